From an optimization exercise on the open Yosys and OpenROAD flow, aimed at small area; shortcuts taken in it are not production practice.
At most, simulation tests tie the RTL to the original design; equivalence was not proved.
Order is by start time. A run may have started before the one above it ended, and the first run may already hold edits.
The series may have gaps, and a smaller design here may also do less where the tests do not look.
Only the layout flow was run in runs 2 to 7; the RTL was not checked for function there.
The flow treats the clock pin as an ideal source, which a real chip does not have.
No activity file was given, so power comes from the tool's default toggle rates.

==> design/flow/config.mk <==
export PLATFORM = sky130hd
export DESIGN_NAME = adq_regs_top
export DESIGN_NICKNAME = adq_regs_top
export VERILOG_FILES = /design/flow/design.v
export SDC_FILE = /design/flow/constraint.sdc
export NUM_CORES = 4
export LEC_CHECK = 0
export CAP_MARGIN = 20
export CORE_MARGIN = 2
export CORE_UTILIZATION = 40
export PLACE_DENSITY = 0.6
export SLEW_MARGIN = 20
==> design/flow/constraint.sdc <==
create_clock -name core_clock -period 5.0 [get_ports {clk_i}]
set_input_delay 1.0000 -clock core_clock [delete_from_list [all_inputs] [get_ports {clk_i}]]
set_output_delay 1.0000 -clock core_clock [all_outputs]
set_load 0.01 [all_outputs]
==> design/flow/design.v <==
`timescale 1ns/1ps
`default_nettype none
module adq_regs_top (
    input  wire                                clk_i,
    input  wire                                rst_i,
    input  wire [15-1:0]              paddr_i,
    input  wire                                psel_i,
    input  wire                                penable_i,
    input  wire                                pwrite_i,
    input  wire [16-1:0]              pwdata_i,
    output wire [16-1:0]              prdata_o,
    output wire                                pready_o,
    output wire                                pslverr_o,
    input  wire [8*16-1:0]   user_status_i,
    output wire [8*16-1:0]  user_ctrl_o,
    output wire [8-1:0]              user_strobe_o,
    output wire [36-1:0]                   sys_o,
    output wire [2*64-1:0]  cal_o,
    output wire [3-1:0]                idelay_o
);
    localparam int DW = 16;
    localparam int NW       = 23;
    localparam int W_CTRL   = 0;
    localparam int W_SKIP   = 8;
    localparam int W_IDELAY = 9;
    localparam int W_AFE    = 10;
    localparam int W_DECIM  = 11;
    localparam int W_LED    = 12;
    localparam int W_PD     = 13;
    localparam int W_DF     = 14;
    localparam int W_CAL    = 15;    
    function automatic logic [15-1:0] waddr(int w);
        case (w)
            W_SKIP:   waddr = 15'h2AA0;
            W_IDELAY: waddr = 15'h2AA1;
            W_AFE:    waddr = 15'h2AA2;
            W_DECIM:  waddr = 15'h2AA3;
            W_LED:    waddr = 15'h2AAA;
            W_PD:     waddr = 15'h2AAB;
            W_DF:     waddr = 15'h2AAC;
            15:       waddr = 15'h2AB0;
            16:       waddr = 15'h2AB0 + 1;
            17:       waddr = 15'h2AC0;
            18:       waddr = 15'h2AC0 + 1;
            19:       waddr = 15'h2AD0;
            20:       waddr = 15'h2AD0 + 1;
            21:       waddr = 15'h2AD2;
            22:       waddr = 15'h2AD2 + 1;
            default:  waddr = 15'h0030 + w[14:0];
        endcase
    endfunction
    function automatic int wwidth(int w);
        case (w)
            W_IDELAY: wwidth = 3;
            W_AFE:    wwidth = 4;
            W_DECIM:  wwidth = 9;
            W_LED:    wwidth = 3;
            W_PD:     wwidth = 2;
            W_DF:     wwidth = 2;
            default:  wwidth = DW;
        endcase
    endfunction
    function automatic logic [DW-1:0] wreset(int w);
        case (w)
            15, 16:  wreset = 16'sd1024;
            17, 18:  wreset = 16'sd0;
            19, 20:  wreset = 16'sd8191;
            21, 22:  wreset = (-16'sd8192);
            default: wreset = '0;
        endcase
    endfunction
    logic setup_q;
    logic done;
    logic wr;
    always_ff @(posedge clk_i) begin
        setup_q <= psel_i && !penable_i && !rst_i;
    end
    assign done = psel_i && penable_i && !setup_q && !rst_i;
    assign wr   = done && pwrite_i;
    logic [NW-1:0] hit;
    logic [3:0]    hit_ver;
    logic [7:0]    hit_status;
    logic          mapped;
    logic          read_only;
    always_comb begin
        for (int w = 0; w < NW; w++) begin
            hit[w] = (paddr_i == waddr(w));
        end
        for (int v = 0; v < 4; v++) begin
            hit_ver[v] = (paddr_i == 15'h0000 + v);
        end
        for (int s = 0; s < 8; s++) begin
            hit_status[s] = (paddr_i == 15'h0020 + s);
        end
    end
    assign read_only = |hit_ver || |hit_status;
    assign mapped    = |hit || read_only;
    assign pready_o  = done;
    assign pslverr_o = done && (!mapped || (pwrite_i && read_only));
    logic [DW-1:0] wdata0;    
    logic [DW-1:0] wdata1;    
    logic [NW-1:0] we;
    logic [NW-1:0] load;
    logic [DW-1:0] word_q [NW];
    assign wdata0 = pwdata_i & {DW{!rst_i}};
    assign wdata1 = pwdata_i | {DW{rst_i}};
    assign we     = {NW{wr}} & hit;
    assign load   = we | {NW{rst_i}};
    for (genvar w = 0; w < NW; w++) begin : g_word
        localparam int WW = wwidth(w);
        localparam logic [DW-1:0] RV = wreset(w);
        for (genvar b = 0; b < DW; b++) begin : g_bit
            if (b < WW) begin : g_used
                logic q;
                always_ff @(posedge clk_i) begin
                    if (load[w]) begin
                        q <= RV[b] ? wdata1[b] : wdata0[b];
                    end
                end
                assign word_q[w][b] = q;
            end else begin : g_unused
                assign word_q[w][b] = 1'b0;
            end
        end
    end
    for (genvar i = 0; i < 8; i++) begin : g_ctrl_out
        assign user_ctrl_o[i*DW +: DW] = word_q[W_CTRL + i];
    end
    assign sys_o = {word_q[W_SKIP],
                    word_q[W_AFE][4-1:0],
                    word_q[W_DECIM][9-1:0],
                    word_q[W_LED][3-1:0],
                    word_q[W_PD][2-1:0],
                    word_q[W_DF][2-1:0]};
    for (genvar ch = 0; ch < 2; ch++) begin : g_cal_out
        assign cal_o[ch*64 +: 64] = {word_q[W_CAL + ch],
                                                       word_q[W_CAL + 2 + ch],
                                                       word_q[W_CAL + 4 + ch],
                                                       word_q[W_CAL + 6 + ch]};
    end
    logic [8-1:0] strobe_q;
    always_ff @(posedge clk_i) begin
        strobe_q <= we[W_CTRL +: 8];
    end
    assign user_strobe_o = strobe_q;
    logic [DW-1:0] rd_mux;
    logic [DW-1:0] rdata_q;
    logic          cap;
    always_comb begin
        rd_mux = '0;
        if (hit_ver[0]) rd_mux = rd_mux | {8'h07, 8'h01};
        if (hit_ver[1]) rd_mux = rd_mux | {6'h11, 4'h2, 6'h03};
        if (hit_ver[3]) rd_mux = rd_mux | {8'hA5, 8'h00};
        for (int s = 0; s < 8; s++) begin
            rd_mux = rd_mux | ({DW{hit_status[s]}} & user_status_i[s*DW +: DW]);
        end
        for (int w = 0; w < NW; w++) begin
            rd_mux = rd_mux | ({DW{hit[w]}} & word_q[w]);
        end
    end
    assign cap = !penable_i;
    always_ff @(posedge clk_i) begin
        if (cap) begin
            rdata_q <= rd_mux;
        end
    end
    assign prdata_o = rdata_q;
    logic       rise;
    logic       rise1_q;
    logic       rise2_q;
    logic       load_q;
    logic [1:0] tap_q;
    logic       tap_load;
    assign rise = we[W_IDELAY] && pwdata_i[2] && !word_q[W_IDELAY][2];
    assign tap_load = rise2_q || rst_i;
    always_ff @(posedge clk_i) begin
        rise1_q <= rise;
        rise2_q <= rise1_q;
        load_q  <= rise2_q && !rst_i;
        if (tap_load) begin
            tap_q <= word_q[W_IDELAY][1:0] & {2{!rst_i}};
        end
    end
    assign idelay_o = {load_q, tap_q};
endmodule
`default_nettype wire
==> design/flow/run.sh <==
#!/bin/bash
# synth_recipe.tcl (not shown) runs the flow's synth.tcl, then flattens the netlist and writes it again
# the make line also repeats each setting of config.mk as NAME=value (left out here)
make -C /OpenROAD-flow-scripts/flow DESIGN_CONFIG=/design/flow/config.mk WORK_HOME=/design/flow/orfs CLKGATE_MAP_FILE= SYNTH_SCRIPT=/design/flow/synth_recipe.tcl finish
==> summary.md, run 1 <==
| Metric | Value |
|---|---|
| Status | complete, no violations |
| Drt wl/cell | 36.9 um |
| Worst Setup Start Kind | input pin |
| Routed vias | 12800 |
| Main flop type after synthesis | edfxtp_1 |
| CTS Buf Count | 36 |
| Setup Viol. Count Final | 0 |
| DRT Wirelength | 76.5 mm |
| PD cells | 328 mW/mm2 |
| Global-route wire length before repair | 101 mm |
| Vias in the first global route | 12600 |
| Vias per inst | 6.20 |
| Max-slew violations | 0 |
| Clock Latency Late Sink | 540 ps |
| Leakage | 7.51 nW |
| IO Pins | 485 |
| Sequential cell area fraction in the yosys report | 58.9% |
| CTS tree | done |
| H-Tree Level Count | 2 |
| Fin util | 52.7% |
| Initial antenna violation count | 2 |
| Worst Setup SP | paddr_i[2] |
| Die W | 206 um |
| Final Hold Fails | 0 |
| Core Region | 0.0406 mm2 |
| Hold Crit Class | reg2reg |
| IO buf count | 484 |
| Mapped Area | 0.0164 mm2 |
| Fmax | 215 MHz |
| Largest net degree at the start of global routing | 61 |
| Reg clk slew, reported paths | 60 ps |
| Mapped Cells | 1232 |
| Area growth syn-to-layout | 30.8% |
| Crit Path Class | in2out |
| # rows | 74 |
| Synth warn | 2 |
| Yosys reg bits | 325 |
| Pre-antenna DRT Iters | 8 |
| Post-CTS Hold Buffers | 0 |
| Fin crit share | 93.1% |
| HPWL after DPL | 57.4 mm |
| Root Driver | clkbuf_16 |
| Final Power | 7.02 mW |
| CP max FO | 9 |
| Gr usage total | 35.1% |
| PostCTS Resize Cnt | 0 |
| CTS Buffer Depth | 3 |
| Height of the die | 206 um |
| Setup bufs post-CTS | 0 |
| Die area | 0.0426 mm2 |
| FILL cells | 3480 |
| DR iter-0 viols | 1914 |
| Final min period | 4660 ps |
| Starting Density | 40.3% |
| Layout cell share with drive strength beyond 1 | 16.0% |
| Crit path capture type | output pin |
| Worst slew margin | 21.2% |
| Max IR drop VDD | 190 uV |
| Post-synthesis cell type count | 67 |
| Critical path arrival | 3660 ps |
| Antenna-violating nets left | 0 |
| Ys async rst share | 0% |
| RSZ-0062 raised after global routing | no |
| Clock sink total | 325 |
| Critical path capture point | pslverr_o |
| RR Endpoint | g_word[5].g_bit[1].g_used.q$_DFFE_PP_ |
| Most frequent cells in the layout | clkdlybuf4s50_1 (483), edfxtp_1 (313), buf_4 (105) |
| Post-Place Setup Slack | 344 ps |
| Smallest setup slack after layout | 343 ps |
| Gr ovfl total | 0 |
| Final Skew | 27.8 ps |
| Setup_tns | 0 ps |
| FF-to-FF Start | setup_q$_DFF_P_ |
| EDFF count, synth | 313 |
| R2R Setup Slk | 2150 ps |
| Worst-Margin Slew | 1180 ps |
| Most common cell after layout, fill and taps aside | clkdlybuf4s50_1 |
| DRC viols | 0 |
| Max-cap viol count | 0 |
| Req. time, crit path | 4000 ps |
| Nets | 1673 |
| Final GP Congestion | 0.924 |
| FF-to-FF path depth | 7 |
| Syn avg cell area | 13.3 um2 |
report_power, final:
group	switching (mW)	total (mW)	leakage, nW	internal (mW)
clock network	1.11	2.66	0.562	1.55
logic	0.489	0.982	3.80	0.493
registers	0.157	3.38	3.14	3.22
worst min-delay path by stage:
| stage | from | to | slack, ps | depth (start not counted) |
|---|---|---|---|---|
| final | rise1_q$_DFF_P_ | rise2_q$_DFF_P_ | 330 | 0 |
| after global routing | rise1_q$_DFF_P_ | rise2_q$_DFF_P_ | 340 | 0 |
| after CTS | rise1_q$_DFF_P_ | rise2_q$_DFF_P_ | 330 | 0 |
| after detailed placement | rise1_q$_DFF_P_ | rise2_q$_DFF_P_ | 320 | 0 |
| after global placement | rise1_q$_DFF_P_ | rise2_q$_DFF_P_ | 310 | 0 |
| after floorplan | rise1_q$_DFF_P_ | rise2_q$_DFF_P_ | 310 | 0 |
sequential cells by signal, indices dropped and copies added (netlist names):
signal                 count
rdata_q                   16
rise1_q                    1
g_word.g_bit.g_used.q    295
tap_q                      2
setup_q                    1
strobe_q                   8
rise2_q                    1
load_q                     1
cell usage after synthesis, drive strengths merged, types with 10 or more instances:
cell type,instances,area share (%)
nand2,36,0.83
nor4,47,3.9
dfxtp,12,1.5
edfxtp,313,57
a21oi,14,0.43
nor2,32,0.73
mux2i,11,0.67
a22oi,79,3.6
nand4,19,0.73
nor2b,25,0.96
a21o,10,0.46
a22o,32,1.7
nor3,22,0.67
a222oi,16,0.98
or3,10,0.38
buf,338,15
a32oi,14,0.75
clkbuf,15,0.35
a221oi,31,1.7
or2,25,0.96
nand3,33,1.0
cells by family after synthesis:
logic type | synth area share, %
AO/OA/AOI/OAI | 11.5
multiplexers | 1.02
AND/OR/NAND/NOR | 13.0
flip-flops | 58.9
buffers and inverters | 15.7
area by class of cell:
cell class,instances,area (um2),share of cell area (%)
Timing Repair Buffer,592,5690,26.6
Sequential cell,325,9640,45.0
Multi-Input combinational cell,551,4240,19.8
Tap cell,532,666,3.11
Inverter,3,11.3,0.0526
Antenna cell,2,5.00,0.0234
Clock buffer,48,988,4.62
Clock inverter,18,173,0.806
metrics by stage:
step / instance area [um2] / hold slack [ps] / cells
floorplan: 16400 / 310 / 1232
global route: 21400 / 338 / 2070
CTS: 21400 / 333 / 2069
detailed placement: 20200 / 318 / 2003
finish: 21400 / 330 / 2071
global placement: 20200 / 311 / 2003
worst max-delay path, cell delays in order:
cell	delay (ps)
clkdlybuf4s50_1	690
or4b_1	370
nor4_2	90
or4_1	530
nor4_1	260
buf_4	180
clkdlybuf4s50_1	530
layer usage:
| metal | wire length (um) | track usage [%] |
|---|---|---|
| met2 | 36000 | 56.4 |
| met4 | 2860 | 12.7 |
| met3 | 7800 | 6.51 |
| met1 | 29800 | 47.5 |
| met5 | 0 | 0 |
==> run 2, diff against run 1 <==
--- a/design/flow/design.v
+++ b/design/flow/design.v
@@ -146,18 +146,18 @@
     logic [DW-1:0] rd_mux;
     logic [DW-1:0] rdata_q;
     logic          cap;
-    always_comb begin
-        rd_mux = '0;
-        if (hit_ver[0]) rd_mux = rd_mux | {8'h07, 8'h01};
-        if (hit_ver[1]) rd_mux = rd_mux | {6'h11, 4'h2, 6'h03};
-        if (hit_ver[3]) rd_mux = rd_mux | {8'hA5, 8'h00};
-        for (int s = 0; s < 8; s++) begin
-            rd_mux = rd_mux | ({DW{hit_status[s]}} & user_status_i[s*DW +: DW]);
-        end
-        for (int w = 0; w < NW; w++) begin
-            rd_mux = rd_mux | ({DW{hit[w]}} & word_q[w]);
-        end
-    end
+    logic [NW*DW-1:0] word_flat;
+    for (genvar w = 0; w < NW; w++) begin : g_flat
+        assign word_flat[w*DW +: DW] = word_q[w];
+    end
+    adq_rd_mux u_rd_mux (
+        .sel_ver_i    (hit_ver),
+        .sel_status_i (hit_status),
+        .sel_word_i   (hit),
+        .status_i     (user_status_i),
+        .word_i       (word_flat),
+        .rd_o         (rd_mux)
+    );
     assign cap = !penable_i;
     always_ff @(posedge clk_i) begin
         if (cap) begin
@@ -183,4 +183,41 @@
     end
     assign idelay_o = {load_q, tap_q};
 endmodule
+module adq_rd_mux (
+    input  wire [4-1:0]           sel_ver_i,
+    input  wire [8-1:0]            sel_status_i,
+    input  wire [22:0]                      sel_word_i,
+    input  wire [8*16-1:0] status_i,
+    input  wire [23*16-1:0]        word_i,
+    output logic [16-1:0]          rd_o
+);
+    localparam int DW = 16;
+    function automatic int wwidth(int w);
+        case (w)
+            9:       wwidth = 3;
+            10:      wwidth = 4;
+            11:      wwidth = 9;
+            12:      wwidth = 3;
+            13:      wwidth = 2;
+            14:      wwidth = 2;
+            default: wwidth = DW;
+        endcase
+    endfunction
+    always_comb begin
+        rd_o = '0;
+        if (sel_ver_i[0]) rd_o = rd_o | {8'h07, 8'h01};
+        if (sel_ver_i[1]) rd_o = rd_o | {6'h11, 4'h2, 6'h03};
+        if (sel_ver_i[3]) rd_o = rd_o | {8'hA5, 8'h00};
+        for (int s = 0; s < 8; s++) begin
+            rd_o = rd_o | ({DW{sel_status_i[s]}} & status_i[s*DW +: DW]);
+        end
+        for (int w = 0; w < 23; w++) begin
+            for (int b = 0; b < DW; b++) begin
+                if (b < wwidth(w)) begin
+                    rd_o[b] = rd_o[b] | (sel_word_i[w] & word_i[w*DW + b]);
+                end
+            end
+        end
+    end
+endmodule
 `default_nettype wire
==> design/flow/flow/run.sh (new file) <==
#!/bin/bash
# Standard ORFS layout (standard.sh, standard synthesis), with the
# port buffers made from the smallest buffer cell. Full make output goes to
# flow_make.log in the work folder; ORFS's own per-step logs stay under orfs/logs.
set -euo pipefail
bash standard.sh "BUFFER_PORTS_ARGS=-buffer_cell sky130_fd_sc_hd__buf_1" finish > flow_make.log 2>&1
==> design/flow/standard.sh (new file) <==
#!/bin/bash
# synth_recipe.tcl (not shown) runs the flow's synth.tcl, then flattens the netlist and writes it again
# the make line also repeats each setting of config.mk as NAME=value (left out here)
make -C /OpenROAD-flow-scripts/flow DESIGN_CONFIG=/design/flow/config.mk WORK_HOME=/design/flow/orfs CLKGATE_MAP_FILE= SYNTH_SCRIPT=/design/flow/synth_recipe.tcl "${@:-finish}"
--- a/design/flow/config.mk
+++ b/design/flow/config.mk
@@ -8,5 +8,8 @@
 export CAP_MARGIN = 20
 export CORE_MARGIN = 2
 export CORE_UTILIZATION = 40
+export CTS_BUF_LIST = sky130_fd_sc_hd__clkbuf_2 sky130_fd_sc_hd__clkbuf_4
 export PLACE_DENSITY = 0.6
 export SLEW_MARGIN = 20
+export SYNTH_HIERARCHICAL = 1
+export SYNTH_MINIMUM_KEEP_SIZE = 0
removed: design/flow/run.sh
==> run 2 against run 1 <==
  * Register-to-register slack got worse by 100 ps
  * Critical endpoint unchanged
  * Largest cell class unchanged
  * Non-clock buffer count decreased by 42
  * Total power decreased by 13%
  * Still clean
  * First-iteration DRC count decreased by 35%
  * Clock power decreased by 17%
  * Fmax increased by 9.1%
  * Critical path depth increased by 1
  * Die area decreased by 6.8%
==> summary.md, run 2 <==
| Metric | Value |
|---|---|
| Status | complete, no violations |
| Final min period | 4270 ps |
| Setup bufs post-CTS | 0 |
| Req. time, crit path | 4000 ps |
| Top flop regs | g_word.g_bit.g_used.q x295, rdata_q x16, strobe_q x8 |
| Crit path capture type | output pin |
| Final Skew | 41.2 ps |
| CP max FO | 12 |
| Routed wl met3 | 7.85 mm |
| Crit Path Class | in2out |
| Vias in the first global route | 11500 |
| Post-CTS Hold Buffers | 0 |
| IO Pins | 485 |
| Synth warn | 9 |
| Setup Viol. Count Final | 0 |
| Gr ovfl total | 0 |
| Pre-antenna DRT Iters | 7 |
| Setup_tns | 0 ps |
| Die W | 199 um |
| RSZ-0062 raised after global routing | no |
| Initial antenna violation count | 4 |
| Reg with most FFs | g_word.g_bit.g_used.q |
| Layout cell share with drive strength beyond 1 | 18.3% |
| Vias per inst | 5.88 |
| DRT Wirelength | 65.1 mm |
| Most common cell after layout, fill and taps aside | buf_1 |
| Max-cap viol count | 0 |
| Root Driver | clkbuf_4 |
| Clock Latency Late Sink | 790 ps |
| Worst-Margin Slew | 1040 ps |
| DRC viols | 0 |
| Drt wl/cell | 32.9 um |
| PD cells | 361 mW/mm2 |
| Core Region | 0.0376 mm2 |
| Height of the die | 199 um |
| Hold Crit Class | reg2reg |
| Met1 wire length | 23.9 mm |
| Mapped Area | 0.0152 mm2 |
| Reg clk slew, reported paths | 60 ps |
| IO buf count | 484 |
| Final Hold Fails | 0 |
| Worst Setup Start Kind | input pin |
| PostCTS Resize Cnt | 0 |
| Max IR drop VDD | 207 uV |
| Antenna-violating nets left | 0 |
| CTS Buffer Depth | 3 |
| Final GP Congestion | 0.961 |
| # rows | 71 |
| Critical path arrival | 3270 ps |
| Most frequent cells in the layout | buf_1 (483), edfxtp_1 (313), a22oi_1 (121) |
| Die area | 0.0397 mm2 |
| Syn avg cell area | 13.4 um2 |
| Fin crit share | 85.3% |
| Leakage | 5.59 nW |
| H-Tree Level Count | 3 |
| Worst slew margin | 30.6% |
| DR iter-0 viols | 1246 |
| Largest net degree at the start of global routing | 61 |
| HPWL after DPL | 45.6 mm |
| Max-slew violations | 0 |
| CTS tree | done |
| Top Metal Used | met5 |
| Routed vias | 11600 |
| Fin util | 44.8% |
| CTS Buf Count | 85 |
| Gr usage total | 31.9% |
| Fmax | 234 MHz |
| Clock sink total | 325 |
| Starting Density | 40.6% |
| Global-route wire length before repair | 85.5 mm |
| Max reg flops | 295 |
| Nets | 1573 |
| Area growth syn-to-layout | 10.6% |
| Mapped Cells | 1135 |
| Met2 routed WL | 30.0 mm |
## run 2: report_power, final
| group | switching, mW | total [mW] | internal (mW) |
|---|---|---|---|
| registers | 0.146 | 3.36 | 3.22 |
| logic | 0.386 | 0.527 | 0.141 |
| clock network | 1.10 | 2.20 | 1.10 |
## run 2: through the flow
step | cell area [um2] | power [mW] | hold slack, ps | std cells | worst slack, ps
5_1_grt | 16800 | 6.30 | 332 | 1980 | 677
3_3_place_gp | 15800 | 3.93 | 313 | 1833 | 759
3_5_place_dp | 15800 | 3.94 | 317 | 1833 | 746
2_1_floorplan | 15200 | 3.79 | 310 | 1135 | 1110
6_report | 16900 | 6.09 | 343 | 1981 | 733
4_1_cts | 16800 | 6.12 | 323 | 1976 | 754
## run 2: cell type report
class | count | area [um2]
fill | 3576 | 20700
sequential | 325 | 9640
multi-input combinational | 443 | 3220
timing repair buffer | 550 | 2330
clock buffer | 120 | 901
tap | 511 | 639
clock inverter | 23 | 96.3
inverter | 4 | 15.0
antenna | 5 | 12.5
## run 2: worst paths after layout
| check | startpoint | to | slack [ps] | depth (start not counted) |
|---|---|---|---|---|
| worst max register to register | setup_q$_DFF_P_ | g_word[1].g_bit[10].g_used.q$_DFFE_PP_ | 2050 | 7 |
| worst min register to register | rise1_q$_DFF_P_ | rise2_q$_DFF_P_ | 340 | 0 |
| worst min-delay path | rise1_q$_DFF_P_ | rise2_q$_DFF_P_ | 340 | 0 |
| worst max-delay path | paddr_i[0] | pslverr_o | 730 | 8 |
## run 2: layer usage
metal	GRT usage (%)	vias to the layer above
met1	39.8	5697
met2	50.4	1046
met4	15.2	2
li1	-	4673
met3	10.1	227
met5	0	-
## run 2: critical path, cell delays in order
cell and delay (ps):
buf_1 340, or4b_1 470, buf_4 200, or4b_2 610, a31o_1 210, o311ai_0 110, nor3_1 160, buf_1 160
==> run 3, diff against run 2 <==
--- a/design/flow/config.mk
+++ b/design/flow/config.mk
@@ -8,7 +8,7 @@
 export CAP_MARGIN = 20
 export CORE_MARGIN = 2
 export CORE_UTILIZATION = 40
-export CTS_BUF_LIST = sky130_fd_sc_hd__clkbuf_2 sky130_fd_sc_hd__clkbuf_4
+export CTS_BUF_LIST = sky130_fd_sc_hd__clkbuf_4 sky130_fd_sc_hd__clkbuf_8
 export PLACE_DENSITY = 0.6
 export SLEW_MARGIN = 20
 export SYNTH_HIERARCHICAL = 1
==> run 3 against run 2 <==
  * Area after synthesis unchanged
  * Clock power grew 8%
  * Sequential share of layout area shrank 0.17 points
  * Worst setup slack improved by 12 ps
  * Hold slack got worse by 19 ps
  * Fmax grew 0.28%
  * Clock skew down 27 ps
  * Critical path type unchanged
  * Largest power group unchanged
==> summary.md, run 3 <==
| Metric | Value |
|---|---|
| Status | complete, no violations |
| FF-to-FF path depth | 7 |
| Antenna-violating nets left | 0 |
| Reg with most FFs | g_word.g_bit.g_used.q |
| RR Endpoint | g_word[1].g_bit[3].g_used.q$_DFFE_PP_ |
| Global-route wire length before repair | 85.0 mm |
| Crit Path Class | in2out |
| Syn avg cell area | 13.4 um2 |
| Hold_sp | rise1_q$_DFF_P_ |
| Area growth syn-to-layout | 10.9% |
| Gr usage total | 31.7% |
| Pre-antenna DRT Iters | 5 |
| Crit path capture type | output pin |
| Vias per inst | 5.87 |
| Final Hold Fails | 0 |
| Post-CTS Hold Buffers | 0 |
| Root Driver | clkbuf_8 |
| IO Pins | 485 |
| Gr ovfl total | 0 |
| Core Region | 0.0376 mm2 |
| Most common cell after layout, fill and taps aside | buf_1 |
| Worst-Margin Slew | 1080 ps |
| Mapped Area | 0.0152 mm2 |
| Worst Setup Start Kind | input pin |
| Setup bufs post-CTS | 0 |
| Final Power | 6.26 mW |
| PostCTS Resize Cnt | 0 |
| Mapped Cells | 1135 |
| Storage element area | 0.00964 mm2 |
| Worst slew margin | 27.7% |
| Footprint of the multi-input gates | 0.00322 mm2 |
| Final Skew | 14.6 ps |
| CTS tree | done |
| Final GP Congestion | 0.961 |
| DRT Wirelength | 64.7 mm |
| Max-cap viol count | 0 |
| Clock Latency Late Sink | 610 ps |
| Nets | 1540 |
| Top flop regs | g_word.g_bit.g_used.q x295, rdata_q x16, strobe_q x8 |
| HPWL after DPL | 45.6 mm |
| Starting Density | 40.6% |
| Fin crit share | 85.1% |
| Max IR drop VDD | 207 uV |
| R2R Setup Slk | 2070 ps |
| Synth warn | 9 |
| DR iter-0 viols | 1306 |
| Req. time, crit path | 4000 ps |
| Die area | 0.0397 mm2 |
| Drt wl/cell | 33.6 um |
| Initial antenna violation count | 2 |
| Largest net degree at the start of global routing | 61 |
| Most frequent cells in the layout | buf_1 (483), edfxtp_1 (313), a22oi_1 (121) |
| PD cells | 370 mW/mm2 |
| # rows | 71 |
| Critical path arrival | 3260 ps |
| DRC viols | 0 |
| Setup_tns | 0 ps |
| WHS Path Cells | 0 |
| Clock sink total | 325 |
| Hold Crit Class | reg2reg |
| Die W | 199 um |
| Max reg flops | 295 |
| FF-to-FF Start | setup_q$_DFF_P_ |
| RSZ-0062 raised after global routing | no |
| Fmax | 235 MHz |
| IO buf count | 484 |
| FILL cells | 3563 |
| H-Tree Level Count | 2 |
| Setup Viol. Count Final | 0 |
| Layout cell share with drive strength beyond 1 | 15.5% |
| Vias in the first global route | 11200 |
| Max-slew violations | 0 |
| Routed vias | 11300 |
| Height of the die | 199 um |
| Hold endpoint | rise2_q$_DFF_P_ |
| CTS Buffer Depth | 3 |
| CP max FO | 12 |
| Final min period | 4260 ps |
| Reg clk slew, reported paths | 60 ps |
| Leakage | 5.54 nW |
| CTS Buf Count | 52 |
## run 3: changes by cell type in the layout (fill, tap and decap cells not counted), sizes merged
cell    previous run  this run
bufinv             0         4
clkbuf           121        69
clkinv            19        21
diode              5         1
inv                7         4
## run 3: how the worst max path moves through the flow
stage                     from  slack [ps]  cells after the start                                    end
detailed placement  paddr_i[2]         750                      8                              pslverr_o
finish              paddr_i[0]         740                      8                              pslverr_o
floorplan           paddr_i[8]        1110                      8  g_word[7].g_bit[0].g_used.q$_DFFE_PP_
global placement    paddr_i[6]         760                      9                   rdata_q[8]$_DFFE_PN_
CTS                 paddr_i[2]         750                      8                              pslverr_o
global route        paddr_i[0]         680                      8                              pslverr_o
## run 3: through the flow
stage / instances / setup WS [ps] / util [%] / hold WS (ps) / instance area [um2]
floorplan: 1135 / 1110 / - / 310 / 15200
global placement: 1833 / 759 / 42.1 / 313 / 15800
detailed placement: 1833 / 746 / 42.1 / 317 / 15800
CTS: 1927 / 754 / 44.9 / 327 / 16900
global route: 1927 / 677 / 45.0 / 340 / 16900
finish: 1928 / 745 / 45.0 / 324 / 16900
## run 3: layout make-up
cell class,instances,share of cell area (%)
Antenna cell,1,0.0148
Clock inverter,26,1.28
Tap cell,511,3.78
Timing Repair Buffer,550,13.8
Sequential cell,325,57.0
Multi-Input combinational cell,443,19.0
Clock buffer,68,4.98
Inverter,4,0.0888
## run 3: worst max-delay path: stages
cell and delay (ps):
buf_1 340, or4b_1 480, buf_4 210, or4b_2 610, a31o_1 210, o311ai_0 100, nor3_1 150, buf_1 150
## run 3: power by group
group	switching, mW	internal, mW
Combinational	0.386	0.141
Sequential	0.145	3.22
Clock	1.06	1.30
Total	1.59	4.66
## run 3: layer usage
layer  GRT usage [%]  routed length (um)  vias to the layer above
li1                -                   -                     4555
met1            40.2               23800                     5601
met2            50.2               29900                      968
met3            9.05                7810                      189
met4            15.2                3210                        2
met5               0                  14                        -
==> run 4, diff against run 3 <==
==> design/flow/flow/run.sh (replaced) <==
#!/bin/bash
set -euo pipefail
bash standard.sh "BUFFER_PORTS_ARGS=-buffer_cell sky130_fd_sc_hd__buf_1" \
  "CTS_ARGS=-sink_clustering_enable -repair_clock_nets -buf_list {sky130_fd_sc_hd__clkbuf_8 sky130_fd_sc_hd__clkbuf_16} -sink_clustering_size 30 -sink_clustering_max_diameter 80 -dont_use_dummy_load" \
  finish > flow_make.log 2>&1
--- a/design/flow/config.mk
+++ b/design/flow/config.mk
@@ -8,7 +8,7 @@
 export CAP_MARGIN = 20
 export CORE_MARGIN = 2
 export CORE_UTILIZATION = 40
-export CTS_BUF_LIST = sky130_fd_sc_hd__clkbuf_4 sky130_fd_sc_hd__clkbuf_8
+export CTS_BUF_LIST = sky130_fd_sc_hd__clkbuf_2 sky130_fd_sc_hd__clkbuf_4
 export PLACE_DENSITY = 0.6
 export SLEW_MARGIN = 20
 export SYNTH_HIERARCHICAL = 1
==> run 4 against run 3 <==
  * Via count down 1.8%
  * Non-clock buffer count up 1
  * Critical path depth is the same
  * Synthesized cell count unchanged
  * Clock skew increased by 59 ps
  * Register-to-register slack improved by 60 ps
  * Clock-buffer cell count down 49
  * Fmax about the same
  * Clock power fell by 35%
  * Routed wire length is 1.2% lower
  * Utilization down 1.5 points
  * Critical endpoint unchanged
  * Largest cell class unchanged
==> summary.md, run 4 <==
| Metric | Value |
|---|---|
| Setup_tns | 0 ps |
| Max-slew violations | 0 |
| Final min period | 4250 ps |
| CTS Buffer Depth | 3 |
| Met2 routed WL | 29.6 mm |
| Pre-antenna DRT Iters | 6 |
| Footprint of the multi-input gates | 0.00322 mm2 |
| CP max-delay cell | or4b_2 |
| Cell seen most often among critical-path stages | buf_1 |
| FF-to-FF Start | setup_q$_DFF_P_ |
| Layout cell share with drive strength beyond 1 | 11.7% |
| Max-cap viol count | 0 |
| Post-Layout Cell Count | 1854 |
| Placed cell area | 0.0158 mm2 |
| # rows | 71 |
| RR Endpoint | g_word[1].g_bit[11].g_used.q$_DFFE_PP_ |
| Req. time, crit path | 4000 ps |
| Max IR drop VDD | 210 uV |
| # placed instances | 1833 |
| Leakage | 5.22 nW |
| Final Power | 5.42 mW |
| Status | complete, no violations |
| CP Cell Sequence | buf_1, or4b_1, buf_4, or4b_2, a31o_1, o311ai_0, nor3_1, buf_1 |
| Final GP Congestion | 0.961 |
| Worst-Margin Slew | 1040 ps |
| Post-Place Setup Slack | 746 ps |
| Most frequent cells in the layout | buf_1 (483), edfxtp_1 (313), a22oi_1 (121) |
| Routed wl met3 | 7.16 mm |
| Initial antenna violation count | 2 |
| Drt wl/cell | 34.5 um |
| Largest net degree at the start of global routing | 61 |
| IO Pins | 485 |
| Setup bufs post-CTS | 0 |
| Antenna-violating nets left | 0 |
| Worst hold slack | 343 ps |
| Worst path max stage delay | 610 ps |
| FILL cells | 3568 |
| Fmax | 235 MHz |
| Routed vias | 11100 |
| Top flop regs | g_word.g_bit.g_used.q x295, rdata_q x16, strobe_q x8 |
| Reg clk slew, reported paths | 110 ps |
| Fin crit share | 85.0% |
| Crit path capture type | output pin |
| PD cells | 332 mW/mm2 |
| Synth warn | 9 |
| Area growth syn-to-layout | 7.09% |
| Gr ovfl total | 0 |
| H-Tree Level Count | 1 |
| Vias per inst | 5.99 |
| CTS tree | done |
| Storage element area | 0.00964 mm2 |
| Worst slew margin | 30.3% |
| DRT Wirelength | 64.0 mm |
| Die W | 199 um |
| CTS Buf Count | 19 |
| Nets | 1508 |
| Clock sink total | 325 |
| Smallest setup slack after layout | 748 ps |
| Critical path capture point | pslverr_o |
| Post-CTS Hold Buffers | 0 |
| IO buf count | 484 |
| Crit Path Class | in2out |
| Cell area after layout | 0.0163 mm2 |
| Final Skew | 73.8 ps |
| Reg with most FFs | g_word.g_bit.g_used.q |
| Critical path arrival | 3250 ps |
| Core Region | 0.0376 mm2 |
| Fin util | 43.4% |
| Global-route wire length before repair | 83.9 mm |
| Die area | 0.0397 mm2 |
| Worst Setup Start Kind | input pin |
| Height of the die | 199 um |
| Worst Setup SP | paddr_i[2] |
| RSZ-0062 raised after global routing | no |
| Setup Viol. Count Final | 0 |
| Mapped Area | 0.0152 mm2 |
| Clock Latency Late Sink | 550 ps |
| FF-to-FF path depth | 7 |
| PostCTS Resize Cnt | 0 |
| DR iter-0 viols | 1293 |
| Root Driver | clkbuf_16 |
| CP max FO | 14 |
| Hold Crit Class | reg2reg |
| HPWL after DPL | 45.6 mm |
| Syn avg cell area | 13.4 um2 |
| Max reg flops | 295 |
| Starting Density | 40.6% |
| Met1 wire length | 24.1 mm |
| DRC viols | 0 |
| Top Metal Used | met5 |
| R2R Setup Slk | 2130 ps |
| Most common cell after layout, fill and taps aside | buf_1 |
| Vias in the first global route | 10900 |
| Final Hold Fails | 0 |
| Gr usage total | 31.1% |
| Mapped Cells | 1135 |
## run 4: critical path, delay by kind of cell
family          cells  cell delay [ps]
compound gates      2              310
buf+inv             3              600
simple gates        3             1330
## run 4: layout make-up
| type | instances | share of cell area (%) |
|---|---|---|
| Antenna cell | 1 | 0.0153 |
| Timing Repair Buffer | 551 | 14.3 |
| Multi-Input combinational cell | 443 | 19.7 |
| Tap cell | 511 | 3.92 |
| Sequential cell | 325 | 59.1 |
| Clock buffer | 19 | 2.91 |
| Inverter | 4 | 0.0920 |
## run 4: worst min path at each step
| stage | from | endpoint | cells past startpoint | slack, ps |
|---|---|---|---|---|
| final | rise1_q$_DFF_P_ | rise2_q$_DFF_P_ | 0 | 340 |
| after global routing | rise1_q$_DFF_P_ | rise2_q$_DFF_P_ | 0 | 360 |
| after CTS | rise1_q$_DFF_P_ | rise2_q$_DFF_P_ | 0 | 340 |
| after detailed placement | rise1_q$_DFF_P_ | rise2_q$_DFF_P_ | 0 | 320 |
| after global placement | rise1_q$_DFF_P_ | rise2_q$_DFF_P_ | 0 | 310 |
| after floorplan | rise1_q$_DFF_P_ | rise2_q$_DFF_P_ | 0 | 310 |
## run 4: per-layer routing
| layer | vias up | GRT usage [%] |
|---|---|---|
| met5 | - | 0 |
| met4 | 2 | 13.5 |
| met3 | 180 | 7.78 |
| met2 | 903 | 49.6 |
| met1 | 5583 | 40.4 |
| li1 | 4441 | - |
## run 4: report_power, final
part / switching [mW] / leakage, nW / internal, mW
Sequential: 0.144 / 3.14 / 3.21
Combinational: 0.385 / 1.85 / 0.141
Clock: 0.856 / 0.234 / 0.679
Total: 1.39 / 5.22 / 4.03
==> run 5, diff against run 4 <==
==> design/flow/flow/run.sh (replaced) <==
#!/bin/bash
# Standard ORFS layout (standard.sh, standard synthesis), with the
# port buffers made from the smallest buffer cell. Full make output goes to
# flow_make.log in the work folder; ORFS's own per-step logs stay under orfs/logs.
set -euo pipefail
bash standard.sh "BUFFER_PORTS_ARGS=-buffer_cell sky130_fd_sc_hd__buf_1" finish > flow_make.log 2>&1
==> design/flow/config.mk (replaced) <==
export PLATFORM = sky130hd
export DESIGN_NAME = adq_regs_top
export DESIGN_NICKNAME = adq_regs_top
export VERILOG_FILES = /design/flow/design.v
export SDC_FILE = /design/flow/constraint.sdc
export NUM_CORES = 4
export LEC_CHECK = 0
export CAP_MARGIN = 0
export CORE_MARGIN = 2
export CORE_UTILIZATION = 65
export CTS_BUF_LIST = sky130_fd_sc_hd__clkbuf_2 sky130_fd_sc_hd__clkbuf_4
export PLACE_DENSITY = 0.8
export SLEW_MARGIN = 0
export SYNTH_HIERARCHICAL = 1
export SYNTH_MINIMUM_KEEP_SIZE = 0
==> run 5 against run 4 <==
  * Still clean on timing, DRC and antenna
  * Sequential share of layout area fell by 0.64 points
  * Register-to-register slack got worse by 290 ps
  * First-iteration DRC count rose by 41%
  * Clock skew fell by 32 ps
  * Final cell count fell by 4.0%
  * Sequential power barely moved
  * Design area rose by 1.1%
  * Total power rose by 12%
  * Worst setup slack got worse by 6.8 ps
  * Combinational power fell by 1%
  * Clock power rose by 41%
  * Critical endpoint unchanged
==> summary.md, run 5 <==
| Metric | Value |
|---|---|
| Status | complete, no violations |
| DR iter-0 viols | 1828 |
| Final Hold Fails | 0 |
| # rows | 56 |
| Reg with most FFs | g_word.g_bit.g_used.q |
| Initial antenna violation count | 5 |
| Setup_tns | 0 ps |
| Crit Path Class | in2out |
| CTS tree | done |
| Most common cell after layout, fill and taps aside | buf_1 |
| Root Driver | clkbuf_4 |
| Drt wl/cell | 33.3 um |
| Gr usage total | 47.0% |
| Leakage | 5.53 nW |
| DRC viols | 0 |
| Worst-Margin Slew | 1330 ps |
| Largest net degree at the start of global routing | 61 |
| Die area | 0.0247 mm2 |
| Crit path capture type | output pin |
| Pre-antenna DRT Iters | 6 |
| Worst Setup Start Kind | input pin |
| FF-to-FF path depth | 6 |
| Die W | 157 um |
| Hold endpoint | rise2_q$_DFF_P_ |
| RSZ-0062 raised after global routing | no |
| PostCTS Resize Cnt | 0 |
| Antenna-violating nets left | 0 |
| Max IR drop VDD | 300 uV |
| Hold Crit Class | reg2reg |
| Syn avg cell area | 13.4 um2 |
| Fin crit share | 85.2% |
| Gr ovfl total | 0 |
| Final min period | 4260 ps |
| Routed vias | 12200 |
| CTS Buf Count | 81 |
| Setup Viol. Count Final | 0 |
| PD cells | 368 mW/mm2 |
| CTS Buffer Depth | 3 |
| Starting Density | 65.5% |
| Synth warn | 9 |
| Core Region | 0.0233 mm2 |
| Max-cap viol count | 0 |
| R2R Setup Slk | 1840 ps |
| Hold_sp | rise1_q$_DFF_P_ |
| Post-Layout Cell Count | 1779 |
| H-Tree Level Count | 3 |
| Clock Latency Late Sink | 690 ps |
| Top flop regs | g_word.g_bit.g_used.q x295, rdata_q x16, strobe_q x8 |
| Max-slew violations | 0 |
| # placed instances | 1635 |
| Vias per inst | 6.83 |
| HPWL after DPL | 41.7 mm |
| Mapped Area | 0.0152 mm2 |
| Setup bufs post-CTS | 0 |
| Fmax | 235 MHz |
| Nets | 1563 |
| DRT Wirelength | 59.2 mm |
| Layout cell share with drive strength beyond 1 | 17.1% |
| Max reg flops | 295 |
| Req. time, crit path | 4000 ps |
| Mapped Cells | 1135 |
| RR Endpoint | g_word[2].g_bit[2].g_used.q$_DFFE_PP_ |
| CP max FO | 10 |
| Vias in the first global route | 11900 |
| Clock sink total | 325 |
| Critical path arrival | 3260 ps |
| Global-route wire length before repair | 80.0 mm |
| FF-to-FF Start | setup_q$_DFF_P_ |
| Final Skew | 42.2 ps |
| Most frequent cells in the layout | buf_1 (483), edfxtp_1 (313), a22oi_1 (121) |
| IO Pins | 485 |
| Reg clk slew, reported paths | 70 ps |
| WHS Path Cells | 0 |
| Area growth syn-to-layout | 8.28% |
| Post-CTS Hold Buffers | 0 |
| Final GP Congestion | 1.03 |
| Worst slew margin | 11.3% |
| IO buf count | 484 |
| Height of the die | 157 um |
-- run 5: area by class of cell --
class                      count  area (um2)
antenna                        4        10.0
clock buffer                 119         893
clock inverter                21        86.3
fill                        1676        6760
inverter                       4        15.0
multi-input combinational    443        3180
sequential                   325        9640
tap                          319         399
timing repair buffer         544        2280
-- run 5: worst max-delay path by stage --
stage / slack (ps) / endpoint / from / cells past startpoint
2_1_floorplan: 1110 / g_word[7].g_bit[0].g_used.q$_DFFE_PP_ / paddr_i[8] / 8
3_3_place_gp: 770 / rdata_q[3]$_DFFE_PN_ / paddr_i[6] / 9
3_5_place_dp: 750 / rdata_q[3]$_DFFE_PN_ / paddr_i[6] / 9
4_1_cts: 770 / pslverr_o / paddr_i[6] / 7
5_1_grt: 680 / pslverr_o / paddr_i[6] / 7
6_report: 740 / pslverr_o / paddr_i[6] / 7
-- run 5: critical path, stage by stage --
cell     delay, ps
buf_1          170
or4_1          580
or4_4          640
or3b_4         480
o21ai_1        150
nor3_1          90
buf_1          150
-- run 5: metrics by stage --
stage / util [%] / setup WS [ps] / hold slack (ps) / power, mW / cell area [um2]
after floorplan: - / 1110 / 310 / 3.79 / 15200
after global placement: 66.7 / 771 / 359 / 3.92 / 15500
after detailed placement: 66.7 / 749 / 358 / 3.92 / 15500
after CTS: 70.9 / 775 / 364 / 6.03 / 16500
after global routing: 70.9 / 676 / 354 / 6.21 / 16500
final: 70.9 / 741 / 381 / 6.07 / 16500
-- run 5: layer usage --
layer	part of all wire [%]	up-vias	wire, um	global-route usage, %
met1	31	5679	18200	54.9
met3	17	371	9950	19.7
met2	44	1459	26300	70.4
met4	8.0	0	4710	33.3
met5	0	-	0	0
li1	-	4645	-	-
-- run 5: power breakdown --
part | internal (mW) | leakage (nW) | switching [mW]
clock | 1.09 | 0.586 | 1.08
sequential | 3.22 | 3.14 | 0.156
combinational | 0.140 | 1.80 | 0.381
total | 4.44 | 5.53 | 1.62
==> run 6, diff against run 5 <==
==> design/flow/flow/run.sh (replaced) <==
#!/bin/bash
set -euo pipefail
bash standard.sh "BUFFER_PORTS_ARGS=-buffer_cell sky130_fd_sc_hd__buf_1" \
  "CTS_ARGS=-sink_clustering_enable -repair_clock_nets -buf_list {sky130_fd_sc_hd__clkbuf_8 sky130_fd_sc_hd__clkbuf_16} -sink_clustering_size 30 -sink_clustering_max_diameter 80 -dont_use_dummy_load" \
  REMOVE_ABC_BUFFERS=1 RECOVER_POWER=100 \
  finish > flow_make.log 2>&1
==> design/flow/config.mk (replaced) <==
export PLATFORM = sky130hd
export DESIGN_NAME = adq_regs_top
export DESIGN_NICKNAME = adq_regs_top
export VERILOG_FILES = /design/flow/design.v
export SDC_FILE = /design/flow/constraint.sdc
export NUM_CORES = 4
export LEC_CHECK = 0
export CAP_MARGIN = 20
export CORE_MARGIN = 2
export CORE_UTILIZATION = 40
export CTS_BUF_LIST = sky130_fd_sc_hd__clkbuf_2 sky130_fd_sc_hd__clkbuf_4
export GPL_TIMING_DRIVEN = 0
export PLACE_DENSITY = 0.6
export SLEW_MARGIN = 20
export SYNTH_HIERARCHICAL = 1
export SYNTH_MINIMUM_KEEP_SIZE = 0
==> run 6 against run 5 <==
  * The layout now fails its checks (capacitance limit, slew limit)
  * Design area grew 1.7%
  * Hold slack improved by 12 ps
  * Via count down 8.1%
  * Global-route usage decreased by 16 points
  * Critical path depth stayed put
  * Non-clock buffer count shrank 18
==> summary.md, run 6 <==
| Metric | Value |
|---|---|
| DR iter-0 viols | 1410 |
| Layout cell share with drive strength beyond 1 | 8.74% |
| Post-Place Setup Slack | 479 ps |
| Max-cap viol count | 6 |
| CTS tree | done |
| Reg clk slew, reported paths | 90 ps |
| Starting Density | 40.6% |
| Layout check faults | capacitance limit, slew limit |
| Area growth syn-to-layout | 10.1% |
| Clock sink total | 325 |
| DRC viols | 0 |
| Drt wl/cell | 34.7 um |
| Footprint of the multi-input gates | 0.00329 mm2 |
| Syn avg cell area | 13.4 um2 |
| Vias per inst | 6.11 |
| Gr usage total | 31.1% |
| Antenna-violating nets left | 0 |
| Nets | 1482 |
| Gr ovfl total | 0 |
| PD cells | 320 mW/mm2 |
| Antenna Cells | 0 |
| Fin crit share | 93.9% |
| Leakage | 5.25 nW |
| Reg with most FFs | g_word.g_bit.g_used.q |
| Mapped Cells | 1135 |
| HPWL after DPL | 46.0 mm |
| CTS Buf Count | 18 |
| Initial antenna violation count | 1 |
| Clock Latency Late Sink | 540 ps |
| Final Power | 5.37 mW |
| Worst Setup Start Kind | input pin |
| IO buf count | 484 |
| CP max FO | 10 |
| Setup bufs post-CTS | 0 |
| IO Pins | 485 |
| Largest net degree at the start of global routing | 38 |
| Req. time, crit path | 5150 ps |
| RSZ-0062 raised after global routing | no |
| Die area | 0.0397 mm2 |
| Final GP Congestion | 0.910 |
| Hold_sp | rise1_q$_DFF_P_ |
| H-Tree Level Count | 1 |
| DRT Wirelength | 63.5 mm |
| Final Skew | 46.1 ps |
| Final Hold Fails | 0 |
| Mapped Area | 0.0152 mm2 |
| Crit path capture type | flip-flop |
| FF-to-FF Start | setup_q$_DFF_P_ |
| Top flop regs | g_word.g_bit.g_used.q x295, rdata_q x16, strobe_q x8 |
| Fin util | 44.7% |
| Most common cell after layout, fill and taps aside | buf_1 |
| Height of the die | 199 um |
| Pre-antenna DRT Iters | 7 |
| Max-slew violations | 72 |
| Worst Setup SP | paddr_i[6] |
| Final min period | 4700 ps |
| Smallest setup slack after layout | 304 ps |
| Setup_tns | 0 ps |
| Placed cell area | 0.0165 mm2 |
| Die W | 199 um |
| Post-CTS Hold Buffers | 0 |
| Vias in the first global route | 10600 |
| Status | failed layout checks |
| Max IR drop VDD | 338 uV |
| Root Driver | clkbuf_16 |
| CTS Buffer Depth | 3 |
| Synth warn | 9 |
| Setup Viol. Count Final | 0 |
| Worst slew margin | -12.4% |
| Core Region | 0.0376 mm2 |
| Most frequent cells in the layout | buf_1 (477), edfxtp_1 (313), a22oi_1 (121) |
| Crit Path Class | in2reg |
| Critical path arrival | 4850 ps |
| Global-route wire length before repair | 83.5 mm |
| # rows | 71 |
| Hold Crit Class | reg2reg |
| Cell area after layout | 0.0168 mm2 |
| Storage element area | 0.00964 mm2 |
| Fmax | 213 MHz |
| Routed vias | 11200 |
| Worst-Margin Slew | 1680 ps |
| PostCTS Resize Cnt | 0 |
| Max reg flops | 295 |
| FILL cells | 3451 |
[run 6: through the flow]
step / hold WS [ps] / instances
2_1_floorplan: 310 / 772
3_3_place_gp: 321 / 1767
3_5_place_dp: 322 / 1809
4_1_cts: 382 / 1827
5_1_grt: 391 / 1827
6_report: 393 / 1827
[run 6: per-layer routing]
metal | GRT usage [%] | vias to the layer above | routed length, um
li1 | - | 4411 | -
met1 | 38.6 | 5530 | 22400
met2 | 50.6 | 1030 | 29900
met3 | 8.39 | 201 | 7860
met4 | 14.5 | 0 | 3270
met5 | 0 | - | 0
[run 6: path summary, 6_finish.rpt]
kind | to | slack (ps) | cells past startpoint
setup / recovery | g_word[7].g_bit[5].g_used.q$_DFFE_PP_ | 300 | 7
hold / removal | rise2_q$_DFF_P_ | 390 | 0
setup reg to reg | g_word[7].g_bit[5].g_used.q$_DFFE_PP_ | 1650 | 5
hold reg to reg | rise2_q$_DFF_P_ | 390 | 0
[run 6: worst max-delay path, stage by stage]
cell and delay (ps):
clkbuf_1 180, or4_1 600, or4_4 670, or3b_4 520, or2_0 440, o21bai_2 860
clkbuf_2 560
[run 6: layout make-up]
| cell class | count | area share, % |
|---|---|---|
| timing repair buffer | 526 | 16.4 |
| multi-input combinational | 443 | 19.6 |
| sequential | 325 | 57.4 |
| clock buffer | 18 | 2.68 |
| tap | 511 | 3.81 |
| inverter | 4 | 0.0895 |
[run 6: power by group]
part	total (mW)	switching (mW)	internal, mW	leakage (nW)
clock network	1.48	0.838	0.645	0.222
registers	3.35	0.136	3.22	3.14
logic	0.532	0.385	0.146	1.89
total	5.37	1.36	4.01	5.25
==> run 7, diff against run 6 <==
==> design/flow/flow/run.sh (replaced) <==
#!/bin/bash
set -euo pipefail
bash standard.sh "BUFFER_PORTS_ARGS=-buffer_cell sky130_fd_sc_hd__buf_1" \
  "CTS_ARGS=-sink_clustering_enable -repair_clock_nets -buf_list {sky130_fd_sc_hd__clkbuf_8} -sink_clustering_size 20 -sink_clustering_max_diameter 60 -dont_use_dummy_load" \
  finish > flow_make.log 2>&1
--- a/design/flow/config.mk
+++ b/design/flow/config.mk
@@ -9,7 +9,6 @@
 export CORE_MARGIN = 2
 export CORE_UTILIZATION = 40
 export CTS_BUF_LIST = sky130_fd_sc_hd__clkbuf_2 sky130_fd_sc_hd__clkbuf_4
-export GPL_TIMING_DRIVEN = 0
 export PLACE_DENSITY = 0.6
 export SLEW_MARGIN = 20
 export SYNTH_HIERARCHICAL = 1
==> run 7 against run 6 <==
  * The run now finishes clean
  * Fmax increased by 10%
  * Sequential power about the same
  * Register-to-register slack improved by 460 ps
  * Clock power decreased by 7%
  * Final cell count increased by 2.0%
  * Die area unchanged
  * Clock-buffer cell count increased by 12
  * Utilization decreased by 1.4 points
  * Hold slack got worse by 55 ps
==> summary.md, run 7 <==
| Metric | Value |
|---|---|
| Drt wl/cell | 34.4 um |
| Req. time, crit path | 4000 ps |
| Worst path max stage delay | 610 ps |
| Antenna-violating nets left | 0 |
| Height of the die | 199 um |
| Max IR drop VDD | 194 uV |
| IO buf count | 484 |
| Met2 routed WL | 29.9 mm |
| Most common cell after layout, fill and taps aside | buf_1 |
| Top Metal Used | met5 |
| Post-CTS Hold Buffers | 0 |
| Critical path arrival | 3260 ps |
| Final min period | 4260 ps |
| Final GP Congestion | 0.961 |
| Max-slew violations | 0 |
| Initial antenna violation count | 2 |
| Routed wl met3 | 7.36 mm |
| # rows | 71 |
| Routed vias | 11100 |
| CP top delay family | simple AND/OR/NAND/NOR gates |
| Vias in the first global route | 11000 |
| Gr ovfl total | 0 |
| Die W | 199 um |
| Worst slew margin | 28.4% |
| Crit Path Class | in2out |
| Worst Setup Start Kind | input pin |
| Gr usage total | 31.1% |
| Mapped Cells | 1135 |
| Fmax | 235 MHz |
| Leakage | 5.20 nW |
| CP Cell Sequence | buf_1, or4b_1, buf_4, or4b_2, a31o_1, o311ai_0, nor3_1, buf_1 |
| Reg with most FFs | g_word.g_bit.g_used.q |
| Worst-Margin Slew | 1070 ps |
| RSZ-0062 raised after global routing | no |
| PostCTS Resize Cnt | 0 |
| Top flop regs | g_word.g_bit.g_used.q x295, rdata_q x16, strobe_q x8 |
| Max reg flops | 295 |
| Reg clk slew, reported paths | 90 ps |
| Final Hold Fails | 0 |
| Clock Latency Late Sink | 630 ps |
| Die area | 0.0397 mm2 |
| Hold Crit Class | reg2reg |
| Mapped Area | 0.0152 mm2 |
| CP max-delay cell | or4b_2 |
| Max-cap viol count | 0 |
| PD cells | 324 mW/mm2 |
| IO Pins | 485 |
| Root Driver | clkbuf_8 |
| H-Tree Level Count | 1 |
| CTS Buffer Depth | 3 |
| Starting Density | 40.6% |
| CTS Buf Count | 30 |
| Layout cell share with drive strength beyond 1 | 12.4% |
| Clock sink total | 325 |
| Crit path buf inv count | 3 |
| Setup_tns | 0 ps |
| Setup Viol. Count Final | 0 |
| DRT Wirelength | 64.1 mm |
| Largest net degree at the start of global routing | 61 |
| Status | complete, no violations |
| Global-route wire length before repair | 84.0 mm |
| Post-Layout Cell Count | 1864 |
| CP max FO | 14 |
| Vias per inst | 5.96 |
| Setup bufs post-CTS | 0 |
| DRC viols | 0 |
| Pre-antenna DRT Iters | 6 |
| Nets | 1518 |
| Met1 wire length | 24.0 mm |
| Core Region | 0.0376 mm2 |
| HPWL after DPL | 45.6 mm |
| Area growth syn-to-layout | 6.65% |
| CTS tree | done |
| DR iter-0 viols | 1278 |
| Crit path capture type | output pin |
| Synth warn | 9 |
| Final Skew | 75.5 ps |
| Cell seen most often among critical-path stages | buf_1 |
| Fin crit share | 85.2% |
| Most frequent cells in the layout | buf_1 (483), edfxtp_1 (313), a22oi_1 (121) |
| # placed instances | 1833 |
| Syn avg cell area | 13.4 um2 |
==> run 7: power by group <==
group / total, mW / internal (mW) / switching [mW]
combinational: 0.525 / 0.141 / 0.384
sequential: 3.36 / 3.21 / 0.144
clock: 1.38 / 0.530 / 0.849
total: 5.26 / 3.88 / 1.38
==> run 7: through the flow <==
stage	total power, mW	instance area, um2	hold WS, ps	setup WS, ps	utilization [%]
2_1_floorplan	3.79	15200	310	1110	-
3_3_place_gp	3.93	15800	313	759	42.1
3_5_place_dp	3.94	15800	317	746	42.1
4_1_cts	5.28	16200	339	754	43.2
5_1_grt	5.43	16300	354	677	43.2
6_report	5.26	16300	338	742	43.3
==> run 7: area by class of cell <==
type                       count  area (um2)
clock buffer                  30         413
sequential                   325        9640
inverter                       4        15.0
fill                        3581       21300
antenna                        1        2.50
multi-input combinational    443        3220
timing repair buffer         550        2330
tap                          511         639
==> run 7: path summary, 6_finish.rpt <==
kind	startpoint	depth (start not counted)	endpoint	slack [ps]
max	paddr_i[2]	8	pslverr_o	740
min	rise1_q$_DFF_P_	0	rise2_q$_DFF_P_	340
max reg2reg	setup_q$_DFF_P_	7	g_word[1].g_bit[6].g_used.q$_DFFE_PP_	2110
min reg2reg	rise1_q$_DFF_P_	0	rise2_q$_DFF_P_	340
==> run 7: metal layers <==
layer  vias up  GRT usage [%]
li1       4464              -
met1      5552           39.9
met2       927           49.9
met3       171           8.52
met4         2           12.9
met5         -              0
==> run 8, diff against run 7 <==
--- a/design/flow/design.v
+++ b/design/flow/design.v
@@ -97,31 +97,40 @@
     assign mapped    = |hit || read_only;
     assign pready_o  = done;
     assign pslverr_o = done && (!mapped || (pwrite_i && read_only));
-    logic [DW-1:0] wdata0;    
-    logic [DW-1:0] wdata1;    
-    logic [NW-1:0] we;
-    logic [NW-1:0] load;
-    logic [DW-1:0] word_q [NW];
-    assign wdata0 = pwdata_i & {DW{!rst_i}};
+    logic [DW-1:0]    wdata1;    
+    logic [NW-1:0]    we;
+    logic [NW-1:0]    set1;      
+    logic [NW-1:0]    hold;
+    logic [NW*DW-1:0] word_flat;
+    logic [NW*DW-1:0] word_next;
+    logic [DW-1:0]    word_q [NW];
     assign wdata1 = pwdata_i | {DW{rst_i}};
     assign we     = {NW{wr}} & hit;
-    assign load   = we | {NW{rst_i}};
+    assign set1   = we | {NW{rst_i}};
+    assign hold   = ~(we | {NW{rst_i}});
+    adq_word_next u_word_next (
+        .set0_i  (we),
+        .set1_i  (set1),
+        .hold_i  (hold),
+        .data0_i (pwdata_i),
+        .data1_i (wdata1),
+        .q_i     (word_flat),
+        .d_o     (word_next)
+    );
     for (genvar w = 0; w < NW; w++) begin : g_word
         localparam int WW = wwidth(w);
-        localparam logic [DW-1:0] RV = wreset(w);
         for (genvar b = 0; b < DW; b++) begin : g_bit
             if (b < WW) begin : g_used
                 logic q;
                 always_ff @(posedge clk_i) begin
-                    if (load[w]) begin
-                        q <= RV[b] ? wdata1[b] : wdata0[b];
-                    end
+                    q <= word_next[w*DW + b];
                 end
                 assign word_q[w][b] = q;
             end else begin : g_unused
                 assign word_q[w][b] = 1'b0;
             end
         end
+        assign word_flat[w*DW +: DW] = word_q[w];
     end
     for (genvar i = 0; i < 8; i++) begin : g_ctrl_out
         assign user_ctrl_o[i*DW +: DW] = word_q[W_CTRL + i];
@@ -146,23 +155,19 @@
     logic [DW-1:0] rd_mux;
     logic [DW-1:0] rdata_q;
     logic          cap;
-    logic [NW*DW-1:0] word_flat;
-    for (genvar w = 0; w < NW; w++) begin : g_flat
-        assign word_flat[w*DW +: DW] = word_q[w];
-    end
+    assign cap = !penable_i;
     adq_rd_mux u_rd_mux (
-        .sel_ver_i    (hit_ver),
-        .sel_status_i (hit_status),
-        .sel_word_i   (hit),
+        .sel_ver_i    (hit_ver & {4{cap}}),
+        .sel_status_i (hit_status & {8{cap}}),
+        .sel_word_i   (hit & {NW{cap}}),
         .status_i     (user_status_i),
         .word_i       (word_flat),
+        .hold_i       (penable_i),
+        .q_i          (rdata_q),
         .rd_o         (rd_mux)
     );
-    assign cap = !penable_i;
-    always_ff @(posedge clk_i) begin
-        if (cap) begin
-            rdata_q <= rd_mux;
-        end
+    always_ff @(posedge clk_i) begin
+        rdata_q <= rd_mux;
     end
     assign prdata_o = rdata_q;
     logic       rise;
@@ -189,6 +194,8 @@
     input  wire [22:0]                      sel_word_i,
     input  wire [8*16-1:0] status_i,
     input  wire [23*16-1:0]        word_i,
+    input  wire                             hold_i,
+    input  wire [16-1:0]           q_i,
     output logic [16-1:0]          rd_o
 );
     localparam int DW = 16;
@@ -204,7 +211,7 @@
         endcase
     endfunction
     always_comb begin
-        rd_o = '0;
+        rd_o = {DW{hold_i}} & q_i;
         if (sel_ver_i[0]) rd_o = rd_o | {8'h07, 8'h01};
         if (sel_ver_i[1]) rd_o = rd_o | {6'h11, 4'h2, 6'h03};
         if (sel_ver_i[3]) rd_o = rd_o | {8'hA5, 8'h00};
@@ -220,4 +227,48 @@
         end
     end
 endmodule
+module adq_word_next (
+    input  wire [22:0]                 set0_i,
+    input  wire [22:0]                 set1_i,
+    input  wire [22:0]                 hold_i,
+    input  wire [16-1:0]      data0_i,
+    input  wire [16-1:0]      data1_i,
+    input  wire [23*16-1:0]   q_i,
+    output logic [23*16-1:0]  d_o
+);
+    localparam int DW = 16;
+    function automatic logic [DW-1:0] wreset(int w);
+        case (w)
+            15, 16:  wreset = 16'sd1024;
+            17, 18:  wreset = 16'sd0;
+            19, 20:  wreset = 16'sd8191;
+            21, 22:  wreset = (-16'sd8192);
+            default: wreset = '0;
+        endcase
+    endfunction
+    function automatic int wwidth(int w);
+        case (w)
+            9:       wwidth = 3;
+            10:      wwidth = 4;
+            11:      wwidth = 9;
+            12:      wwidth = 3;
+            13:      wwidth = 2;
+            14:      wwidth = 2;
+            default: wwidth = DW;
+        endcase
+    endfunction
+    always_comb begin
+        d_o = '0;
+        for (int w = 0; w < 23; w++) begin
+            for (int b = 0; b < DW; b++) begin
+                if (b >= wwidth(w)) begin
+                end else if (wreset(w) & (1 << b)) begin
+                    d_o[w*DW + b] = (set1_i[w] & data1_i[b]) | (hold_i[w] & q_i[w*DW + b]);
+                end else begin
+                    d_o[w*DW + b] = (set0_i[w] & data0_i[b]) | (hold_i[w] & q_i[w*DW + b]);
+                end
+            end
+        end
+    end
+endmodule
 `default_nettype wire
==> design/flow/flow/run.sh (replaced) <==
#!/bin/bash
set -euo pipefail
bash standard.sh "BUFFER_PORTS_ARGS=-buffer_cell sky130_fd_sc_hd__buf_1" \
  "CTS_ARGS=-sink_clustering_enable -repair_clock_nets -buf_list {sky130_fd_sc_hd__clkbuf_16} -sink_clustering_size 28 -sink_clustering_max_diameter 70 -dont_use_dummy_load" \
  finish > flow_make.log 2>&1
==> run 8 against run 7 <==
  * Clock skew down 18 ps
  * Critical path depth is 3 higher
  * Worst setup slack better by 620 ps
  * Total power is 9.5% lower
  * Via count rose by 24%
  * Synthesized cell count rose by 35%
  * Non-clock buffer count shrank 5
  * Area after synthesis is 3.3% higher
  * Design area fell by 1.6%
  * Final cell count up 16%
  * Global-route usage grew 4.3 points
  * Largest cell class unchanged
==> summary.md, run 8 <==
| Metric | Value |
|---|---|
| Gr ovfl total | 0 |
| CTS Buf Count | 24 |
| H-Tree Level Count | 1 |
| Vias per inst | 6.36 |
| Vias in the first global route | 12900 |
| Hold_sp | rise1_q$_DFF_P_ |
| Nets | 1815 |
| Max IR drop VDD | 192 uV |
| CP max-delay cell | a221oi_1 |
| Synth warn | 10 |
| RSZ-0062 raised after global routing | no |
| Clk network pwr share | 37.2% |
| Starting Density | 40.6% |
| Initial antenna violation count | 2 |
| Mapped Cells | 1527 |
| Pre-antenna DRT Iters | 6 |
| Worst path max stage delay | 520 ps |
| Crit path capture type | flip-flop |
| Combinational power share | 6.8% |
| IO Pins | 485 |
| RR Endpoint | g_word[21].g_bit[5].g_used.q$_DFF_P_ |
| Gr usage total | 35.5% |
| Layout cell share with drive strength beyond 1 | 14.0% |
| Area growth syn-to-layout | 1.57% |
| Worst-Margin Slew | 1250 ps |
| Final min period | 3640 ps |
| Fmax | 275 MHz |
| Antenna-violating nets left | 0 |
| Setup bufs post-CTS | 0 |
| Global-route wire length before repair | 104 mm |
| Switching Share | 25.3% |
| Fin crit share | 72.8% |
| Critical path arrival | 4090 ps |
| Reg with most FFs | g_word.g_bit.g_used.q |
| Hold Crit Class | reg2reg |
| Max-slew violations | 0 |
| Syn avg cell area | 10.3 um2 |
| FILL cells | 3973 |
| Most common cell after layout, fill and taps aside | buf_1 |
| Height of the die | 202 um |
| Largest net degree at the start of global routing | 51 |
| Internal | 3.55 mW |
| # rows | 72 |
| CTS tree | done |
| CP max FO | 9 |
| Leakage | 5.70 nW |
| Setup Viol. Count Final | 0 |
| HPWL after DPL | 56.8 mm |
| WHS Path Cells | 0 |
| CTS Buffer Depth | 3 |
| Clock Latency Late Sink | 570 ps |
| Setup_tns | 0 ps |
| DRT Wirelength | 76.4 mm |
| Hold endpoint | rise2_q$_DFF_P_ |
| Status | complete, no violations |
| Most frequent cells in the layout | buf_1 (480), dfxtp_1 (323), a22o_1 (277) |
| Crit path buf inv count | 2 |
| Post-CTS Hold Buffers | 0 |
| Drt wl/cell | 35.2 um |
| Footprint of the multi-input gates | 0.00591 mm2 |
| Worst Setup Start Kind | input pin |
| Max reg flops | 295 |
| Die area | 0.0410 mm2 |
| Fin util | 41.3% |
| FF-to-FF Start | setup_q$_DFF_P_ |
| Crit Path Class | in2reg |
| Final Hold Fails | 0 |
| Final Skew | 57.4 ps |
| Storage element area | 0.00653 mm2 |
| Clock sink total | 325 |
| Reg clk slew, reported paths | 90 ps |
| PostCTS Resize Cnt | 0 |
| IO buf count | 484 |
| R2R Setup Slk | 2400 ps |
| DR iter-0 viols | 1907 |
| Mapped Area | 0.0157 mm2 |
| DRC viols | 0 |
| CP Cell Sequence | buf_1, nor4_1, and2_2, and2b_1, nand2_1, nor2_2, buf_4, a22o_1, a221oi_1, nand4_1, or3_1 |
| Sw Pwr | 1.21 mW |
| Root Driver | clkbuf_16 |
| Die W | 202 um |
| Flop pwr share | 56.0% |
| PD cells | 298 mW/mm2 |
| Core Region | 0.0387 mm2 |
| CP top delay family | simple AND/OR/NAND/NOR gates |
| Worst slew margin | 16.7% |
| Top flop regs | g_word.g_bit.g_used.q x295, rdata_q x16, strobe_q x8 |
| FF-to-FF path depth | 8 |
| Req. time, crit path | 5450 ps |
| Final GP Congestion | 0.976 |
| Max-cap viol count | 0 |
| Routed vias | 13800 |
[run 8: worst max-delay path by stage]
stage | from | end | slack, ps | cells after the start
floorplan | paddr_i[8] | rdata_q[2]$_DFF_P_ | 1950 | 13
global placement | paddr_i[7] | rdata_q[1]$_DFF_P_ | 970 | 11
detailed placement | paddr_i[7] | rdata_q[1]$_DFF_P_ | 900 | 11
CTS | paddr_i[8] | pslverr_o | 1430 | 7
finish | paddr_i[7] | rdata_q[1]$_DFF_P_ | 1360 | 11
global route | paddr_i[7] | rdata_q[1]$_DFF_P_ | 1230 | 11
[run 8: power groups by stage]
stage	Combinational [mW]	Clock [mW]	Sequential [mW]
global route	0.333	1.86	2.66
global placement	0.310	0	2.72
detailed placement	0.311	0	2.72
CTS	0.312	1.77	2.66
floorplan	0.211	0	2.69
finish	0.323	1.77	2.66
[run 8: area by class of cell]
type	count	share of cell area (%)
repair buffers	545	14.4
multi-input cells	753	36.9
well taps	518	4.05
flip-flops and latches	325	40.8
inverters	2	0.0469
diodes	1	0.0156
clock buffers	24	3.76
[run 8: worst reg2reg max path, cell delays in order, from the launching register on]
cell,delay [ps]
dfxtp_1,310
and4bb_1,260
and2_2,260
nand4_1,240
nor3_2,60
buf_4,240
nor2_1,670
buf_4,330
a22o_1,150
[run 8: per-layer routing]
metal / global-route usage, % / up-vias / wire [um]
li1: - / 5698 / -
met1: 49.0 / 6837 / 31800
met2: 52.7 / 1061 / 32900
met3: 9.46 / 181 / 8460
met4: 13.3 / 2 / 3120
met5: 0 / - / 13
[run 8: stage by stage]
step | cells | instance area (um2) | total power, mW | setup WS [ps] | hold slack (ps)
floorplan | 1527 | 15700 | 2.90 | 1950 | 310
global placement | 2140 | 15300 | 3.03 | 967 | 320
detailed placement | 2140 | 15300 | 3.03 | 901 | 314
CTS | 2164 | 15900 | 4.74 | 1430 | 346
global route | 2168 | 16000 | 4.86 | 1230 | 348
finish | 2168 | 16000 | 4.76 | 1360 | 353
==> run 9, diff against run 8 <==
==> design/flow/flow/run.sh (replaced) <==
#!/bin/bash
set -euo pipefail
bash standard.sh "BUFFER_PORTS_ARGS=-buffer_cell sky130_fd_sc_hd__buf_1" \
  "CTS_ARGS=-sink_clustering_enable -repair_clock_nets -buf_list {sky130_fd_sc_hd__clkbuf_8} -sink_clustering_size 14 -sink_clustering_max_diameter 45 -dont_use_dummy_load" \
  finish > flow_make.log 2>&1
==> run 9 against run 8 <==
  * Flip-flop and latch count is the same
  * Total power shrank 2.0%
  * Clock skew grew 20 ps
  * Clock-buffer cell count grew 17
  * Fmax grew 0.73%
  * Sequential share of layout area grew 0.090 points
  * Non-clock buffer count is the same
  * Combinational power is essentially flat
  * Via count is essentially flat
  * Critical path type unchanged
  * Critical endpoint unchanged
==> summary.md, run 9 <==
| Metric | Value |
|---|---|
| Root Driver | clkbuf_8 |
| CP Cell Sequence | buf_1, nor4_1, and2_2, and2b_1, nand2_1, nor2_2, buf_4, a22o_1, a221oi_1, nand4_1, or3_1 |
| Clock sink total | 325 |
| Leakage | 5.69 nW |
| Max reg flops | 295 |
| Worst hold slack | 354 ps |
| Core Region | 0.0387 mm2 |
| Antenna-violating nets left | 0 |
| Setup bufs post-CTS | 0 |
| Synth warn | 10 |
| Max IR drop VDD | 135 uV |
| IO Pins | 485 |
| Global-route wire length before repair | 104 mm |
| Starting Density | 40.6% |
| Routed wl met3 | 8.28 mm |
| Final Hold Fails | 0 |
| CTS Buffer Depth | 3 |
| Fin crit share | 72.3% |
| Height of the die | 202 um |
| Pre-antenna DRT Iters | 7 |
| PostCTS Resize Cnt | 0 |
| IO buf count | 484 |
| Storage element area | 0.00653 mm2 |
| HPWL after DPL | 56.8 mm |
| Syn avg cell area | 10.3 um2 |
| Area growth syn-to-layout | 1.34% |
| Reg with most FFs | g_word.g_bit.g_used.q |
| Die area | 0.0410 mm2 |
| H-Tree Level Count | 2 |
| DR iter-0 viols | 1885 |
| Layout cell share with drive strength beyond 1 | 14.8% |
| Worst slew margin | 11.6% |
| Worst Setup Start Kind | input pin |
| # rows | 72 |
| Mapped Cells | 1527 |
| Vias per inst | 6.30 |
| Top flop regs | g_word.g_bit.g_used.q x295, rdata_q x16, strobe_q x8 |
| Final Skew | 77.3 ps |
| Routed vias | 13800 |
| Met1 wire length | 32.1 mm |
| Die W | 202 um |
| Req. time, crit path | 5470 ps |
| RSZ-0062 raised after global routing | no |
| Nets | 1832 |
| Most common cell after layout, fill and taps aside | buf_1 |
| CTS tree | done |
| Setup Viol. Count Final | 0 |
| Final GP Congestion | 0.976 |
| Footprint of the multi-input gates | 0.00591 mm2 |
| DRC viols | 0 |
| CP max FO | 9 |
| Drt wl/cell | 35.1 um |
| Crit Path Class | in2reg |
| PD cells | 292 mW/mm2 |
| Critical path arrival | 4080 ps |
| Worst path max stage delay | 540 ps |
| Largest net degree at the start of global routing | 51 |
| Post-CTS Hold Buffers | 0 |
| Worst-Margin Slew | 1320 ps |
| Final min period | 3620 ps |
| DRT Wirelength | 76.6 mm |
| Hold Crit Class | reg2reg |
| Mapped Area | 0.0157 mm2 |
| Fmax | 277 MHz |
| CP max-delay cell | a221oi_1 |
| Reg clk slew, reported paths | 90 ps |
| Met2 routed WL | 33.1 mm |
| CTS Buf Count | 41 |
| Fin util | 41.2% |
| Max-cap viol count | 0 |
| Clock Latency Late Sink | 600 ps |
| Status | complete, no violations |
| FILL cells | 3975 |
| Gr ovfl total | 0 |
| Vias in the first global route | 13000 |
| Most frequent cells in the layout | buf_1 (481), dfxtp_1 (323), a22o_1 (277) |
| Initial antenna violation count | 2 |
| Gr usage total | 35.6% |
| Max-slew violations | 0 |
| Top Metal Used | met5 |
| Crit path capture type | flip-flop |
| Setup_tns | 0 ps |
[run 9: changes by cell type in the layout (fill, tap and decap cells not counted), sizes merged]
cell / change
clkbuf: +16
buf: +1
diode: +1
[run 9: power breakdown]
part           total (mW)  switching [mW]  internal, mW  leakage (nW)
combinational       0.323           0.233        0.0903          2.76
clock                1.68           0.953         0.726         0.295
sequential           2.66          0.0458          2.62          2.63
total                4.67            1.23          3.43          5.69
[run 9: critical path, delay by kind of cell]
kind	cells	cell delay (ps)
compound gates	2	760
buf+inv	2	670
simple gates	7	1650
[run 9: per-layer routing]
metal	track usage, %	up-vias
li1	-	5714
met3	9.79	183
met1	49.0	6831
met2	52.8	1041
met4	14.2	2
met5	0	-
[run 9: cell type report]
class	instances	area share [%]
timing repair buffer	545	14.4
inverter	2	0.0471
multi-input combinational	753	37.0
tap	518	4.06
antenna	2	0.0314
clock buffer	41	3.54
sequential	325	40.9
[run 9: worst paths after layout]
kind / cells past startpoint / endpoint / slack (ps) / start
worst max-delay path: 11 / rdata_q[1]$_DFF_P_ / 1380 / paddr_i[7]
worst min-delay path: 0 / rise2_q$_DFF_P_ / 350 / rise1_q$_DFF_P_
worst max register to register: 8 / g_word[0].g_bit[2].g_used.q$_DFF_P_ / 2530 / setup_q$_DFF_P_
worst min register to register: 0 / rise2_q$_DFF_P_ / 350 / rise1_q$_DFF_P_
[run 9: through the flow]
step / setup slack (ps) / std cells / cell area, um2 / power (mW)
CTS: 1430 / 2181 / 15900 / 4.66
finish: 1380 / 2186 / 16000 / 4.67
global placement: 967 / 2140 / 15300 / 3.03
floorplan: 1950 / 1527 / 15700 / 2.90
global route: 1250 / 2185 / 16000 / 4.77
detailed placement: 901 / 2140 / 15300 / 3.03
==> run 10, diff against run 9 <==
--- a/design/flow/design.v
+++ b/design/flow/design.v
@@ -97,23 +97,18 @@
     assign mapped    = |hit || read_only;
     assign pready_o  = done;
     assign pslverr_o = done && (!mapped || (pwrite_i && read_only));
-    logic [DW-1:0]    wdata1;    
     logic [NW-1:0]    we;
-    logic [NW-1:0]    set1;      
     logic [NW-1:0]    hold;
     logic [NW*DW-1:0] word_flat;
     logic [NW*DW-1:0] word_next;
     logic [DW-1:0]    word_q [NW];
-    assign wdata1 = pwdata_i | {DW{rst_i}};
     assign we     = {NW{wr}} & hit;
-    assign set1   = we | {NW{rst_i}};
     assign hold   = ~(we | {NW{rst_i}});
     adq_word_next u_word_next (
-        .set0_i  (we),
-        .set1_i  (set1),
+        .set_i   (we),
         .hold_i  (hold),
-        .data0_i (pwdata_i),
-        .data1_i (wdata1),
+        .rst_i   (rst_i),
+        .data_i  (pwdata_i),
         .q_i     (word_flat),
         .d_o     (word_next)
     );
@@ -228,11 +223,10 @@
     end
 endmodule
 module adq_word_next (
-    input  wire [22:0]                 set0_i,
-    input  wire [22:0]                 set1_i,
+    input  wire [22:0]                 set_i,
     input  wire [22:0]                 hold_i,
-    input  wire [16-1:0]      data0_i,
-    input  wire [16-1:0]      data1_i,
+    input  wire                        rst_i,
+    input  wire [16-1:0]      data_i,
     input  wire [23*16-1:0]   q_i,
     output logic [23*16-1:0]  d_o
 );
@@ -263,9 +257,9 @@
             for (int b = 0; b < DW; b++) begin
                 if (b >= wwidth(w)) begin
                 end else if (wreset(w) & (1 << b)) begin
-                    d_o[w*DW + b] = (set1_i[w] & data1_i[b]) | (hold_i[w] & q_i[w*DW + b]);
+                    d_o[w*DW + b] = (set_i[w] & data_i[b]) | (hold_i[w] & q_i[w*DW + b]) | rst_i;
                 end else begin
-                    d_o[w*DW + b] = (set0_i[w] & data0_i[b]) | (hold_i[w] & q_i[w*DW + b]);
+                    d_o[w*DW + b] = (set_i[w] & data_i[b]) | (hold_i[w] & q_i[w*DW + b]);
                 end
             end
         end
==> run 10 against run 9 <==
  * Register-to-register slack worse by 490 ps
  * Critical endpoint is now pslverr_o
  * Die area is 3.6% lower
  * Routed wire length is 0.77% lower
  * Worst setup slack worse by 74 ps
  * Largest cell class unchanged
  * Utilization is 1.2 points higher
  * Final cell count is 1.0% lower
  * Via count is 2.8% higher
  * Clock skew is 20 ps lower
  * Total power is 0.34% lower
  * Synthesized cell count is 0.79% lower
==> summary.md, run 10 <==
| Metric | Value |
|---|---|
| Max-slew violations | 0 |
| Clk network pwr share | 36.8% |
| Fin crit share | 73.8% |
| Gr usage total | 37.0% |
| # placed instances | 2115 |
| CP max-delay cell | nor4_4 |
| DR iter-0 viols | 2056 |
| CP Cell Sequence | buf_1, nor4_4, nand3_2, o21ai_0, nor4_1, buf_1 |
| Max IR drop VDD | 148 uV |
| Setup bufs post-CTS | 0 |
| Most frequent cells in the layout | buf_1 (479), dfxtp_1 (323), a22o_1 (298) |
| Antenna-violating nets left | 0 |
| RR Endpoint | g_word[15].g_bit[6].g_used.q$_DFF_P_ |
| Final min period | 3690 ps |
| Req. time, crit path | 4000 ps |
| Global-route wire length before repair | 103 mm |
| Cell area after layout | 0.0159 mm2 |
| WHS Path Cells | 0 |
| Post-CTS Hold Buffers | 0 |
| Hold endpoint | rise2_q$_DFF_P_ |
| Crit Path Class | in2out |
| # rows | 71 |
| Initial antenna violation count | 4 |
| Top flop regs | g_word.g_bit.g_used.q x295, rdata_q x16, strobe_q x8 |
| Mapped Area | 0.0152 mm2 |
| CTS tree | done |
| Crit path buf inv count | 2 |
| Switching Share | 26.2% |
| Pre-antenna DRT Iters | 6 |
| Sw Pwr | 1.22 mW |
| Area growth syn-to-layout | 4.71% |
| CTS Buf Count | 42 |
| Worst path max stage delay | 630 ps |
| Final GP Congestion | 1.02 |
| Routed vias | 14200 |
| IO Pins | 485 |
| Crit path capture type | output pin |
| Combinational power share | 6.4% |
| Height of the die | 199 um |
| Layout cell share with drive strength beyond 1 | 11.7% |
| PD cells | 293 mW/mm2 |
| Post-Layout Cell Count | 2164 |
| Largest net degree at the start of global routing | 63 |
| Cell seen most often among critical-path stages | buf_1 |
| CP top delay family | simple AND/OR/NAND/NOR gates |
| Status | complete, no violations |
| CP max FO | 9 |
| Worst-Margin Slew | 1210 ps |
| R2R Setup Slk | 2040 ps |
| Fmax | 271 MHz |
| Core Region | 0.0375 mm2 |
| Drt wl/cell | 35.1 um |
| Clock Latency Late Sink | 590 ps |
| Mapped Cells | 1515 |
| Reg clk slew, reported paths | 30 ps |
| IO buf count | 484 |
| Final Skew | 57.2 ps |
| Max reg flops | 295 |
| Setup Viol. Count Final | 0 |
| Clock sink total | 325 |
| Leakage | 5.60 nW |
| HPWL after DPL | 54.8 mm |
| Hold Crit Class | reg2reg |
| Final Hold Fails | 0 |
| Internal | 3.43 mW |
| Hold_sp | rise1_q$_DFF_P_ |
| PostCTS Resize Cnt | 0 |
| Root Driver | clkbuf_8 |
| H-Tree Level Count | 2 |
| Placed cell area | 0.0153 mm2 |
| Nets | 1815 |
| CTS Buffer Depth | 3 |
| Syn avg cell area | 10.0 um2 |
| Critical path arrival | 2690 ps |
| Most common cell after layout, fill and taps aside | buf_1 |
| Die area | 0.0395 mm2 |
| Gr ovfl total | 0 |
| RSZ-0062 raised after global routing | no |
| Worst Setup Start Kind | input pin |
| FF-to-FF Start | setup_q$_DFF_P_ |
| Synth warn | 10 |
| Worst slew margin | 19.7% |
| Worst Setup SP | paddr_i[8] |
| Max-cap viol count | 0 |
| Starting Density | 40.5% |
| Vias per inst | 6.54 |
| DRT Wirelength | 76.1 mm |
| Die W | 199 um |
| Setup_tns | 0 ps |
| Flop pwr share | 56.9% |
| FF-to-FF path depth | 7 |
| Vias in the first global route | 13200 |
| Reg with most FFs | g_word.g_bit.g_used.q |
| DRC viols | 0 |
## run 10: power by group through the flow
| stage | clock (mW) | sequential (mW) | combinational [mW] |
|---|---|---|---|
| 6_report | 1.71 | 2.64 | 0.296 |
| 3_3_place_gp | 0 | 2.70 | 0.281 |
| 2_1_floorplan | 0 | 2.68 | 0.161 |
| 4_1_cts | 1.71 | 2.64 | 0.283 |
| 3_5_place_dp | 0 | 2.70 | 0.282 |
| 5_1_grt | 1.81 | 2.64 | 0.304 |
## run 10: final cells by class
| cell class | instances | area (um2) |
|---|---|---|
| Fill cell | 3846 | 21600 |
| Sequential cell | 325 | 6530 |
| Multi-Input combinational cell | 729 | 5780 |
| Timing Repair Buffer | 550 | 2330 |
| Tap cell | 511 | 639 |
| Clock buffer | 42 | 578 |
| Inverter | 3 | 11.3 |
| Antenna cell | 4 | 10.0 |
## run 10: per-stage QoR
stage	setup WS (ps)	hold WS (ps)	utilization, %	power [mW]
finish	1310	321	42.4	4.65
global placement	1140	314	40.6	2.98
CTS	1360	325	42.2	4.63
global route	1200	326	42.4	4.76
detailed placement	1090	322	40.7	2.98
floorplan	1920	310	-	2.84
## run 10: worst max path at each step
stage	to	slack [ps]	cells after the start
floorplan	pslverr_o	1920	4
global placement	rdata_q[14]$_DFF_P_	1140	10
detailed placement	rdata_q[0]$_DFF_P_	1090	10
CTS	pslverr_o	1360	6
global route	pslverr_o	1200	6
finish	pslverr_o	1310	6
## run 10: metal layers
layer / up-vias / GRT usage [%] / part of all wire [%]
met3: 247 / 10.7 / 13
met5: - / 0 / 0
li1: 5703 / - / -
met4: 0 / 18.5 / 5.4
met1: 6961 / 50.6 / 40
met2: 1250 / 52.7 / 42
==> run 11, diff against run 10 <==
==> design/flow/flow/run.sh (replaced) <==
#!/bin/bash
set -euo pipefail
bash standard.sh "BUFFER_PORTS_ARGS=-buffer_cell sky130_fd_sc_hd__buf_1" \
  "CTS_ARGS=-sink_clustering_enable -repair_clock_nets -buf_list {sky130_fd_sc_hd__clkbuf_2 sky130_fd_sc_hd__clkbuf_4} -sink_clustering_size 8 -sink_clustering_max_diameter 35 -dont_use_dummy_load" \
  finish > flow_make.log 2>&1
==> run 11 against run 10 <==
  * Non-clock buffer count down 1
  * Worst setup slack better by 5.4 ps
  * Design area down 0.48%
  * Combinational power about the same
  * First-iteration DRC count up 0.83%
  * Clock skew up 48 ps
  * Flip-flop and latch count unchanged
  * Global-route usage up 0.27 points
  * Sequential share of layout area up 0.20 points
  * Synthesized cell count unchanged
  * Critical path type unchanged
  * Largest power group unchanged
==> summary.md, run 11 <==
| Metric | Value |
|---|---|
| Status | complete, no violations |
| CP Cell Sequence | buf_1, nor4_4, nand3_2, o21ai_0, nor4_1, buf_1 |
| Top flop regs | g_word.g_bit.g_used.q x295, rdata_q x16, strobe_q x8 |
| Core Region | 0.0375 mm2 |
| Post-Place Setup Slack | 1090 ps |
| Critical path arrival | 2680 ps |
| Gr usage total | 37.2% |
| Final min period | 3680 ps |
| Vias per inst | 6.54 |
| Storage element area | 0.00653 mm2 |
| Layout cell share with drive strength beyond 1 | 13.0% |
| DRT Wirelength | 76.4 mm |
| # rows | 71 |
| Crit Path Class | in2out |
| Global-route wire length before repair | 103 mm |
| Hold Crit Class | reg2reg |
| Die W | 199 um |
| CTS tree | done |
| Max IR drop VDD | 119 uV |
| CP max-delay cell | nor4_4 |
| Crit path capture type | output pin |
| Most common cell after layout, fill and taps aside | buf_1 |
| Mapped Area | 0.0152 mm2 |
| Fin crit share | 73.7% |
| Drt wl/cell | 34.9 um |
| Reg with most FFs | g_word.g_bit.g_used.q |
| IO Pins | 485 |
| CP top delay family | simple AND/OR/NAND/NOR gates |
| Setup_tns | 0 ps |
| Worst-Margin Slew | 1210 ps |
| Final Hold Fails | 0 |
| RSZ-0062 raised after global routing | no |
| Internal | 3.31 mW |
| Max-cap viol count | 0 |
| IO buf count | 484 |
| Worst path max stage delay | 630 ps |
| Clock sink total | 325 |
| CTS Buf Count | 68 |
| Flop pwr share | 58.3% |
| Syn avg cell area | 10.0 um2 |
| Max-slew violations | 0 |
| Initial antenna violation count | 3 |
| Req. time, crit path | 4000 ps |
| Crit path buf inv count | 2 |
| Final Skew | 105 ps |
| Fmax | 271 MHz |
| Height of the die | 199 um |
| Max reg flops | 295 |
| Final GP Congestion | 1.02 |
| Routed vias | 14300 |
| Leakage | 5.61 nW |
| Footprint of the multi-input gates | 0.00579 mm2 |
| Clk network pwr share | 35.2% |
| Combinational power share | 6.5% |
| DRC viols | 0 |
| Worst slew margin | 18.8% |
| Mapped Cells | 1515 |
| Most frequent cells in the layout | buf_1 (479), dfxtp_1 (323), a22o_1 (298) |
| Pre-antenna DRT Iters | 6 |
| Clock Latency Late Sink | 790 ps |
| PD cells | 287 mW/mm2 |
| Antenna-violating nets left | 0 |
| CP max FO | 9 |
| Vias in the first global route | 13300 |
| HPWL after DPL | 54.8 mm |
| Root Driver | clkbuf_4 |
| CTS Buffer Depth | 3 |
| Worst Setup Start Kind | input pin |
| H-Tree Level Count | 3 |
| Die area | 0.0395 mm2 |
| Gr ovfl total | 0 |
| FILL cells | 3870 |
| Sw Pwr | 1.23 mW |
| PostCTS Resize Cnt | 0 |
| Setup Viol. Count Final | 0 |
| Cell seen most often among critical-path stages | buf_1 |
| Switching Share | 27.1% |
| Starting Density | 40.5% |
| Nets | 1840 |
| Smallest setup slack after layout | 1320 ps |
| Setup bufs post-CTS | 0 |
| Largest net degree at the start of global routing | 63 |
| DR iter-0 viols | 2073 |
| Post-CTS Hold Buffers | 0 |
| Synth warn | 10 |
| Reg clk slew, reported paths | 40 ps |
| Area growth syn-to-layout | 4.21% |
==> run 11: final timing paths <==
check	end	from	cells past startpoint	slack, ps
min	rise2_q$_DFF_P_	rise1_q$_DFF_P_	0	320
max reg2reg	g_word[15].g_bit[6].g_used.q$_DFF_P_	setup_q$_DFF_P_	7	2010
min reg2reg	rise2_q$_DFF_P_	rise1_q$_DFF_P_	0	320
max	pslverr_o	paddr_i[8]	6	1320
==> run 11: power by group through the flow <==
stage / Clock [mW] / Combinational, mW / Sequential, mW
floorplan: 0 / 0.161 / 2.68
global placement: 0 / 0.281 / 2.70
detailed placement: 0 / 0.282 / 2.70
CTS: 1.60 / 0.283 / 2.64
global route: 1.72 / 0.304 / 2.64
finish: 1.60 / 0.296 / 2.64
==> run 11: final cells by class <==
cell class	count	share of cell area, %
inverter	3	0.0712
multi-input combinational	729	36.6
sequential	325	41.3
clock buffer	68	3.23
tap	511	4.04
timing repair buffer	549	14.7
antenna	3	0.0475
==> run 11: per-layer routing <==
metal  vias up  GRT usage [%]  routed length [um]  share of wire, %
met2      1316           53.3               31800                42
met4         0           18.4                3980               5.2
met1      6944           50.5               30800                40
met5         -              0                   0                 0
li1       5789              -                   -                 -
met3       254           11.4                9820                13
==> run 11: stage by stage <==
stage          total power [mW]  area, um2  util, %  instances  hold slack (ps)
2_1_floorplan              2.84      15200        -       1515              310
6_report                   4.54      15800     42.2       2188              323
5_1_grt                    4.67      15800     42.2       2188              329
4_1_cts                    4.53      15800     42.1       2183              327
3_5_place_dp               2.98      15300     40.7       2115              322
3_3_place_gp               2.98      15200     40.6       2114              314
==> run 12, diff against run 11 <==
==> design/flow/flow/run.sh (replaced) <==
#!/bin/bash
set -euo pipefail
bash standard.sh "BUFFER_PORTS_ARGS=-buffer_cell sky130_fd_sc_hd__buf_1" \
  "CTS_ARGS=-sink_clustering_enable -repair_clock_nets -buf_list {sky130_fd_sc_hd__clkbuf_4} -sink_clustering_size 8 -sink_clustering_max_diameter 30 -dont_use_dummy_load" \
  finish > flow_make.log 2>&1
==> run 12 against run 11 <==
  * Still clean
  * Die area unchanged
  * Global-route usage hardly changed
  * Utilization rose by 0.24 points
  * Sequential power about the same
  * Critical path depth did not move
  * Sequential share of layout area fell by 0.24 points
  * Total power increased by 2.2%
  * Clock skew about the same
  * Final cell count is 0.59% higher
  * Area after synthesis stayed put
  * Critical path type unchanged
  * Largest cell class unchanged
  * Largest power group unchanged
==> summary.md, run 12 <==
| Metric | Value |
|---|---|
| Status | complete, no violations |
| Final min period | 3680 ps |
| Clk network pwr share | 36.6% |
| Most frequent cells in the layout | buf_1 (479), dfxtp_1 (323), a22o_1 (298) |
| WHS Path Cells | 0 |
| Top flop regs | g_word.g_bit.g_used.q x295, rdata_q x16, strobe_q x8 |
| Final Hold Fails | 0 |
| Syn avg cell area | 10.0 um2 |
| Final GP Congestion | 1.02 |
| Worst-Margin Slew | 1230 ps |
| Storage element area | 0.00653 mm2 |
| Layout cell share with drive strength beyond 1 | 13.6% |
| Core Region | 0.0375 mm2 |
| Vias per inst | 6.57 |
| Routed vias | 14500 |
| Post-Place Setup Slack | 1090 ps |
| FF-to-FF Start | setup_q$_DFF_P_ |
| Drt wl/cell | 34.7 um |
| Switching Share | 26.8% |
| Height of the die | 199 um |
| Die W | 199 um |
| Max-cap viol count | 0 |
| Gr usage total | 37.3% |
| Die area | 0.0395 mm2 |
| Crit path buf inv count | 2 |
| Footprint of the multi-input gates | 0.00579 mm2 |
| Clock Latency Late Sink | 780 ps |
| Global-route wire length before repair | 104 mm |
| Critical path arrival | 2680 ps |
| Cell seen most often among critical-path stages | buf_1 |
| Synth warn | 10 |
| Crit Path Class | in2out |
| CP Cell Sequence | buf_1, nor4_4, nand3_2, o21ai_0, nor4_1, buf_1 |
| Leakage | 5.66 nW |
| CP top delay family | simple AND/OR/NAND/NOR gates |
| Antenna-violating nets left | 0 |
| Hold_sp | rise1_q$_DFF_P_ |
| CTS Buffer Depth | 3 |
| Largest net degree at the start of global routing | 63 |
| Smallest setup slack after layout | 1320 ps |
| RSZ-0062 raised after global routing | no |
| R2R Setup Slk | 2040 ps |
| IO Pins | 485 |
| DRC viols | 0 |
| Clock sink total | 325 |
| Setup bufs post-CTS | 0 |
| Starting Density | 40.5% |
| Pre-antenna DRT Iters | 9 |
| Sw Pwr | 1.24 mW |
| Mapped Cells | 1515 |
| Fmax | 272 MHz |
| Post-CTS Hold Buffers | 0 |
| Crit path capture type | output pin |
| H-Tree Level Count | 3 |
| Gr ovfl total | 0 |
| Final Skew | 105 ps |
| Worst path max stage delay | 630 ps |
| IO buf count | 484 |
| Hold Crit Class | reg2reg |
| Reg clk slew, reported paths | 40 ps |
| Mapped Area | 0.0152 mm2 |
| Nets | 1851 |
| DR iter-0 viols | 2044 |
| PD cells | 292 mW/mm2 |
| Flop pwr share | 57.0% |
| CTS Buf Count | 78 |
| Worst Setup Start Kind | input pin |
| Max reg flops | 295 |
| PostCTS Resize Cnt | 0 |
| Initial antenna violation count | 5 |
| Combinational power share | 6.4% |
| RR Endpoint | g_word[15].g_bit[6].g_used.q$_DFF_P_ |
| Setup_tns | 0 ps |
| Reg with most FFs | g_word.g_bit.g_used.q |
| Max-slew violations | 0 |
| Area growth syn-to-layout | 4.81% |
| Hold endpoint | rise2_q$_DFF_P_ |
| Req. time, crit path | 4000 ps |
| Max IR drop VDD | 117 uV |
| Internal | 3.40 mW |
| Fin crit share | 73.5% |
| CTS tree | done |
| CP max FO | 9 |
| FILL cells | 3864 |
| HPWL after DPL | 54.8 mm |
| # rows | 71 |
| Setup Viol. Count Final | 0 |
| CP max-delay cell | nor4_4 |
| Critical path depth | 6 |
| DRT Wirelength | 76.4 mm |
| Root Driver | clkbuf_4 |
| Most common cell after layout, fill and taps aside | buf_1 |
| FF-to-FF path depth | 7 |
| Worst slew margin | 17.5% |
| Vias in the first global route | 13400 |
run 12: through the flow:
step	instance area [um2]	hold WS, ps	utilization [%]	power (mW)	cells
3_5_place_dp	15300	322	40.7	2.98	2115
6_report	15900	323	42.4	4.64	2201
3_3_place_gp	15200	314	40.6	2.98	2114
4_1_cts	15800	327	42.3	4.63	2193
2_1_floorplan	15200	310	-	2.84	1515
5_1_grt	15900	329	42.4	4.79	2201
run 12: cell type report:
| type | count | area share [%] |
|---|---|---|
| inverter | 3 | 0.0708 |
| sequential | 325 | 41.1 |
| timing repair buffer | 550 | 14.7 |
| tap | 511 | 4.02 |
| multi-input combinational | 729 | 36.4 |
| antenna | 5 | 0.0787 |
| clock buffer | 78 | 3.68 |
run 12: power by group through the flow:
stage | sequential, mW | combinational (mW) | clock [mW]
finish | 2.64 | 0.297 | 1.70
global route | 2.64 | 0.305 | 1.84
CTS | 2.64 | 0.283 | 1.70
detailed placement | 2.70 | 0.282 | 0
global placement | 2.70 | 0.281 | 0
floorplan | 2.68 | 0.161 | 0
run 12: worst max path at each step:
stage | endpoint | from
after global placement | rdata_q[14]$_DFF_P_ | paddr_i[8]
final | pslverr_o | paddr_i[8]
after CTS | pslverr_o | paddr_i[8]
after detailed placement | rdata_q[0]$_DFF_P_ | paddr_i[8]
after floorplan | pslverr_o | paddr_i[8]
after global routing | pslverr_o | paddr_i[7]
run 12: metal layers:
metal	part of all wire (%)	routed length, um	GRT usage, %
met3	13	9790	11.1
met4	4.7	3610	17.4
met1	40	30800	50.9
met5	0	0	0
met2	42	32200	53.6
==> run 13, diff against run 12 <==
==> design/flow/flow/run.sh (replaced) <==
#!/bin/bash
set -euo pipefail
bash standard.sh "BUFFER_PORTS_ARGS=-buffer_cell sky130_fd_sc_hd__buf_1" \
  "CTS_ARGS=-sink_clustering_enable -repair_clock_nets -buf_list {sky130_fd_sc_hd__clkbuf_4} -sink_clustering_size 10 -sink_clustering_max_diameter 40 -dont_use_dummy_load" \
  "PRE_CTS_TCL=$PWD/flow/pre_cts.tcl" \
  finish > flow_make.log 2>&1
==> design/flow/flow/pre_cts.tcl (new file) <==
# Tighter clock-path slew target for CTS's own clock-net repair
set_max_transition 0.115 -clock_path [all_clocks]
==> design/flow/config.mk (replaced) <==
export PLATFORM = sky130hd
export DESIGN_NAME = adq_regs_top
export DESIGN_NICKNAME = adq_regs_top
export VERILOG_FILES = /design/flow/design.v
export SDC_FILE = /design/flow/constraint.sdc
export NUM_CORES = 4
export LEC_CHECK = 0
export CAP_MARGIN = 20
export CORE_MARGIN = 2
export CORE_UTILIZATION = 55
export PLACE_DENSITY = 0.7
export SLEW_MARGIN = 20
export SYNTH_HIERARCHICAL = 1
export SYNTH_MINIMUM_KEEP_SIZE = 0
==> run 13 against run 12 <==
  * Hold slack got worse by 8.5 ps
  * Highest routed layer is now met5
  * Clock power decreased by 22%
  * Final cell count decreased by 9.5%
  * Worst setup slack got worse by 6.5 ps
  * Largest power group unchanged
  * Die area decreased by 27%
  * Routed wire length decreased by 7.4%
  * Utilization increased by 15 points
  * First-iteration DRC count increased by 31%
  * Via count increased by 0.16%
  * Non-clock buffer count decreased by 2
  * Fmax decreased by 0.18%
==> summary.md, run 13 <==
| Metric | Value |
|---|---|
| Status | complete, no violations |
| # rows | 60 |
| Pre-antenna DRT Iters | 9 |
| Syn avg cell area | 10.0 um2 |
| Smallest setup slack after layout | 1320 ps |
| DR iter-0 viols | 2685 |
| Critical path arrival | 2680 ps |
| Reg with most FFs | g_word.g_bit.g_used.q |
| Global-route wire length before repair | 96.7 mm |
| Worst hold slack | 315 ps |
| Worst path max stage delay | 590 ps |
| Setup Viol. Count Final | 0 |
| CP top delay family | simple AND/OR/NAND/NOR gates |
| Nets | 1817 |
| Vias per inst | 7.27 |
| Die area | 0.0289 mm2 |
| IO Pins | 485 |
| Area growth syn-to-layout | 1.62% |
| Post-Place Setup Slack | 1160 ps |
| PostCTS Resize Cnt | 0 |
| CP max-delay cell | nor4_2 |
| Max IR drop VDD | 198 uV |
| Max reg flops | 295 |
| Worst Setup Start Kind | input pin |
| Fmax | 271 MHz |
| Drt wl/cell | 35.5 um |
| Hold endpoint | rise2_q$_DFF_P_ |
| Crit path buf inv count | 2 |
| Setup bufs post-CTS | 0 |
| Cell seen most often among critical-path stages | buf_1 |
| Req. time, crit path | 4000 ps |
| Fin util | 57.0% |
| CTS Buf Count | 46 |
| Largest net degree at the start of global routing | 63 |
| CTS tree | done |
| Final min period | 3680 ps |
| DRT Wirelength | 70.8 mm |
| CP Cell Sequence | buf_1, nor4_2, nand3_2, o21ai_0, nor4_1, buf_1 |
| FF-to-FF Start | setup_q$_DFF_P_ |
| Crit Path Class | in2out |
| R2R Setup Slk | 2090 ps |
| Height of the die | 170 um |
| Clock Latency Late Sink | 720 ps |
| Core Region | 0.0270 mm2 |
| Final Power | 4.25 mW |
| Clock sink total | 325 |
| Leakage | 5.51 nW |
| Worst-Margin Slew | 1220 ps |
| Gr usage total | 46.7% |
| Vias in the first global route | 13200 |
| Mapped Area | 0.0152 mm2 |
| Layout cell share with drive strength beyond 1 | 11.0% |
| Mapped Cells | 1515 |
| Die W | 170 um |
| Cell area after layout | 0.0154 mm2 |
| Hold Crit Class | reg2reg |
| Final Hold Fails | 0 |
| Most common cell after layout, fill and taps aside | buf_1 |
| RSZ-0062 raised after global routing | no |
| Post-CTS Hold Buffers | 0 |
| Top flop regs | g_word.g_bit.g_used.q x295, rdata_q x16, strobe_q x8 |
| Post-Layout Cell Count | 1993 |
| CP max FO | 10 |
| Gr ovfl total | 0 |
| Max-slew violations | 0 |
| # placed instances | 1944 |
| Routed vias | 14500 |
| Final Skew | 80.1 ps |
| Final GP Congestion | 1.02 |
| Hold_sp | rise1_q$_DFF_P_ |
| HPWL after DPL | 50.6 mm |
| Initial antenna violation count | 4 |
| WHS Path Cells | 0 |
| PD cells | 276 mW/mm2 |
| DRC viols | 0 |
| Crit path capture type | output pin |
| FF-to-FF path depth | 5 |
| Setup_tns | 0 ps |
| Reg clk slew, reported paths | 100 ps |
| Antenna-violating nets left | 0 |
| Fin crit share | 73.7% |
| Synth warn | 10 |
| Max-cap viol count | 0 |
| Starting Density | 56.1% |
| Placed cell area | 0.0150 mm2 |
| Worst slew margin | 18.3% |
| RR Endpoint | g_word[19].g_bit[6].g_used.q$_DFF_P_ |
| Most frequent cells in the layout | buf_1 (478), dfxtp_1 (323), a22o_1 (298) |
| IO buf count | 484 |
-- run 13: cell types whose count changed in the layout (fill, tap and decap cells not counted) --
cell and delta:
buf_1 -1, clkbuf_2 +1, nor2_2 -14, buf_8 +2, diode_2 -4, a21oi_4 +1
a21oi_2 -1, nor2_1 +14, clkbuf_4 -32, buf_4 -3, buf_6 -2, buf_12 +1
-- run 13: worst max-delay path by stage --
stage | depth (start not counted) | from | slack, ps | to
5_1_grt | 6 | paddr_i[8] | 1210 | pslverr_o
6_report | 6 | paddr_i[7] | 1320 | pslverr_o
3_5_place_dp | 10 | paddr_i[8] | 1160 | rdata_q[0]$_DFF_P_
4_1_cts | 6 | paddr_i[8] | 1350 | pslverr_o
2_1_floorplan | 4 | paddr_i[8] | 1920 | pslverr_o
3_3_place_gp | 10 | paddr_i[8] | 1190 | rdata_q[14]$_DFF_P_
-- run 13: cell type report --
cell class,instances,area [um2]
Clock buffer,46,345
Fill cell,2534,11600
Sequential cell,325,6530
Multi-Input combinational cell,729,5760
Tap cell,341,427
Timing Repair Buffer,548,2340
Inverter,3,11.3
Antenna cell,1,2.50
-- run 13: layer usage --
metal / global-route usage, % / routed length, um
met4: 22.0 / 4070
met5: 0 / 33
met2: 66.7 / 29300
met3: 16.5 / 10800
met1: 62.8 / 26600
-- run 13: report_power, final --
group,switching (mW),internal [mW]
Clock,0.894,0.422
Combinational,0.215,0.0771
Sequential,0.0324,2.61
==> run 14, diff against run 13 <==
==> design/flow/flow/run.sh (replaced) <==
#!/bin/bash
set -euo pipefail
bash standard.sh "BUFFER_PORTS_ARGS=-buffer_cell sky130_fd_sc_hd__buf_1" \
  "CTS_ARGS=-sink_clustering_enable -repair_clock_nets -buf_list {sky130_fd_sc_hd__clkbuf_4} -sink_clustering_size 10 -sink_clustering_max_diameter 40 -dont_use_dummy_load" \
  "POST_CTS_TCL=$PWD/flow/post_cts.tcl" \
  finish > flow_make.log 2>&1
==> design/flow/flow/post_cts.tcl (new file) <==
estimate_parasitics -placement
set limit_ns 0.105
set drivers [dict create]
foreach pin [get_pins -hierarchical */CLK] {
  set worst 0.0
  foreach a {max} { foreach e {rise fall} {
    set s [get_property $pin slew_${a}_$e]
    if {[string is double -strict $s] && $s > $worst} { set worst $s }
  } }
  if {$worst > $limit_ns} {
    set net [get_nets -of_objects $pin]
    foreach dp [get_pins -of_objects $net -filter "direction==output"] {
      dict set drivers [get_full_name [get_cells -of_objects $dp]] 1
    }
  }
}
set next {sky130_fd_sc_hd__clkbuf_1 sky130_fd_sc_hd__clkbuf_2 sky130_fd_sc_hd__clkbuf_2 sky130_fd_sc_hd__clkbuf_4 sky130_fd_sc_hd__clkbuf_4 sky130_fd_sc_hd__clkbuf_8 sky130_fd_sc_hd__clkbuf_8 sky130_fd_sc_hd__clkbuf_16}
foreach name [dict keys $drivers] {
  set inst [get_cells $name]
  set master [get_property $inst ref_name]
  set i [lsearch -exact $next $master]
  if {$i >= 0 && $i + 1 < [llength $next] && $master ne "sky130_fd_sc_hd__clkbuf_16"} {
    set to [lindex $next [expr {$i + 1}]]
    if {$to eq $master} { set to [lindex $next [expr {$i + 2}]] }
    puts "post_cts: $name $master -> $to"
    replace_cell $inst $to
  }
}
detailed_placement
check_placement -verbose
estimate_parasitics -placement
--- a/design/flow/config.mk
+++ b/design/flow/config.mk
@@ -7,8 +7,9 @@
 export LEC_CHECK = 0
 export CAP_MARGIN = 20
 export CORE_MARGIN = 2
-export CORE_UTILIZATION = 55
-export PLACE_DENSITY = 0.7
+export CORE_UTILIZATION = 40
+export CTS_BUF_LIST = sky130_fd_sc_hd__clkbuf_2 sky130_fd_sc_hd__clkbuf_4
+export PLACE_DENSITY = 0.6
 export SLEW_MARGIN = 20
 export SYNTH_HIERARCHICAL = 1
 export SYNTH_MINIMUM_KEEP_SIZE = 0
removed: design/flow/flow/pre_cts.tcl
==> run 14 against run 13 <==
  * Still clean
  * Critical path depth stayed put
  * Worst setup slack worse by 29 ps
  * Clock skew is 3.2 ps lower
  * Clock power is 8% higher
  * Utilization is 15 points lower
  * Final cell count is 8.9% higher
  * Total power is 2.7% higher
  * Fmax is 0.77% lower
  * Global-route usage is 9.8 points lower
  * First-iteration DRC count is 25% lower
  * Die area is 37% higher
  * Via count is 2.1% lower
  * Critical path type unchanged
  * Critical endpoint unchanged
  * Largest power group unchanged
==> summary.md, run 14 <==
| Metric | Value |
|---|---|
| Status | complete, no violations |
| Worst Setup Start Kind | input pin |
| Reg with most FFs | g_word.g_bit.g_used.q |
| Antenna-violating nets left | 0 |
| Crit path capture type | output pin |
| Leakage | 5.54 nW |
| Max reg flops | 295 |
| Height of the die | 199 um |
| Crit Path Class | in2out |
| Largest net degree at the start of global routing | 63 |
| Vias in the first global route | 13200 |
| CTS tree | done |
| Syn avg cell area | 10.0 um2 |
| Global-route wire length before repair | 103 mm |
| RSZ-0062 raised after global routing | no |
| Synth warn | 10 |
| Most common cell after layout, fill and taps aside | buf_1 |
| Top flop regs | g_word.g_bit.g_used.q x295, rdata_q x16, strobe_q x8 |
| FILL cells | 3866 |
| Core Region | 0.0375 mm2 |
| Fin crit share | 74.2% |
| Fmax | 269 MHz |
| Vias per inst | 6.54 |
| HPWL after DPL | 54.8 mm |
| DRC viols | 0 |
| Drt wl/cell | 35.0 um |
| Layout cell share with drive strength beyond 1 | 12.0% |
| Fin util | 41.9% |
| Area growth syn-to-layout | 3.60% |
| Nets | 1821 |
| # rows | 71 |
| Worst-Margin Slew | 1220 ps |
| Final min period | 3710 ps |
| CP max FO | 9 |
| Footprint of the multi-input gates | 0.00579 mm2 |
| Starting Density | 40.5% |
| Worst slew margin | 18.8% |
| IO Pins | 485 |
| Setup_tns | 0 ps |
| Max IR drop VDD | 144 uV |
| Die W | 199 um |
| Hold Crit Class | reg2reg |
| DR iter-0 viols | 2004 |
| Mapped Cells | 1515 |
| Max-slew violations | 0 |
| Placed cell area | 0.0153 mm2 |
| PD cells | 278 mW/mm2 |
| Max-cap viol count | 0 |
| Cell area after layout | 0.0157 mm2 |
| Pre-antenna DRT Iters | 8 |
| DRT Wirelength | 75.9 mm |
| Routed vias | 14200 |
| Die area | 0.0395 mm2 |
| Mapped Area | 0.0152 mm2 |
| Final Hold Fails | 0 |
| Final Skew | 76.9 ps |
| Reg clk slew, reported paths | 80 ps |
| Critical path arrival | 2710 ps |
| Req. time, crit path | 4000 ps |
| Initial antenna violation count | 5 |
| Final GP Congestion | 1.02 |
| Storage element area | 0.00653 mm2 |
| Clock Latency Late Sink | 770 ps |
| Gr usage total | 36.9% |
| Most frequent cells in the layout | buf_1 (479), dfxtp_1 (323), a22o_1 (298) |
| Setup Viol. Count Final | 0 |
| Gr ovfl total | 0 |
| IO buf count | 484 |
| Clock sink total | 325 |
## run 14: critical path, stage by stage
cell and delay [ps]:
buf_1 100, nor4_4 630, nand3_2 440, o21ai_0 330
nor4_1 80, buf_1 130
## run 14: worst paths after layout
kind	startpoint	end	slack [ps]	cells past startpoint
worst min-delay path	rise1_q$_DFF_P_	rise2_q$_DFF_P_	330	0
worst min register to register	rise1_q$_DFF_P_	rise2_q$_DFF_P_	330	0
worst max register to register	setup_q$_DFF_P_	g_word[15].g_bit[6].g_used.q$_DFF_P_	2060	7
worst max-delay path	paddr_i[8]	pslverr_o	1290	6
## run 14: power breakdown
part	total (mW)	leakage (nW)	switching [mW]	internal, mW
registers	2.64	2.63	0.0325	2.61
clock network	1.43	0.239	0.930	0.497
logic	0.297	2.67	0.220	0.0771
## run 14: through the flow
stage | setup slack (ps) | std cells | hold WS, ps | power, mW
after global routing | 1200 | 2170 | 340 | 4.46
after detailed placement | 1090 | 2115 | 322 | 2.98
after floorplan | 1920 | 1515 | 310 | 2.84
final | 1290 | 2170 | 334 | 4.37
after global placement | 1140 | 2114 | 314 | 2.98
## run 14: area by class of cell
type	instances	share of cell area, %
Clock buffer	48	2.57
Timing Repair Buffer	550	14.8
Multi-Input combinational cell	729	36.8
Inverter	3	0.0717
Antenna cell	4	0.0637
Sequential cell	325	41.5
Tap cell	511	4.07
## run 14: metal layers
layer / track usage, % / routed length (um)
met4: 17.8 / 3850
met1: 50.5 / 30700
met3: 11.2 / 9520
met2: 52.6 / 31800
met5: 0 / 0
==> run 15, diff against run 14 <==
==> design/flow/flow/run.sh (replaced) <==
#!/bin/bash
set -euo pipefail
bash standard.sh "BUFFER_PORTS_ARGS=-buffer_cell sky130_fd_sc_hd__buf_1" \
  "CTS_ARGS=-sink_clustering_enable -repair_clock_nets -buf_list {sky130_fd_sc_hd__clkbuf_4} -sink_clustering_size 10 -sink_clustering_max_diameter 40 -dont_use_dummy_load" \
  "PRE_CTS_TCL=$PWD/flow/pre_cts.tcl" \
  finish > flow_make.log 2>&1
==> design/flow/flow/pre_cts.tcl (new file) <==
# Tighter clock-path slew target for CTS's own clock-net repair
set_max_transition 0.115 -clock_path [all_clocks]
==> design/flow/config.mk (replaced) <==
export PLATFORM = sky130hd
export DESIGN_NAME = adq_regs_top
export DESIGN_NICKNAME = adq_regs_top
export VERILOG_FILES = /design/flow/design.v
export SDC_FILE = /design/flow/constraint.sdc
export NUM_CORES = 4
export LEC_CHECK = 0
export CAP_MARGIN = 20
export CORE_MARGIN = 2
export CORE_UTILIZATION = 65
export PLACE_DENSITY = 0.8
export SLEW_MARGIN = 20
export SYNTH_HIERARCHICAL = 1
export SYNTH_MINIMUM_KEEP_SIZE = 0
removed: design/flow/flow/post_cts.tcl
==> run 15 against run 14 <==
  * Total power down 3.7%
  * First-iteration DRC count up 58%
  * Routed wire length down 9.9%
  * Hold slack better by 7.8 ps
  * Clock skew down 3.9 ps
  * Largest power group unchanged
  * Highest routed layer unchanged
==> summary.md, run 15 <==
| Metric | Value |
|---|---|
| Storage element area | 0.00653 mm2 |
| Req. time, crit path | 4000 ps |
| Max-cap viol count | 0 |
| Worst-Margin Slew | 1270 ps |
| Fin crit share | 74.1% |
| Initial antenna violation count | 3 |
| CP Cell Sequence | buf_1, nor4_4, nand3_2, o21ai_0, nor4_1, buf_1 |
| Mapped Area | 0.0152 mm2 |
| Routed vias | 14800 |
| FF-to-FF Start | setup_q$_DFF_P_ |
| Combinational power share | 6.9% |
| Switching Share | 26.5% |
| Final Hold Fails | 0 |
| Drt wl/cell | 34.7 um |
| Area growth syn-to-layout | 1.11% |
| DRT Wirelength | 68.4 mm |
| Most frequent cells in the layout | buf_1 (481), dfxtp_1 (323), a22o_1 (298) |
| Die area | 0.0246 mm2 |
| Critical path arrival | 2710 ps |
| Post-Place Setup Slack | 1100 ps |
| IO buf count | 484 |
| CP max FO | 9 |
| # rows | 55 |
| DR iter-0 viols | 3169 |
| Global-route wire length before repair | 93.7 mm |
| Crit path capture type | output pin |
| Worst path max stage delay | 670 ps |
| Pre-antenna DRT Iters | 9 |
| CTS Buf Count | 44 |
| PostCTS Resize Cnt | 0 |
| Sw Pwr | 1.11 mW |
| Max IR drop VDD | 220 uV |
| Most common cell after layout, fill and taps aside | buf_1 |
| Critical path capture point | pslverr_o |
| Worst hold slack | 342 ps |
| Fmax | 270 MHz |
| RR Endpoint | g_word[15].g_bit[10].g_used.q$_DFF_P_ |
| Post-CTS Hold Buffers | 0 |
| Mapped Cells | 1515 |
| Critical path depth | 6 |
| Gr usage total | 53.0% |
| Die W | 157 um |
| Setup_tns | 0 ps |
| Setup Viol. Count Final | 0 |
| Crit path buf inv count | 2 |
| Worst slew margin | 14.9% |
| Final Skew | 73.0 ps |
| Worst Setup Start Kind | input pin |
| Vias in the first global route | 13500 |
| Largest net degree at the start of global routing | 63 |
| Antenna-violating nets left | 0 |
| Vias per inst | 7.51 |
| RSZ-0062 raised after global routing | no |
| Internal | 3.09 mW |
| Height of the die | 157 um |
| Layout cell share with drive strength beyond 1 | 10.3% |
| Cell seen most often among critical-path stages | buf_1 |
| Max reg flops | 295 |
| FILL cells | 1896 |
| Reg clk slew, reported paths | 70 ps |
| Clock Latency Late Sink | 700 ps |
| Flop pwr share | 62.9% |
| Reg with most FFs | g_word.g_bit.g_used.q |
| Syn avg cell area | 10.0 um2 |
| Starting Density | 66.6% |
| Hold Crit Class | reg2reg |
| IO Pins | 485 |
| Worst Setup SP | paddr_i[8] |
| Synth warn | 10 |
| R2R Setup Slk | 2390 ps |
| Fin util | 67.3% |
| HPWL after DPL | 48.8 mm |
| Nets | 1819 |
| Crit Path Class | in2out |
| Setup bufs post-CTS | 0 |
| DRC viols | 0 |
| CP max-delay cell | nor4_4 |
| Final min period | 3710 ps |
| Gr ovfl total | 0 |
| PD cells | 274 mW/mm2 |
| Top flop regs | g_word.g_bit.g_used.q x295, rdata_q x16, strobe_q x8 |
| Max-slew violations | 0 |
| Clock sink total | 325 |
| CP top delay family | simple AND/OR/NAND/NOR gates |
| Footprint of the multi-input gates | 0.00573 mm2 |
| Leakage | 5.50 nW |
| CTS tree | done |
| Status | complete, no violations |
| Clk network pwr share | 30.2% |
| Core Region | 0.0228 mm2 |
| Final GP Congestion | 1.08 |
| FF-to-FF path depth | 7 |
| Smallest setup slack after layout | 1290 ps |
==> run 15: power groups by stage <==
stage | Combinational (mW) | Sequential, mW | Clock [mW]
6_report | 0.292 | 2.64 | 1.27
5_1_grt | 0.294 | 2.64 | 1.34
4_1_cts | 0.271 | 2.64 | 1.24
3_5_place_dp | 0.270 | 2.70 | 0
3_3_place_gp | 0.270 | 2.70 | 0
2_1_floorplan | 0.161 | 2.68 | 0
==> run 15: how the worst min path moves through the flow <==
stage | end | start | slack (ps) | cells past startpoint
final | rise2_q$_DFF_P_ | rise1_q$_DFF_P_ | 340 | 0
after global routing | rise2_q$_DFF_P_ | rise1_q$_DFF_P_ | 350 | 0
after CTS | rise2_q$_DFF_P_ | rise1_q$_DFF_P_ | 340 | 0
after detailed placement | rise2_q$_DFF_P_ | rise1_q$_DFF_P_ | 320 | 0
after global placement | rise2_q$_DFF_P_ | rise1_q$_DFF_P_ | 320 | 0
after floorplan | rise2_q$_DFF_P_ | rise1_q$_DFF_P_ | 310 | 0
==> run 15: layout make-up <==
cell class / count / area share, %
clock buffer: 44 / 2.15
antenna: 5 / 0.0816
inverter: 3 / 0.0734
sequential: 325 / 42.6
tap: 313 / 2.55
multi-input combinational: 729 / 37.4
timing repair buffer: 552 / 15.2
==> run 15: metal layers <==
metal,part of all wire [%],vias to the layer above,GRT usage (%)
li1,-,5727,-
met1,35,6851,68.8
met2,40,1794,72.2
met3,18,434,22.6
met4,7.6,0,32.9
met5,0,-,0
==> run 15: metrics by stage <==
step,power (mW),cell area (um2),std cells
3_3_place_gp,2.97,15000,1921
6_report,4.20,15300,1971
5_1_grt,4.28,15300,1969
3_5_place_dp,2.97,15000,1921
2_1_floorplan,2.84,15200,1515
4_1_cts,4.15,15300,1965
==> run 16, diff against run 15 <==
==> design/flow/flow/run.sh (replaced) <==
#!/bin/bash
set -euo pipefail
bash standard.sh "BUFFER_PORTS_ARGS=-buffer_cell sky130_fd_sc_hd__buf_1" \
  "CTS_ARGS=-sink_clustering_enable -repair_clock_nets -buf_list {sky130_fd_sc_hd__clkbuf_4} -sink_clustering_size 10 -sink_clustering_max_diameter 40 -dont_use_dummy_load" \
  "GLOBAL_PLACEMENT_ARGS=-keep_resize_below_overflow 0" \
  finish > flow_make.log 2>&1
--- a/design/flow/config.mk
+++ b/design/flow/config.mk
@@ -7,8 +7,8 @@
 export LEC_CHECK = 0
 export CAP_MARGIN = 20
 export CORE_MARGIN = 2
-export CORE_UTILIZATION = 65
-export PLACE_DENSITY = 0.8
+export CORE_UTILIZATION = 55
+export PLACE_DENSITY = 0.7
 export SLEW_MARGIN = 20
 export SYNTH_HIERARCHICAL = 1
 export SYNTH_MINIMUM_KEEP_SIZE = 0
removed: design/flow/flow/pre_cts.tcl
==> run 16 against run 15 <==
  * Utilization is 9.2 points lower
  * Final cell count grew 0.86%
  * Largest cell class unchanged
  * Synthesized cell count is the same
  * Hold slack got worse by 6.7 ps
  * Combinational power is 3% higher
  * Critical path type unchanged
  * Highest routed layer is now met5
  * Global-route usage is 7.2 points lower
  * Routed wire length grew 2.1%
  * Flip-flop and latch count stayed put
==> summary.md, run 16 <==
| Metric | Value |
|---|---|
| Setup bufs post-CTS | 0 |
| Leakage | 5.54 nW |
| Largest net degree at the start of global routing | 30 |
| Global-route wire length before repair | 94.9 mm |
| Clock Latency Late Sink | 700 ps |
| Fmax | 262 MHz |
| Crit Path Class | in2out |
| Worst slew margin | 20.9% |
| Final Hold Fails | 0 |
| Most frequent cells in the layout | buf_1 (479), dfxtp_1 (323), a22o_1 (298) |
| Crit path capture type | output pin |
| Drt wl/cell | 35.1 um |
| Status | complete, no violations |
| # rows | 60 |
| CTS Buf Count | 47 |
| CTS Buffer Depth | 3 |
| DR iter-0 viols | 2845 |
| Synth warn | 10 |
| FF-to-FF path depth | 5 |
| Post-CTS Hold Buffers | 0 |
| Combinational power share | 7.1% |
| Die W | 170 um |
| Max IR drop VDD | 156 uV |
| Sw Pwr | 1.13 mW |
| Worst hold slack | 335 ps |
| Worst Setup Start Kind | input pin |
| Top flop regs | g_word.g_bit.g_used.q x295, rdata_q x16, strobe_q x8 |
| IO buf count | 484 |
| Setup Viol. Count Final | 0 |
| Flop pwr share | 62.0% |
| Height of the die | 170 um |
| DRC viols | 0 |
| Gr usage total | 45.8% |
| Starting Density | 56.1% |
| Worst-Margin Slew | 1190 ps |
| Max-cap viol count | 0 |
| PostCTS Resize Cnt | 0 |
| Mapped Cells | 1515 |
| Vias in the first global route | 13100 |
| IO Pins | 485 |
| Switching Share | 26.6% |
| FF-to-FF Start | setup_q$_DFF_P_ |
| Clock sink total | 325 |
| Final min period | 3820 ps |
| Critical path arrival | 2820 ps |
| Reg with most FFs | g_word.g_bit.g_used.q |
| Layout cell share with drive strength beyond 1 | 12.0% |
| H-Tree Level Count | 2 |
| Reg clk slew, reported paths | 90 ps |
| Die area | 0.0289 mm2 |
| CP max FO | 9 |
| Max-slew violations | 0 |
| Post-Place Setup Slack | 693 ps |
| Critical path capture point | pslverr_o |
| Worst Setup SP | paddr_i[8] |
| Max reg flops | 295 |
| PD cells | 271 mW/mm2 |
| Fin util | 58.1% |
| Final Skew | 86.7 ps |
| Core Region | 0.0270 mm2 |
| Nets | 1811 |
| Antenna-violating nets left | 0 |
| Req. time, crit path | 4000 ps |
| Fin crit share | 76.3% |
| Hold Crit Class | reg2reg |
| RR Endpoint | g_word[19].g_bit[5].g_used.q$_DFF_P_ |
| Smallest setup slack after layout | 1180 ps |
| Gr ovfl total | 0 |
| Mapped Area | 0.0152 mm2 |
| Syn avg cell area | 10.0 um2 |
| Area growth syn-to-layout | 3.52% |
| RSZ-0062 raised after global routing | no |
| CTS tree | done |
| Final GP Congestion | 1.00 |
| Pre-antenna DRT Iters | 6 |
| Internal | 3.12 mW |
| R2R Setup Slk | 1930 ps |
| Vias per inst | 7.27 |
| Most common cell after layout, fill and taps aside | buf_1 |
| HPWL after DPL | 51.3 mm |
| Initial antenna violation count | 3 |
| Routed vias | 14500 |
| Clk network pwr share | 30.9% |
| DRT Wirelength | 69.8 mm |
| Root Driver | clkbuf_4 |
-- run 16: worst min-delay path by stage --
stage                     from  cells past startpoint              end  slack [ps]
2_1_floorplan  rise1_q$_DFF_P_                      0  rise2_q$_DFF_P_         310
3_3_place_gp   rise1_q$_DFF_P_                      0  rise2_q$_DFF_P_         320
3_5_place_dp   rise1_q$_DFF_P_                      0  rise2_q$_DFF_P_         310
4_1_cts        rise1_q$_DFF_P_                      0  rise2_q$_DFF_P_         340
5_1_grt        rise1_q$_DFF_P_                      0  rise2_q$_DFF_P_         340
6_report       rise1_q$_DFF_P_                      0  rise2_q$_DFF_P_         340
-- run 16: worst max-delay path: stages --
cell,delay [ps]
buf_1,110
nor4_4,690
nand3_2,480
o21ai_0,300
nor4_1,90
buf_1,140
-- run 16: per-layer routing --
metal / vias up / routed length [um] / global-route usage [%]
met5: - / 26 / 0
met4: 4 / 4460 / 23.9
met3: 323 / 11000 / 16.6
met2: 1564 / 28200 / 64.5
met1: 6842 / 26200 / 61.2
li1: 5725 / - / -
-- run 16: through the flow --
| step | std cells | total power, mW | area (um2) | TNS [ps] |
|---|---|---|---|---|
| 2_1_floorplan | 1515 | 2.84 | 15200 | 0 |
| 3_3_place_gp | 1882 | 2.96 | 14400 | -494050 |
| 3_5_place_dp | 1937 | 2.98 | 15300 | 0 |
| 4_1_cts | 1984 | 4.22 | 15700 | 0 |
| 5_1_grt | 1988 | 4.34 | 15700 | 0 |
| 6_report | 1988 | 4.26 | 15700 | 0 |
-- run 16: cell type report --
class	count	area, um2
antenna	2	5.00
tap	341	427
timing repair buffer	541	2490
clock buffer	47	353
inverter	3	11.3
fill	2500	11300
multi-input combinational	729	5890
sequential	325	6530
-- run 16: power by group through the flow --
stage          clock network, mW  registers, mW  logic, mW
5_1_grt                     1.40           2.64      0.307
6_report                    1.32           2.64      0.302
4_1_cts                     1.30           2.64      0.286
3_3_place_gp                   0           2.70      0.263
3_5_place_dp                   0           2.70      0.285
2_1_floorplan                  0           2.68      0.161
==> run 17, diff against run 16 <==
==> design/flow/flow/run.sh (replaced) <==
#!/bin/bash
set -euo pipefail
bash standard.sh "BUFFER_PORTS_ARGS=-buffer_cell sky130_fd_sc_hd__buf_1" \
  "CTS_ARGS=-sink_clustering_enable -repair_clock_nets -buf_list {sky130_fd_sc_hd__clkbuf_4} -sink_clustering_size 10 -sink_clustering_max_diameter 40 -dont_use_dummy_load" \
  "POST_CTS_TCL=$PWD/flow/post_cts.tcl" \
  finish > flow_make.log 2>&1
==> design/flow/flow/post_cts.tcl (new file) <==
estimate_parasitics -placement
set limit_ns 0.105
set drivers [dict create]
foreach pin [get_pins -hierarchical */CLK] {
  set worst 0.0
  foreach a {max} { foreach e {rise fall} {
    set s [get_property $pin slew_${a}_$e]
    if {[string is double -strict $s] && $s > $worst} { set worst $s }
  } }
  if {$worst > $limit_ns} {
    set net [get_nets -of_objects $pin]
    foreach dp [get_pins -of_objects $net -filter "direction==output"] {
      dict set drivers [get_full_name [get_cells -of_objects $dp]] 1
    }
  }
}
set next {sky130_fd_sc_hd__clkbuf_1 sky130_fd_sc_hd__clkbuf_2 sky130_fd_sc_hd__clkbuf_2 sky130_fd_sc_hd__clkbuf_4 sky130_fd_sc_hd__clkbuf_4 sky130_fd_sc_hd__clkbuf_8 sky130_fd_sc_hd__clkbuf_8 sky130_fd_sc_hd__clkbuf_16}
foreach name [dict keys $drivers] {
  set inst [get_cells $name]
  set master [get_property $inst ref_name]
  set i [lsearch -exact $next $master]
  if {$i >= 0 && $i + 1 < [llength $next] && $master ne "sky130_fd_sc_hd__clkbuf_16"} {
    set to [lindex $next [expr {$i + 1}]]
    if {$to eq $master} { set to [lindex $next [expr {$i + 2}]] }
    puts "post_cts: $name $master -> $to"
    replace_cell $inst $to
  }
}
detailed_placement
check_placement -verbose
estimate_parasitics -placement
--- a/design/flow/config.mk
+++ b/design/flow/config.mk
@@ -7,8 +7,8 @@
 export LEC_CHECK = 0
 export CAP_MARGIN = 20
 export CORE_MARGIN = 2
-export CORE_UTILIZATION = 55
-export PLACE_DENSITY = 0.7
+export CORE_UTILIZATION = 65
+export PLACE_DENSITY = 0.8
 export SLEW_MARGIN = 20
 export SYNTH_HIERARCHICAL = 1
 export SYNTH_MINIMUM_KEEP_SIZE = 0
==> run 17 against run 16 <==
  * Still clean on timing, DRC and antenna
  * Sequential share of layout area increased by 0.94 points
  * Clock power is essentially flat
  * Design area fell by 2.2%
  * Die area is 15% lower
  * Routed wire length fell by 2.4%
  * Critical path depth unchanged
  * Critical path type unchanged
==> summary.md, run 17 <==
| Metric | Value |
|---|---|
| Status | complete, no violations |
| Top flop regs | g_word.g_bit.g_used.q x295, rdata_q x16, strobe_q x8 |
| Antenna-violating nets left | 0 |
| Fin crit share | 74.1% |
| Pre-antenna DRT Iters | 8 |
| Largest net degree at the start of global routing | 63 |
| Gr usage total | 53.0% |
| Initial antenna violation count | 3 |
| Clock sink total | 325 |
| Cell seen most often among critical-path stages | buf_1 |
| Nets | 1819 |
| PD cells | 276 mW/mm2 |
| Max-cap viol count | 0 |
| CP Cell Sequence | buf_1, nor4_4, nand3_2, o21ai_0, nor4_1, buf_1 |
| Post-Place Setup Slack | 1100 ps |
| Final Hold Fails | 0 |
| Starting Density | 66.6% |
| Setup_tns | 0 ps |
| Vias per inst | 7.52 |
| Area growth syn-to-layout | 1.24% |
| Die W | 157 um |
| CP max-delay cell | nor4_4 |
| Global-route wire length before repair | 93.8 mm |
| IO buf count | 484 |
| Vias in the first global route | 13600 |
| Critical path arrival | 2700 ps |
| Setup Viol. Count Final | 0 |
| Most common cell after layout, fill and taps aside | buf_1 |
| Crit path capture type | output pin |
| DRC viols | 0 |
| Fin util | 67.4% |
| Hold Crit Class | reg2reg |
| Gr ovfl total | 0 |
| Final GP Congestion | 1.08 |
| Worst Setup Start Kind | input pin |
| Crit Path Class | in2out |
| IO Pins | 485 |
| Crit path buf inv count | 2 |
| Worst hold slack | 342 ps |
| CP max FO | 9 |
| Max-slew violations | 0 |
| Reg with most FFs | g_word.g_bit.g_used.q |
| # rows | 55 |
| Max reg flops | 295 |
| Routed vias | 14800 |
| Worst path max stage delay | 670 ps |
| Syn avg cell area | 10.0 um2 |
| CP top delay family | simple AND/OR/NAND/NOR gates |
| DR iter-0 viols | 2903 |
| Synth warn | 10 |
| Mapped Cells | 1515 |
| Req. time, crit path | 4000 ps |
| Reg clk slew, reported paths | 70 ps |
| Final min period | 3700 ps |
| Most frequent cells in the layout | buf_1 (481), dfxtp_1 (323), a22o_1 (298) |
| Worst-Margin Slew | 1260 ps |
| RSZ-0062 raised after global routing | no |
| Final Skew | 104 ps |
| Die area | 0.0246 mm2 |
| HPWL after DPL | 48.8 mm |
| Drt wl/cell | 34.6 um |
| Leakage | 5.51 nW |
| Core Region | 0.0228 mm2 |
| Fmax | 270 MHz |
| Max IR drop VDD | 223 uV |
| CTS tree | done |
| Mapped Area | 0.0152 mm2 |
| Clock Latency Late Sink | 730 ps |
| DRT Wirelength | 68.2 mm |
| Smallest setup slack after layout | 1300 ps |
| FILL cells | 1896 |
| Height of the die | 157 um |
| Worst slew margin | 16.1% |
| Layout cell share with drive strength beyond 1 | 10.3% |
[run 17: final timing paths]
check,slack [ps],end,startpoint,depth (start not counted)
worst max register to register,2370,g_word[15].g_bit[10].g_used.q$_DFF_P_,setup_q$_DFF_P_,7
worst min register to register,340,rise2_q$_DFF_P_,rise1_q$_DFF_P_,0
worst min-delay path,340,rise2_q$_DFF_P_,rise1_q$_DFF_P_,0
worst max-delay path,1300,pslverr_o,paddr_i[8],6
[run 17: final cells by class]
| class | instances | area (um2) | area share [%] |
|---|---|---|---|
| clock buffers | 44 | 355 | 2.31 |
| diodes | 3 | 7.51 | 0.0489 |
| inverters | 3 | 11.3 | 0.0733 |
| flip-flops and latches | 325 | 6530 | 42.5 |
| repair buffers | 552 | 2330 | 15.2 |
| multi-input cells | 729 | 5730 | 37.3 |
| well taps | 313 | 392 | 2.55 |
[run 17: report_power, final]
part / internal, mW / switching [mW] / total [mW]
clock: 0.437 / 0.869 / 1.31
combinational: 0.0751 / 0.216 / 0.291
sequential: 2.61 / 0.0306 / 2.64
[run 17: metrics by stage]
stage	total power [mW]	area, um2	cells
6_report	4.24	15400	1969
5_1_grt	4.32	15400	1969
3_5_place_dp	2.97	15000	1921
3_3_place_gp	2.97	15000	1921
2_1_floorplan	2.84	15200	1515
[run 17: per-layer routing]
| layer | up-vias | global-route usage [%] | part of all wire (%) |
|---|---|---|---|
| met3 | 409 | 23.1 | 18 |
| met5 | - | 0 | 0 |
| met4 | 0 | 31.8 | 7.2 |
| li1 | 5735 | - | - |
| met1 | 6852 | 68.3 | 35 |
| met2 | 1810 | 72.9 | 40 |
==> run 18, diff against run 17 <==
==> design/flow/flow/run.sh (replaced) <==
#!/bin/bash
set -euo pipefail
bash standard.sh "BUFFER_PORTS_ARGS=-buffer_cell sky130_fd_sc_hd__buf_1" \
  "CTS_ARGS=-sink_clustering_enable -repair_clock_nets -buf_list {sky130_fd_sc_hd__clkbuf_4} -sink_clustering_size 14 -sink_clustering_max_diameter 50 -dont_use_dummy_load" \
  "POST_CTS_TCL=$PWD/flow/post_cts.tcl" \
  finish > flow_make.log 2>&1
==> run 18 against run 17 <==
  * Still clean on timing, DRC and antenna
  * Routed wire length grew 0.59%
  * Die area is the same
  * Non-clock buffer count grew 1
  * Total power grew 1.2%
  * Clock skew shrank 25 ps
  * Clock-buffer cell count shrank 9
  * Sequential power is essentially flat
  * Hold slack gained 3.7 ps
  * Area after synthesis is the same
  * Design area grew 0.23%
  * Final cell count shrank 0.46%
  * Critical path type unchanged
  * Critical endpoint unchanged
  * Largest power group unchanged
==> summary.md, run 18 <==
| Metric | Value |
|---|---|
| Clk network pwr share | 31.7% |
| Global-route wire length before repair | 94.1 mm |
| Core Region | 0.0228 mm2 |
| CP max FO | 9 |
| Cell seen most often among critical-path stages | buf_1 |
| Internal | 3.17 mW |
| Worst slew margin | 20.2% |
| Max-slew violations | 0 |
| Most common cell after layout, fill and taps aside | buf_1 |
| CTS tree | done |
| Crit path capture type | output pin |
| HPWL after DPL | 48.8 mm |
| Status | complete, no violations |
| DRC viols | 0 |
| Worst-Margin Slew | 1200 ps |
| Fmax | 271 MHz |
| Drt wl/cell | 35.0 um |
| CP Cell Sequence | buf_1, nor4_4, nand3_2, o21ai_0, nor4_1, buf_1 |
| DR iter-0 viols | 3161 |
| Routed vias | 14900 |
| PD cells | 279 mW/mm2 |
| Final Skew | 79.2 ps |
| Nets | 1811 |
| Die W | 157 um |
| # rows | 55 |
| Max reg flops | 295 |
| Max IR drop VDD | 246 uV |
| Hold Crit Class | reg2reg |
| Mapped Cells | 1515 |
| Req. time, crit path | 4000 ps |
| Combinational power share | 6.8% |
| Worst hold slack | 346 ps |
| Syn avg cell area | 10.0 um2 |
| Reg clk slew, reported paths | 90 ps |
| Placed cell area | 0.0150 mm2 |
| Final GP Congestion | 1.08 |
| Flop pwr share | 61.5% |
| Sw Pwr | 1.12 mW |
| Synth warn | 10 |
| Worst path max stage delay | 670 ps |
| IO Pins | 485 |
| Worst Setup Start Kind | input pin |
| Height of the die | 157 um |
| Most frequent cells in the layout | buf_1 (481), dfxtp_1 (323), a22o_1 (298) |
| DRT Wirelength | 68.6 mm |
| Initial antenna violation count | 2 |
| Antenna-violating nets left | 0 |
| Max-cap viol count | 0 |
| Switching Share | 26.1% |
| Die area | 0.0246 mm2 |
| Pre-antenna DRT Iters | 9 |
| Clock Latency Late Sink | 710 ps |
| Setup Viol. Count Final | 0 |
| Clock sink total | 325 |
| IO buf count | 484 |
| Vias per inst | 7.61 |
| Top flop regs | g_word.g_bit.g_used.q x295, rdata_q x16, strobe_q x8 |
| Vias in the first global route | 13600 |
| Largest net degree at the start of global routing | 63 |
| Mapped Area | 0.0152 mm2 |
| Layout cell share with drive strength beyond 1 | 9.91% |
| Crit Path Class | in2out |
| Final min period | 3690 ps |
| Critical path arrival | 2690 ps |
| CP max-delay cell | nor4_4 |
| Leakage | 5.52 nW |
| Area growth syn-to-layout | 1.47% |
| Gr usage total | 53.2% |
| Starting Density | 66.6% |
| Cell area after layout | 0.0154 mm2 |
| Final Hold Fails | 0 |
| Setup_tns | 0 ps |
| RSZ-0062 raised after global routing | no |
| Reg with most FFs | g_word.g_bit.g_used.q |
| Gr ovfl total | 0 |
| Fin crit share | 73.9% |
-- run 18: changes by cell type in the layout (fill, tap and decap cells not counted) --
cell,previous run,this run
clkbuf_4,40,16
clkbuf_8,4,19
buf_6,1,2
diode_2,3,2
-- run 18: per-layer routing --
metal  up-vias  wire length (um)  part of all wire (%)  track usage (%)
met5         -                58                 0.085             1.86
met4         2              5430                   7.9             31.9
met3       440             12200                    18             21.4
met2      1841             27100                    39             73.1
met1      6926             23900                    35             69.6
li1       5704                 -                     -                -
-- run 18: worst max-delay path, delay by kind of cell --
family	cells	cell delay, ps
AO/OA/AOI/OAI	1	270
buffers and inverters	2	230
AND/OR/NAND/NOR	3	1180
-- run 18: metrics by stage --
stage | power, mW | util, % | setup slack, ps | cells
6_report | 4.29 | 67.6 | 1310 | 1960
5_1_grt | 4.36 | 67.6 | 1130 | 1960
3_5_place_dp | 2.97 | 65.7 | 1100 | 1921
3_3_place_gp | 2.97 | 65.7 | 1240 | 1921
2_1_floorplan | 2.84 | - | 1920 | 1515
-- run 18: cell type report --
| cell class | instances | area (um2) |
|---|---|---|
| antenna | 2 | 5.00 |
| clock buffer | 35 | 382 |
| fill | 1873 | 7390 |
| inverter | 3 | 11.3 |
| multi-input combinational | 729 | 5730 |
| sequential | 325 | 6530 |
| tap | 313 | 392 |
| timing repair buffer | 553 | 2350 |
-- run 18: final timing paths --
kind	start	end	slack (ps)	cells after the start
worst max-delay path	paddr_i[8]	pslverr_o	1310	6
worst min register to register	rise1_q$_DFF_P_	rise2_q$_DFF_P_	350	0
worst max register to register	setup_q$_DFF_P_	g_word[15].g_bit[10].g_used.q$_DFF_P_	2410	7
worst min-delay path	rise1_q$_DFF_P_	rise2_q$_DFF_P_	350	0
-- run 18: power groups by stage --
stage	clock network, mW	registers [mW]	logic, mW
2_1_floorplan	0	2.68	0.161
6_report	1.36	2.64	0.292
3_5_place_dp	0	2.70	0.270
5_1_grt	1.43	2.64	0.295
3_3_place_gp	0	2.70	0.270
==> run 19, diff against run 18 <==
--- a/design/flow/design.v
+++ b/design/flow/design.v
@@ -82,15 +82,30 @@
     logic [7:0]    hit_status;
     logic          mapped;
     logic          read_only;
+    logic [2:0] blk;
+    logic [7:0] grp;
+    logic [7:0] idx;
+    assign blk[0] = paddr_i[14:6] == 9'h000;    
+    assign blk[1] = paddr_i[14:6] == 9'h0AA;    
+    assign blk[2] = paddr_i[14:6] == 9'h0AB;    
+    always_comb begin
+        for (int k = 0; k < 8; k++) begin
+            grp[k] = paddr_i[5:3] == k;
+            idx[k] = paddr_i[2:0] == k;
+        end
+    end
+    function automatic int wblk(logic [15-1:0] a);
+        wblk = (a[14:6] == 9'h000) ? 0 : (a[14:6] == 9'h0AA) ? 1 : 2;
+    endfunction
     always_comb begin
         for (int w = 0; w < NW; w++) begin
-            hit[w] = (paddr_i == waddr(w));
+            hit[w] = blk[wblk(waddr(w))] & grp[waddr(w) >> 3 & 7] & idx[waddr(w) & 7];
         end
         for (int v = 0; v < 4; v++) begin
-            hit_ver[v] = (paddr_i == 15'h0000 + v);
+            hit_ver[v] = blk[0] & grp[0] & idx[v];
         end
         for (int s = 0; s < 8; s++) begin
-            hit_status[s] = (paddr_i == 15'h0020 + s);
+            hit_status[s] = blk[0] & grp[4] & idx[s];
         end
     end
     assign read_only = |hit_ver || |hit_status;
==> design/flow/flow/run.sh (replaced) <==
#!/bin/bash
set -euo pipefail
bash standard.sh "BUFFER_PORTS_ARGS=-buffer_cell sky130_fd_sc_hd__buf_1" \
  "CTS_ARGS=-sink_clustering_enable -repair_clock_nets -buf_list {sky130_fd_sc_hd__clkbuf_4} -sink_clustering_size 10 -sink_clustering_max_diameter 40 -dont_use_dummy_load" \
  "POST_CTS_TCL=$PWD/flow/post_cts.tcl" \
  finish > flow_make.log 2>&1
==> run 19 against run 18 <==
  * Global-route usage down 1.5 points
  * Largest power group unchanged
  * Final cell count down 1.6%
  * Clock skew up 38 ps
  * Design area down 1.5%
  * Sequential power about the same
  * Fmax down 3.5%
==> summary.md, run 19 <==
| Metric | Value |
|---|---|
| Flop pwr share | 62.7% |
| Global-route wire length before repair | 91.2 mm |
| Final GP Congestion | 1.05 |
| Drt wl/cell | 34.3 um |
| DRC viols | 0 |
| Worst Setup Start Kind | input pin |
| Setup Viol. Count Final | 0 |
| Top flop regs | g_word.g_bit.g_used.q x295, rdata_q x16, strobe_q x8 |
| Fin crit share | 76.6% |
| HPWL after DPL | 47.5 mm |
| Synth warn | 10 |
| Syn avg cell area | 10.0 um2 |
| Reg clk slew, reported paths | 100 ps |
| Die area | 0.0244 mm2 |
| Mapped Area | 0.0151 mm2 |
| Final min period | 3830 ps |
| Core Region | 0.0227 mm2 |
| Fmax | 261 MHz |
| Hold Crit Class | reg2reg |
| Max reg flops | 295 |
| R2R Setup Slk | 2300 ps |
| Starting Density | 66.4% |
| RR Endpoint | g_word[7].g_bit[5].g_used.q$_DFF_P_ |
| IO Pins | 485 |
| Critical path capture point | pslverr_o |
| DR iter-0 viols | 2673 |
| Req. time, crit path | 4000 ps |
| Final Power | 4.21 mW |
| Crit Path Class | in2out |
| Worst slew margin | 17.6% |
| Setup_tns | 0 ps |
| Worst hold slack | 320 ps |
| Clock Latency Late Sink | 720 ps |
| Routed vias | 14500 |
| Worst-Margin Slew | 1230 ps |
| Clock sink total | 325 |
| Switching Share | 26.0% |
| RSZ-0062 raised after global routing | no |
| Sw Pwr | 1.10 mW |
| Critical path arrival | 2830 ps |
| Internal | 3.11 mW |
| Combinational power share | 6.6% |
| Gr ovfl total | 0 |
| Clk network pwr share | 30.7% |
| Vias per inst | 7.50 |
| Most common cell after layout, fill and taps aside | buf_1 |
| Initial antenna violation count | 5 |
| Die W | 156 um |
| Largest net degree at the start of global routing | 63 |
| CP max FO | 19 |
| Max-cap viol count | 0 |
| Nets | 1805 |
| Reg with most FFs | g_word.g_bit.g_used.q |
| Pre-antenna DRT Iters | 8 |
| IO buf count | 484 |
| Max IR drop VDD | 221 uV |
| Fin util | 66.7% |
| Leakage | 5.45 nW |
| Worst Setup SP | paddr_i[2] |
| Most frequent cells in the layout | buf_1 (482), dfxtp_1 (323), a22o_1 (298) |
| Height of the die | 156 um |
| FF-to-FF Start | setup_q$_DFF_P_ |
| Gr usage total | 51.7% |
| Area growth syn-to-layout | 0.481% |
| PD cells | 278 mW/mm2 |
| DRT Wirelength | 66.3 mm |
| Max-slew violations | 0 |
| Vias in the first global route | 12900 |
| Crit path capture type | output pin |
| Mapped Cells | 1508 |
| # rows | 55 |
| Layout cell share with drive strength beyond 1 | 8.97% |
| Status | complete, no violations |
| Antenna-violating nets left | 0 |
| Final Skew | 117 ps |
| FF-to-FF path depth | 6 |
| CTS tree | done |
| Final Hold Fails | 0 |
-- run 19: metrics by stage --
step	setup slack (ps)	std cells	instance area [um2]
after floorplan	1890	1508	15100
after global placement	1220	1878	14800
after detailed placement	1100	1878	14800
after global routing	1130	1927	15200
final	1170	1929	15200
-- run 19: worst min-delay path by stage --
stage | from | slack (ps) | cells past startpoint | endpoint
after detailed placement | rise1_q$_DFF_P_ | 350 | 0 | rise2_q$_DFF_P_
after global placement | rise1_q$_DFF_P_ | 320 | 0 | rise2_q$_DFF_P_
final | rise1_q$_DFF_P_ | 320 | 0 | rise2_q$_DFF_P_
after floorplan | rise1_q$_DFF_P_ | 310 | 0 | rise2_q$_DFF_P_
after global routing | rise1_q$_DFF_P_ | 310 | 0 | rise2_q$_DFF_P_
-- run 19: per-layer routing --
layer / vias to the layer above / share of wire (%) / global-route usage, %
li1: 5687 / - / -
met1: 6752 / 35 / 69.9
met5: - / 0.018 / 0
met2: 1735 / 41 / 72.4
met4: 2 / 5.9 / 26.0
met3: 299 / 18 / 19.1
-- run 19: power by group through the flow --
stage	Combinational [mW]	Sequential, mW	Clock, mW
finish	0.279	2.64	1.29
global route	0.283	2.64	1.38
detailed placement	0.261	2.70	0
global placement	0.259	2.70	0
floorplan	0.159	2.68	0
-- run 19: critical path, cell delays in order --
cell     delay (ps)
buf_1           640
or3b_2          600
o21a_1          150
o21ai_0         190
nor3_1          100
buf_1           150
-- run 19: final cells by class --
cell class | count | area (um2)
repair buffers | 548 | 2310
inverters | 3 | 11.3
clock buffers | 44 | 349
diodes | 5 | 12.5
flip-flops and latches | 325 | 6530
fillers | 1932 | 7550
well taps | 285 | 357
multi-input cells | 719 | 5590
==> run 20, diff against run 19 <==
==> design/flow/flow/run.sh (replaced) <==
#!/bin/bash
set -euo pipefail
bash standard.sh "BUFFER_PORTS_ARGS=-buffer_cell sky130_fd_sc_hd__buf_1" \
  "CTS_ARGS=-sink_clustering_enable -repair_clock_nets -buf_list {sky130_fd_sc_hd__clkbuf_4} -sink_clustering_size 10 -sink_clustering_max_diameter 40 -dont_use_dummy_load" \
  "POST_CTS_TCL=$PWD/flow/post_cts.tcl" \
  "PRE_GLOBAL_PLACE_TCL=$PWD/flow/pre_gpl.tcl" \
  finish > flow_make.log 2>&1
==> design/flow/flow/pre_gpl.tcl (new file) <==
# Placement-time repair: prefer small buffers for slew/cap fixes
set_dont_use [get_lib_cells {sky130_fd_sc_hd__buf_4 sky130_fd_sc_hd__buf_6 sky130_fd_sc_hd__buf_8 sky130_fd_sc_hd__buf_12 sky130_fd_sc_hd__buf_16}]
==> run 20 against run 19 <==
  * Still clean on timing, DRC and antenna
  * Worst setup slack got worse by 250 ps
  * Total power down 0.12%
  * Sequential power is essentially flat
  * Flip-flop and latch count stayed put
  * Fmax is 6.0% lower
  * Non-clock buffer count rose by 2
  * Die area unchanged
  * Clock skew is 20 ps lower
  * Clock-buffer cell count unchanged
  * Largest cell class unchanged
  * Highest routed layer is now met4
==> summary.md, run 20 <==
| Metric | Value |
|---|---|
| Mapped Area | 0.0151 mm2 |
| Reg with most FFs | g_word.g_bit.g_used.q |
| Drt wl/cell | 35.3 um |
| Setup_tns | 0 ps |
| Antenna-violating nets left | 0 |
| Smallest setup slack after layout | 925 ps |
| Worst Setup SP | penable_i |
| Initial antenna violation count | 5 |
| PD cells | 275 mW/mm2 |
| Max reg flops | 295 |
| Max-slew violations | 0 |
| CP max FO | 7 |
| Clock sink total | 325 |
| IO Pins | 485 |
| Most common cell after layout, fill and taps aside | buf_1 |
| CP max-delay cell | nor4bb_1 |
| Worst slew margin | 12.8% |
| Syn avg cell area | 10.0 um2 |
| FF-to-FF path depth | 5 |
| Cell seen most often among critical-path stages | buf_1 |
| Layout cell share with drive strength beyond 1 | 6.46% |
| RSZ-0062 raised after global routing | no |
| Leakage | 5.59 nW |
| Max IR drop VDD | 295 uV |
| Req. time, crit path | 4000 ps |
| # rows | 55 |
| Reg clk slew, reported paths | 100 ps |
| Final min period | 4070 ps |
| Clock Latency Late Sink | 710 ps |
| Gr busiest metal | met2 |
| Fmax | 245 MHz |
| Critical path depth | 6 |
| GR Util met3 | 20.1% |
| Die area | 0.0244 mm2 |
| Core Region | 0.0227 mm2 |
| Die W | 156 um |
| Critical path capture point | pslverr_o |
| Area growth syn-to-layout | 1.44% |
| R2R Setup Slk | 1730 ps |
| Mapped Cells | 1508 |
| RR Endpoint | g_word[7].g_bit[15].g_used.q$_DFF_P_ |
| HPWL after DPL | 49.7 mm |
| Fin crit share | 81.5% |
| Crit path buf inv count | 3 |
| Crit path capture type | output pin |
| Worst Setup Start Kind | input pin |
| Vias per inst | 7.64 |
| Height of the die | 156 um |
| Post-Place Setup Slack | 887 ps |
| DR iter-0 viols | 3066 |
| Hold Crit Class | reg2reg |
| Critical path arrival | 3070 ps |
| Final Skew | 97.2 ps |
| Setup Viol. Count Final | 0 |
| Max-cap viol count | 0 |
| Synth warn | 10 |
| Status | complete, no violations |
| Final Hold Fails | 0 |
| CP Cell Sequence | buf_1, nor4bb_1, dlygate4sd1_1, o21ai_0, nor3_1, buf_1 |
| Pre-antenna DRT Iters | 9 |
| DRC viols | 0 |
| Largest net degree at the start of global routing | 63 |
| Worst path max stage delay | 620 ps |
| Worst-Margin Slew | 1310 ps |
| Final GP Congestion | 1.11 |
| Starting Density | 66.4% |
| CP top delay family | buffers and inverters |
| CTS tree | done |
| Nets | 1807 |
| Crit Path Class | in2out |
| Gr usage total | 52.9% |
| Gr ovfl total | 0 |
| FF-to-FF Start | setup_q$_DFF_P_ |
| Routed vias | 14700 |
| Vias in the first global route | 13300 |
| Most frequent cells in the layout | buf_1 (481), dfxtp_1 (323), a22o_1 (298) |
| Global-route wire length before repair | 93.3 mm |
| Grt met1 use | 69.2% |
| IO buf count | 484 |
| Top flop regs | g_word.g_bit.g_used.q x295, rdata_q x16, strobe_q x8 |
| Met2 usage | 75.1% |
| DRT Wirelength | 68.2 mm |
-- run 20: how the worst min path moves through the flow --
stage | start | end | slack (ps) | cells after the start
3_5_place_dp | rise1_q$_DFF_P_ | rise2_q$_DFF_P_ | 320 | 0
6_report | rise1_q$_DFF_P_ | rise2_q$_DFF_P_ | 350 | 0
3_3_place_gp | rise1_q$_DFF_P_ | rise2_q$_DFF_P_ | 310 | 0
5_1_grt | rise1_q$_DFF_P_ | rise2_q$_DFF_P_ | 360 | 0
2_1_floorplan | rise1_q$_DFF_P_ | rise2_q$_DFF_P_ | 310 | 0
-- run 20: layout make-up --
type / instances / area [um2]
diodes: 3 / 7.51
clock buffers: 44 / 343
fillers: 1861 / 7410
inverters: 3 / 11.3
multi-input cells: 719 / 5610
flip-flops and latches: 325 / 6530
well taps: 285 / 357
repair buffers: 550 / 2450
-- run 20: stage by stage --
| step | cells | utilization (%) | total power, mW | area (um2) | hold slack [ps] |
|---|---|---|---|---|---|
| floorplan | 1508 | - | 2.84 | 15100 | 310 |
| global placement | 1880 | 65.6 | 2.96 | 14900 | 314 |
| detailed placement | 1881 | 65.7 | 2.96 | 14900 | 321 |
| global route | 1929 | 67.4 | 4.27 | 15300 | 360 |
| finish | 1929 | 67.4 | 4.21 | 15300 | 353 |
-- run 20: metal layers --
metal  vias to the layer above  share of wire (%)
li1                       5682                  -
met1                      6859                 35
met2                      1801                 40
met3                       396                 17
met4                         0                7.1
met5                         -                  0
-- run 20: power breakdown --
part / total [mW] / switching [mW] / internal [mW] / leakage [nW]
Combinational: 0.284 / 0.210 / 0.0747 / 2.75
Clock: 1.28 / 0.860 / 0.421 / 0.208
Sequential: 2.64 / 0.0299 / 2.61 / 2.63
==> run 21, diff against run 20 <==
==> design/flow/flow/pre_gpl.tcl (replaced) <==
# Placement-time repair: buffer with buf_2 at most (upsizing drivers instead)
set_dont_use [get_lib_cells {sky130_fd_sc_hd__buf_4 sky130_fd_sc_hd__buf_6 sky130_fd_sc_hd__buf_8 sky130_fd_sc_hd__buf_12 sky130_fd_sc_hd__buf_16 sky130_fd_sc_hd__bufbuf_* sky130_fd_sc_hd__clkbuf_* sky130_fd_sc_hd__clkdlybuf* sky130_fd_sc_hd__dlygate* sky130_fd_sc_hd__dlymetal*}]
==> run 21 against run 20 <==
  * Still clean
  * Clock-buffer cell count increased by 1
  * Flip-flop and latch count is the same
  * Fmax up 7.4%
  * Critical endpoint is now rdata_q[13]$_DFF_P_
==> summary.md, run 21 <==
| Metric | Value |
|---|---|
| Fin crit share | 75.9% |
| Final Hold Fails | 0 |
| Routed vias | 14500 |
| Fmax | 264 MHz |
| Routed wl met3 | 11.9 mm |
| Smallest setup slack after layout | 1210 ps |
| Antenna-violating nets left | 0 |
| Most common cell after layout, fill and taps aside | buf_1 |
| Worst-Margin Slew | 1380 ps |
| Fin util | 66.0% |
| DRT Wirelength | 67.4 mm |
| CTS tree | done |
| CP Cell Sequence | buf_1, nor4_4, nand4_1, or3b_1, nor2_1, buf_2, a22oi_1, nand4_1, nor2_1, nand4_1 |
| Clock Latency Late Sink | 680 ps |
| Final min period | 3790 ps |
| Vias per inst | 7.49 |
| Leakage | 5.30 nW |
| Placed cell area | 0.0146 mm2 |
| CP max-delay cell | nor2_1 |
| RSZ-0062 raised after global routing | no |
| IO Pins | 485 |
| CP max FO | 10 |
| Hold Crit Class | reg2reg |
| Post-Place Setup Slack | 827 ps |
| PD cells | 281 mW/mm2 |
| CP top delay family | simple AND/OR/NAND/NOR gates |
| Core Region | 0.0227 mm2 |
| Worst slew margin | 7.88% |
| Height of the die | 156 um |
| Vias in the first global route | 13100 |
| DRC viols | 0 |
| Max-slew violations | 0 |
| Die area | 0.0244 mm2 |
| Gr ovfl total | 0 |
| Crit path buf inv count | 2 |
| Area growth syn-to-layout | -0.572% |
| Max reg flops | 295 |
| Top flop regs | g_word.g_bit.g_used.q x295, rdata_q x16, strobe_q x8 |
| Final Skew | 70.1 ps |
| Gr usage total | 52.2% |
| Starting Density | 66.4% |
| HPWL after DPL | 49.3 mm |
| Drt wl/cell | 34.7 um |
| Crit Path Class | in2reg |
| Global-route wire length before repair | 91.8 mm |
| Top Metal Used | met4 |
| Worst path max stage delay | 810 ps |
| Die W | 156 um |
| Cell area after layout | 0.0150 mm2 |
| Req. time, crit path | 5580 ps |
| Largest net degree at the start of global routing | 37 |
| DR iter-0 viols | 2858 |
| Final GP Congestion | 1.05 |
| Mapped Cells | 1508 |
| FILL cells | 1889 |
| Status | complete, no violations |
| Post-Layout Cell Count | 1942 |
| Most frequent cells in the layout | buf_1 (531), dfxtp_1 (323), a22o_1 (298) |
| Nets | 1816 |
| # placed instances | 1890 |
| Synth warn | 10 |
| Layout cell share with drive strength beyond 1 | 6.79% |
| Setup_tns | 0 ps |
| Met1 wire length | 24.2 mm |
| Setup Viol. Count Final | 0 |
| Reg with most FFs | g_word.g_bit.g_used.q |
| Reg clk slew, reported paths | 100 ps |
| Critical path arrival | 4380 ps |
| IO buf count | 484 |
| Crit path capture type | flip-flop |
| Clock sink total | 325 |
| # rows | 55 |
| Met2 routed WL | 27.4 mm |
| Syn avg cell area | 10.0 um2 |
| Mapped Area | 0.0151 mm2 |
| Cell seen most often among critical-path stages | nand4_1 |
| Worst Setup Start Kind | input pin |
| Initial antenna violation count | 5 |
| Max-cap viol count | 0 |
| Max IR drop VDD | 262 uV |
| Pre-antenna DRT Iters | 6 |
-- run 21: final timing paths --
kind	startpoint	slack, ps	to	cells after the start
setup / recovery	paddr_i[10]	1210	rdata_q[13]$_DFF_P_	10
hold reg to reg	rise1_q$_DFF_P_	350	rise2_q$_DFF_P_	0
setup reg to reg	setup_q$_DFF_P_	2090	g_word[7].g_bit[1].g_used.q$_DFF_P_	6
hold / removal	rise1_q$_DFF_P_	350	rise2_q$_DFF_P_	0
-- run 21: final cells by class --
| cell class | instances | area (um2) | share of cell area [%] |
|---|---|---|---|
| sequential | 325 | 6530 | 43.5 |
| timing repair buffer | 558 | 2130 | 14.2 |
| inverter | 3 | 11.3 | 0.0751 |
| clock buffer | 45 | 350 | 2.34 |
| antenna | 7 | 17.5 | 0.117 |
| multi-input combinational | 719 | 5600 | 37.3 |
| tap | 285 | 357 | 2.38 |
-- run 21: power breakdown --
group | switching (mW) | leakage (nW) | internal (mW)
clock | 0.865 | 0.212 | 0.430
combinational | 0.207 | 2.46 | 0.0709
sequential | 0.0301 | 2.63 | 2.61
-- run 21: through the flow --
step | total power [mW] | hold slack, ps
detailed placement | 2.96 | 320
finish | 4.21 | 349
global placement | 2.95 | 316
floorplan | 2.84 | 310
global route | 4.29 | 358
-- run 21: routing by layer --
layer	up-vias	GRT usage, %
li1	5707	-
met1	6800	69.1
met2	1702	72.8
met3	338	21.6
met4	0	26.6
met5	-	0
-- run 21: worst register-to-register path: stages, from the launching register on --
cell and delay [ps]:
dfxtp_1 320, nor4bb_1 250, buf_1 350, nand2_1 180
nor2_1 440, and3_1 1040, a22o_1 290
==> run 22, diff against run 21 <==
--- a/design/flow/design.v
+++ b/design/flow/design.v
@@ -199,43 +199,204 @@
     assign idelay_o = {load_q, tap_q};
 endmodule
 module adq_rd_mux (
-    input  wire [4-1:0]           sel_ver_i,
-    input  wire [8-1:0]            sel_status_i,
-    input  wire [22:0]                      sel_word_i,
+    input  wire [4-1:0]            sel_ver_i,
+    input  wire [8-1:0]             sel_status_i,
+    input  wire [22:0]                       sel_word_i,
     input  wire [8*16-1:0] status_i,
-    input  wire [23*16-1:0]        word_i,
-    input  wire                             hold_i,
-    input  wire [16-1:0]           q_i,
-    output logic [16-1:0]          rd_o
+    input  wire [23*16-1:0]         word_i,
+    input  wire                              hold_i,
+    input  wire [16-1:0]            q_i,
+    output wire [16-1:0]            rd_o
 );
-    localparam int DW = 16;
-    function automatic int wwidth(int w);
-        case (w)
-            9:       wwidth = 3;
-            10:      wwidth = 4;
-            11:      wwidth = 9;
-            12:      wwidth = 3;
-            13:      wwidth = 2;
-            14:      wwidth = 2;
-            default: wwidth = DW;
-        endcase
-    endfunction
-    always_comb begin
-        rd_o = {DW{hold_i}} & q_i;
-        if (sel_ver_i[0]) rd_o = rd_o | {8'h07, 8'h01};
-        if (sel_ver_i[1]) rd_o = rd_o | {6'h11, 4'h2, 6'h03};
-        if (sel_ver_i[3]) rd_o = rd_o | {8'hA5, 8'h00};
-        for (int s = 0; s < 8; s++) begin
-            rd_o = rd_o | ({DW{sel_status_i[s]}} & status_i[s*DW +: DW]);
-        end
-        for (int w = 0; w < 23; w++) begin
-            for (int b = 0; b < DW; b++) begin
-                if (b < wwidth(w)) begin
-                    rd_o[b] = rd_o[b] | (sel_word_i[w] & word_i[w*DW + b]);
-                end
-            end
-        end
-    end
+    wire [10:0] t0_n;
+    adq_aoi222 u_t0_0 (.s_i({hold_i, sel_status_i[0], sel_status_i[1]}), .d_i({q_i[0], status_i[0], status_i[16]}), .y_no(t0_n[0]));
+    adq_aoi222 u_t0_1 (.s_i({sel_status_i[2], sel_status_i[3], sel_status_i[4]}), .d_i({status_i[32], status_i[48], status_i[64]}), .y_no(t0_n[1]));
+    adq_aoi222 u_t0_2 (.s_i({sel_status_i[5], sel_status_i[6], sel_status_i[7]}), .d_i({status_i[80], status_i[96], status_i[112]}), .y_no(t0_n[2]));
+    adq_aoi222 u_t0_3 (.s_i({sel_word_i[0], sel_word_i[1], sel_word_i[2]}), .d_i({word_i[0], word_i[16], word_i[32]}), .y_no(t0_n[3]));
+    adq_aoi222 u_t0_4 (.s_i({sel_word_i[3], sel_word_i[4], sel_word_i[5]}), .d_i({word_i[48], word_i[64], word_i[80]}), .y_no(t0_n[4]));
+    adq_aoi222 u_t0_5 (.s_i({sel_word_i[6], sel_word_i[7], sel_word_i[8]}), .d_i({word_i[96], word_i[112], word_i[128]}), .y_no(t0_n[5]));
+    adq_aoi222 u_t0_6 (.s_i({sel_word_i[9], sel_word_i[10], sel_word_i[11]}), .d_i({word_i[144], word_i[160], word_i[176]}), .y_no(t0_n[6]));
+    adq_aoi222 u_t0_7 (.s_i({sel_word_i[12], sel_word_i[13], sel_word_i[14]}), .d_i({word_i[192], word_i[208], word_i[224]}), .y_no(t0_n[7]));
+    adq_aoi222 u_t0_8 (.s_i({sel_word_i[15], sel_word_i[16], sel_word_i[17]}), .d_i({word_i[240], word_i[256], word_i[272]}), .y_no(t0_n[8]));
+    adq_aoi222 u_t0_9 (.s_i({sel_word_i[18], sel_word_i[19], sel_word_i[20]}), .d_i({word_i[288], word_i[304], word_i[320]}), .y_no(t0_n[9]));
+    assign t0_n[10] = ~((sel_word_i[21] & word_i[336]) | (sel_word_i[22] & word_i[352]));
+    assign rd_o[0] = ~&t0_n | sel_ver_i[0] | sel_ver_i[1];
+    wire [10:0] t1_n;
+    adq_aoi222 u_t1_0 (.s_i({hold_i, sel_status_i[0], sel_status_i[1]}), .d_i({q_i[1], status_i[1], status_i[17]}), .y_no(t1_n[0]));
+    adq_aoi222 u_t1_1 (.s_i({sel_status_i[2], sel_status_i[3], sel_status_i[4]}), .d_i({status_i[33], status_i[49], status_i[65]}), .y_no(t1_n[1]));
+    adq_aoi222 u_t1_2 (.s_i({sel_status_i[5], sel_status_i[6], sel_status_i[7]}), .d_i({status_i[81], status_i[97], status_i[113]}), .y_no(t1_n[2]));
+    adq_aoi222 u_t1_3 (.s_i({sel_word_i[0], sel_word_i[1], sel_word_i[2]}), .d_i({word_i[1], word_i[17], word_i[33]}), .y_no(t1_n[3]));
+    adq_aoi222 u_t1_4 (.s_i({sel_word_i[3], sel_word_i[4], sel_word_i[5]}), .d_i({word_i[49], word_i[65], word_i[81]}), .y_no(t1_n[4]));
+    adq_aoi222 u_t1_5 (.s_i({sel_word_i[6], sel_word_i[7], sel_word_i[8]}), .d_i({word_i[97], word_i[113], word_i[129]}), .y_no(t1_n[5]));
+    adq_aoi222 u_t1_6 (.s_i({sel_word_i[9], sel_word_i[10], sel_word_i[11]}), .d_i({word_i[145], word_i[161], word_i[177]}), .y_no(t1_n[6]));
+    adq_aoi222 u_t1_7 (.s_i({sel_word_i[12], sel_word_i[13], sel_word_i[14]}), .d_i({word_i[193], word_i[209], word_i[225]}), .y_no(t1_n[7]));
+    adq_aoi222 u_t1_8 (.s_i({sel_word_i[15], sel_word_i[16], sel_word_i[17]}), .d_i({word_i[241], word_i[257], word_i[273]}), .y_no(t1_n[8]));
+    adq_aoi222 u_t1_9 (.s_i({sel_word_i[18], sel_word_i[19], sel_word_i[20]}), .d_i({word_i[289], word_i[305], word_i[321]}), .y_no(t1_n[9]));
+    assign t1_n[10] = ~((sel_word_i[21] & word_i[337]) | (sel_word_i[22] & word_i[353]));
+    assign rd_o[1] = ~&t1_n | sel_ver_i[1];
+    wire [9:0] t2_n;
+    adq_aoi222 u_t2_0 (.s_i({hold_i, sel_status_i[0], sel_status_i[1]}), .d_i({q_i[2], status_i[2], status_i[18]}), .y_no(t2_n[0]));
+    adq_aoi222 u_t2_1 (.s_i({sel_status_i[2], sel_status_i[3], sel_status_i[4]}), .d_i({status_i[34], status_i[50], status_i[66]}), .y_no(t2_n[1]));
+    adq_aoi222 u_t2_2 (.s_i({sel_status_i[5], sel_status_i[6], sel_status_i[7]}), .d_i({status_i[82], status_i[98], status_i[114]}), .y_no(t2_n[2]));
+    adq_aoi222 u_t2_3 (.s_i({sel_word_i[0], sel_word_i[1], sel_word_i[2]}), .d_i({word_i[2], word_i[18], word_i[34]}), .y_no(t2_n[3]));
+    adq_aoi222 u_t2_4 (.s_i({sel_word_i[3], sel_word_i[4], sel_word_i[5]}), .d_i({word_i[50], word_i[66], word_i[82]}), .y_no(t2_n[4]));
+    adq_aoi222 u_t2_5 (.s_i({sel_word_i[6], sel_word_i[7], sel_word_i[8]}), .d_i({word_i[98], word_i[114], word_i[130]}), .y_no(t2_n[5]));
+    adq_aoi222 u_t2_6 (.s_i({sel_word_i[9], sel_word_i[10], sel_word_i[11]}), .d_i({word_i[146], word_i[162], word_i[178]}), .y_no(t2_n[6]));
+    adq_aoi222 u_t2_7 (.s_i({sel_word_i[12], sel_word_i[15], sel_word_i[16]}), .d_i({word_i[194], word_i[242], word_i[258]}), .y_no(t2_n[7]));
+    adq_aoi222 u_t2_8 (.s_i({sel_word_i[17], sel_word_i[18], sel_word_i[19]}), .d_i({word_i[274], word_i[290], word_i[306]}), .y_no(t2_n[8]));
+    adq_aoi222 u_t2_9 (.s_i({sel_word_i[20], sel_word_i[21], sel_word_i[22]}), .d_i({word_i[322], word_i[338], word_i[354]}), .y_no(t2_n[9]));
+    assign rd_o[2] = ~&t2_n;
+    wire [9:0] t3_n;
+    adq_aoi222 u_t3_0 (.s_i({hold_i, sel_status_i[0], sel_status_i[1]}), .d_i({q_i[3], status_i[3], status_i[19]}), .y_no(t3_n[0]));
+    adq_aoi222 u_t3_1 (.s_i({sel_status_i[2], sel_status_i[3], sel_status_i[4]}), .d_i({status_i[35], status_i[51], status_i[67]}), .y_no(t3_n[1]));
+    adq_aoi222 u_t3_2 (.s_i({sel_status_i[5], sel_status_i[6], sel_status_i[7]}), .d_i({status_i[83], status_i[99], status_i[115]}), .y_no(t3_n[2]));
+    adq_aoi222 u_t3_3 (.s_i({sel_word_i[0], sel_word_i[1], sel_word_i[2]}), .d_i({word_i[3], word_i[19], word_i[35]}), .y_no(t3_n[3]));
+    adq_aoi222 u_t3_4 (.s_i({sel_word_i[3], sel_word_i[4], sel_word_i[5]}), .d_i({word_i[51], word_i[67], word_i[83]}), .y_no(t3_n[4]));
+    adq_aoi222 u_t3_5 (.s_i({sel_word_i[6], sel_word_i[7], sel_word_i[8]}), .d_i({word_i[99], word_i[115], word_i[131]}), .y_no(t3_n[5]));
+    adq_aoi222 u_t3_6 (.s_i({sel_word_i[10], sel_word_i[11], sel_word_i[15]}), .d_i({word_i[163], word_i[179], word_i[243]}), .y_no(t3_n[6]));
+    adq_aoi222 u_t3_7 (.s_i({sel_word_i[16], sel_word_i[17], sel_word_i[18]}), .d_i({word_i[259], word_i[275], word_i[291]}), .y_no(t3_n[7]));
+    adq_aoi222 u_t3_8 (.s_i({sel_word_i[19], sel_word_i[20], sel_word_i[21]}), .d_i({word_i[307], word_i[323], word_i[339]}), .y_no(t3_n[8]));
+    assign t3_n[9] = ~(sel_word_i[22] & word_i[355]);
+    assign rd_o[3] = ~&t3_n;
+    wire [8:0] t4_n;
+    adq_aoi222 u_t4_0 (.s_i({hold_i, sel_status_i[0], sel_status_i[1]}), .d_i({q_i[4], status_i[4], status_i[20]}), .y_no(t4_n[0]));
+    adq_aoi222 u_t4_1 (.s_i({sel_status_i[2], sel_status_i[3], sel_status_i[4]}), .d_i({status_i[36], status_i[52], status_i[68]}), .y_no(t4_n[1]));
+    adq_aoi222 u_t4_2 (.s_i({sel_status_i[5], sel_status_i[6], sel_status_i[7]}), .d_i({status_i[84], status_i[100], status_i[116]}), .y_no(t4_n[2]));
+    adq_aoi222 u_t4_3 (.s_i({sel_word_i[0], sel_word_i[1], sel_word_i[2]}), .d_i({word_i[4], word_i[20], word_i[36]}), .y_no(t4_n[3]));
+    adq_aoi222 u_t4_4 (.s_i({sel_word_i[3], sel_word_i[4], sel_word_i[5]}), .d_i({word_i[52], word_i[68], word_i[84]}), .y_no(t4_n[4]));
+    adq_aoi222 u_t4_5 (.s_i({sel_word_i[6], sel_word_i[7], sel_word_i[8]}), .d_i({word_i[100], word_i[116], word_i[132]}), .y_no(t4_n[5]));
+    adq_aoi222 u_t4_6 (.s_i({sel_word_i[11], sel_word_i[15], sel_word_i[16]}), .d_i({word_i[180], word_i[244], word_i[260]}), .y_no(t4_n[6]));
+    adq_aoi222 u_t4_7 (.s_i({sel_word_i[17], sel_word_i[18], sel_word_i[19]}), .d_i({word_i[276], word_i[292], word_i[308]}), .y_no(t4_n[7]));
+    adq_aoi222 u_t4_8 (.s_i({sel_word_i[20], sel_word_i[21], sel_word_i[22]}), .d_i({word_i[324], word_i[340], word_i[356]}), .y_no(t4_n[8]));
+    assign rd_o[4] = ~&t4_n;
+    wire [8:0] t5_n;
+    adq_aoi222 u_t5_0 (.s_i({hold_i, sel_status_i[0], sel_status_i[1]}), .d_i({q_i[5], status_i[5], status_i[21]}), .y_no(t5_n[0]));
+    adq_aoi222 u_t5_1 (.s_i({sel_status_i[2], sel_status_i[3], sel_status_i[4]}), .d_i({status_i[37], status_i[53], status_i[69]}), .y_no(t5_n[1]));
+    adq_aoi222 u_t5_2 (.s_i({sel_status_i[5], sel_status_i[6], sel_status_i[7]}), .d_i({status_i[85], status_i[101], status_i[117]}), .y_no(t5_n[2]));
+    adq_aoi222 u_t5_3 (.s_i({sel_word_i[0], sel_word_i[1], sel_word_i[2]}), .d_i({word_i[5], word_i[21], word_i[37]}), .y_no(t5_n[3]));
+    adq_aoi222 u_t5_4 (.s_i({sel_word_i[3], sel_word_i[4], sel_word_i[5]}), .d_i({word_i[53], word_i[69], word_i[85]}), .y_no(t5_n[4]));
+    adq_aoi222 u_t5_5 (.s_i({sel_word_i[6], sel_word_i[7], sel_word_i[8]}), .d_i({word_i[101], word_i[117], word_i[133]}), .y_no(t5_n[5]));
+    adq_aoi222 u_t5_6 (.s_i({sel_word_i[11], sel_word_i[15], sel_word_i[16]}), .d_i({word_i[181], word_i[245], word_i[261]}), .y_no(t5_n[6]));
+    adq_aoi222 u_t5_7 (.s_i({sel_word_i[17], sel_word_i[18], sel_word_i[19]}), .d_i({word_i[277], word_i[293], word_i[309]}), .y_no(t5_n[7]));
+    adq_aoi222 u_t5_8 (.s_i({sel_word_i[20], sel_word_i[21], sel_word_i[22]}), .d_i({word_i[325], word_i[341], word_i[357]}), .y_no(t5_n[8]));
+    assign rd_o[5] = ~&t5_n;
+    wire [8:0] t6_n;
+    adq_aoi222 u_t6_0 (.s_i({hold_i, sel_status_i[0], sel_status_i[1]}), .d_i({q_i[6], status_i[6], status_i[22]}), .y_no(t6_n[0]));
+    adq_aoi222 u_t6_1 (.s_i({sel_status_i[2], sel_status_i[3], sel_status_i[4]}), .d_i({status_i[38], status_i[54], status_i[70]}), .y_no(t6_n[1]));
+    adq_aoi222 u_t6_2 (.s_i({sel_status_i[5], sel_status_i[6], sel_status_i[7]}), .d_i({status_i[86], status_i[102], status_i[118]}), .y_no(t6_n[2]));
+    adq_aoi222 u_t6_3 (.s_i({sel_word_i[0], sel_word_i[1], sel_word_i[2]}), .d_i({word_i[6], word_i[22], word_i[38]}), .y_no(t6_n[3]));
+    adq_aoi222 u_t6_4 (.s_i({sel_word_i[3], sel_word_i[4], sel_word_i[5]}), .d_i({word_i[54], word_i[70], word_i[86]}), .y_no(t6_n[4]));
+    adq_aoi222 u_t6_5 (.s_i({sel_word_i[6], sel_word_i[7], sel_word_i[8]}), .d_i({word_i[102], word_i[118], word_i[134]}), .y_no(t6_n[5]));
+    adq_aoi222 u_t6_6 (.s_i({sel_word_i[11], sel_word_i[15], sel_word_i[16]}), .d_i({word_i[182], word_i[246], word_i[262]}), .y_no(t6_n[6]));
+    adq_aoi222 u_t6_7 (.s_i({sel_word_i[17], sel_word_i[18], sel_word_i[19]}), .d_i({word_i[278], word_i[294], word_i[310]}), .y_no(t6_n[7]));
+    adq_aoi222 u_t6_8 (.s_i({sel_word_i[20], sel_word_i[21], sel_word_i[22]}), .d_i({word_i[326], word_i[342], word_i[358]}), .y_no(t6_n[8]));
+    assign rd_o[6] = ~&t6_n;
+    wire [8:0] t7_n;
+    adq_aoi222 u_t7_0 (.s_i({hold_i, sel_status_i[0], sel_status_i[1]}), .d_i({q_i[7], status_i[7], status_i[23]}), .y_no(t7_n[0]));
+    adq_aoi222 u_t7_1 (.s_i({sel_status_i[2], sel_status_i[3], sel_status_i[4]}), .d_i({status_i[39], status_i[55], status_i[71]}), .y_no(t7_n[1]));
+    adq_aoi222 u_t7_2 (.s_i({sel_status_i[5], sel_status_i[6], sel_status_i[7]}), .d_i({status_i[87], status_i[103], status_i[119]}), .y_no(t7_n[2]));
+    adq_aoi222 u_t7_3 (.s_i({sel_word_i[0], sel_word_i[1], sel_word_i[2]}), .d_i({word_i[7], word_i[23], word_i[39]}), .y_no(t7_n[3]));
+    adq_aoi222 u_t7_4 (.s_i({sel_word_i[3], sel_word_i[4], sel_word_i[5]}), .d_i({word_i[55], word_i[71], word_i[87]}), .y_no(t7_n[4]));
+    adq_aoi222 u_t7_5 (.s_i({sel_word_i[6], sel_word_i[7], sel_word_i[8]}), .d_i({word_i[103], word_i[119], word_i[135]}), .y_no(t7_n[5]));
+    adq_aoi222 u_t7_6 (.s_i({sel_word_i[11], sel_word_i[15], sel_word_i[16]}), .d_i({word_i[183], word_i[247], word_i[263]}), .y_no(t7_n[6]));
+    adq_aoi222 u_t7_7 (.s_i({sel_word_i[17], sel_word_i[18], sel_word_i[19]}), .d_i({word_i[279], word_i[295], word_i[311]}), .y_no(t7_n[7]));
+    adq_aoi222 u_t7_8 (.s_i({sel_word_i[20], sel_word_i[21], sel_word_i[22]}), .d_i({word_i[327], word_i[343], word_i[359]}), .y_no(t7_n[8]));
+    assign rd_o[7] = ~&t7_n | sel_ver_i[1];
+    wire [8:0] t8_n;
+    adq_aoi222 u_t8_0 (.s_i({hold_i, sel_status_i[0], sel_status_i[1]}), .d_i({q_i[8], status_i[8], status_i[24]}), .y_no(t8_n[0]));
+    adq_aoi222 u_t8_1 (.s_i({sel_status_i[2], sel_status_i[3], sel_status_i[4]}), .d_i({status_i[40], status_i[56], status_i[72]}), .y_no(t8_n[1]));
+    adq_aoi222 u_t8_2 (.s_i({sel_status_i[5], sel_status_i[6], sel_status_i[7]}), .d_i({status_i[88], status_i[104], status_i[120]}), .y_no(t8_n[2]));
+    adq_aoi222 u_t8_3 (.s_i({sel_word_i[0], sel_word_i[1], sel_word_i[2]}), .d_i({word_i[8], word_i[24], word_i[40]}), .y_no(t8_n[3]));
+    adq_aoi222 u_t8_4 (.s_i({sel_word_i[3], sel_word_i[4], sel_word_i[5]}), .d_i({word_i[56], word_i[72], word_i[88]}), .y_no(t8_n[4]));
+    adq_aoi222 u_t8_5 (.s_i({sel_word_i[6], sel_word_i[7], sel_word_i[8]}), .d_i({word_i[104], word_i[120], word_i[136]}), .y_no(t8_n[5]));
+    adq_aoi222 u_t8_6 (.s_i({sel_word_i[11], sel_word_i[15], sel_word_i[16]}), .d_i({word_i[184], word_i[248], word_i[264]}), .y_no(t8_n[6]));
+    adq_aoi222 u_t8_7 (.s_i({sel_word_i[17], sel_word_i[18], sel_word_i[19]}), .d_i({word_i[280], word_i[296], word_i[312]}), .y_no(t8_n[7]));
+    adq_aoi222 u_t8_8 (.s_i({sel_word_i[20], sel_word_i[21], sel_word_i[22]}), .d_i({word_i[328], word_i[344], word_i[360]}), .y_no(t8_n[8]));
+    assign rd_o[8] = ~&t8_n | sel_ver_i[0] | sel_ver_i[3];
+    wire [8:0] t9_n;
+    adq_aoi222 u_t9_0 (.s_i({hold_i, sel_status_i[0], sel_status_i[1]}), .d_i({q_i[9], status_i[9], status_i[25]}), .y_no(t9_n[0]));
+    adq_aoi222 u_t9_1 (.s_i({sel_status_i[2], sel_status_i[3], sel_status_i[4]}), .d_i({status_i[41], status_i[57], status_i[73]}), .y_no(t9_n[1]));
+    adq_aoi222 u_t9_2 (.s_i({sel_status_i[5], sel_status_i[6], sel_status_i[7]}), .d_i({status_i[89], status_i[105], status_i[121]}), .y_no(t9_n[2]));
+    adq_aoi222 u_t9_3 (.s_i({sel_word_i[0], sel_word_i[1], sel_word_i[2]}), .d_i({word_i[9], word_i[25], word_i[41]}), .y_no(t9_n[3]));
+    adq_aoi222 u_t9_4 (.s_i({sel_word_i[3], sel_word_i[4], sel_word_i[5]}), .d_i({word_i[57], word_i[73], word_i[89]}), .y_no(t9_n[4]));
+    adq_aoi222 u_t9_5 (.s_i({sel_word_i[6], sel_word_i[7], sel_word_i[8]}), .d_i({word_i[105], word_i[121], word_i[137]}), .y_no(t9_n[5]));
+    adq_aoi222 u_t9_6 (.s_i({sel_word_i[15], sel_word_i[16], sel_word_i[17]}), .d_i({word_i[249], word_i[265], word_i[281]}), .y_no(t9_n[6]));
+    adq_aoi222 u_t9_7 (.s_i({sel_word_i[18], sel_word_i[19], sel_word_i[20]}), .d_i({word_i[297], word_i[313], word_i[329]}), .y_no(t9_n[7]));
+    assign t9_n[8] = ~((sel_word_i[21] & word_i[345]) | (sel_word_i[22] & word_i[361]));
+    assign rd_o[9] = ~&t9_n | sel_ver_i[0];
+    wire [8:0] t10_n;
+    adq_aoi222 u_t10_0 (.s_i({hold_i, sel_status_i[0], sel_status_i[1]}), .d_i({q_i[10], status_i[10], status_i[26]}), .y_no(t10_n[0]));
+    adq_aoi222 u_t10_1 (.s_i({sel_status_i[2], sel_status_i[3], sel_status_i[4]}), .d_i({status_i[42], status_i[58], status_i[74]}), .y_no(t10_n[1]));
+    adq_aoi222 u_t10_2 (.s_i({sel_status_i[5], sel_status_i[6], sel_status_i[7]}), .d_i({status_i[90], status_i[106], status_i[122]}), .y_no(t10_n[2]));
+    adq_aoi222 u_t10_3 (.s_i({sel_word_i[0], sel_word_i[1], sel_word_i[2]}), .d_i({word_i[10], word_i[26], word_i[42]}), .y_no(t10_n[3]));
+    adq_aoi222 u_t10_4 (.s_i({sel_word_i[3], sel_word_i[4], sel_word_i[5]}), .d_i({word_i[58], word_i[74], word_i[90]}), .y_no(t10_n[4]));
+    adq_aoi222 u_t10_5 (.s_i({sel_word_i[6], sel_word_i[7], sel_word_i[8]}), .d_i({word_i[106], word_i[122], word_i[138]}), .y_no(t10_n[5]));
+    adq_aoi222 u_t10_6 (.s_i({sel_word_i[15], sel_word_i[16], sel_word_i[17]}), .d_i({word_i[250], word_i[266], word_i[282]}), .y_no(t10_n[6]));
+    adq_aoi222 u_t10_7 (.s_i({sel_word_i[18], sel_word_i[19], sel_word_i[20]}), .d_i({word_i[298], word_i[314], word_i[330]}), .y_no(t10_n[7]));
+    assign t10_n[8] = ~((sel_word_i[21] & word_i[346]) | (sel_word_i[22] & word_i[362]));
+    assign rd_o[10] = ~&t10_n | sel_ver_i[0] | sel_ver_i[1] | sel_ver_i[3];
+    wire [8:0] t11_n;
+    adq_aoi222 u_t11_0 (.s_i({hold_i, sel_status_i[0], sel_status_i[1]}), .d_i({q_i[11], status_i[11], status_i[27]}), .y_no(t11_n[0]));
+    adq_aoi222 u_t11_1 (.s_i({sel_status_i[2], sel_status_i[3], sel_status_i[4]}), .d_i({status_i[43], status_i[59], status_i[75]}), .y_no(t11_n[1]));
+    adq_aoi222 u_t11_2 (.s_i({sel_status_i[5], sel_status_i[6], sel_status_i[7]}), .d_i({status_i[91], status_i[107], status_i[123]}), .y_no(t11_n[2]));
+    adq_aoi222 u_t11_3 (.s_i({sel_word_i[0], sel_word_i[1], sel_word_i[2]}), .d_i({word_i[11], word_i[27], word_i[43]}), .y_no(t11_n[3]));
+    adq_aoi222 u_t11_4 (.s_i({sel_word_i[3], sel_word_i[4], sel_word_i[5]}), .d_i({word_i[59], word_i[75], word_i[91]}), .y_no(t11_n[4]));
+    adq_aoi222 u_t11_5 (.s_i({sel_word_i[6], sel_word_i[7], sel_word_i[8]}), .d_i({word_i[107], word_i[123], word_i[139]}), .y_no(t11_n[5]));
+    adq_aoi222 u_t11_6 (.s_i({sel_word_i[15], sel_word_i[16], sel_word_i[17]}), .d_i({word_i[251], word_i[267], word_i[283]}), .y_no(t11_n[6]));
+    adq_aoi222 u_t11_7 (.s_i({sel_word_i[18], sel_word_i[19], sel_word_i[20]}), .d_i({word_i[299], word_i[315], word_i[331]}), .y_no(t11_n[7]));
+    assign t11_n[8] = ~((sel_word_i[21] & word_i[347]) | (sel_word_i[22] & word_i[363]));
+    assign rd_o[11] = ~&t11_n;
+    wire [8:0] t12_n;
+    adq_aoi222 u_t12_0 (.s_i({hold_i, sel_status_i[0], sel_status_i[1]}), .d_i({q_i[12], status_i[12], status_i[28]}), .y_no(t12_n[0]));
+    adq_aoi222 u_t12_1 (.s_i({sel_status_i[2], sel_status_i[3], sel_status_i[4]}), .d_i({status_i[44], status_i[60], status_i[76]}), .y_no(t12_n[1]));
+    adq_aoi222 u_t12_2 (.s_i({sel_status_i[5], sel_status_i[6], sel_status_i[7]}), .d_i({status_i[92], status_i[108], status_i[124]}), .y_no(t12_n[2]));
+    adq_aoi222 u_t12_3 (.s_i({sel_word_i[0], sel_word_i[1], sel_word_i[2]}), .d_i({word_i[12], word_i[28], word_i[44]}), .y_no(t12_n[3]));
+    adq_aoi222 u_t12_4 (.s_i({sel_word_i[3], sel_word_i[4], sel_word_i[5]}), .d_i({word_i[60], word_i[76], word_i[92]}), .y_no(t12_n[4]));
+    adq_aoi222 u_t12_5 (.s_i({sel_word_i[6], sel_word_i[7], sel_word_i[8]}), .d_i({word_i[108], word_i[124], word_i[140]}), .y_no(t12_n[5]));
+    adq_aoi222 u_t12_6 (.s_i({sel_word_i[15], sel_word_i[16], sel_word_i[17]}), .d_i({word_i[252], word_i[268], word_i[284]}), .y_no(t12_n[6]));
+    adq_aoi222 u_t12_7 (.s_i({sel_word_i[18], sel_word_i[19], sel_word_i[20]}), .d_i({word_i[300], word_i[316], word_i[332]}), .y_no(t12_n[7]));
+    assign t12_n[8] = ~((sel_word_i[21] & word_i[348]) | (sel_word_i[22] & word_i[364]));
+    assign rd_o[12] = ~&t12_n;
+    wire [8:0] t13_n;
+    adq_aoi222 u_t13_0 (.s_i({hold_i, sel_status_i[0], sel_status_i[1]}), .d_i({q_i[13], status_i[13], status_i[29]}), .y_no(t13_n[0]));
+    adq_aoi222 u_t13_1 (.s_i({sel_status_i[2], sel_status_i[3], sel_status_i[4]}), .d_i({status_i[45], status_i[61], status_i[77]}), .y_no(t13_n[1]));
+    adq_aoi222 u_t13_2 (.s_i({sel_status_i[5], sel_status_i[6], sel_status_i[7]}), .d_i({status_i[93], status_i[109], status_i[125]}), .y_no(t13_n[2]));
+    adq_aoi222 u_t13_3 (.s_i({sel_word_i[0], sel_word_i[1], sel_word_i[2]}), .d_i({word_i[13], word_i[29], word_i[45]}), .y_no(t13_n[3]));
+    adq_aoi222 u_t13_4 (.s_i({sel_word_i[3], sel_word_i[4], sel_word_i[5]}), .d_i({word_i[61], word_i[77], word_i[93]}), .y_no(t13_n[4]));
+    adq_aoi222 u_t13_5 (.s_i({sel_word_i[6], sel_word_i[7], sel_word_i[8]}), .d_i({word_i[109], word_i[125], word_i[141]}), .y_no(t13_n[5]));
+    adq_aoi222 u_t13_6 (.s_i({sel_word_i[15], sel_word_i[16], sel_word_i[17]}), .d_i({word_i[253], word_i[269], word_i[285]}), .y_no(t13_n[6]));
+    adq_aoi222 u_t13_7 (.s_i({sel_word_i[18], sel_word_i[19], sel_word_i[20]}), .d_i({word_i[301], word_i[317], word_i[333]}), .y_no(t13_n[7]));
+    assign t13_n[8] = ~((sel_word_i[21] & word_i[349]) | (sel_word_i[22] & word_i[365]));
+    assign rd_o[13] = ~&t13_n | sel_ver_i[3];
+    wire [8:0] t14_n;
+    adq_aoi222 u_t14_0 (.s_i({hold_i, sel_status_i[0], sel_status_i[1]}), .d_i({q_i[14], status_i[14], status_i[30]}), .y_no(t14_n[0]));
+    adq_aoi222 u_t14_1 (.s_i({sel_status_i[2], sel_status_i[3], sel_status_i[4]}), .d_i({status_i[46], status_i[62], status_i[78]}), .y_no(t14_n[1]));
+    adq_aoi222 u_t14_2 (.s_i({sel_status_i[5], sel_status_i[6], sel_status_i[7]}), .d_i({status_i[94], status_i[110], status_i[126]}), .y_no(t14_n[2]));
+    adq_aoi222 u_t14_3 (.s_i({sel_word_i[0], sel_word_i[1], sel_word_i[2]}), .d_i({word_i[14], word_i[30], word_i[46]}), .y_no(t14_n[3]));
+    adq_aoi222 u_t14_4 (.s_i({sel_word_i[3], sel_word_i[4], sel_word_i[5]}), .d_i({word_i[62], word_i[78], word_i[94]}), .y_no(t14_n[4]));
+    adq_aoi222 u_t14_5 (.s_i({sel_word_i[6], sel_word_i[7], sel_word_i[8]}), .d_i({word_i[110], word_i[126], word_i[142]}), .y_no(t14_n[5]));
+    adq_aoi222 u_t14_6 (.s_i({sel_word_i[15], sel_word_i[16], sel_word_i[17]}), .d_i({word_i[254], word_i[270], word_i[286]}), .y_no(t14_n[6]));
+    adq_aoi222 u_t14_7 (.s_i({sel_word_i[18], sel_word_i[19], sel_word_i[20]}), .d_i({word_i[302], word_i[318], word_i[334]}), .y_no(t14_n[7]));
+    assign t14_n[8] = ~((sel_word_i[21] & word_i[350]) | (sel_word_i[22] & word_i[366]));
+    assign rd_o[14] = ~&t14_n | sel_ver_i[1];
+    wire [8:0] t15_n;
+    adq_aoi222 u_t15_0 (.s_i({hold_i, sel_status_i[0], sel_status_i[1]}), .d_i({q_i[15], status_i[15], status_i[31]}), .y_no(t15_n[0]));
+    adq_aoi222 u_t15_1 (.s_i({sel_status_i[2], sel_status_i[3], sel_status_i[4]}), .d_i({status_i[47], status_i[63], status_i[79]}), .y_no(t15_n[1]));
+    adq_aoi222 u_t15_2 (.s_i({sel_status_i[5], sel_status_i[6], sel_status_i[7]}), .d_i({status_i[95], status_i[111], status_i[127]}), .y_no(t15_n[2]));
+    adq_aoi222 u_t15_3 (.s_i({sel_word_i[0], sel_word_i[1], sel_word_i[2]}), .d_i({word_i[15], word_i[31], word_i[47]}), .y_no(t15_n[3]));
+    adq_aoi222 u_t15_4 (.s_i({sel_word_i[3], sel_word_i[4], sel_word_i[5]}), .d_i({word_i[63], word_i[79], word_i[95]}), .y_no(t15_n[4]));
+    adq_aoi222 u_t15_5 (.s_i({sel_word_i[6], sel_word_i[7], sel_word_i[8]}), .d_i({word_i[111], word_i[127], word_i[143]}), .y_no(t15_n[5]));
+    adq_aoi222 u_t15_6 (.s_i({sel_word_i[15], sel_word_i[16], sel_word_i[17]}), .d_i({word_i[255], word_i[271], word_i[287]}), .y_no(t15_n[6]));
+    adq_aoi222 u_t15_7 (.s_i({sel_word_i[18], sel_word_i[19], sel_word_i[20]}), .d_i({word_i[303], word_i[319], word_i[335]}), .y_no(t15_n[7]));
+    assign t15_n[8] = ~((sel_word_i[21] & word_i[351]) | (sel_word_i[22] & word_i[367]));
+    assign rd_o[15] = ~&t15_n | sel_ver_i[3];
+endmodule
+module adq_aoi222 (
+    input  wire [2:0] s_i,
+    input  wire [2:0] d_i,
+    output wire       y_no
+);
+    assign y_no = ~|(s_i & d_i);
 endmodule
 module adq_word_next (
     input  wire [22:0]                 set_i,
==> design/flow/flow/run.sh (replaced) <==
#!/bin/bash
set -euo pipefail
bash standard.sh "BUFFER_PORTS_ARGS=-buffer_cell sky130_fd_sc_hd__buf_1" \
  "CTS_ARGS=-sink_clustering_enable -repair_clock_nets -buf_list {sky130_fd_sc_hd__clkbuf_4} -sink_clustering_size 10 -sink_clustering_max_diameter 40 -dont_use_dummy_load" \
  "POST_CTS_TCL=$PWD/flow/post_cts.tcl" \
  finish > flow_make.log 2>&1
removed: design/flow/flow/pre_gpl.tcl
==> run 22 against run 21 <==
  * Register-to-register slack gained 350 ps
  * Die area shrank 3.0%
  * First-iteration DRC count grew 7.9%
  * Area after synthesis shrank 3.0%
  * Total power shrank 2.4%
  * Fmax grew 4.5%
  * Clock skew shrank 9.2 ps
  * Combinational power shrank 8.3%
  * Global-route usage shrank 7.1 points
  * Critical path depth shrank 4
  * Largest power group unchanged
  * Highest routed layer is now met5
==> summary.md, run 22 <==
| Metric | Value |
|---|---|
| Status | complete, no violations |
| Final Power | 4.11 mW |
| IO buf count | 484 |
| Critical path capture point | pslverr_o |
| Worst-Margin Slew | 1210 ps |
| Height of the die | 154 um |
| Worst path max stage delay | 560 ps |
| RR Endpoint | g_word[20].g_bit[10].g_used.q$_DFF_P_ |
| FILL cells | 1834 |
| Crit path buf inv count | 2 |
| Worst slew margin | 19.1% |
| Final GP Congestion | 1.02 |
| # rows | 54 |
| Cell seen most often among critical-path stages | buf_1 |
| Syn avg cell area | 10.6 um2 |
| PD cells | 279 mW/mm2 |
| Clock Latency Late Sink | 680 ps |
| CP max-delay cell | nor2b_1 |
| Final Hold Fails | 0 |
| FF-to-FF Start | setup_q$_DFF_P_ |
| Core Region | 0.0220 mm2 |
| Worst Setup SP | paddr_i[1] |
| Layout cell share with drive strength beyond 1 | 8.18% |
| Clock sink total | 325 |
| Cell area after layout | 0.0147 mm2 |
| FF-to-FF path depth | 8 |
| Smallest setup slack after layout | 1370 ps |
| R2R Setup Slk | 2440 ps |
| Crit path capture type | output pin |
| Req. time, crit path | 4000 ps |
| Post-Layout Cell Count | 1834 |
| Synth warn | 9 |
| HPWL after DPL | 41.7 mm |
| DR iter-0 viols | 3084 |
| Fmax | 276 MHz |
| CP top delay family | simple AND/OR/NAND/NOR gates |
| Worst Setup Start Kind | input pin |
| Critical path depth | 6 |
| Fin util | 67.0% |
| CTS tree | done |
| Drt wl/cell | 30.7 um |
| Max-slew violations | 0 |
| Global-route wire length before repair | 81.3 mm |
| DRT Wirelength | 56.3 mm |
| Top flop regs | g_word.g_bit.g_used.q x295, rdata_q x16, strobe_q x8 |
| Max reg flops | 295 |
| Pre-antenna DRT Iters | 10 |
| Area growth syn-to-layout | 0.667% |
| Nets | 1718 |
| Largest net degree at the start of global routing | 63 |
| Die area | 0.0237 mm2 |
| Max IR drop VDD | 187 uV |
| Post-Place Setup Slack | 1160 ps |
| Most frequent cells in the layout | buf_1 (480), dfxtp_1 (323), a22o_1 (267) |
| Setup_tns | 0 ps |
| Mapped Cells | 1385 |
| Most common cell after layout, fill and taps aside | buf_1 |
| Crit Path Class | in2out |
| Vias in the first global route | 11900 |
| Starting Density | 66.6% |
| RSZ-0062 raised after global routing | no |
| Reg with most FFs | g_word.g_bit.g_used.q |
| CP max FO | 10 |
| Placed cell area | 0.0144 mm2 |
| # placed instances | 1791 |
| Setup Viol. Count Final | 0 |
| Reg clk slew, reported paths | 100 ps |
| Fin crit share | 72.6% |
| Leakage | 5.35 nW |
| CP Cell Sequence | buf_1, nor2b_1, o2111ai_1, a211oi_1, nor3_1, buf_1 |
| Antenna-violating nets left | 0 |
| Mapped Area | 0.0146 mm2 |
| Routed vias | 13500 |
| Worst hold slack | 344 ps |
| Final Skew | 60.9 ps |
| IO Pins | 485 |
| Die W | 154 um |
| Final min period | 3630 ps |
| DRC viols | 0 |
| Initial antenna violation count | 2 |
| Vias per inst | 7.37 |
| Gr ovfl total | 0 |
| Max-cap viol count | 0 |
| Gr usage total | 45.1% |
| Hold Crit Class | reg2reg |
| Critical path arrival | 2630 ps |
-- run 22: worst min path at each step --
| stage | start | to | slack [ps] | depth (start not counted) |
|---|---|---|---|---|
| 2_1_floorplan | rise1_q$_DFF_P_ | rise2_q$_DFF_P_ | 310 | 0 |
| 5_1_grt | rise1_q$_DFF_P_ | rise2_q$_DFF_P_ | 350 | 0 |
| 3_5_place_dp | rise1_q$_DFF_P_ | rise2_q$_DFF_P_ | 320 | 0 |
| 6_report | rise1_q$_DFF_P_ | rise2_q$_DFF_P_ | 340 | 0 |
| 3_3_place_gp | rise1_q$_DFF_P_ | rise2_q$_DFF_P_ | 310 | 0 |
-- run 22: layout make-up --
| type | count | area [um2] | share of cell area (%) |
|---|---|---|---|
| flip-flops and latches | 325 | 6530 | 44.3 |
| multi-input cells | 645 | 5280 | 35.9 |
| inverters | 3 | 11.3 | 0.0765 |
| repair buffers | 538 | 2230 | 15.2 |
| clock buffers | 41 | 314 | 2.13 |
| well taps | 280 | 350 | 2.38 |
| diodes | 2 | 5.00 | 0.0340 |
-- run 22: power by group --
group	internal (mW)	total (mW)	switching, mW
Clock	0.387	1.23	0.838
Sequential	2.61	2.63	0.0225
Combinational	0.0754	0.255	0.179
Total	3.07	4.11	1.04
-- run 22: metal layers --
layer  track usage, %  vias to the layer above  routed length, um
met5                0                        -                 13
met4             17.2                        2               2450
met3             11.5                      169               8580
met2             66.2                     1438              23800
met1             64.0                     6407              21400
li1                 -                     5505                  -
==> run 23, diff against run 22 <==
==> design/flow/flow/run.sh (replaced) <==
#!/bin/bash
# Layout: the standard ORFS flow (standard.sh, with its standard
# synthesis), with these changes to how the layout is made:
#  - port buffers use the smallest buffer cell (buf_1);
#  - during global placement, flow/pre_gpl.tcl keeps the timing-driven
#    repair to buf_1/buf_2 buffers (it upsizes drivers instead);
#  - CTS clusters up to 10 flip-flops per clkbuf_4 leaf buffer, no dummy loads;
set -euo pipefail
bash standard.sh "BUFFER_PORTS_ARGS=-buffer_cell sky130_fd_sc_hd__buf_1" \
  "PRE_GLOBAL_PLACE_TCL=$PWD/flow/pre_gpl.tcl" \
  "CTS_ARGS=-sink_clustering_enable -repair_clock_nets -buf_list {sky130_fd_sc_hd__clkbuf_4} -sink_clustering_size 10 -sink_clustering_max_diameter 40 -dont_use_dummy_load" \
  "POST_CTS_TCL=$PWD/flow/post_cts.tcl" \
  finish > flow_make.log 2>&1
==> design/flow/flow/pre_gpl.tcl (new file) <==
# Placement-time repair: buffer with buf_2 at most (upsizing drivers instead)
set_dont_use [get_lib_cells {sky130_fd_sc_hd__buf_4 sky130_fd_sc_hd__buf_6 sky130_fd_sc_hd__buf_8 sky130_fd_sc_hd__buf_12 sky130_fd_sc_hd__buf_16 sky130_fd_sc_hd__bufbuf_* sky130_fd_sc_hd__clkbuf_* sky130_fd_sc_hd__clkdlybuf* sky130_fd_sc_hd__dlygate* sky130_fd_sc_hd__dlymetal*}]
==> run 23 against run 22 <==
  * Combinational power shrank 3%
  * Register-to-register slack lost 470 ps
  * Hold slack lost 15 ps
  * Highest routed layer is now met4
  * Design area fell by 1.1%
  * Flip-flop and latch count unchanged
  * Via count decreased by 1.3%
  * Still clean on timing, DRC and antenna
  * Final cell count is essentially flat
  * Fmax decreased by 11%
  * Die area unchanged
==> summary.md, run 23 <==
| Metric | Value |
|---|---|
| Status | complete, no violations |
| Max reg flops | 295 |
| Most common cell after layout, fill and taps aside | buf_1 |
| CP max-delay cell | nor4bb_1 |
| RSZ-0062 raised after global routing | no |
| Starting Density | 66.6% |
| Post-Layout Cell Count | 1835 |
| Switching Share | 25.0% |
| Final GP Congestion | 1.04 |
| Setup_tns | 0 ps |
| Reg clk slew, reported paths | 70 ps |
| Sw Pwr | 1.03 mW |
| Clk network pwr share | 30.2% |
| Syn avg cell area | 10.6 um2 |
| Largest net degree at the start of global routing | 27 |
| Core Region | 0.0220 mm2 |
| Antenna-violating nets left | 0 |
| Vias in the first global route | 11600 |
| Area growth syn-to-layout | -0.428% |
| Most frequent cells in the layout | buf_1 (531), dfxtp_1 (323), a22o_1 (267) |
| HPWL after DPL | 40.9 mm |
| DR iter-0 viols | 2542 |
| Crit Path Class | in2out |
| Initial antenna violation count | 3 |
| Nets | 1719 |
| Req. time, crit path | 4000 ps |
| Crit path buf inv count | 2 |
| DRT Wirelength | 54.3 mm |
| Clock sink total | 325 |
| Combinational power share | 6.0% |
| Synth warn | 9 |
| Layout cell share with drive strength beyond 1 | 5.22% |
| Max-slew violations | 0 |
| Final Hold Fails | 0 |
| Height of the die | 154 um |
| Flop pwr share | 63.8% |
| Max-cap viol count | 0 |
| # placed instances | 1791 |
| Worst Setup Start Kind | input pin |
| Reg with most FFs | g_word.g_bit.g_used.q |
| Top flop regs | g_word.g_bit.g_used.q x295, rdata_q x16, strobe_q x8 |
| CP top delay family | simple AND/OR/NAND/NOR gates |
| Vias per inst | 7.27 |
| Gr ovfl total | 0 |
| Worst hold slack | 329 ps |
| Gr usage total | 42.9% |
| Drt wl/cell | 29.6 um |
| # rows | 54 |
| Critical path arrival | 3090 ps |
| Worst-Margin Slew | 1090 ps |
| Setup Viol. Count Final | 0 |
| Crit path capture type | output pin |
| PD cells | 283 mW/mm2 |
| Internal | 3.09 mW |
| Final Skew | 79.3 ps |
| Clock Latency Late Sink | 690 ps |
| Die area | 0.0237 mm2 |
| DRC viols | 0 |
| IO buf count | 484 |
| CP max FO | 14 |
| Final min period | 4090 ps |
| Fin util | 66.3% |
| CTS tree | done |
| Routed vias | 13300 |
| Cell seen most often among critical-path stages | buf_1 |
| CP Cell Sequence | buf_1, nor4bb_1, o21ai_0, nor3_1, buf_1 |
| Fmax | 245 MHz |
| FILL cells | 1857 |
| Worst path max stage delay | 900 ps |
| IO Pins | 485 |
| Hold Crit Class | reg2reg |
| Max IR drop VDD | 190 uV |
| Mapped Area | 0.0146 mm2 |
| Fin crit share | 81.8% |
| Global-route wire length before repair | 77.5 mm |
| Pre-antenna DRT Iters | 8 |
| Mapped Cells | 1385 |
| Leakage | 5.16 nW |
| Die W | 154 um |
| Worst slew margin | 27.6% |
[run 23: area by class of cell]
type | instances | area [um2] | share of cell area, %
timing repair buffer | 538 | 2030 | 14.0
clock buffer | 42 | 334 | 2.29
antenna | 2 | 5.00 | 0.0344
sequential | 325 | 6530 | 44.8
inverter | 3 | 11.3 | 0.0773
tap | 280 | 350 | 2.41
multi-input combinational | 645 | 5300 | 36.4
[run 23: layer usage]
layer / track usage [%] / vias up / part of all wire [%]
met5: 0 / - / 0
met4: 14.0 / 0 / 3.5
met3: 11.9 / 142 / 15
met2: 64.1 / 1277 / 43
met1: 60.2 / 6428 / 38
li1: - / 5495 / -
[run 23: worst reg2reg max path, stage by stage, from the launching register on]
cell      delay, ps
dfxtp_1         300
nor4bb_1        860
nand4b_1        440
nor2_1          350
buf_1           730
a22o_2          300
[run 23: power by group through the flow]
stage | registers, mW | logic, mW | clock network, mW
2_1_floorplan | 2.68 | 0.158 | 0
3_3_place_gp | 2.69 | 0.232 | 0
3_5_place_dp | 2.69 | 0.237 | 0
5_1_grt | 2.63 | 0.260 | 1.34
6_report | 2.63 | 0.247 | 1.25
[run 23: path summary, 6_finish.rpt]
| path | start | to | slack [ps] | cells after the start |
|---|---|---|---|---|
| setup / recovery | penable_i | pslverr_o | 910 | 5 |
| hold / removal | rise1_q$_DFF_P_ | rise2_q$_DFF_P_ | 330 | 0 |
| setup reg to reg | setup_q$_DFF_P_ | g_word[20].g_bit[14].g_used.q$_DFF_P_ | 1970 | 5 |
| hold reg to reg | rise1_q$_DFF_P_ | rise2_q$_DFF_P_ | 330 | 0 |
[run 23: through the flow]
stage / area [um2] / total power [mW] / setup slack [ps]
global route: 14600 / 4.23 / 769
detailed placement: 14200 / 2.92 / 877
finish: 14600 / 4.12 / 912
floorplan: 14600 / 2.84 / 1710
global placement: 14200 / 2.92 / 829
==> run 24, diff against run 23 <==
--- a/design/flow/config.mk
+++ b/design/flow/config.mk
@@ -7,8 +7,8 @@
 export LEC_CHECK = 0
 export CAP_MARGIN = 20
 export CORE_MARGIN = 2
-export CORE_UTILIZATION = 65
-export PLACE_DENSITY = 0.8
+export CORE_UTILIZATION = 72
+export PLACE_DENSITY = 0.85
 export SLEW_MARGIN = 20
 export SYNTH_HIERARCHICAL = 1
 export SYNTH_MINIMUM_KEEP_SIZE = 0
==> run 24 against run 23 <==
  * Die area is 9.5% lower
  * Fmax is 4.5% lower
  * Clock power hardly changed
  * Sequential power hardly changed
  * Register-to-register slack worse by 90 ps
  * Critical path type unchanged
  * Highest routed layer is now met5
==> summary.md, run 24 <==
| Metric | Value |
|---|---|
| Max-cap viol count | 0 |
| Critical path arrival | 3280 ps |
| IO buf count | 484 |
| Final GP Congestion | 1.01 |
| Leakage | 5.18 nW |
| Post-Place Setup Slack | 753 ps |
| Fmax | 234 MHz |
| Die W | 147 um |
| Final Hold Fails | 0 |
| DR iter-0 viols | 3053 |
| Reg clk slew, reported paths | 110 ps |
| FF-to-FF path depth | 5 |
| PD cells | 284 mW/mm2 |
| Final Skew | 64.3 ps |
| Final min period | 4280 ps |
| RSZ-0062 raised after global routing | no |
| Die area | 0.0215 mm2 |
| Pre-antenna DRT Iters | 13 |
| Drt wl/cell | 29.6 um |
| Crit Path Class | in2out |
| Max-slew violations | 0 |
| Syn avg cell area | 10.6 um2 |
| DRC viols | 0 |
| Smallest setup slack after layout | 718 ps |
| Routed vias | 13600 |
| Mapped Area | 0.0146 mm2 |
| Area growth syn-to-layout | -0.565% |
| Worst Setup SP | penable_i |
| FF-to-FF Start | setup_q$_DFF_P_ |
| Nets | 1717 |
| CP max FO | 12 |
| Hold Crit Class | reg2reg |
| Final Power | 4.13 mW |
| Worst Setup Start Kind | input pin |
| RR Endpoint | g_word[18].g_bit[11].g_used.q$_DFF_P_ |
| Vias per inst | 7.44 |
| HPWL after DPL | 39.8 mm |
| Mapped Cells | 1385 |
| R2R Setup Slk | 1880 ps |
| Worst-Margin Slew | 1210 ps |
| Global-route wire length before repair | 77.3 mm |
| DRT Wirelength | 54.0 mm |
| Synth warn | 9 |
| Crit path capture type | output pin |
| Core Region | 0.0201 mm2 |
| Starting Density | 72.7% |
| Gr usage total | 47.2% |
| Reg with most FFs | g_word.g_bit.g_used.q |
| Setup Viol. Count Final | 0 |
| # rows | 52 |
| CTS tree | done |
| Setup_tns | 0 ps |
| Clock Latency Late Sink | 680 ps |
| Worst slew margin | 19.2% |
| Max IR drop VDD | 269 uV |
| Height of the die | 147 um |
| Initial antenna violation count | 4 |
| Top flop regs | g_word.g_bit.g_used.q x295, rdata_q x16, strobe_q x8 |
| Most common cell after layout, fill and taps aside | buf_1 |
| Fin crit share | 85.6% |
| Clock sink total | 325 |
| Req. time, crit path | 4000 ps |
| Hold_sp | rise1_q$_DFF_P_ |
| Status | complete, no violations |
| Largest net degree at the start of global routing | 35 |
| Gr ovfl total | 0 |
| Antenna-violating nets left | 0 |
| Layout cell share with drive strength beyond 1 | 5.67% |
| Critical path capture point | pslverr_o |
| Most frequent cells in the layout | buf_1 (521), dfxtp_1 (323), a22o_1 (267) |
| Max reg flops | 295 |
| Vias in the first global route | 11700 |
| IO Pins | 485 |
[run 24: metal layers]
| layer | global-route usage [%] | vias up | part of all wire [%] |
|---|---|---|---|
| met5 | 0 | - | 0.043 |
| met4 | 14.2 | 4 | 3.7 |
| met3 | 14.0 | 182 | 17 |
| met2 | 71.5 | 1461 | 44 |
| met1 | 65.5 | 6408 | 36 |
| li1 | - | 5509 | - |
[run 24: power breakdown]
group	internal [mW]	total [mW]	switching, mW
sequential	2.61	2.63	0.0194
combinational	0.0699	0.248	0.178
clock	0.412	1.25	0.842
[run 24: layout make-up]
class                      instances  area [um2]
multi-input combinational        645        5290
antenna                            3        7.51
sequential                       325        6530
tap                              270         338
fill                            1591        5560
timing repair buffer             535        2030
inverter                           3        11.3
clock buffer                      43         335
[run 24: how the worst min path moves through the flow]
stage,to,slack (ps),depth (start not counted)
6_report,rise2_q$_DFF_P_,360,0
5_1_grt,rise2_q$_DFF_P_,390,0
3_5_place_dp,rise2_q$_DFF_P_,310,0
3_3_place_gp,rise2_q$_DFF_P_,310,0
2_1_floorplan,rise2_q$_DFF_P_,310,0
[run 24: critical path, cell delays in order]
cell	delay, ps
buf_1	420
nor4bb_1	950
o21ai_0	210
nor3_1	480
buf_1	220
[run 24: metrics by stage]
step                      instances  utilization, %  hold WS [ps]  instance area [um2]
after floorplan                1385               -           310                14600
after global placement         1777            70.4           313                14200
after detailed placement       1778            70.6           314                14200
after global routing           1823            72.3           393                14500
final                          1824            72.3           362                14500
==> run 25, diff against run 24 <==
--- a/design/flow/flow/run.sh
+++ b/design/flow/flow/run.sh
@@ -8,6 +8,6 @@
 set -euo pipefail
 bash standard.sh "BUFFER_PORTS_ARGS=-buffer_cell sky130_fd_sc_hd__buf_1" \
   "PRE_GLOBAL_PLACE_TCL=$PWD/flow/pre_gpl.tcl" \
-  "CTS_ARGS=-sink_clustering_enable -repair_clock_nets -buf_list {sky130_fd_sc_hd__clkbuf_4} -sink_clustering_size 10 -sink_clustering_max_diameter 40 -dont_use_dummy_load" \
+  "CTS_ARGS=-sink_clustering_enable -repair_clock_nets -buf_list {sky130_fd_sc_hd__clkbuf_4} -sink_clustering_size 12 -sink_clustering_max_diameter 45 -dont_use_dummy_load" \
   "POST_CTS_TCL=$PWD/flow/post_cts.tcl" \
   finish > flow_make.log 2>&1
--- a/design/flow/config.mk
+++ b/design/flow/config.mk
@@ -7,8 +7,8 @@
 export LEC_CHECK = 0
 export CAP_MARGIN = 20
 export CORE_MARGIN = 2
-export CORE_UTILIZATION = 72
-export PLACE_DENSITY = 0.85
+export CORE_UTILIZATION = 65
+export PLACE_DENSITY = 0.8
 export SLEW_MARGIN = 20
 export SYNTH_HIERARCHICAL = 1
 export SYNTH_MINIMUM_KEEP_SIZE = 0
==> run 25 against run 24 <==
  * Critical path type unchanged
  * Register-to-register slack improved by 30 ps
  * Highest routed layer is now met4
  * Sequential share of layout area fell by 0.25 points
  * Via count shrank 1.8%
  * Hold slack got worse by 31 ps
  * Area after synthesis unchanged
  * Non-clock buffer count up 3
  * Largest cell class unchanged
  * Worst setup slack better by 190 ps
  * First-iteration DRC count down 5.4%
  * Total power rose by 2.3%
==> summary.md, run 25 <==
| Metric | Value |
|---|---|
| Internal | 3.18 mW |
| RSZ-0062 raised after global routing | no |
| CP top delay family | simple AND/OR/NAND/NOR gates |
| Final GP Congestion | 1.04 |
| Worst slew margin | 26.7% |
| IO Pins | 485 |
| Die W | 154 um |
| Post-Layout Cell Count | 1829 |
| Placed cell area | 0.0142 mm2 |
| Clk network pwr share | 32.0% |
| Syn avg cell area | 10.6 um2 |
| Setup Viol. Count Final | 0 |
| Max reg flops | 295 |
| Worst-Margin Slew | 1100 ps |
| CP max-delay cell | nor4bb_1 |
| Critical path arrival | 3090 ps |
| CP Cell Sequence | buf_1, nor4bb_1, o21ai_0, nor3_1, buf_1 |
| Largest net degree at the start of global routing | 27 |
| Reg with most FFs | g_word.g_bit.g_used.q |
| Core Region | 0.0220 mm2 |
| Top flop regs | g_word.g_bit.g_used.q x295, rdata_q x16, strobe_q x8 |
| Flop pwr share | 62.2% |
| Die area | 0.0237 mm2 |
| Combinational power share | 5.9% |
| Gr usage total | 43.0% |
| # rows | 54 |
| Global-route wire length before repair | 78.0 mm |
| Vias in the first global route | 11600 |
| Clock Latency Late Sink | 690 ps |
| Final Hold Fails | 0 |
| Req. time, crit path | 4000 ps |
| Fmax | 244 MHz |
| Final min period | 4090 ps |
| Gr ovfl total | 0 |
| FF-to-FF Start | setup_q$_DFF_P_ |
| Max IR drop VDD | 197 uV |
| Synth warn | 9 |
| Max-cap viol count | 0 |
| Status | complete, no violations |
| Height of the die | 154 um |
| IO buf count | 484 |
| PD cells | 289 mW/mm2 |
| Sw Pwr | 1.05 mW |
| Hold Crit Class | reg2reg |
| Clock sink total | 325 |
| Drt wl/cell | 29.8 um |
| DRT Wirelength | 54.5 mm |
| Initial antenna violation count | 2 |
| Nets | 1713 |
| Hold endpoint | rise2_q$_DFF_P_ |
| Routed vias | 13300 |
| Pre-antenna DRT Iters | 13 |
| Reg clk slew, reported paths | 80 ps |
| WHS Path Cells | 0 |
| Vias per inst | 7.29 |
| Cell area after layout | 0.0146 mm2 |
| FILL cells | 1841 |
| Worst path max stage delay | 910 ps |
| Max-slew violations | 0 |
| Crit Path Class | in2out |
| Mapped Area | 0.0146 mm2 |
| Most frequent cells in the layout | buf_1 (531), dfxtp_1 (323), a22o_1 (267) |
| Footprint of the multi-input gates | 0.00530 mm2 |
| Starting Density | 66.6% |
| Area growth syn-to-layout | -0.00838% |
| R2R Setup Slk | 1910 ps |
| Hold_sp | rise1_q$_DFF_P_ |
| Fin util | 66.6% |
| Fin crit share | 81.8% |
| Crit path buf inv count | 2 |
| FF-to-FF path depth | 5 |
| DR iter-0 viols | 2889 |
| Switching Share | 24.7% |
| Worst Setup Start Kind | input pin |
| DRC viols | 0 |
| HPWL after DPL | 40.9 mm |
| Leakage | 5.18 nW |
| Most common cell after layout, fill and taps aside | buf_1 |
| Layout cell share with drive strength beyond 1 | 4.85% |
| Mapped Cells | 1385 |
| Setup_tns | 0 ps |
| Cell seen most often among critical-path stages | buf_1 |
| # placed instances | 1791 |
| RR Endpoint | g_word[1].g_bit[0].g_used.q$_DFF_P_ |
| Crit path capture type | output pin |
| CTS tree | done |
| Antenna-violating nets left | 0 |
| CP max FO | 14 |
| Storage element area | 0.00653 mm2 |
| Final Skew | 80.5 ps |
## run 25: power by group through the flow
stage	Clock, mW	Combinational (mW)	Sequential [mW]
finish	1.35	0.248	2.63
global route	1.43	0.260	2.63
detailed placement	0	0.237	2.69
global placement	0	0.232	2.69
floorplan	0	0.158	2.68
## run 25: worst max-delay path by stage
stage / slack (ps) / to / cells past startpoint / start
after global routing: 770 / pslverr_o / 5 / penable_i
after global placement: 830 / rdata_q[3]$_DFF_P_ / 9 / paddr_i[11]
after floorplan: 1710 / rdata_q[0]$_DFF_P_ / 7 / paddr_i[10]
after detailed placement: 880 / g_word[20].g_bit[14].g_used.q$_DFF_P_ / 6 / penable_i
final: 910 / pslverr_o / 5 / penable_i
## run 25: layer usage
| layer | up-vias | GRT usage [%] | share of wire, % |
|---|---|---|---|
| li1 | 5477 | - | - |
| met1 | 6396 | 61.3 | 38 |
| met2 | 1320 | 64.7 | 43 |
| met3 | 132 | 10.7 | 15 |
| met4 | 0 | 12.7 | 3.2 |
| met5 | - | 0 | 0 |
## run 25: area by class of cell
cell class | instances | share of cell area (%)
diodes | 2 | 0.0342
clock buffers | 36 | 2.70
inverters | 3 | 0.0770
multi-input cells | 645 | 36.2
flip-flops and latches | 325 | 44.6
well taps | 280 | 2.40
repair buffers | 538 | 13.9
## run 25: worst register-to-register path: stages (launching register included)
cell      delay, ps
dfxtp_1         300
nor4bb_1        880
nand4b_1        470
nor2_1          410
buf_1           710
a22o_1          290
## run 25: stage by stage
step	setup slack, ps	hold slack (ps)	power, mW
detailed placement	877	314	2.92
global placement	829	312	2.92
finish	909	331	4.23
floorplan	1710	310	2.84
global route	769	335	4.32
==> run 26, diff against run 25 <==
--- a/design/flow/flow/run.sh
+++ b/design/flow/flow/run.sh
@@ -8,6 +8,6 @@
 set -euo pipefail
 bash standard.sh "BUFFER_PORTS_ARGS=-buffer_cell sky130_fd_sc_hd__buf_1" \
   "PRE_GLOBAL_PLACE_TCL=$PWD/flow/pre_gpl.tcl" \
-  "CTS_ARGS=-sink_clustering_enable -repair_clock_nets -buf_list {sky130_fd_sc_hd__clkbuf_4} -sink_clustering_size 12 -sink_clustering_max_diameter 45 -dont_use_dummy_load" \
+  "CTS_ARGS=-sink_clustering_enable -repair_clock_nets -buf_list {sky130_fd_sc_hd__clkbuf_4} -sink_clustering_size 10 -sink_clustering_max_diameter 40 -dont_use_dummy_load" \
   "POST_CTS_TCL=$PWD/flow/post_cts.tcl" \
   finish > flow_make.log 2>&1
--- a/design/flow/config.mk
+++ b/design/flow/config.mk
@@ -8,7 +8,7 @@
 export CAP_MARGIN = 20
 export CORE_MARGIN = 2
 export CORE_UTILIZATION = 65
-export PLACE_DENSITY = 0.8
+export PLACE_DENSITY = 0.7
 export SLEW_MARGIN = 20
 export SYNTH_HIERARCHICAL = 1
 export SYNTH_MINIMUM_KEEP_SIZE = 0
==> run 26 against run 25 <==
  * Critical path depth is the same
  * Flip-flop and latch count is the same
  * Global-route usage grew 0.50 points
  * Worst setup slack gained 210 ps
  * Final cell count grew 0.11%
==> summary.md, run 26 <==
| Metric | Value |
|---|---|
| Status | complete, no violations |
| Worst path max stage delay | 710 ps |
| Max-cap viol count | 0 |
| Synth warn | 9 |
| Crit path capture type | output pin |
| HPWL after DPL | 41.7 mm |
| CP max FO | 10 |
| CP top delay family | simple AND/OR/NAND/NOR gates |
| Crit path buf inv count | 2 |
| CTS tree | done |
| CP max-delay cell | nor4bb_2 |
| FF-to-FF path depth | 5 |
| Internal | 3.10 mW |
| Hold Crit Class | reg2reg |
| Clock Latency Late Sink | 690 ps |
| Reg clk slew, reported paths | 100 ps |
| # placed instances | 1788 |
| Worst hold slack | 320 ps |
| Post-Layout Cell Count | 1831 |
| Crit Path Class | in2out |
| Max reg flops | 295 |
| Gr ovfl total | 0 |
| Mapped Area | 0.0146 mm2 |
| Top flop regs | g_word.g_bit.g_used.q x295, rdata_q x16, strobe_q x8 |
| Hold_sp | rise1_q$_DFF_P_ |
| Most frequent cells in the layout | buf_1 (523), dfxtp_1 (323), a22o_1 (267) |
| Reg with most FFs | g_word.g_bit.g_used.q |
| # rows | 54 |
| Mapped Cells | 1385 |
| FILL cells | 1892 |
| PD cells | 284 mW/mm2 |
| R2R Setup Slk | 2120 ps |
| Core Region | 0.0220 mm2 |
| Clock sink total | 325 |
| Initial antenna violation count | 2 |
| Nets | 1716 |
| Most common cell after layout, fill and taps aside | buf_1 |
| Final Power | 4.14 mW |
| Vias in the first global route | 11700 |
| Sw Pwr | 1.04 mW |
| Area growth syn-to-layout | -0.359% |
| DR iter-0 viols | 2764 |
| Max-slew violations | 0 |
| Max IR drop VDD | 223 uV |
| Fin crit share | 77.7% |
| Critical path depth | 5 |
| Final min period | 3880 ps |
| Final Hold Fails | 0 |
| DRC viols | 0 |
| Syn avg cell area | 10.6 um2 |
| Flop pwr share | 63.5% |
| Vias per inst | 7.22 |
| Starting Density | 66.6% |
| Worst Setup SP | penable_i |
| RSZ-0062 raised after global routing | no |
| Drt wl/cell | 30.0 um |
| Combinational power share | 6.0% |
| Pre-antenna DRT Iters | 7 |
| Critical path capture point | pslverr_o |
| IO buf count | 484 |
| Routed vias | 13200 |
| Layout cell share with drive strength beyond 1 | 5.81% |
| Final GP Congestion | 1.02 |
| FF-to-FF Start | setup_q$_DFF_P_ |
| Worst Setup Start Kind | input pin |
| Req. time, crit path | 4000 ps |
| Global-route wire length before repair | 78.7 mm |
| Final Skew | 85.3 ps |
| Clk network pwr share | 30.5% |
| Die W | 154 um |
| Gr usage total | 43.5% |
| Cell seen most often among critical-path stages | buf_1 |
| Largest net degree at the start of global routing | 23 |
| Critical path arrival | 2880 ps |
| Leakage | 5.19 nW |
| Worst slew margin | 14.8% |
| IO Pins | 485 |
| Height of the die | 154 um |
| Antenna-violating nets left | 0 |
| Fmax | 258 MHz |
| Setup_tns | 0 ps |
| Worst-Margin Slew | 1270 ps |
| Switching Share | 25.1% |
| Die area | 0.0237 mm2 |
| CP Cell Sequence | buf_1, nor4bb_2, o21ai_0, nor3_1, buf_1 |
| Setup Viol. Count Final | 0 |
| DRT Wirelength | 54.9 mm |
| RR Endpoint | g_word[1].g_bit[6].g_used.q$_DFF_P_ |
run 26: per-layer routing:
| metal | up-vias | global-route usage (%) | part of all wire [%] |
|---|---|---|---|
| met3 | 152 | 11.8 | 14 |
| met2 | 1188 | 65.6 | 43 |
| met4 | 0 | 14.5 | 4.1 |
| met1 | 6391 | 60.6 | 39 |
| met5 | - | 0 | 0 |
| li1 | 5484 | - | - |
run 26: how the worst min path moves through the flow:
stage | endpoint | depth (start not counted)
6_report | rise2_q$_DFF_P_ | 0
5_1_grt | rise2_q$_DFF_P_ | 0
3_5_place_dp | rise2_q$_DFF_P_ | 0
3_3_place_gp | rise2_q$_DFF_P_ | 0
2_1_floorplan | rise2_q$_DFF_P_ | 0
run 26: power groups by stage:
stage               Sequential (mW)  Clock (mW)  Combinational [mW]
floorplan                      2.68           0               0.158
global placement               2.69           0               0.234
detailed placement             2.69           0               0.237
global route                   2.63        1.35               0.261
finish                         2.63        1.26               0.248
run 26: area by class of cell:
cell class	count	area (um2)	share of cell area (%)
flip-flops and latches	325	6530	44.8
multi-input cells	645	5320	36.5
repair buffers	535	2020	13.9
well taps	280	350	2.40
clock buffers	42	340	2.34
inverters	3	11.3	0.0773
diodes	1	2.50	0.0172
run 26: stage by stage:
| step | area (um2) | util (%) | worst slack [ps] |
|---|---|---|---|
| final | 14600 | 66.4 | 1120 |
| after global routing | 14600 | 66.4 | 983 |
| after detailed placement | 14200 | 64.7 | 868 |
| after global placement | 14200 | 64.6 | 685 |
| after floorplan | 14600 | - | 1710 |
==> run 27, diff against run 26 <==
--- a/design/flow/config.mk
+++ b/design/flow/config.mk
@@ -8,7 +8,8 @@
 export CAP_MARGIN = 20
 export CORE_MARGIN = 2
 export CORE_UTILIZATION = 65
-export PLACE_DENSITY = 0.7
+export GPL_ROUTABILITY_DRIVEN = 0
+export PLACE_DENSITY = 0.8
 export SLEW_MARGIN = 20
 export SYNTH_HIERARCHICAL = 1
 export SYNTH_MINIMUM_KEEP_SIZE = 0
==> run 27 against run 26 <==
  * Still clean
  * Combinational power about the same
  * Register-to-register slack worse by 350 ps
  * Flip-flop and latch count unchanged
  * Utilization about the same
  * Total power down 0.79%
  * Critical path type unchanged
  * Critical endpoint unchanged
  * Highest routed layer unchanged
==> summary.md, run 27 <==
| Metric | Value |
|---|---|
| Status | complete, no violations |
| Footprint of the multi-input gates | 0.00531 mm2 |
| Core Region | 0.0220 mm2 |
| Req. time, crit path | 4000 ps |
| Post-Place Setup Slack | 760 ps |
| Die area | 0.0237 mm2 |
| CP max FO | 15 |
| Max reg flops | 295 |
| Hold Crit Class | reg2reg |
| # rows | 54 |
| Global-route wire length before repair | 78.8 mm |
| Fmax | 232 MHz |
| Largest net degree at the start of global routing | 38 |
| Placed cell area | 0.0142 mm2 |
| Crit Path Class | in2out |
| Fin util | 66.3% |
| CP top delay family | simple AND/OR/NAND/NOR gates |
| Reg clk slew, reported paths | 80 ps |
| FILL cells | 1845 |
| Cell seen most often among critical-path stages | buf_1 |
| Clock Latency Late Sink | 660 ps |
| Most frequent cells in the layout | buf_1 (532), dfxtp_1 (323), a22o_1 (267) |
| Routed vias | 13500 |
| Storage element area | 0.00653 mm2 |
| Final Hold Fails | 0 |
| CTS tree | done |
| Worst path max stage delay | 940 ps |
| Drt wl/cell | 29.7 um |
| Synth warn | 9 |
| DRT Wirelength | 54.5 mm |
| Worst Setup Start Kind | input pin |
| CP Cell Sequence | buf_1, nor4bb_1, o21ai_0, nor3_1, buf_1 |
| Antenna-violating nets left | 0 |
| PD cells | 282 mW/mm2 |
| Max-cap viol count | 0 |
| Setup_tns | 0 ps |
| Gr ovfl total | 0 |
| Syn avg cell area | 10.6 um2 |
| DR iter-0 viols | 2857 |
| Nets | 1721 |
| CP max-delay cell | nor4bb_1 |
| IO buf count | 484 |
| Max IR drop VDD | 190 uV |
| Top flop regs | g_word.g_bit.g_used.q x295, rdata_q x16, strobe_q x8 |
| DRC viols | 0 |
| HPWL after DPL | 40.3 mm |
| Die W | 154 um |
| Area growth syn-to-layout | -0.376% |
| Max-slew violations | 0 |
| Initial antenna violation count | 2 |
| Reg with most FFs | g_word.g_bit.g_used.q |
| Worst slew margin | 20.1% |
| Vias in the first global route | 12000 |
| Crit path buf inv count | 2 |
| Leakage | 5.17 nW |
| Smallest setup slack after layout | 686 ps |
| Clock sink total | 325 |
| Fin crit share | 86.3% |
| Critical path arrival | 3310 ps |
| Setup Viol. Count Final | 0 |
| Mapped Area | 0.0146 mm2 |
| Pre-antenna DRT Iters | 11 |
| Layout cell share with drive strength beyond 1 | 5.40% |
| Vias per inst | 7.36 |
| Starting Density | 66.6% |
| Worst-Margin Slew | 1200 ps |
| Height of the die | 154 um |
| Crit path capture type | output pin |
| Gr usage total | 43.3% |
| Final min period | 4310 ps |
| Mapped Cells | 1385 |
| RSZ-0062 raised after global routing | no |
| Cell area after layout | 0.0146 mm2 |
| Worst hold slack | 341 ps |
| IO Pins | 485 |
| Final Skew | 51.5 ps |
| Most common cell after layout, fill and taps aside | buf_1 |
## run 27: report_power, final
part	internal [mW]	switching, mW	leakage (nW)
combinational	0.0695	0.178	2.33
sequential	2.61	0.0189	2.63
clock	0.404	0.826	0.200
total	3.08	1.02	5.17
## run 27: path summary, 6_finish.rpt
kind                                 startpoint                                  end  slack [ps]  cells after the start
worst min-delay path            rise1_q$_DFF_P_                      rise2_q$_DFF_P_         340                      0
worst max register to register  setup_q$_DFF_P_  g_word[1].g_bit[4].g_used.q$_DFF_P_        1770                      5
worst max-delay path                  penable_i                            pslverr_o         690                      5
worst min register to register  rise1_q$_DFF_P_                      rise2_q$_DFF_P_         340                      0
## run 27: layer usage
metal / up-vias / track usage, % / share of wire (%)
met5: - / 0 / 0
met3: 185 / 12.4 / 15
met4: 0 / 15.4 / 4.0
met1: 6502 / 60.5 / 38
li1: 5510 / - / -
met2: 1320 / 64.3 / 43
## run 27: layout make-up
| cell class | instances | area share (%) |
|---|---|---|
| timing repair buffer | 539 | 14.0 |
| multi-input combinational | 645 | 36.4 |
| tap | 280 | 2.40 |
| sequential | 325 | 44.8 |
| inverter | 3 | 0.0773 |
| clock buffer | 43 | 2.26 |
| antenna | 2 | 0.0344 |
## run 27: per-stage QoR
stage	power, mW	std cells
3_5_place_dp	2.92	1791
2_1_floorplan	2.84	1385
5_1_grt	4.22	1837
3_3_place_gp	2.92	1791
6_report	4.11	1837
## run 27: worst reg2reg max path, stage by stage, from the launching register on
cell      delay, ps
dfxtp_1         300
nor4bb_1        910
nand4b_1        550
nor2_1          410
buf_1           740
a22o_1          270
==> run 28, diff against run 27 <==
--- a/design/flow/flow/run.sh
+++ b/design/flow/flow/run.sh
@@ -8,6 +8,6 @@
 set -euo pipefail
 bash standard.sh "BUFFER_PORTS_ARGS=-buffer_cell sky130_fd_sc_hd__buf_1" \
   "PRE_GLOBAL_PLACE_TCL=$PWD/flow/pre_gpl.tcl" \
-  "CTS_ARGS=-sink_clustering_enable -repair_clock_nets -buf_list {sky130_fd_sc_hd__clkbuf_4} -sink_clustering_size 10 -sink_clustering_max_diameter 40 -dont_use_dummy_load" \
+  "CTS_ARGS=-sink_clustering_enable -repair_clock_nets -buf_list {sky130_fd_sc_hd__clkbuf_2} -sink_clustering_size 6 -sink_clustering_max_diameter 30 -dont_use_dummy_load" \
   "POST_CTS_TCL=$PWD/flow/post_cts.tcl" \
   finish > flow_make.log 2>&1
--- a/design/flow/config.mk
+++ b/design/flow/config.mk
@@ -8,7 +8,6 @@
 export CAP_MARGIN = 20
 export CORE_MARGIN = 2
 export CORE_UTILIZATION = 65
-export GPL_ROUTABILITY_DRIVEN = 0
 export PLACE_DENSITY = 0.8
 export SLEW_MARGIN = 20
 export SYNTH_HIERARCHICAL = 1
==> run 28 against run 27 <==
  * Still clean on timing, DRC and antenna
  * Total power grew 2.7%
  * Sequential power about the same
  * Design area increased by 0.37%
  * Hold slack worse by 6.6 ps
  * Synthesized cell count stayed put
  * Final cell count rose by 1.4%
  * Clock-buffer cell count grew 26
  * Critical path depth stayed put
  * First-iteration DRC count fell by 5.6%
  * Non-clock buffer count down 1
  * Largest cell class unchanged
  * Largest power group unchanged
==> summary.md, run 28 <==
| Metric | Value |
|---|---|
| Status | complete, no violations |
| Req. time, crit path | 4000 ps |
| Starting Density | 66.6% |
| Reg with most FFs | g_word.g_bit.g_used.q |
| Max reg flops | 295 |
| Crit path capture type | output pin |
| Worst Setup Start Kind | input pin |
| Drt wl/cell | 29.3 um |
| Final Power | 4.22 mW |
| Nets | 1746 |
| IO buf count | 484 |
| Vias per inst | 7.22 |
| Synth warn | 9 |
| DRT Wirelength | 54.6 mm |
| Gr ovfl total | 0 |
| Reg clk slew, reported paths | 90 ps |
| DRC viols | 0 |
| Critical path arrival | 3110 ps |
| Layout cell share with drive strength beyond 1 | 6.84% |
| Most frequent cells in the layout | buf_1 (531), dfxtp_1 (323), a22o_1 (267) |
| Vias in the first global route | 11900 |
| Mapped Area | 0.0146 mm2 |
| Max IR drop VDD | 196 uV |
| Hold Crit Class | reg2reg |
| PD cells | 288 mW/mm2 |
| Pre-antenna DRT Iters | 8 |
| Final Hold Fails | 0 |
| Leakage | 5.26 nW |
| Worst hold slack | 334 ps |
| Worst-Margin Slew | 1110 ps |
| Height of the die | 154 um |
| Setup Viol. Count Final | 0 |
| Clock Latency Late Sink | 870 ps |
| Die area | 0.0237 mm2 |
| Max-slew violations | 0 |
| # rows | 54 |
| Top flop regs | g_word.g_bit.g_used.q x295, rdata_q x16, strobe_q x8 |
| Fin util | 66.6% |
| Initial antenna violation count | 2 |
| Post-Place Setup Slack | 877 ps |
| HPWL after DPL | 40.9 mm |
| Smallest setup slack after layout | 887 ps |
| Final min period | 4110 ps |
| Syn avg cell area | 10.6 um2 |
| Fin crit share | 82.3% |
| Largest net degree at the start of global routing | 27 |
| Antenna-violating nets left | 0 |
| DR iter-0 viols | 2698 |
| CTS tree | done |
| Max-cap viol count | 0 |
| CP max FO | 14 |
| Setup_tns | 0 ps |
| IO Pins | 485 |
| Most common cell after layout, fill and taps aside | buf_1 |
| Final Skew | 153 ps |
| Core Region | 0.0220 mm2 |
| Gr usage total | 43.3% |
| RSZ-0062 raised after global routing | no |
| Worst slew margin | 25.8% |
| R2R Setup Slk | 1990 ps |
| Area growth syn-to-layout | -0.00838% |
| Global-route wire length before repair | 78.1 mm |
| Routed vias | 13400 |
| Mapped Cells | 1385 |
| Crit Path Class | in2out |
| Final GP Congestion | 1.04 |
| Die W | 154 um |
| Fmax | 243 MHz |
| Clock sink total | 325 |
## run 28: worst max-delay path: stages
cell and delay [ps]:
buf_1 500, nor4bb_1 920, o21ai_0 250, nor3_1 220, buf_1 220
## run 28: worst paths after layout
path | startpoint | to | depth (start not counted)
max | penable_i | pslverr_o | 5
min | rise1_q$_DFF_P_ | rise2_q$_DFF_P_ | 0
min reg2reg | rise1_q$_DFF_P_ | rise2_q$_DFF_P_ | 0
max reg2reg | setup_q$_DFF_P_ | g_word[5].g_bit[15].g_used.q$_DFF_P_ | 5
## run 28: where the power goes
group	internal [mW]	switching [mW]	total, mW
clock network	0.436	0.905	1.34
registers	2.61	0.0183	2.63
logic	0.0697	0.178	0.247
total	3.12	1.10	4.22
## run 28: metrics by stage
| stage | instance area, um2 | std cells |
|---|---|---|
| 2_1_floorplan | 14600 | 1385 |
| 3_3_place_gp | 14200 | 1790 |
| 3_5_place_dp | 14200 | 1791 |
| 5_1_grt | 14600 | 1862 |
| 6_report | 14600 | 1862 |
## run 28: final cells by class
cell class              count  area, um2
inverters                   3       11.3
clock buffers              69        395
multi-input cells         645       5300
repair buffers            538       2030
diodes                      2       5.00
flip-flops and latches    325       6530
well taps                 280        350
fillers                  1868       7340
## run 28: per-layer routing
metal / track usage (%) / up-vias / routed length, um
met4: 15.5 / 0 / 1990
met3: 12.6 / 150 / 8200
met1: 59.9 / 6462 / 20700
met2: 64.7 / 1281 / 23700
li1: - / 5554 / -
met5: 0 / - / 0
==> run 29, diff against run 28 <==
--- a/design/flow/flow/run.sh
+++ b/design/flow/flow/run.sh
@@ -8,6 +8,6 @@
 set -euo pipefail
 bash standard.sh "BUFFER_PORTS_ARGS=-buffer_cell sky130_fd_sc_hd__buf_1" \
   "PRE_GLOBAL_PLACE_TCL=$PWD/flow/pre_gpl.tcl" \
-  "CTS_ARGS=-sink_clustering_enable -repair_clock_nets -buf_list {sky130_fd_sc_hd__clkbuf_2} -sink_clustering_size 6 -sink_clustering_max_diameter 30 -dont_use_dummy_load" \
+  "CTS_ARGS=-sink_clustering_enable -repair_clock_nets -buf_list {sky130_fd_sc_hd__clkbuf_4} -sink_clustering_size 10 -sink_clustering_max_diameter 40 -root_buf sky130_fd_sc_hd__clkbuf_2 -dont_use_dummy_load" \
   "POST_CTS_TCL=$PWD/flow/post_cts.tcl" \
   finish > flow_make.log 2>&1
==> run 29 against run 28 <==
  * Largest cell class unchanged
  * Clock-buffer cell count is 27 lower
  * Design area down 0.38%
  * Synthesized cell count is the same
==> summary.md, run 29 <==
| Metric | Value |
|---|---|
| Status | complete, no violations |
| Initial antenna violation count | 3 |
| Hold Crit Class | reg2reg |
| Worst Setup Start Kind | input pin |
| Cell seen most often among critical-path stages | buf_1 |
| Worst-Margin Slew | 1090 ps |
| Cell area after layout | 0.0146 mm2 |
| Final Hold Fails | 0 |
| CP max-delay cell | nor4bb_1 |
| Clock sink total | 325 |
| Fin crit share | 82.9% |
| Setup Viol. Count Final | 0 |
| Global-route wire length before repair | 77.6 mm |
| Final Skew | 105 ps |
| Post-Place Setup Slack | 877 ps |
| CTS tree | done |
| Crit path capture type | output pin |
| Drt wl/cell | 29.6 um |
| Pre-antenna DRT Iters | 10 |
| Vias in the first global route | 11700 |
| Die area | 0.0237 mm2 |
| FF-to-FF Start | setup_q$_DFF_P_ |
| Routed vias | 13300 |
| Area growth syn-to-layout | -0.385% |
| Max IR drop VDD | 202 uV |
| Req. time, crit path | 4000 ps |
| CP Cell Sequence | buf_1, nor4bb_1, o21ai_0, nor3_1, buf_1 |
| IO Pins | 485 |
| Mapped Area | 0.0146 mm2 |
| Vias per inst | 7.23 |
| Die W | 154 um |
| FILL cells | 1853 |
| Setup_tns | 0 ps |
| Antenna-violating nets left | 0 |
| DRC viols | 0 |
| IO buf count | 484 |
| HPWL after DPL | 40.9 mm |
| Top flop regs | g_word.g_bit.g_used.q x295, rdata_q x16, strobe_q x8 |
| Starting Density | 66.6% |
| Worst hold slack | 330 ps |
| Nets | 1719 |
| RSZ-0062 raised after global routing | no |
| Max-slew violations | 0 |
| Max-cap viol count | 0 |
| # rows | 54 |
| Largest net degree at the start of global routing | 27 |
| Core Region | 0.0220 mm2 |
| Final Power | 4.12 mW |
| DRT Wirelength | 54.4 mm |
| Final GP Congestion | 1.04 |
| Worst Setup SP | penable_i |
| Gr ovfl total | 0 |
| Most frequent cells in the layout | buf_1 (531), dfxtp_1 (323), a22o_1 (267) |
| PD cells | 283 mW/mm2 |
| Critical path arrival | 3140 ps |
| CP max FO | 14 |
| Gr usage total | 42.9% |
| Syn avg cell area | 10.6 um2 |
| Reg with most FFs | g_word.g_bit.g_used.q |
| Hold_sp | rise1_q$_DFF_P_ |
| Most common cell after layout, fill and taps aside | buf_1 |
| Leakage | 5.17 nW |
| Fmax | 241 MHz |
| Reg clk slew, reported paths | 80 ps |
| Final min period | 4140 ps |
| Layout cell share with drive strength beyond 1 | 5.22% |
| Max reg flops | 295 |
| DR iter-0 viols | 2568 |
| Crit Path Class | in2out |
| Height of the die | 154 um |
| Worst path max stage delay | 940 ps |
| Mapped Cells | 1385 |
| Worst slew margin | 26.2% |
| Placed cell area | 0.0142 mm2 |
| Smallest setup slack after layout | 856 ps |
| Clock Latency Late Sink | 870 ps |
| Synth warn | 9 |
==> run 29: cell types whose count changed in the layout (fill, tap and decap cells not counted) <==
cell and change:
clkbuf_8 +6, clkbuf_4 +11, clkbuf_2 -44
==> run 29: layout make-up <==
class                   instances  area (um2)  share of cell area (%)
repair buffers                538        2030                    14.0
clock buffers                  42         340                    2.34
well taps                     280         350                    2.40
diodes                          2        5.00                  0.0344
inverters                       3        11.3                  0.0773
multi-input cells             645        5300                    36.4
flip-flops and latches        325        6530                    44.8
==> run 29: path summary, 6_finish.rpt <==
kind	slack, ps	endpoint	depth (start not counted)
worst max-delay path	860	pslverr_o	5
worst min-delay path	330	rise2_q$_DFF_P_	0
worst max register to register	1860	g_word[1].g_bit[0].g_used.q$_DFF_P_	5
worst min register to register	330	rise2_q$_DFF_P_	0
==> run 29: worst max-delay path, delay by kind of cell <==
kind | cells | cell delay (ps)
AND/OR/NAND/NOR | 2 | 1160
buffers and inverters | 2 | 730
AO/OA/AOI/OAI | 1 | 240
==> run 29: per-layer routing <==
metal	vias to the layer above	share of wire [%]	wire length (um)	GRT usage [%]
met1	6377	38	20800	60.0
met5	-	0	0	0
met4	0	3.5	1930	14.0
li1	5492	-	-	-
met2	1263	43	23500	64.4
met3	138	15	8180	12.0
==> run 29: report_power, final <==
part           internal (mW)  total (mW)  switching, mW  leakage, nW
Clock                  0.412        1.25          0.837        0.207
Sequential              2.61        2.63         0.0185         2.63
Combinational         0.0697       0.248          0.178         2.33
Total                   3.09        4.12           1.03         5.17
==> run 29: per-stage QoR <==
| stage | cells | utilization [%] |
|---|---|---|
| final | 1835 | 66.3 |
| after global routing | 1835 | 66.3 |
| after detailed placement | 1791 | 64.7 |
| after global placement | 1790 | 64.6 |
| after floorplan | 1385 | - |

==> afterwards: timing with drivers on the ports <==
The results above use ideal ports. As a check the final layouts listed here were re-extracted and re-timed, cells and wires unchanged.
Step 1 sets driving cells, clkbuf_16 on the clock port and buf_2 on the other inputs (assumed; they add their load-dependent delay and slew).
Step 2, shift: input delay + t, output delay - t, t = (earliest + latest rising clock arrival at the registers) / 2. This alone moves slack from input paths to output paths.
Slacks: ideal / step 1 / step 2; pairs: ideal / step 1.
run	t (ns)	setup slack, ns	worst hold slack (ns)	clock arrival spread, ns	max-slew violations
run 1	0.576	0.343 / 0.316 / 0.316	0.330 / 0.330 / 0.330	0.028 / 0.028	0 / 0
run 2	0.810	0.733 / 0.708 / 0.708	0.343 / 0.343 / 0.343	0.050 / 0.051	0 / 0
run 3	0.643	0.745 / 0.719 / 0.701	0.324 / 0.324 / 0.324	0.020 / 0.020	0 / 0
run 4	0.567	0.748 / 0.728 / 0.728	0.343 / 0.343 / 0.343	0.074 / 0.074	0 / 0
run 5	0.716	0.741 / 0.713 / 0.640	0.381 / 0.381 / 0.381	0.056 / 0.057	0 / 0
run 6	0.559	0.304 / 0.331 / -0.228	0.393 / 0.393 / 0.393	0.064 / 0.064	72 / 96
run 7	0.638	0.742 / 0.723 / 0.704	0.338 / 0.338 / 0.338	0.076 / 0.076	0 / 0
run 8	0.590	1.358 / 1.382 / 0.792	0.353 / 0.353 / 0.353	0.071 / 0.070	0 / 0
run 9	0.618	1.384 / 1.406 / 0.788	0.354 / 0.354 / 0.354	0.090 / 0.090	0 / 0
run 10	0.625	1.310 / 1.289 / 0.905	0.321 / 0.321 / 0.321	0.080 / 0.081	0 / 0
run 11	0.789	1.315 / 1.294 / 0.910	0.323 / 0.323 / 0.323	0.115 / 0.115	0 / 0
run 12	0.775	1.323 / 1.302 / 0.894	0.323 / 0.323 / 0.323	0.106 / 0.106	0 / 0
run 13	0.730	1.316 / 1.287 / 0.950	0.315 / 0.315 / 0.315	0.084 / 0.084	0 / 0
run 14	0.780	1.288 / 1.267 / 0.890	0.334 / 0.334 / 0.334	0.080 / 0.079	0 / 0
run 15	0.719	1.293 / 1.269 / 0.865	0.342 / 0.342 / 0.342	0.084 / 0.084	0 / 0
run 16	0.722	1.184 / 1.164 / 0.578	0.335 / 0.335 / 0.335	0.108 / 0.108	0 / 0
run 17	0.724	1.296 / 1.273 / 0.964	0.342 / 0.342 / 0.342	0.116 / 0.116	0 / 0
run 18	0.714	1.306 / 1.282 / 0.904	0.346 / 0.346 / 0.346	0.080 / 0.079	0 / 0
run 19	0.712	1.170 / 1.144 / 0.852	0.320 / 0.320 / 0.320	0.118 / 0.117	0 / 0
run 20	0.713	0.925 / 0.903 / 0.659	0.353 / 0.353 / 0.353	0.099 / 0.099	0 / 0
run 21	0.708	1.206 / 1.231 / 0.523	0.349 / 0.349 / 0.349	0.100 / 0.100	0 / 0
run 22	0.701	1.371 / 1.346 / 1.111	0.344 / 0.344 / 0.344	0.074 / 0.074	0 / 0
run 23	0.694	0.912 / 0.847 / 0.619	0.329 / 0.329 / 0.329	0.089 / 0.090	0 / 0
run 24	0.694	0.718 / 0.671 / 0.671	0.362 / 0.362 / 0.362	0.072 / 0.072	0 / 0
run 25	0.693	0.909 / 0.850 / 0.578	0.331 / 0.331 / 0.331	0.080 / 0.081	0 / 0
run 26	0.698	1.117 / 1.091 / 0.685	0.320 / 0.320 / 0.320	0.095 / 0.096	0 / 0
run 27	0.683	0.686 / 0.624 / 0.469	0.341 / 0.341 / 0.341	0.055 / 0.054	0 / 0
run 28	0.834	0.887 / 0.825 / 0.627	0.334 / 0.334 / 0.334	0.171 / 0.171	0 / 0
run 29	0.859	0.856 / 0.791 / 0.505	0.330 / 0.330 / 0.330	0.115 / 0.115	0 / 0
With drivers on, slew violations rise in run 6. The setup slack of run 21, which loses most, moves by +0.025 ns with the drivers and by -0.683 ns with both steps.
